Source: an optimization exercise on an open RTL-to-GDS flow (aim: small area, a short achievable clock period and few clock cycles per item). Production flows keep margins and buffers that such runs may drop.
In this exercise RTL edits were held to simulation tests only and were not proved equivalent to the original.
Order is by start time. A run may have started before the one above it ended, and the first run may already hold edits.
The series may have gaps, and a smaller design here may also do less where the tests do not look.
Power and IR drop assume default switching activity.

==> flow/design.v <==
package ale_pkg;
   localparam int DEPTH_DEF = 64;
   localparam int ELEM_W = 32;
   localparam int IDX_W  = 7;
   localparam int CAP_W  = 7;
   localparam int OP_W   = 4;
   localparam int ST_W   = 2;
   localparam int REQ_TDATA_W = 40;
   localparam int REQ_TUSER_W = OP_W;
   localparam int RSP_TDATA_W = ELEM_W;
   localparam int RSP_TUSER_W = ST_W;
   localparam int CSR_TDATA_W = 8;
   localparam logic [CAP_W-1:0] CAP_RESET = 7'd64;
   typedef enum logic [OP_W-1:0] {
      REQ_APPEND  = 4'd0,
      REQ_INSERT  = 4'd1,
      REQ_DELETE  = 4'd2,
      REQ_SEARCH  = 4'd3,
      REQ_GET     = 4'd4,
      REQ_SET     = 4'd5,
      REQ_MAX     = 4'd6,
      REQ_MIN     = 4'd7,
      REQ_SUM     = 4'd8,
      REQ_AVERAGE = 4'd9
   } req_code_type;
   typedef enum logic [ST_W-1:0] {
      ST_OK       = 2'd0,
      ST_FULL     = 2'd1,
      ST_BADIDX   = 2'd2,
      ST_NOTFOUND = 2'd3
   } status_type;
   typedef enum logic [2:0] {
      S_IDLE,
      S_SCAN,
      S_TAIL,
      S_DIV,
      S_DONE
   } state_type;
endpackage
import ale_pkg::*;
module ale_div #(
   parameter int NUM_W = 39,
   parameter int DEN_W = 7
) (
   input  logic                       clock,
   input  logic                       reset,
   input  logic                       start,
   input  logic [NUM_W-1:0]           num,
   input  logic [DEN_W-1:0]           den,
   output logic                       done,
   output logic [ale_pkg::ELEM_W-1:0] quo
);
   localparam int CNT_W = $clog2(NUM_W + 1);
   logic             busy_ff, busy_in;
   logic             done_ff, done_in;
   logic             neg_ff, neg_in;
   logic [NUM_W-1:0] mag_ff, mag_in;
   logic [DEN_W-1:0] rem_ff, rem_in;
   logic [DEN_W-1:0] den_ff, den_in;
   logic [CNT_W-1:0] cnt_ff, cnt_in;
   logic [DEN_W:0]   trial;
   logic [DEN_W:0]   diff;
   logic             ge;
   assign trial = {rem_ff, mag_ff[NUM_W-1]};
   assign ge    = trial >= {1'b0, den_ff};
   assign diff  = trial - {1'b0, den_ff};
   always_comb begin
      busy_in = busy_ff;
      done_in = 1'b0;
      neg_in  = neg_ff;
      mag_in  = mag_ff;
      rem_in  = rem_ff;
      den_in  = den_ff;
      cnt_in  = cnt_ff;
      if (start) begin
         busy_in = 1'b1;
         neg_in  = num[NUM_W-1];
         mag_in  = num[NUM_W-1] ? NUM_W'(~num + 1'b1) : num;
         rem_in  = '0;
         den_in  = den;
         cnt_in  = CNT_W'(NUM_W);
      end else if (busy_ff) begin
         rem_in = ge ? diff[DEN_W-1:0] : trial[DEN_W-1:0];
         mag_in = {mag_ff[NUM_W-2:0], ge};
         cnt_in = CNT_W'(cnt_ff - 1'b1);
         if (cnt_ff == CNT_W'(1)) begin
            busy_in = 1'b0;
            done_in = 1'b1;
         end
      end
   end
   always_ff @(posedge clock) begin
      if (reset) begin
         busy_ff <= 1'b0;
         done_ff <= 1'b0;
      end else begin
         busy_ff <= busy_in;
         done_ff <= done_in;
      end
   end
   always_ff @(posedge clock) begin
      neg_ff <= neg_in;
      mag_ff <= mag_in;
      rem_ff <= rem_in;
      den_ff <= den_in;
      cnt_ff <= cnt_in;
   end
   assign done = done_ff;
   assign quo  = neg_ff ? ELEM_W'(~mag_ff[ELEM_W-1:0] + 1'b1) : mag_ff[ELEM_W-1:0];
endmodule
import ale_pkg::*;
module array_list_engine #(
   parameter int DEPTH = ale_pkg::DEPTH_DEF
) (
   input  logic                            clock,
   input  logic                            reset,
   input  logic                            req_tvalid,
   output logic                            req_tready,
   input  logic [ale_pkg::REQ_TDATA_W-1:0] req_tdata,
   input  logic [ale_pkg::REQ_TUSER_W-1:0] req_tuser,
   output logic                            rsp_tvalid,
   input  logic                            rsp_tready,
   output logic [ale_pkg::RSP_TDATA_W-1:0] rsp_tdata,
   output logic [ale_pkg::RSP_TUSER_W-1:0] rsp_tuser,
   input  logic                            csr_tvalid,
   output logic                            csr_tready,
   input  logic [ale_pkg::CSR_TDATA_W-1:0] csr_tdata
);
   localparam int AW    = $clog2(DEPTH);
   localparam int CW    = $clog2(DEPTH + 1);
   localparam int CMPW  = (CW > IDX_W) ? CW : IDX_W;
   localparam int SUM_W = ELEM_W + CW;
   localparam logic [CMPW-1:0] DEPTH_C = CMPW'(DEPTH);
   ale_pkg::state_type               state_ff, state_in;
   logic [OP_W-1:0]         op_ff, op_in;
   logic [ELEM_W-1:0]       key_ff, key_in;
   logic [CW-1:0]           count_ff, count_in;
   logic [CAP_W-1:0]        cap_ff, cap_in;
   logic [AW-1:0]           ptr_ff, ptr_in;
   logic [AW-1:0]           last_ff, last_in;
   logic                    down_ff, down_in;
   logic                    issue_ff, issue_in;
   logic                    rd_vld_ff, rd_vld_in;
   logic [AW-1:0]           rd_addr_ff, rd_addr_in;
   logic [ELEM_W-1:0]       rd_data_ff;
   logic [ELEM_W-1:0]       prev_ff, prev_in;
   logic [AW-1:0]           wr_addr_ff, wr_addr_in;
   logic signed [SUM_W-1:0] acc_ff, acc_in, acc_sum;
   logic [ELEM_W-1:0]       val_ff, val_in;
   ale_pkg::status_type              st_ff, st_in;
   logic                    rsp_vld_ff, rsp_vld_in;
   logic [RSP_TDATA_W-1:0]  rsp_data_ff, rsp_data_in;
   logic [RSP_TUSER_W-1:0]  rsp_user_ff, rsp_user_in;
   logic [ELEM_W-1:0]       mem_q [DEPTH];
   logic                    mem_we;
   logic [AW-1:0]           mem_wa;
   logic [ELEM_W-1:0]       mem_wd;
   logic [OP_W-1:0]         req_op;
   logic [IDX_W-1:0]        req_idx;
   logic [ELEM_W-1:0]       req_elem;
   logic [CMPW-1:0]         n_c, i_c, cap_c, cap_eff;
   logic [AW-1:0]           n_a, nm1_a, idx_a;
   ale_pkg::state_type               dsp_state;
   ale_pkg::status_type              dsp_st;
   logic [AW-1:0]           dsp_first, dsp_last, dsp_waddr;
   logic                    rd_last, hit;
   logic                    div_start, div_done;
   logic [ELEM_W-1:0]       div_quo;
   assign req_op   = req_tuser[OP_W-1:0];
   assign req_idx  = req_tdata[IDX_W-1:0];
   assign req_elem = req_tdata[IDX_W +: ELEM_W];
   assign n_c     = CMPW'(count_ff);
   assign i_c     = CMPW'(req_idx);
   assign cap_c   = CMPW'(cap_ff);
   assign cap_eff = (cap_ff == '0) ? CMPW'(1) : ((cap_c > DEPTH_C) ? DEPTH_C : cap_c);
   assign n_a     = count_ff[AW-1:0];
   assign nm1_a   = AW'(count_ff - 1'b1);
   assign idx_a   = i_c[AW-1:0];
   always_comb begin
      dsp_state = S_DONE;
      dsp_st    = ST_OK;
      dsp_first = '0;
      dsp_last  = nm1_a;
      dsp_waddr = idx_a;
      case (req_op)
         REQ_APPEND: begin
            dsp_waddr = n_a;
            if (n_c >= cap_eff) begin
               dsp_st = ST_FULL;
            end else begin
               dsp_state = S_TAIL;
            end
         end
         REQ_INSERT: begin
            if (i_c > n_c) begin
               dsp_st = ST_BADIDX;
            end else if (n_c >= cap_eff) begin
               dsp_st = ST_FULL;
            end else if (i_c == n_c) begin
               dsp_state = S_TAIL;
            end else begin
               dsp_state = S_SCAN;
               dsp_first = nm1_a;
               dsp_last  = idx_a;
            end
         end
         REQ_DELETE: begin
            if (i_c >= n_c) begin
               dsp_st = ST_BADIDX;
            end else begin
               dsp_state = S_SCAN;
               dsp_first = idx_a;
            end
         end
         REQ_SEARCH: begin
            dsp_st    = ST_NOTFOUND;
            dsp_waddr = '0;
            if (n_c != '0) begin
               dsp_state = S_SCAN;
            end
         end
         REQ_GET: begin
            if (i_c >= n_c) begin
               dsp_st = ST_BADIDX;
            end else begin
               dsp_state = S_SCAN;
               dsp_first = idx_a;
               dsp_last  = idx_a;
            end
         end
         REQ_SET: begin
            if (i_c >= n_c) begin
               dsp_st = ST_BADIDX;
            end else begin
               dsp_state = S_TAIL;
            end
         end
         REQ_MAX, REQ_MIN, REQ_AVERAGE: begin
            if (n_c == '0) begin
               dsp_st = ST_BADIDX;
            end else begin
               dsp_state = S_SCAN;
            end
         end
         REQ_SUM: begin
            if (n_c != '0) begin
               dsp_state = S_SCAN;
            end
         end
         default: begin
         end
      endcase
   end
   assign rd_last = rd_addr_ff == last_ff;
   assign hit     = rd_data_ff == key_ff;
   assign acc_sum = acc_ff + SUM_W'($signed(rd_data_ff));
   always_comb begin
      state_in = state_ff;
      case (state_ff)
         S_IDLE: begin
            if (req_tvalid) begin
               state_in = dsp_state;
            end
         end
         S_SCAN: begin
            if (rd_vld_ff) begin
               case (op_ff)
                  REQ_SEARCH: begin
                     if (hit) begin
                        state_in = (rd_addr_ff != '0) ? S_TAIL : S_DONE;
                     end else if (rd_last) begin
                        state_in = S_DONE;
                     end
                  end
                  REQ_INSERT: begin
                     if (rd_last) begin
                        state_in = S_TAIL;
                     end
                  end
                  REQ_AVERAGE: begin
                     if (rd_last) begin
                        state_in = S_DIV;
                     end
                  end
                  default: begin
                     if (rd_last) begin
                        state_in = S_DONE;
                     end
                  end
               endcase
            end
         end
         S_TAIL: begin
            state_in = S_DONE;
         end
         S_DIV: begin
            if (div_done) begin
               state_in = S_DONE;
            end
         end
         S_DONE: begin
            if (!rsp_vld_ff || rsp_tready) begin
               state_in = S_IDLE;
            end
         end
         default: begin
            state_in = S_IDLE;
         end
      endcase
   end
   always_comb begin
      op_in       = op_ff;
      key_in      = key_ff;
      count_in    = count_ff;
      cap_in      = cap_ff;
      ptr_in      = ptr_ff;
      last_in     = last_ff;
      down_in     = down_ff;
      issue_in    = issue_ff;
      prev_in     = prev_ff;
      wr_addr_in  = wr_addr_ff;
      acc_in      = acc_ff;
      val_in      = val_ff;
      st_in       = st_ff;
      rsp_vld_in  = rsp_vld_ff;
      rsp_data_in = rsp_data_ff;
      rsp_user_in = rsp_user_ff;
      mem_we      = 1'b0;
      mem_wa      = rd_addr_ff;
      mem_wd      = rd_data_ff;
      div_start   = 1'b0;
      rd_vld_in  = (state_ff == S_SCAN) && issue_ff;
      rd_addr_in = ptr_ff;
      if ((state_ff == S_SCAN) && issue_ff) begin
         if (ptr_ff == last_ff) begin
            issue_in = 1'b0;
         end else begin
            ptr_in = down_ff ? AW'(ptr_ff - 1'b1) : AW'(ptr_ff + 1'b1);
         end
      end
      if (csr_tvalid) begin
         cap_in = csr_tdata[CAP_W-1:0];
      end
      if (rsp_tready) begin
         rsp_vld_in = 1'b0;
      end
      case (state_ff)
         S_IDLE: begin
            if (req_tvalid) begin
               op_in      = req_op;
               key_in     = req_elem;
               val_in     = '0;
               st_in      = dsp_st;
               acc_in     = '0;
               ptr_in     = dsp_first;
               last_in    = dsp_last;
               down_in    = req_op == REQ_INSERT;
               issue_in   = dsp_state == S_SCAN;
               wr_addr_in = dsp_waddr;
            end
         end
         S_SCAN: begin
            if (rd_vld_ff) begin
               case (op_ff)
                  REQ_INSERT: begin
                     mem_we = 1'b1;
                     mem_wa = AW'(rd_addr_ff + 1'b1);
                  end
                  REQ_DELETE: begin
                     if (rd_addr_ff == wr_addr_ff) begin
                        val_in = rd_data_ff;
                     end else begin
                        mem_we = 1'b1;
                        mem_wa = AW'(rd_addr_ff - 1'b1);
                     end
                     if (rd_last) begin
                        count_in = CW'(count_ff - 1'b1);
                     end
                  end
                  REQ_SEARCH: begin
                     prev_in = rd_data_ff;
                     if (hit) begin
                        val_in     = ELEM_W'(rd_addr_ff);
                        st_in      = ST_OK;
                        wr_addr_in = AW'(rd_addr_ff - 1'b1);
                        if (rd_addr_ff != '0) begin
                           mem_we = 1'b1;
                           mem_wa = rd_addr_ff;
                           mem_wd = prev_ff;
                        end
                     end
                  end
                  REQ_GET: begin
                     val_in = rd_data_ff;
                  end
                  REQ_MAX: begin
                     if ((rd_addr_ff == '0) || ($signed(rd_data_ff) > $signed(val_ff))) begin
                        val_in = rd_data_ff;
                     end
                  end
                  REQ_MIN: begin
                     if ((rd_addr_ff == '0) || ($signed(rd_data_ff) < $signed(val_ff))) begin
                        val_in = rd_data_ff;
                     end
                  end
                  REQ_SUM: begin
                     acc_in = acc_sum;
                     if (rd_last) begin
                        val_in = acc_sum[ELEM_W-1:0];
                     end
                  end
                  REQ_AVERAGE: begin
                     acc_in = acc_sum;
                     if (rd_last) begin
                        div_start = 1'b1;
                     end
                  end
                  default: begin
                  end
               endcase
            end
         end
         S_TAIL: begin
            mem_we = 1'b1;
            mem_wa = wr_addr_ff;
            mem_wd = key_ff;
            if ((op_ff == REQ_APPEND) || (op_ff == REQ_INSERT)) begin
               count_in = CW'(count_ff + 1'b1);
            end
         end
         S_DIV: begin
            if (div_done) begin
               val_in = div_quo;
            end
         end
         S_DONE: begin
            if (!rsp_vld_ff || rsp_tready) begin
               rsp_vld_in  = 1'b1;
               rsp_data_in = val_ff;
               rsp_user_in = st_ff;
            end
         end
         default: begin
         end
      endcase
   end
   always_ff @(posedge clock) begin
      if (reset) begin
         state_ff   <= S_IDLE;
         count_ff   <= '0;
         cap_ff     <= CAP_RESET;
         issue_ff   <= 1'b0;
         rd_vld_ff  <= 1'b0;
         rsp_vld_ff <= 1'b0;
      end else begin
         state_ff   <= state_in;
         count_ff   <= count_in;
         cap_ff     <= cap_in;
         issue_ff   <= issue_in;
         rd_vld_ff  <= rd_vld_in;
         rsp_vld_ff <= rsp_vld_in;
      end
   end
   always_ff @(posedge clock) begin
      op_ff       <= op_in;
      key_ff      <= key_in;
      ptr_ff      <= ptr_in;
      last_ff     <= last_in;
      down_ff     <= down_in;
      rd_addr_ff  <= rd_addr_in;
      prev_ff     <= prev_in;
      wr_addr_ff  <= wr_addr_in;
      acc_ff      <= acc_in;
      val_ff      <= val_in;
      st_ff       <= st_in;
      rsp_data_ff <= rsp_data_in;
      rsp_user_ff <= rsp_user_in;
   end
   always_ff @(posedge clock) begin
      if (mem_we) begin
         mem_q[mem_wa] <= mem_wd;
      end
      rd_data_ff <= mem_q[ptr_ff];
   end
   ale_div #(
      .NUM_W (SUM_W),
      .DEN_W (CW)
   ) u_div (
      .clock (clock),
      .reset (reset),
      .start (div_start),
      .num   (acc_sum),
      .den   (count_ff),
      .done  (div_done),
      .quo   (div_quo)
   );
   assign req_tready = state_ff == S_IDLE;
   assign rsp_tvalid = rsp_vld_ff;
   assign rsp_tdata  = rsp_data_ff;
   assign rsp_tuser  = rsp_user_ff;
   assign csr_tready = 1'b1;
endmodule
==> flow/run.sh <==
#!/bin/bash
# synth_recipe.tcl (not shown) runs the flow's synth.tcl, then flattens the netlist and writes it again
# the make line also repeats each setting of config.mk as NAME=value (left out here)
make -C /OpenROAD-flow-scripts/flow DESIGN_CONFIG=/design/flow/config.mk WORK_HOME=/design/flow/orfs CLKGATE_MAP_FILE= SYNTH_SCRIPT=/design/flow/synth_recipe.tcl finish
==> flow/config.mk <==
export PLATFORM = sky130hd
export DESIGN_NAME = array_list_engine
export DESIGN_NICKNAME = array_list_engine
export VERILOG_FILES = /design/flow/design.v
export SDC_FILE = /design/flow/constraint.sdc
export NUM_CORES = 4
export LEC_CHECK = 0
export CAP_MARGIN = 20
export CORE_MARGIN = 2
export CORE_UTILIZATION = 40
export SLEW_MARGIN = 20
==> flow/constraint.sdc <==
create_clock -name core_clock -period 6.0 [get_ports {clock}]
set_input_delay 1.2000 -clock core_clock [delete_from_list [all_inputs] [get_ports {clock}]]
set_output_delay 1.2000 -clock core_clock [all_outputs]
set_load 0.01 [all_outputs]
==> out/qor.csv, run 1 <==
metric;value;unit
placedInstanceArea;103600;sq um
final.fill_count;19940;
synth.area.top_cells;edfxtp_1, mux4_2, dfxtp_1;
syn_area;96580;sq um
viasPerCell;5.705;
ys_ff_latch;2362;
finalWeightedCongestion;0.8821;
hp-start;val_ff[11];
required;6.44;ns
async_flop_share;0;%
track_usage;19.90;%
initial_core_util;40.19;%
clkPwrFrac;39.3;%
ys_seq_area_share;72.62;%
hold_end;rsp_data_ff[11];
drt-initial-drc-count;5330;
final_nets;5338;
avgSynthCellArea;19.79;sq um
tightestPinTransition;1.091;ns
grt_pass1_vias;49360;
muxShareOfSynthArea;15.98;%
yosysTopAreaCell;edfxtp_1;
clock_sinks;2362;
clk_pin_slew_worst_paths;0.06;ns
synth_enable_flop_cells;2283;
synth_cells;4880;
clock_skew;0.07721;ns
rr_worst_depth;12;
die_w;495.4;microns
drt_wl_total;244400;microns
worst_setup_path_end_kind;register;
antenna_found_initial;17;
cts_hold_buf;0;
max_slew_margin;27.01;%
final.setup.tns;0;ns
numCtsBuffers;233;
io_buffers;90;
synth_compound_area_share;3.382;%
num_io_pins;94;
finalHoldViolations;0;
firstDrtPassIters;5;
final.period_utilization;80.99;%
synthAdderAreaFrac;1.409;%
p_int;27720;uW
maxCapViolCount;0;
cts_tree;built;
fp.dieH;495.4;microns
ir_drop;274.1;uV
synth_cell_types;110;
p_total;36350;uW
hold_path_class;register to register;
leakage;0.03421;uW
layout-drive-gt1-share;25.81;%
power_frac_comb;8.9;%
hpwlAfterDp;146100;microns
post_cts_resized;0;
yosys-top-cells-count;edfxtp_1, mux4_2, nand2_1, nor2_1, clkbuf_1;
yosys.area_share.simple;3.597;%
fp.dieArea;245400;sq um
synthFlopType;edfxtp_1;
cp_max_fo;24;
cp_data_arrival_time;5.30;ns
setup_viol;0;
core;240300;sq um
crit_type;register to register;
synth_top_area_share;70.98;%
drc_errors;0;
grt_max_degree;93;
r2r_slack;1.14;ns
synthToLayoutAreaGrowth;15.06;%
antenna_left;0;
swShare;23.73;%
row_count;180;
p_per_area;327.1;nW/um^2
yosysMostFrequentCell;edfxtp_1;
p_switching;8626;uW
yosys_warnings;2;
vias;48790;
clock_latency;0.88;ns
clk_path_buf_depth;3;
synth_comb_area_leader;multiplexers;
status;complete, no violations;
cts_setup_buffers;0;
overflow;0;
layout_min_cycle_time;4.860;ns
synth_nets;5044;
rsz0062_at_grt;false;
timing.rr.start;rd_data_ff[26];
crit_path_start_kind;register;
cts_root_buffer;clkbuf_16;
finalMaxSlewViolations;0;
synthXorXnorAreaFrac;1.676;%
whs_path_depth;0;
grt_pass1_wl;353700;microns
reg2reg_to;mem_q[8][9];
fmax;205.8;MHz
cts_max_level;4;
seqPwrFrac;51.9;%
fin_area;111100;sq um
wl_per_cell;28.57;microns
==> power by group through the flow <==
| stage | clock [uW] | sequential [uW] | combinational, uW |
|---|---|---|---|
| 2_1_floorplan | 0 | 19200 | 1980 |
| 3_3_place_gp | 0 | 19200 | 3140 |
| 3_5_place_dp | 0 | 19200 | 3200 |
| 4_1_cts | 14500 | 18900 | 3210 |
| 5_1_grt | 15200 | 18900 | 3480 |
| 6_report | 14300 | 18900 | 3220 |
==> routing by layer <==
metal / routed length, microns / vias up / GRT usage (%)
met3: 15570 / 299 / 2.855
met1: 104200 / 26120 / 28.30
met2: 120000 / 1662 / 32.70
met5: 0 / - / 0
li1: - / 20710 / -
met4: 4606 / 0 / 4.303
==> cell families after synthesis <==
group                      after synthesis
xor gates and xnor gates               175
other                                    1
and+or+nand+nor                        723
muxes                                  708
AOI/OAI and AO/OA                      486
adders and majority gates              107
DFF                                   2362
buffers and inverters                  318
==> through the flow <==
step / utilization, % / hold WS, ns / std cells / worst slack (ns)
after floorplan: - / 0.3291 / 4880 / 1.328
after global placement: 43.13 / 0.4188 / 8124 / 1.281
after detailed placement: 43.13 / 0.4201 / 8124 / 1.314
after CTS: 46.24 / 0.4325 / 8547 / 1.270
after global routing: 46.24 / 0.4443 / 8547 / 0.9848
final: 46.24 / 0.4215 / 8552 / 1.140
==> critical path: stages, from the launching register on <==
cell      delay, ns
dfxtp_1        0.29
buf_4          0.17
xnor2_1        0.61
nand4_1        0.24
nor4_1         0.46
buf_4          0.22
nand3_1        0.22
o211ai_1       0.26
a31oi_1        0.22
nor2b_1        0.32
nand2_1        0.54
nor2_4         0.27
buf_4          0.54
==> flip-flops by register name (all words and copies together) (netlist names), 7 cells and up <==
name and flops:
key_ff 32, acc_ff 39, cap_ff 7, prev_ff 32
rd_data_ff 32, count_ff 7, val_ff 32, rsp_data_ff 32
u_div.mag_ff 39, u_div.den_ff 7, mem_q 2048, u_div.rem_ff 7
==> worst max path at each step <==
stage | slack [ns] | depth (start not counted) | end | startpoint
4_1_cts | 1.27 | 12 | mem_q[16][21] | rd_data_ff[26]
2_1_floorplan | 1.33 | 12 | val_ff[0] | rd_data_ff[1]
3_3_place_gp | 1.28 | 11 | last_ff[5] | req_tdata[1]
6_report | 1.14 | 12 | mem_q[8][9] | rd_data_ff[26]
3_5_place_dp | 1.31 | 11 | last_ff[2] | req_tdata[1]
5_1_grt | 0.98 | 12 | mem_q[16][21] | rd_data_ff[26]
==> cell type report <==
class	instances	area [sq um]	share of cell area [%]
Antenna cell	5	12.51	0.01126
Clock buffer	285	6127	5.514
Clock inverter	138	1353	1.217
Inverter	82	309.0	0.2781
Multi-Input combinational cell	2200	25770	23.19
Sequential cell	2362	70160	63.13
Tap cell	3185	3985	3.586
Timing Repair Buffer	295	3416	3.074
==> cell usage in the layout, fill, tap and decap left out, types with 97 or more instances in the layout <==
master,Yosys,routed
edfxtp_1,2283,2283
o21ai_0,97,97
a21oi_1,110,110
clkbuf_16,0,234
buf_4,3,127
mux4_2,665,665
xnor2_1,103,103
nor2_1,220,153
nand2_1,253,223
ha_1,104,104
Testbench counts, summed over its fixed seeds: cycles 444,371, requests 16,000.
==> run 2: changes to the inputs <==
==> flow/design.v (replaced) <==
package ale_pkg;
   localparam int DEPTH_DEF = 64;
   localparam int ELEM_W = 32;
   localparam int IDX_W  = 7;
   localparam int CAP_W  = 7;
   localparam int OP_W   = 4;
   localparam int ST_W   = 2;
   localparam int REQ_TDATA_W = 40;
   localparam int REQ_TUSER_W = OP_W;
   localparam int RSP_TDATA_W = ELEM_W;
   localparam int RSP_TUSER_W = ST_W;
   localparam int CSR_TDATA_W = 8;
   localparam logic [CAP_W-1:0] CAP_RESET = 7'd64;
   typedef enum logic [OP_W-1:0] {
      REQ_APPEND  = 4'd0,
      REQ_INSERT  = 4'd1,
      REQ_DELETE  = 4'd2,
      REQ_SEARCH  = 4'd3,
      REQ_GET     = 4'd4,
      REQ_SET     = 4'd5,
      REQ_MAX     = 4'd6,
      REQ_MIN     = 4'd7,
      REQ_SUM     = 4'd8,
      REQ_AVERAGE = 4'd9
   } req_code_type;
   typedef enum logic [ST_W-1:0] {
      ST_OK       = 2'd0,
      ST_FULL     = 2'd1,
      ST_BADIDX   = 2'd2,
      ST_NOTFOUND = 2'd3
   } status_type;
   typedef enum logic [2:0] {
      S_IDLE,
      S_SCAN,
      S_TAIL,
      S_DIV,
      S_DONE
   } state_type;
endpackage
module ale_div #(
   parameter int STEPS = 8
) (
   input  logic [6:0]       den,
   input  logic [6:0]       rem_i,
   input  logic [STEPS-1:0] bits_i,
   output logic [6:0]       rem_o,
   output logic [STEPS-1:0] quo_o
);
   logic [6:0] r [STEPS+1];
   logic [7:0] t [STEPS];
   logic [7:0] d [STEPS];
   assign r[0] = rem_i;
   genvar s;
   generate
      for (s = 0; s < STEPS; s++) begin : g_step
         assign t[s] = {r[s], bits_i[STEPS-1-s]};
         assign d[s] = t[s] - {1'b0, den};
         assign quo_o[STEPS-1-s] = ~d[s][7];
         assign r[s+1] = d[s][7] ? t[s][6:0] : d[s][6:0];
      end
   endgenerate
   assign rem_o = r[STEPS];
endmodule
import ale_pkg::*;
module array_list_engine #(
   parameter int DEPTH = ale_pkg::DEPTH_DEF
) (
   input  logic                            clock,
   input  logic                            reset,
   input  logic                            req_tvalid,
   output logic                            req_tready,
   input  logic [ale_pkg::REQ_TDATA_W-1:0] req_tdata,
   input  logic [ale_pkg::REQ_TUSER_W-1:0] req_tuser,
   output logic                            rsp_tvalid,
   input  logic                            rsp_tready,
   output logic [ale_pkg::RSP_TDATA_W-1:0] rsp_tdata,
   output logic [ale_pkg::RSP_TUSER_W-1:0] rsp_tuser,
   input  logic                            csr_tvalid,
   output logic                            csr_tready,
   input  logic [ale_pkg::CSR_TDATA_W-1:0] csr_tdata
);
   localparam int AW        = 6;
   localparam int SUM_W     = 38;
   localparam int DIV_STEPS = 8;
   localparam int DIV_CYC   = 32 / DIV_STEPS;
   logic              s1_vld;
   logic [3:0]        s1_op;
   logic [6:0]        s1_idx;
   logic [31:0]       s1_elem;
   logic [6:0]        s1_cap;
   logic [6:0]        cap_ff;
   logic [31:0]       mem [DEPTH];
   logic [6:0]        n_ff;
   logic [SUM_W-1:0]  sum_ff;
   logic [31:0]       mx_ff, mn_ff;
   logic [6:0]        mxc_ff, mnc_ff;
   logic              mxv_ff, mnv_ff;
   logic              scan_ff;
   logic              div_ff;
   logic [AW-1:0]     ptr_ff;
   logic [1:0]        dcnt_ff;
   logic              dneg_ff;
   logic [6:0]        drem_ff;
   logic [31:0]       dq_ff;
   logic              rsp_vld_ff;
   logic [31:0]       rsp_data_ff;
   logic [1:0]        rsp_user_ff;
   logic        op_app, op_ins, op_del, op_srch, op_get, op_set, op_max, op_min, op_sum, op_avg;
   logic        n_zero, full, i_le_n, i_lt_n;
   logic        app_ok, ins_ok, del_ok, set_ok;
   logic [6:0]  n_c, i_c;
   assign n_c = n_ff;
   assign i_c = s1_idx;
   assign op_app  = s1_op == 4'd0;
   assign op_ins  = s1_op == 4'd1;
   assign op_del  = s1_op == 4'd2;
   assign op_srch = s1_op == 4'd3;
   assign op_get  = s1_op == 4'd4;
   assign op_set  = s1_op == 4'd5;
   assign op_max  = s1_op == 4'd6;
   assign op_min  = s1_op == 4'd7;
   assign op_sum  = s1_op == 4'd8;
   assign op_avg  = s1_op == 4'd9;
   assign n_zero = n_c == 7'd0;
   assign full   = n_c >= s1_cap;
   assign i_le_n = i_c <= n_c;
   assign i_lt_n = i_c < n_c;
   logic [AW-1:0] rd_addr;
   logic [31:0]   rd;
   logic          busy;
   logic          scan_op;
   assign busy    = scan_ff | div_ff;
   assign scan_op = s1_vld & ~busy & ~n_zero & ((op_max & ~mxv_ff) | (op_min & ~mnv_ff));
   assign rd_addr = scan_ff ? ptr_ff : ((op_max | op_min) ? '0 : s1_idx[AW-1:0]);
   assign rd      = mem[rd_addr];
   logic [DEPTH-1:0] hit, fh;
   logic [DEPTH:0]   seen;
   logic [AW-1:0]    hit_pos;
   logic             found;
   genvar j;
   generate
      for (j = 0; j < DEPTH; j++) begin : g_cmp
         assign hit[j] = (mem[j] == s1_elem) && (7'(j) < n_c);
      end
   endgenerate
   always_comb begin
      seen[0] = 1'b0;
      for (int k = 0; k < DEPTH; k++) begin
         seen[k+1] = seen[k] | hit[k];
         fh[k]     = hit[k] & ~seen[k];
      end
   end
   always_comb begin
      hit_pos = '0;
      for (int k = 0; k < DEPTH; k++) begin
         if (fh[k]) hit_pos = hit_pos | AW'(k);
      end
   end
   assign found = seen[DEPTH];
   logic [AW-1:0] cur_ptr;
   logic          scan_last;
   logic [31:0]   sc_mx, sc_mn;
   logic [6:0]    sc_mxc, sc_mnc;
   logic          rd_gt, rd_eq, rd_lt, rd_eqn;
   assign cur_ptr   = scan_ff ? ptr_ff : '0;
   assign scan_last = 7'(cur_ptr) == 7'(n_c - 7'd1);
   assign rd_gt     = $signed(rd) > $signed(mx_ff);
   assign rd_eq     = rd == mx_ff;
   assign rd_lt     = $signed(rd) < $signed(mn_ff);
   assign rd_eqn    = rd == mn_ff;
   always_comb begin
      if (!scan_ff || rd_gt) begin
         sc_mx  = rd;
         sc_mxc = 7'd1;
      end else begin
         sc_mx  = mx_ff;
         sc_mxc = rd_eq ? 7'(mxc_ff + 7'd1) : mxc_ff;
      end
      if (!scan_ff || rd_lt) begin
         sc_mn  = rd;
         sc_mnc = 7'd1;
      end else begin
         sc_mn  = mn_ff;
         sc_mnc = rd_eqn ? 7'(mnc_ff + 7'd1) : mnc_ff;
      end
   end
   logic [SUM_W-1:0]     sum_mag;
   logic [6:0]           dv_rem_i, dv_rem_o;
   logic [DIV_STEPS-1:0] dv_bits, dv_quo;
   logic [31:0]          dq_next;
   logic                 div_last;
   logic [31:0]          avg_val;
   assign sum_mag  = sum_ff[SUM_W-1] ? SUM_W'(-sum_ff) : sum_ff;
   assign dv_rem_i = div_ff ? drem_ff : {1'b0, sum_mag[37:32]};
   assign dv_bits  = div_ff ? dq_ff[31 -: DIV_STEPS] : sum_mag[31 -: DIV_STEPS];
   assign dq_next  = div_ff ? {dq_ff[31-DIV_STEPS:0], dv_quo} : {sum_mag[31-DIV_STEPS:0], dv_quo};
   assign div_last = div_ff && (dcnt_ff == 2'(DIV_CYC - 1));
   assign avg_val  = dneg_ff ? 32'(-dq_next) : dq_next;
   ale_div #(
      .STEPS (DIV_STEPS)
   ) u_div (
      .den   (n_c),
      .rem_i (dv_rem_i),
      .bits_i(dv_bits),
      .rem_o (dv_rem_o),
      .quo_o (dv_quo)
   );
   logic        rsp_ok;
   logic        done;
   logic        fire;
   logic        start_scan, start_div;
   logic [31:0] res_val;
   logic [1:0]  res_st;
   assign rsp_ok = !rsp_vld_ff || rsp_tready;
   always_comb begin
      start_scan = 1'b0;
      start_div  = 1'b0;
      done       = 1'b0;
      res_val    = '0;
      res_st     = 2'd0;
      if (scan_ff) begin
         done    = scan_last;
         res_val = op_max ? sc_mx : sc_mn;
      end else if (div_ff) begin
         done    = div_last;
         res_val = avg_val;
      end else if (s1_vld) begin
         done = 1'b1;
         case (s1_op)
            4'd0: begin
               if (full) res_st = 2'd1;
            end
            4'd1: begin
               if (!i_le_n) res_st = 2'd2;
               else if (full) res_st = 2'd1;
            end
            4'd2, 4'd4: begin
               if (!i_lt_n) res_st = 2'd2;
               else res_val = rd;
            end
            4'd3: begin
               if (found) res_val = 32'(hit_pos);
               else res_st = 2'd3;
            end
            4'd5: begin
               if (!i_lt_n) res_st = 2'd2;
            end
            4'd6, 4'd7: begin
               if (n_zero) begin
                  res_st = 2'd2;
               end else if (scan_op) begin
                  res_val    = op_max ? sc_mx : sc_mn;
                  done       = scan_last;
                  start_scan = !scan_last;
               end else begin
                  res_val = op_max ? mx_ff : mn_ff;
               end
            end
            4'd8: begin
               res_val = sum_ff[31:0];
            end
            4'd9: begin
               if (n_zero) begin
                  res_st = 2'd2;
               end else begin
                  done      = 1'b0;
                  start_div = 1'b1;
               end
            end
            default: begin
            end
         endcase
      end
   end
   assign fire = done && rsp_ok;
   logic ex1;
   assign ex1    = fire && !busy && s1_vld;
   assign app_ok = ex1 && op_app && !full;
   assign ins_ok = ex1 && op_ins && i_le_n && !full;
   assign del_ok = ex1 && op_del && i_lt_n;
   assign set_ok = ex1 && op_set && i_lt_n;
   logic srch_ok;
   assign srch_ok = ex1 && op_srch;
   logic [DEPTH-1:0] i_eq, i_gt, n_eq;
   generate
      for (j = 0; j < DEPTH; j++) begin : g_slot
         logic sel_n, sel_l, sel_r;
         logic [31:0] lv, rv;
         assign i_eq[j] = i_c == 7'(j);
         assign i_gt[j] = 7'(j) > i_c;
         assign n_eq[j] = n_c == 7'(j);
         assign sel_n = ((ins_ok || set_ok) && i_eq[j]) || (app_ok && n_eq[j]);
         if (j == 0) begin : g_first
            assign lv    = mem[0];
            assign sel_l = 1'b0;
         end else begin : g_mid
            assign lv    = mem[j-1];
            assign sel_l = (ins_ok && i_gt[j]) || (srch_ok && fh[j]);
         end
         if (j == DEPTH - 1) begin : g_last
            assign rv    = mem[j];
            assign sel_r = del_ok && (i_gt[j] || i_eq[j]);
         end else begin : g_rest
            assign rv    = mem[j+1];
            assign sel_r = (del_ok && (i_gt[j] || i_eq[j])) || (srch_ok && fh[j+1]);
         end
         always_ff @(posedge clock) begin
            if (sel_n) mem[j] <= s1_elem;
            else if (sel_l) mem[j] <= lv;
            else if (sel_r) mem[j] <= rv;
         end
      end
   endgenerate
   logic [SUM_W-1:0] sum_add, sum_sub;
   logic             add_x, rem_v;
   logic             x_gt, x_eq, x_lt, x_eqn, v_eq, v_eqn;
   logic             mxv_r, mnv_r;
   logic [6:0]       mxc_r, mnc_r;
   assign add_x   = app_ok || ins_ok || set_ok;
   assign rem_v   = del_ok || set_ok;
   assign sum_add = add_x ? {{(SUM_W-32){s1_elem[31]}}, s1_elem} : '0;
   assign sum_sub = rem_v ? {{(SUM_W-32){rd[31]}}, rd} : '0;
   assign x_gt  = $signed(s1_elem) > $signed(mx_ff);
   assign x_eq  = s1_elem == mx_ff;
   assign x_lt  = $signed(s1_elem) < $signed(mn_ff);
   assign x_eqn = s1_elem == mn_ff;
   assign v_eq  = rd == mx_ff;
   assign v_eqn = rd == mn_ff;
   always_comb begin
      mxc_r = mxc_ff;
      mxv_r = mxv_ff;
      if (rem_v && mxv_ff && v_eq) begin
         mxc_r = 7'(mxc_ff - 7'd1);
         if (mxc_ff == 7'd1) mxv_r = 1'b0;
      end
      mnc_r = mnc_ff;
      mnv_r = mnv_ff;
      if (rem_v && mnv_ff && v_eqn) begin
         mnc_r = 7'(mnc_ff - 7'd1);
         if (mnc_ff == 7'd1) mnv_r = 1'b0;
      end
   end
   always_ff @(posedge clock) begin
      if (reset) begin
         s1_vld     <= 1'b0;
         cap_ff     <= 7'd64;
         n_ff       <= '0;
         sum_ff     <= '0;
         mxv_ff     <= 1'b0;
         mnv_ff     <= 1'b0;
         scan_ff    <= 1'b0;
         div_ff     <= 1'b0;
         rsp_vld_ff <= 1'b0;
      end else begin
         if (csr_tvalid) cap_ff <= csr_tdata[6:0];
         if (req_tvalid && req_tready) s1_vld <= 1'b1;
         else if (fire) s1_vld <= 1'b0;
         if (app_ok || ins_ok) n_ff <= 7'(n_ff + 7'd1);
         else if (del_ok) n_ff <= 7'(n_ff - 7'd1);
         sum_ff <= SUM_W'(sum_ff + sum_add - sum_sub);
         if ((app_ok || ins_ok) && n_zero) begin
            mxv_ff <= 1'b1;
         end else if (add_x && (x_gt || (x_eq && !mxv_r))) begin
            mxv_ff <= 1'b1;
         end else if (scan_op || scan_ff) begin
            if (fire) mxv_ff <= 1'b1;
         end else begin
            mxv_ff <= mxv_r;
         end
         if ((app_ok || ins_ok) && n_zero) begin
            mnv_ff <= 1'b1;
         end else if (add_x && (x_lt || (x_eqn && !mnv_r))) begin
            mnv_ff <= 1'b1;
         end else if (scan_op || scan_ff) begin
            if (fire) mnv_ff <= 1'b1;
         end else begin
            mnv_ff <= mnv_r;
         end
         if (start_scan) scan_ff <= 1'b1;
         else if (fire) scan_ff <= 1'b0;
         if (start_div) div_ff <= 1'b1;
         else if (fire) div_ff <= 1'b0;
         if (rsp_tready) rsp_vld_ff <= 1'b0;
         if (fire) rsp_vld_ff <= 1'b1;
      end
   end
   always_ff @(posedge clock) begin
      if (req_tvalid && req_tready) begin
         s1_op   <= req_tuser;
         s1_idx  <= req_tdata[6:0];
         s1_elem <= req_tdata[38:7];
         s1_cap  <= (cap_ff == 7'd0) ? 7'd1 : ((cap_ff > 7'd64) ? 7'd64 : cap_ff);
      end
      if ((app_ok || ins_ok) && n_zero) begin
         mx_ff  <= s1_elem;
         mxc_ff <= 7'd1;
         mn_ff  <= s1_elem;
         mnc_ff <= 7'd1;
      end else if (scan_op || scan_ff) begin
         if (!scan_last || fire) begin
         mx_ff  <= sc_mx;
         mxc_ff <= sc_mxc;
         mn_ff  <= sc_mn;
         mnc_ff <= sc_mnc;
         end
      end else begin
         if (add_x && (x_gt || (x_eq && !mxv_r))) begin
            mx_ff  <= s1_elem;
            mxc_ff <= 7'd1;
         end else if (add_x && x_eq) begin
            mxc_ff <= 7'(mxc_r + 7'd1);
         end else begin
            mxc_ff <= mxc_r;
         end
         if (add_x && (x_lt || (x_eqn && !mnv_r))) begin
            mn_ff  <= s1_elem;
            mnc_ff <= 7'd1;
         end else if (add_x && x_eqn) begin
            mnc_ff <= 7'(mnc_r + 7'd1);
         end else begin
            mnc_ff <= mnc_r;
         end
      end
      if (start_scan) ptr_ff <= 6'd1;
      else if (scan_ff && !scan_last) ptr_ff <= AW'(ptr_ff + 1'b1);
      if (start_div) begin
         dneg_ff <= sum_ff[SUM_W-1];
         dcnt_ff <= 2'd1;
      end else if (div_ff && !div_last) begin
         dcnt_ff <= 2'(dcnt_ff + 2'd1);
      end
      if (start_div || (div_ff && !div_last)) begin
         drem_ff <= dv_rem_o;
         dq_ff   <= dq_next;
      end
      if (fire) begin
         rsp_data_ff <= res_val;
         rsp_user_ff <= res_st;
      end
   end
   assign req_tready = !s1_vld || fire;
   assign rsp_tvalid = rsp_vld_ff;
   assign rsp_tdata  = rsp_data_ff;
   assign rsp_tuser  = rsp_user_ff;
   assign csr_tready = 1'b1;
endmodule
==> out/qor.csv, run 2 <==
metric;value;unit;change
yosys-top-cells-count;edfxtp_1, mux2i_1, nor2_1, a21oi_1, nand2_1;;
synth_enable_flop_cells;2236;;-2.1%
synth_cells;17740;;+260%
row_count;237;;+32%
die_w;651.2;microns;+31%
synthFlopType;edfxtp_1;;
avgSynthCellArea;9.443;sq um;-52%
grt_pass1_wl;2493000;microns;
synth.area.top_cells;edfxtp_1, mux2i_1, xor2_1;;
grt_pass1_vias;220300;;
cts_max_level;5;;+1
num_io_pins;94;;unchanged
yosysMostFrequentCell;edfxtp_1;;
overflow;6040;;
async_flop_share;0;%;unchanged
yosys_warnings;6;;+4
io_buffers;90;;unchanged
ys_seq_area_share;41.03;%;-32 points
failing_step;global routing (5_1_grt);;
syn_area;167500;sq um;+73%
clk_path_buf_depth;4;;+1
initial_core_util;40.19;%;about the same
yosysTopAreaCell;edfxtp_1;;
cts_root_buffer;clkbuf_16;;
ys_ff_latch;2316;;-1.9%
status;did not finish;;
grt_max_degree;98;;
hpwlAfterDp;1344000;microns;+820%
synth_top_area_share;40.08;%;-31 points
pre_cts_slack;-12.87;ns;-14.19 ns
track_usage;86.20;%;
fp.dieH;651.2;microns;+31%
synth_nets;18100;;+260%
numCtsBuffers;300;;+29%
error;[ERROR GRT-0116] Global routing finished with congestion. Check the congestion regions in the DRC Viewer.;;
clock_sinks;2316;;-1.9%
finalWeightedCongestion;1.598;;+81%
synth_cell_types;107;;-2.7%
-- run 2: power groups by stage --
stage / clock network, uW / logic, uW / registers (uW)
floorplan: 0 / 68400 / 19400
global placement: 0 / 112000 / 19100
detailed placement: 0 / 113000 / 19100
CTS: 18500 / 164000 / 19000
-- run 2: how the worst max path moves through the flow --
stage              start              end  slack [ns]  depth (start not counted)
3_5_place_dp   sum_ff[0]  rsp_data_ff[28]      -12.87                        100
2_1_floorplan  sum_ff[5]  rsp_data_ff[26]      -12.15                        100
3_3_place_gp   sum_ff[1]  rsp_data_ff[24]      -13.05                         99
4_1_cts        sum_ff[7]  rsp_data_ff[28]      -12.01                         96
-- run 2: per-stage QoR --
stage / cells / total power [uW] / area, sq um / hold WS [ns] / TNS [ns]
floorplan: 17740 / 87810 / 167900 / 0.4064 / -685.34
global placement: 27770 / 131500 / 226200 / 0.4701 / -2339.10
detailed placement: 27770 / 131600 / 226200 / 0.4780 / -2328.15
CTS: 28460 / 201900 / 239000 / 0.4889 / -2276.24
-- run 2: metal layers --
metal,overflow,global-route usage [%]
met1,467,88.57
met2,3333,96.13
met3,513,77.71
met4,1673,78.57
met5,54,58.66
-- run 2: cell families after synthesis --
kind of cell / Yosys count / synth area share, %
AOI/OAI and AO/OA: 4183 / 15.04
and+or+nand+nor: 4805 / 13.10
adders and majority gates: 299 / 2.435
other: 1 / 0.002238
muxes: 2075 / 12.49
DFF: 2316 / 41.03
buffers and inverters: 1856 / 4.343
xor gates and xnor gates: 2208 / 11.56
-- run 2: what timing repair did --
action	CTS
resized for setup	432
hold buffers	0
setup endpoints to repair	2665
setup buffers	160
pin swaps	188
gates cloned	4
Testbench counts for the RTL of run 2, summed over its fixed seeds: cycles 21,742, requests 16,000.
==> run 3: changes to the inputs <==
--- a/flow/design.v
+++ b/flow/design.v
@@ -38,28 +38,58 @@
    } state_type;
 endpackage
 module ale_div #(
-   parameter int STEPS = 8
+   parameter int DIGITS = 4
 ) (
-   input  logic [6:0]       den,
-   input  logic [6:0]       rem_i,
-   input  logic [STEPS-1:0] bits_i,
-   output logic [6:0]       rem_o,
-   output logic [STEPS-1:0] quo_o
+   input  logic [6:0]          n,       
+   input  logic [7:0]          n3,      
+   input  logic [5:0]          rem_i,
+   input  logic [2*DIGITS-1:0] bits_i,
+   output logic [5:0]          rem_o,
+   output logic [2*DIGITS-1:0] quo_o
 );
-   logic [6:0] r [STEPS+1];
-   logic [7:0] t [STEPS];
-   logic [7:0] d [STEPS];
+   logic [7:0] kn [1:3];
+   logic [5:0] a [1:3];
+   logic [1:0] b [1:3];
+   logic [3:0] na0 [1:3];    
+   logic [3:0] na1 [1:3];    
+   assign kn[1] = {1'b0, n};
+   assign kn[2] = {n, 1'b0};
+   assign kn[3] = n3;
+   genvar k, s;
+   generate
+      for (k = 1; k <= 3; k++) begin : g_kn
+         assign a[k]   = kn[k][7:2];
+         assign b[k]   = kn[k][1:0];
+         assign na0[k] = 4'(-a[k][3:0]);
+         assign na1[k] = ~a[k][3:0];
+      end
+   endgenerate
+   logic [5:0] r [DIGITS+1];
    assign r[0] = rem_i;
-   genvar s;
    generate
-      for (s = 0; s < STEPS; s++) begin : g_step
-         assign t[s] = {r[s], bits_i[STEPS-1-s]};
-         assign d[s] = t[s] - {1'b0, den};
-         assign quo_o[STEPS-1-s] = ~d[s][7];
-         assign r[s+1] = d[s][7] ? t[s][6:0] : d[s][6:0];
+      for (s = 0; s < DIGITS; s++) begin : g_dig
+         logic [1:0] d;
+         logic [3:1] c;
+         logic [5:0] cand [4];
+         assign d = bits_i[2*(DIGITS-s)-1 -: 2];
+         assign cand[0] = {r[s][3:0], d};
+         for (k = 1; k <= 3; k++) begin : g_k
+            logic lt_db;
+            logic gt, eq;
+            logic [3:0] kk;
+            assign lt_db   = d < b[k];
+            assign gt      = r[s] > a[k];
+            assign eq      = r[s] == a[k];
+            assign c[k]    = gt || (eq && !lt_db);
+            assign kk      = lt_db ? na1[k] : na0[k];
+            assign cand[k] = {4'(r[s][3:0] + kk), 2'(d - b[k])};
+         end
+         assign r[s+1] = c[3] ? cand[3] : (c[2] ? cand[2] : (c[1] ? cand[1] : cand[0]));
+         assign quo_o[2*(DIGITS-s)-1] = c[2];
+         assign quo_o[2*(DIGITS-s)-2] = c[1] ^ c[2] ^ c[3];
       end
    endgenerate
-   assign rem_o = r[STEPS];
+   assign rem_o = r[DIGITS];
 endmodule
 import ale_pkg::*;
 module array_list_engine #(
@@ -81,8 +111,9 @@
 );
    localparam int AW        = 6;
    localparam int SUM_W     = 38;
-   localparam int DIV_STEPS = 8;
-   localparam int DIV_CYC   = 32 / DIV_STEPS;
+   localparam int DIV_DIG   = 4;                  
+   localparam int DIV_BITS  = 2 * DIV_DIG;
+   localparam int DIV_CYC   = 32 / DIV_BITS;
    logic              s1_vld;
    logic [3:0]        s1_op;
    logic [6:0]        s1_idx;
@@ -91,6 +122,7 @@
    logic [6:0]        cap_ff;
    logic [31:0]       mem [DEPTH];
    logic [6:0]        n_ff;
+   logic [7:0]        n3_ff;               
    logic [SUM_W-1:0]  sum_ff;
    logic [31:0]       mx_ff, mn_ff;
    logic [6:0]        mxc_ff, mnc_ff;
@@ -100,14 +132,14 @@
    logic [AW-1:0]     ptr_ff;
    logic [1:0]        dcnt_ff;
    logic              dneg_ff;
-   logic [6:0]        drem_ff;
+   logic [5:0]        drem_ff;
    logic [31:0]       dq_ff;
    logic              rsp_vld_ff;
    logic [31:0]       rsp_data_ff;
    logic [1:0]        rsp_user_ff;
+   logic              rsp_inc_ff;          
    logic        op_app, op_ins, op_del, op_srch, op_get, op_set, op_max, op_min, op_sum, op_avg;
    logic        n_zero, full, i_le_n, i_lt_n;
-   logic        app_ok, ins_ok, del_ok, set_ok;
    logic [6:0]  n_c, i_c;
    assign n_c = n_ff;
    assign i_c = s1_idx;
@@ -184,22 +216,25 @@
          sc_mnc = rd_eqn ? 7'(mnc_ff + 7'd1) : mnc_ff;
       end
    end
-   logic [SUM_W-1:0]     sum_mag;
-   logic [6:0]           dv_rem_i, dv_rem_o;
-   logic [DIV_STEPS-1:0] dv_bits, dv_quo;
-   logic [31:0]          dq_next;
-   logic                 div_last;
-   logic [31:0]          avg_val;
-   assign sum_mag  = sum_ff[SUM_W-1] ? SUM_W'(-sum_ff) : sum_ff;
-   assign dv_rem_i = div_ff ? drem_ff : {1'b0, sum_mag[37:32]};
-   assign dv_bits  = div_ff ? dq_ff[31 -: DIV_STEPS] : sum_mag[31 -: DIV_STEPS];
-   assign dq_next  = div_ff ? {dq_ff[31-DIV_STEPS:0], dv_quo} : {sum_mag[31-DIV_STEPS:0], dv_quo};
+   logic [SUM_W-1:0]    div_a;
+   logic [5:0]          dv_rem_i, dv_rem_o;
+   logic [DIV_BITS-1:0] dv_bits, dv_quo;
+   logic [31:0]         dq_next;
+   logic                div_last;
+   logic [31:0]         avg_val;
+   logic                avg_inc;
+   assign div_a    = sum_ff ^ {SUM_W{sum_ff[SUM_W-1]}};
+   assign dv_rem_i = div_ff ? drem_ff : div_a[37:32];
+   assign dv_bits  = div_ff ? dq_ff[31 -: DIV_BITS] : div_a[31 -: DIV_BITS];
+   assign dq_next  = div_ff ? {dq_ff[31-DIV_BITS:0], dv_quo} : {div_a[31-DIV_BITS:0], dv_quo};
    assign div_last = div_ff && (dcnt_ff == 2'(DIV_CYC - 1));
-   assign avg_val  = dneg_ff ? 32'(-dq_next) : dq_next;
+   assign avg_val  = dneg_ff ? ~dq_next : dq_next;
+   assign avg_inc  = dneg_ff && (7'(dv_rem_o) != 7'(n_c - 7'd1));
    ale_div #(
-      .STEPS (DIV_STEPS)
+      .DIGITS (DIV_DIG)
    ) u_div (
-      .den   (n_c),
+      .n     (n_c),
+      .n3    (n3_ff),
       .rem_i (dv_rem_i),
       .bits_i(dv_bits),
       .rem_o (dv_rem_o),
@@ -211,6 +246,7 @@
    logic        start_scan, start_div;
    logic [31:0] res_val;
    logic [1:0]  res_st;
+   logic        res_inc;
    assign rsp_ok = !rsp_vld_ff || rsp_tready;
    always_comb begin
       start_scan = 1'b0;
@@ -218,12 +254,14 @@
       done       = 1'b0;
       res_val    = '0;
       res_st     = 2'd0;
+      res_inc    = 1'b0;
       if (scan_ff) begin
          done    = scan_last;
          res_val = op_max ? sc_mx : sc_mn;
       end else if (div_ff) begin
          done    = div_last;
          res_val = avg_val;
+         res_inc = avg_inc;
       end else if (s1_vld) begin
          done = 1'b1;
          case (s1_op)
@@ -273,14 +311,16 @@
       end
    end
    assign fire = done && rsp_ok;
-   logic ex1;
-   assign ex1    = fire && !busy && s1_vld;
-   assign app_ok = ex1 && op_app && !full;
-   assign ins_ok = ex1 && op_ins && i_le_n && !full;
-   assign del_ok = ex1 && op_del && i_lt_n;
-   assign set_ok = ex1 && op_set && i_lt_n;
-   logic srch_ok;
-   assign srch_ok = ex1 && op_srch;
+   logic go;
+   logic app_c, ins_c, del_c, set_c, add_c, rem_c, grow_c;
+   assign go     = fire && !busy && s1_vld;
+   assign app_c  = op_app && !full;
+   assign ins_c  = op_ins && i_le_n && !full;
+   assign del_c  = op_del && i_lt_n;
+   assign set_c  = op_set && i_lt_n;
+   assign add_c  = app_c || ins_c || set_c;
+   assign rem_c  = del_c || set_c;
+   assign grow_c = app_c || ins_c;
    logic [DEPTH-1:0] i_eq, i_gt, n_eq;
    generate
       for (j = 0; j < DEPTH; j++) begin : g_slot
@@ -289,37 +329,36 @@
          assign i_eq[j] = i_c == 7'(j);
          assign i_gt[j] = 7'(j) > i_c;
          assign n_eq[j] = n_c == 7'(j);
-         assign sel_n = ((ins_ok || set_ok) && i_eq[j]) || (app_ok && n_eq[j]);
+         assign sel_n = go && (((ins_c || set_c) && i_eq[j]) || (app_c && n_eq[j]));
          if (j == 0) begin : g_first
             assign lv    = mem[0];
             assign sel_l = 1'b0;
          end else begin : g_mid
             assign lv    = mem[j-1];
-            assign sel_l = (ins_ok && i_gt[j]) || (srch_ok && fh[j]);
+            assign sel_l = go && ((ins_c && i_gt[j]) || (op_srch && fh[j]));
          end
          if (j == DEPTH - 1) begin : g_last
             assign rv    = mem[j];
-            assign sel_r = del_ok && (i_gt[j] || i_eq[j]);
+            assign sel_r = go && del_c && (i_gt[j] || i_eq[j]);
          end else begin : g_rest
             assign rv    = mem[j+1];
-            assign sel_r = (del_ok && (i_gt[j] || i_eq[j])) || (srch_ok && fh[j+1]);
+            assign sel_r = go && ((del_c && (i_gt[j] || i_eq[j])) || (op_srch && fh[j+1]));
          end
+         logic sel_h;
+         assign sel_h = ~(sel_n | sel_l | sel_r);
          always_ff @(posedge clock) begin
-            if (sel_n) mem[j] <= s1_elem;
-            else if (sel_l) mem[j] <= lv;
-            else if (sel_r) mem[j] <= rv;
+            mem[j] <= ({32{sel_n}} & s1_elem) | ({32{sel_l}} & lv) | ({32{sel_r}} & rv) |
+                      ({32{sel_h}} & mem[j]);
          end
       end
    endgenerate
    logic [SUM_W-1:0] sum_add, sum_sub;
-   logic             add_x, rem_v;
    logic             x_gt, x_eq, x_lt, x_eqn, v_eq, v_eqn;
-   logic             mxv_r, mnv_r;
-   logic [6:0]       mxc_r, mnc_r;
-   assign add_x   = app_ok || ins_ok || set_ok;
-   assign rem_v   = del_ok || set_ok;
-   assign sum_add = add_x ? {{(SUM_W-32){s1_elem[31]}}, s1_elem} : '0;
-   assign sum_sub = rem_v ? {{(SUM_W-32){rd[31]}}, rd} : '0;
+   logic             mxv_r, mnv_r, mxv_n, mnv_n;
+   logic [6:0]       mxc_r, mnc_r, mxc_n, mnc_n;
+   logic [31:0]      mx_n, mn_n;
+   assign sum_add = add_c ? {{(SUM_W-32){s1_elem[31]}}, s1_elem} : '0;
+   assign sum_sub = rem_c ? {{(SUM_W-32){rd[31]}}, rd} : '0;
    assign x_gt  = $signed(s1_elem) > $signed(mx_ff);
    assign x_eq  = s1_elem == mx_ff;
    assign x_lt  = $signed(s1_elem) < $signed(mn_ff);
@@ -329,22 +368,43 @@
    always_comb begin
       mxc_r = mxc_ff;
       mxv_r = mxv_ff;
-      if (rem_v && mxv_ff && v_eq) begin
+      if (rem_c && mxv_ff && v_eq) begin
          mxc_r = 7'(mxc_ff - 7'd1);
          if (mxc_ff == 7'd1) mxv_r = 1'b0;
       end
       mnc_r = mnc_ff;
       mnv_r = mnv_ff;
-      if (rem_v && mnv_ff && v_eqn) begin
+      if (rem_c && mnv_ff && v_eqn) begin
          mnc_r = 7'(mnc_ff - 7'd1);
          if (mnc_ff == 7'd1) mnv_r = 1'b0;
       end
+      mx_n  = mx_ff;
+      mxc_n = mxc_r;
+      mxv_n = mxv_r;
+      if ((grow_c && n_zero) || (add_c && (x_gt || (x_eq && !mxv_r)))) begin
+         mx_n  = s1_elem;
+         mxc_n = 7'd1;
+         mxv_n = 1'b1;
+      end else if (add_c && x_eq) begin
+         mxc_n = 7'(mxc_r + 7'd1);
+      end
+      mn_n  = mn_ff;
+      mnc_n = mnc_r;
+      mnv_n = mnv_r;
+      if ((grow_c && n_zero) || (add_c && (x_lt || (x_eqn && !mnv_r)))) begin
+         mn_n  = s1_elem;
+         mnc_n = 7'd1;
+         mnv_n = 1'b1;
+      end else if (add_c && x_eqn) begin
+         mnc_n = 7'(mnc_r + 7'd1);
+      end
    end
    always_ff @(posedge clock) begin
       if (reset) begin
          s1_vld     <= 1'b0;
          cap_ff     <= 7'd64;
          n_ff       <= '0;
+         n3_ff      <= '0;
          sum_ff     <= '0;
          mxv_ff     <= 1'b0;
          mnv_ff     <= 1'b0;
@@ -355,26 +415,22 @@
          if (csr_tvalid) cap_ff <= csr_tdata[6:0];
          if (req_tvalid && req_tready) s1_vld <= 1'b1;
          else if (fire) s1_vld <= 1'b0;
-         if (app_ok || ins_ok) n_ff <= 7'(n_ff + 7'd1);
-         else if (del_ok) n_ff <= 7'(n_ff - 7'd1);
-         sum_ff <= SUM_W'(sum_ff + sum_add - sum_sub);
-         if ((app_ok || ins_ok) && n_zero) begin
-            mxv_ff <= 1'b1;
-         end else if (add_x && (x_gt || (x_eq && !mxv_r))) begin
-            mxv_ff <= 1'b1;
-         end else if (scan_op || scan_ff) begin
-            if (fire) mxv_ff <= 1'b1;
-         end else begin
-            mxv_ff <= mxv_r;
+         if (go && grow_c) begin
+            n_ff  <= 7'(n_ff + 7'd1);
+            n3_ff <= 8'(n3_ff + 8'd3);
+         end else if (go && del_c) begin
+            n_ff  <= 7'(n_ff - 7'd1);
+            n3_ff <= 8'(n3_ff - 8'd3);
          end
-         if ((app_ok || ins_ok) && n_zero) begin
-            mnv_ff <= 1'b1;
-         end else if (add_x && (x_lt || (x_eqn && !mnv_r))) begin
-            mnv_ff <= 1'b1;
-         end else if (scan_op || scan_ff) begin
-            if (fire) mnv_ff <= 1'b1;
-         end else begin
-            mnv_ff <= mnv_r;
+         if (go) sum_ff <= SUM_W'(sum_ff + sum_add - sum_sub);
+         if (scan_op || scan_ff) begin
+            if (fire) begin
+               mxv_ff <= 1'b1;
+               mnv_ff <= 1'b1;
+            end
+         end else if (go) begin
+            mxv_ff <= mxv_n;
+            mnv_ff <= mnv_n;
          end
          if (start_scan) scan_ff <= 1'b1;
          else if (fire) scan_ff <= 1'b0;
@@ -391,35 +447,18 @@
          s1_elem <= req_tdata[38:7];
          s1_cap  <= (cap_ff == 7'd0) ? 7'd1 : ((cap_ff > 7'd64) ? 7'd64 : cap_ff);
       end
-      if ((app_ok || ins_ok) && n_zero) begin
-         mx_ff  <= s1_elem;
-         mxc_ff <= 7'd1;
-         mn_ff  <= s1_elem;
-         mnc_ff <= 7'd1;
-      end else if (scan_op || scan_ff) begin
+      if (scan_op || scan_ff) begin
          if (!scan_last || fire) begin
-         mx_ff  <= sc_mx;
-         mxc_ff <= sc_mxc;
-         mn_ff  <= sc_mn;
-         mnc_ff <= sc_mnc;
-         end
-      end else begin
-         if (add_x && (x_gt || (x_eq && !mxv_r))) begin
-            mx_ff  <= s1_elem;
-            mxc_ff <= 7'd1;
-         end else if (add_x && x_eq) begin
-            mxc_ff <= 7'(mxc_r + 7'd1);
-         end else begin
-            mxc_ff <= mxc_r;
-         end
-         if (add_x && (x_lt || (x_eqn && !mnv_r))) begin
-            mn_ff  <= s1_elem;
-            mnc_ff <= 7'd1;
-         end else if (add_x && x_eqn) begin
-            mnc_ff <= 7'(mnc_r + 7'd1);
-         end else begin
-            mnc_ff <= mnc_r;
+            mx_ff  <= sc_mx;
+            mxc_ff <= sc_mxc;
+            mn_ff  <= sc_mn;
+            mnc_ff <= sc_mnc;
          end
+      end else if (go) begin
+         mx_ff  <= mx_n;
+         mxc_ff <= mxc_n;
+         mn_ff  <= mn_n;
+         mnc_ff <= mnc_n;
       end
       if (start_scan) ptr_ff <= 6'd1;
       else if (scan_ff && !scan_last) ptr_ff <= AW'(ptr_ff + 1'b1);
@@ -436,11 +475,20 @@
       if (fire) begin
          rsp_data_ff <= res_val;
          rsp_user_ff <= res_st;
+         rsp_inc_ff  <= res_inc;
       end
    end
    assign req_tready = !s1_vld || fire;
    assign rsp_tvalid = rsp_vld_ff;
-   assign rsp_tdata  = rsp_data_ff;
+   generate
+      for (j = 0; j < 32; j++) begin : g_inc
+         if (j == 0) begin : g_b0
+            assign rsp_tdata[j] = rsp_data_ff[j] ^ rsp_inc_ff;
+         end else begin : g_bn
+            assign rsp_tdata[j] = rsp_data_ff[j] ^ (rsp_inc_ff & (&rsp_data_ff[j-1:0]));
+         end
+      end
+   endgenerate
    assign rsp_tuser  = rsp_user_ff;
    assign csr_tready = 1'b1;
 endmodule
--- a/flow/config.mk
+++ b/flow/config.mk
@@ -7,5 +7,6 @@
 export LEC_CHECK = 0
 export CAP_MARGIN = 20
 export CORE_MARGIN = 2
-export CORE_UTILIZATION = 40
+export CORE_UTILIZATION = 36
+export PLACE_DENSITY = 0.45
 export SLEW_MARGIN = 20
==> out/qor.csv, run 3 <==
metric;value;unit;change
initial_core_util;36.19;%;-4.0 points
grt_pass1_wl;2376000;microns;
placedInstanceArea;205000;sq um;-9.4%
track_usage;79.09;%;
clock_sinks;2324;;+0.35%
hpwlAfterDp;1324000;microns;-1.5%
grt_max_degree;64;;
overflow;1622;;
ys_seq_area_share;31.61;%;-9.4 points
synthAdderAreaFrac;3.445;%;+1.0 points
synth_enable_flop_cells;202;;-91%
status;did not finish;;
ys_ff_latch;2324;;+0.35%
synth_top_area_share;27.66;%;-12 points
finalWeightedCongestion;1.477;;-7.6%
dp.cells;27410;;-1.3%
synthFlopType;dfxtp_1;;
async_flop_share;0;%;unchanged
muxShareOfSynthArea;0.3007;%;-12 points
error;[ERROR GRT-0116] Global routing finished with congestion. Check the congestion regions in the DRC Viewer.;;
synth.area.top_cells;dfxtp_1, nand2_1, xor2_1;;
cts_hold_buf;0;;unchanged
yosysTopAreaCell;dfxtp_1;;
yosys_warnings;13;;+7
synth_compound_area_share;27.88;%;+13 points
syn_area;153600;sq um;-8.3%
synthXorXnorAreaFrac;13.05;%;+1.5 points
die_w;657.1;microns;+0.91%
row_count;239;;+0.84%
cts_max_level;5;;unchanged
cts_root_buffer;clkbuf_16;;
synth_cells;18110;;+2.1%
grt_pass1_vias;223700;;
avgSynthCellArea;8.478;sq um;-10%
synth_nets;18560;;+2.5%
synth_cell_types;118;;+10%
yosys-top-cells-count;nand2_1, dfxtp_1, a22oi_1, xor2_1, clkbuf_1;;
io_buffers;90;;unchanged
yosys.area_share.simple;18.10;%;+5.0 points
num_io_pins;94;;unchanged
failing_step;global routing (5_1_grt);;
synth_comb_area_leader;compound AO/OA/AOI/OAI gates;;
yosysMostFrequentCell;nand2_1;;
fp.dieH;657.1;microns;+0.91%
clk_path_buf_depth;4;;unchanged
numCtsBuffers;299;;-0.33%
[run 3: cell families after synthesis]
logic type,count (synthesis)
fa+ha+maj,388
mux,45
xor+xnor,2288
other cells,1
buf+inv,1994
simple gates,5920
flops,2324
compound gates,5152
[run 3: per-stage QoR]
stage | worst slack (ns) | setup TNS, ns | total power [uW]
global placement | -4.324 | -1059.47 | 35110
detailed placement | -3.855 | -1178.72 | 34590
CTS | -3.242 | -345.75 | 57440
floorplan | -2.589 | -23.40 | 25360
[run 3: what timing repair did]
action,CTS
setup buffers,197
pin swaps,340
gates resized for setup,860
endpoints found under the setup margin,1538
gates cloned,12
[run 3: routing by layer]
metal / GRT usage, % / overflow
met4: 75.71 / 615
met3: 65.19 / 48
met5: 42.86 / 6
met2: 92.32 / 904
met1: 81.21 / 49
[run 3: worst min-delay path by stage]
stage / to / slack (ns) / start
2_1_floorplan: n3_ff[6] / 0.45 / n3_ff[6]
3_3_place_gp: mem[41][16] / 0.46 / mem[41][16]
4_1_cts: mem[41][16] / 0.49 / mem[41][16]
3_5_place_dp: mem[41][16] / 0.47 / mem[41][16]
[run 3: power groups by stage]
stage | clock (uW) | combinational (uW) | sequential, uW
floorplan | 0 | 8920 | 16400
global placement | 0 | 18600 | 16500
detailed placement | 0 | 18000 | 16500
CTS | 19300 | 21900 | 16200
Testbench counts for the RTL of run 3, summed over its fixed seeds: cycles 21,742, requests 16,000.
==> run 4: changes to the inputs <==
==> flow/design.v (replaced) <==
package ale_pkg;
   localparam int DEPTH_DEF = 64;
   localparam int ELEM_W = 32;
   localparam int IDX_W  = 7;
   localparam int CAP_W  = 7;
   localparam int OP_W   = 4;
   localparam int ST_W   = 2;
   localparam int REQ_TDATA_W = 40;
   localparam int REQ_TUSER_W = OP_W;
   localparam int RSP_TDATA_W = ELEM_W;
   localparam int RSP_TUSER_W = ST_W;
   localparam int CSR_TDATA_W = 8;
   localparam logic [CAP_W-1:0] CAP_RESET = 7'd64;
   typedef enum logic [OP_W-1:0] {
      REQ_APPEND  = 4'd0,
      REQ_INSERT  = 4'd1,
      REQ_DELETE  = 4'd2,
      REQ_SEARCH  = 4'd3,
      REQ_GET     = 4'd4,
      REQ_SET     = 4'd5,
      REQ_MAX     = 4'd6,
      REQ_MIN     = 4'd7,
      REQ_SUM     = 4'd8,
      REQ_AVERAGE = 4'd9
   } req_code_type;
   typedef enum logic [ST_W-1:0] {
      ST_OK       = 2'd0,
      ST_FULL     = 2'd1,
      ST_BADIDX   = 2'd2,
      ST_NOTFOUND = 2'd3
   } status_type;
   typedef enum logic [2:0] {
      S_IDLE,
      S_SCAN,
      S_TAIL,
      S_DIV,
      S_DONE
   } state_type;
endpackage
module ale_div #(
   parameter int DIGITS = 4
) (
   input  logic [6:0]          n,       
   input  logic [7:0]          n3,      
   input  logic [5:0]          rem_i,
   input  logic [2*DIGITS-1:0] bits_i,
   output logic [5:0]          rem_o,
   output logic [2*DIGITS-1:0] quo_o
);
   logic [7:0] kn [1:3];
   logic [5:0] a [1:3];
   logic [1:0] b [1:3];
   logic [3:0] na0 [1:3];    
   logic [3:0] na1 [1:3];    
   assign kn[1] = {1'b0, n};
   assign kn[2] = {n, 1'b0};
   assign kn[3] = n3;
   genvar k, s;
   generate
      for (k = 1; k <= 3; k++) begin : g_kn
         assign a[k]   = kn[k][7:2];
         assign b[k]   = kn[k][1:0];
         assign na0[k] = 4'(-a[k][3:0]);
         assign na1[k] = ~a[k][3:0];
      end
   endgenerate
   logic [5:0] r [DIGITS+1];
   assign r[0] = rem_i;
   generate
      for (s = 0; s < DIGITS; s++) begin : g_dig
         logic [1:0] d;
         logic [3:1] c;
         logic [5:0] cand [4];
         assign d = bits_i[2*(DIGITS-s)-1 -: 2];
         assign cand[0] = {r[s][3:0], d};
         for (k = 1; k <= 3; k++) begin : g_k
            logic lt_db;
            logic gt, eq;
            logic [3:0] kk;
            assign lt_db   = d < b[k];
            assign gt      = r[s] > a[k];
            assign eq      = r[s] == a[k];
            assign c[k]    = gt || (eq && !lt_db);
            assign kk      = lt_db ? na1[k] : na0[k];
            assign cand[k] = {4'(r[s][3:0] + kk), 2'(d - b[k])};
         end
         assign r[s+1] = c[3] ? cand[3] : (c[2] ? cand[2] : (c[1] ? cand[1] : cand[0]));
         assign quo_o[2*(DIGITS-s)-1] = c[2];
         assign quo_o[2*(DIGITS-s)-2] = c[1] ^ c[2] ^ c[3];
      end
   endgenerate
   assign rem_o = r[DIGITS];
endmodule
import ale_pkg::*;
module array_list_engine #(
   parameter int DEPTH = ale_pkg::DEPTH_DEF
) (
   input  logic                            clock,
   input  logic                            reset,
   input  logic                            req_tvalid,
   output logic                            req_tready,
   input  logic [ale_pkg::REQ_TDATA_W-1:0] req_tdata,
   input  logic [ale_pkg::REQ_TUSER_W-1:0] req_tuser,
   output logic                            rsp_tvalid,
   input  logic                            rsp_tready,
   output logic [ale_pkg::RSP_TDATA_W-1:0] rsp_tdata,
   output logic [ale_pkg::RSP_TUSER_W-1:0] rsp_tuser,
   input  logic                            csr_tvalid,
   output logic                            csr_tready,
   input  logic [ale_pkg::CSR_TDATA_W-1:0] csr_tdata
);
   localparam int AW       = 6;
   localparam int SCAN_W   = 4;                   
   localparam int SWB      = $clog2(SCAN_W);
   localparam int GW       = AW - SWB;            
   localparam int SUM_W    = 38;
   localparam int DIV_DIG  = 2;                   
   localparam int DIV_BITS = 2 * DIV_DIG;
   localparam int DIV_CYC  = 32 / DIV_BITS;
   localparam int DCW      = $clog2(DIV_CYC);
   localparam int QN       = DIV_CYC + 1;         
   localparam int QW       = $clog2(QN);
   genvar j;
   logic              s1_vld;
   logic [3:0]        s1_op;
   logic [6:0]        s1_idx;
   logic [31:0]       s1_elem;
   logic [6:0]        s1_cap;
   logic              s1_i64;              
   logic              full_ff;             
   logic [DEPTH-1:0]  s1_ieq;              
   logic [DEPTH-1:0]  s1_igt;              
   logic [DEPTH-1:0]  s1_hv;               
   logic [6:0]        cap_ff;
   logic [31:0]       mem [DEPTH];
   logic [DEPTH-1:0]  vld_ff;              
   logic [6:0]        n_ff;
   logic [7:0]        n3_ff;               
   logic [SUM_W-1:0]  sum_ff;
   logic [31:0]       mx_ff, mn_ff;
   logic [6:0]        mxc_ff, mnc_ff;
   logic              mxv_ff, mnv_ff;
   logic              scan_ff;
   logic              div_ff;
   logic [GW-1:0]     ptr_ff;
   logic [DCW-1:0]    dcnt_ff;
   logic              dneg_ff;
   logic [6:0]        dn_ff;               
   logic [7:0]        dn3_ff;
   logic [QW-1:0]     dslot_ff;            
   logic              dwr_ff;              
   logic [5:0]        drem_ff;
   logic [31:0]       dq_ff;
   logic [31:0]       dnq_ff;              
   logic [31:0]       q_data [QN];
   logic [1:0]        q_user [QN];
   logic [QN-1:0]     q_pend;              
   logic [QW-1:0]     q_wr_ff, q_rd_ff;
   logic [QW:0]       q_cnt_ff;
   logic op_app, op_ins, op_del, op_srch, op_get, op_set, op_max, op_min, op_sum, op_avg;
   logic n_zero, full, i_le_n, i_lt_n;
   assign op_app  = s1_op == 4'd0;
   assign op_ins  = s1_op == 4'd1;
   assign op_del  = s1_op == 4'd2;
   assign op_srch = s1_op == 4'd3;
   assign op_get  = s1_op == 4'd4;
   assign op_set  = s1_op == 4'd5;
   assign op_max  = s1_op == 4'd6;
   assign op_min  = s1_op == 4'd7;
   assign op_sum  = s1_op == 4'd8;
   assign op_avg  = s1_op == 4'd9;
   assign n_zero = !vld_ff[0];
   assign full   = full_ff;
   assign i_lt_n = |(s1_ieq & vld_ff);
   assign i_le_n = (|(s1_ieq & {vld_ff[DEPTH-2:0], 1'b1})) || (s1_i64 && vld_ff[DEPTH-1]);
   logic [DEPTH-1:0] n_eq;
   assign n_eq = vld_ff ^ {vld_ff[DEPTH-2:0], 1'b1};
   logic             busy, scan_op, op_mm;
   logic [DEPTH-1:0] rd_sel;
   logic [31:0]      rd;
   assign busy    = scan_ff;
   assign op_mm   = op_max | op_min;
   assign scan_op = s1_vld & ~busy & ~n_zero & ((op_max & ~mxv_ff) | (op_min & ~mnv_ff));
   generate
      for (j = 0; j < DEPTH; j++) begin : g_rsel
         assign rd_sel[j] = s1_ieq[j];
      end
   endgenerate
   logic [31:0] lane [SCAN_W];
   always_comb begin
      for (int g = 0; g < SCAN_W; g++) begin
         lane[g] = '0;
         for (int k = g; k < DEPTH; k += SCAN_W) begin
            lane[g] = lane[g] | ({32{rd_sel[k]}} & mem[k]);
         end
      end
      rd = '0;
      for (int g = 0; g < SCAN_W; g++) begin
         rd = rd | lane[g];
      end
   end
   logic [DEPTH-1:0] hit, fh;
   logic [DEPTH:0]   seen;
   logic [AW-1:0]    hit_pos;
   logic             found;
   assign hit = s1_hv & vld_ff;
   always_comb begin
      seen[0] = 1'b0;
      for (int k = 0; k < DEPTH; k++) begin
         seen[k+1] = seen[k] | hit[k];
         fh[k]     = hit[k] & ~seen[k];
      end
   end
   always_comb begin
      hit_pos = '0;
      for (int k = 0; k < DEPTH; k++) begin
         if (fh[k]) hit_pos = hit_pos | AW'(k);
      end
   end
   assign found = seen[DEPTH];
   localparam int NC = SCAN_W + 1;                
   logic [GW-1:0]    cur_ptr;
   logic             scan_last;
   logic [31:0]      sc_mx, sc_mn;
   logic [6:0]       sc_mxc, sc_mnc;
   logic [SCAN_W-1:0] e_v;
   logic             e_gt [SCAN_W][SCAN_W];    
   logic             e_eq [SCAN_W][SCAN_W];
   logic [SCAN_W-1:0] mx_gt, mx_eq, mn_lt, mn_eq;  
   assign cur_ptr   = scan_ff ? ptr_ff : '0;
   assign scan_last = 7'({cur_ptr, SWB'(SCAN_W - 1)}) >= 7'(n_ff - 7'd1);
   generate
      for (j = 0; j < SCAN_W; j++) begin : g_sc
         assign e_v[j]   = 7'({cur_ptr, SWB'(j)}) < n_ff;
         assign mx_gt[j] = $signed(lane[j]) > $signed(mx_ff);
         assign mx_eq[j] = lane[j] == mx_ff;
         assign mn_lt[j] = $signed(lane[j]) < $signed(mn_ff);
         assign mn_eq[j] = lane[j] == mn_ff;
         for (genvar b = 0; b < SCAN_W; b++) begin : g_pair
            if (b > j) begin : g_cmp
               assign e_gt[j][b] = $signed(lane[j]) > $signed(lane[b]);
               assign e_eq[j][b] = lane[j] == lane[b];
            end else if (b < j) begin : g_sym
               assign e_gt[j][b] = !e_gt[b][j] && !e_eq[b][j];
               assign e_eq[j][b] = e_eq[b][j];
            end else begin : g_self
               assign e_gt[j][b] = 1'b0;
               assign e_eq[j][b] = 1'b1;
            end
         end
      end
   endgenerate
   always_comb begin
      logic [NC-1:0] win_mx, win_mn;
      logic [6:0]    cnt_mx, cnt_mn;
      logic [2:0]    cnt_e;
      win_mx[0] = scan_ff;
      win_mn[0] = scan_ff;
      for (int a = 0; a < SCAN_W; a++) begin
         win_mx[0] = win_mx[0] && !(e_v[a] && mx_gt[a]);
         win_mn[0] = win_mn[0] && !(e_v[a] && mn_lt[a]);
      end
      for (int a = 0; a < SCAN_W; a++) begin
         win_mx[a+1] = e_v[a] && !(scan_ff && (!mx_gt[a]));
         win_mn[a+1] = e_v[a] && !(scan_ff && (!mn_lt[a]));
         for (int b = 0; b < SCAN_W; b++) begin
            if (b < a) begin
               win_mx[a+1] = win_mx[a+1] && !(e_v[b] && !e_gt[a][b]);
               win_mn[a+1] = win_mn[a+1] && !(e_v[b] && (e_gt[a][b] || e_eq[a][b]));
            end else if (b > a) begin
               win_mx[a+1] = win_mx[a+1] && !(e_v[b] && e_gt[b][a]);
               win_mn[a+1] = win_mn[a+1] && !(e_v[b] && !(e_gt[b][a] || e_eq[b][a]));
            end
         end
      end
      sc_mx  = {32{win_mx[0]}} & mx_ff;
      sc_mn  = {32{win_mn[0]}} & mn_ff;
      cnt_mx = mxc_ff;
      cnt_mn = mnc_ff;
      for (int b = 0; b < SCAN_W; b++) begin
         cnt_mx = 7'(cnt_mx + 7'(e_v[b] && mx_eq[b]));
         cnt_mn = 7'(cnt_mn + 7'(e_v[b] && mn_eq[b]));
      end
      sc_mxc = {7{win_mx[0]}} & cnt_mx;
      sc_mnc = {7{win_mn[0]}} & cnt_mn;
      for (int a = 0; a < SCAN_W; a++) begin
         cnt_e = '0;
         for (int b = 0; b < SCAN_W; b++) begin
            cnt_e = 3'(cnt_e + 3'(e_v[b] && e_eq[a][b]));
         end
         sc_mx  = sc_mx | ({32{win_mx[a+1]}} & lane[a]);
         sc_mn  = sc_mn | ({32{win_mn[a+1]}} & lane[a]);
         sc_mxc = sc_mxc | ({7{win_mx[a+1]}} & 7'(cnt_e));
         sc_mnc = sc_mnc | ({7{win_mn[a+1]}} & 7'(cnt_e));
      end
   end
   logic [SUM_W-1:0]    div_a;
   logic [6:0]          dv_n;
   logic [7:0]          dv_n3;
   logic [5:0]          dv_rem_i, dv_rem_o;
   logic [DIV_BITS-1:0] dv_bits, dv_quo;
   logic [31:0]         dq_next;
   logic                div_last;
   logic [31:0]         avg_val;
   logic [31:0]         dnq_next;
   assign div_a    = sum_ff ^ {SUM_W{sum_ff[SUM_W-1]}};
   assign dv_n     = div_ff ? dn_ff : n_ff;
   assign dv_n3    = div_ff ? dn3_ff : n3_ff;
   assign dv_rem_i = div_ff ? drem_ff : div_a[37:32];
   assign dv_bits  = div_ff ? dq_ff[31 -: DIV_BITS] : div_a[31 -: DIV_BITS];
   assign dq_next  = div_ff ? {dq_ff[31-DIV_BITS:0], dv_quo} : {div_a[31-DIV_BITS:0], dv_quo};
   assign div_last = div_ff && (dcnt_ff == DCW'(DIV_CYC - 1));
   always_comb begin
      logic [31:0] nq, nmq;
      nq  = div_ff ? dnq_ff : '0;
      nmq = '1;
      if (div_ff) begin
         for (int b = 0; b < 32; b++) begin
            if (b < DIV_BITS * int'(dcnt_ff)) nmq[b] = !dq_ff[b];
         end
      end
      for (int g = DIV_DIG - 1; g >= 0; g--) begin
         if (dv_quo[2*g +: 2] == 2'd0) nq = {nq[29:0], 2'b00};
         else nq = {nmq[29:0], 2'(3'd4 - 3'(dv_quo[2*g +: 2]))};
         nmq = {nmq[29:0], 2'(2'd3 - dv_quo[2*g +: 2])};
      end
      dnq_next = nq;
   end
   assign avg_val = !dneg_ff ? dq_ff :
                    ((7'(drem_ff) == 7'(dn_ff - 7'd1)) ? ~dq_ff : dnq_ff);
   ale_div #(
      .DIGITS (DIV_DIG)
   ) u_div (
      .n     (dv_n),
      .n3    (dv_n3),
      .rem_i (dv_rem_i),
      .bits_i(dv_bits),
      .rem_o (dv_rem_o),
      .quo_o (dv_quo)
   );
   logic        rsp_ok;
   logic        done;
   logic        fire;
   logic        start_scan, start_div;
   logic [31:0] res_val;
   logic [1:0]  res_st;
   logic        res_pend;
   logic        q_full, q_head, q_pop;
   assign q_full = q_cnt_ff == (QW+1)'(QN);
   assign q_head = (q_cnt_ff != '0) && !q_pend[q_rd_ff];
   assign q_pop  = q_head && rsp_tready;
   assign rsp_ok = !q_full || q_pop;
   always_comb begin
      start_scan = 1'b0;
      start_div  = 1'b0;
      done       = 1'b0;
      res_val    = '0;
      res_st     = 2'd0;
      res_pend   = 1'b0;
      if (scan_ff) begin
         done    = scan_last;
         res_val = op_max ? sc_mx : sc_mn;
      end else if (s1_vld) begin
         done = 1'b1;
         case (s1_op)
            4'd0: begin
               if (full) res_st = 2'd1;
            end
            4'd1: begin
               if (!i_le_n) res_st = 2'd2;
               else if (full) res_st = 2'd1;
            end
            4'd2, 4'd4: begin
               if (!i_lt_n) res_st = 2'd2;
               else res_val = rd;
            end
            4'd3: begin
               if (found) res_val = 32'(hit_pos);
               else res_st = 2'd3;
            end
            4'd5: begin
               if (!i_lt_n) res_st = 2'd2;
            end
            4'd6, 4'd7: begin
               if (n_zero) begin
                  res_st = 2'd2;
               end else if (scan_op) begin
                  res_val    = op_max ? sc_mx : sc_mn;
                  done       = scan_last;
                  start_scan = !scan_last;
               end else begin
                  res_val = op_max ? mx_ff : mn_ff;
               end
            end
            4'd8: begin
               res_val = sum_ff[31:0];
            end
            4'd9: begin
               if (n_zero) begin
                  res_st = 2'd2;
               end else begin
                  done      = !div_ff;
                  start_div = 1'b1;
                  res_pend  = 1'b1;
               end
            end
            default: begin
            end
         endcase
      end
   end
   assign fire = done && rsp_ok;
   logic go;
   logic app_c, ins_c, del_c, set_c, add_c, rem_c, grow_c;
   assign go     = fire && !busy && s1_vld;
   assign app_c  = op_app && !full;
   assign ins_c  = op_ins && i_le_n && !full;
   assign del_c  = op_del && i_lt_n;
   assign set_c  = op_set && i_lt_n;
   assign add_c  = app_c || ins_c || set_c;
   assign rem_c  = del_c || set_c;
   assign grow_c = app_c || ins_c;
   logic [DEPTH-1:0] sel_n, sel_l, sel_r;
   generate
      for (j = 0; j < DEPTH; j++) begin : g_slot
         logic [31:0] lv, rv;
         logic        sel_h;
         assign sel_n[j] = go && (((ins_c || set_c) && s1_ieq[j]) || (app_c && n_eq[j]));
         if (j == 0) begin : g_first
            assign lv       = mem[0];
            assign sel_l[j] = 1'b0;
         end else begin : g_mid
            assign lv       = mem[j-1];
            assign sel_l[j] = go && ((ins_c && s1_igt[j]) || (op_srch && fh[j]));
         end
         if (j == DEPTH - 1) begin : g_last
            assign rv       = mem[j];
            assign sel_r[j] = go && del_c && (s1_igt[j] || s1_ieq[j]);
         end else begin : g_rest
            assign rv       = mem[j+1];
            assign sel_r[j] = go && ((del_c && (s1_igt[j] || s1_ieq[j])) ||
                                     (op_srch && fh[j+1]));
         end
         assign sel_h = ~(sel_n[j] | sel_l[j] | sel_r[j]);
         always_ff @(posedge clock) begin
            mem[j] <= ({32{sel_n[j]}} & s1_elem) | ({32{sel_l[j]}} & lv) |
                      ({32{sel_r[j]}} & rv) | ({32{sel_h}} & mem[j]);
         end
      end
   endgenerate
   logic [31:0]      in_elem;
   logic [DEPTH-1:0] cmp_now, hv_in;
   logic             cmp_new;
   assign in_elem = req_tdata[38:7];
   assign cmp_new = s1_elem == in_elem;
   generate
      for (j = 0; j < DEPTH; j++) begin : g_hv
         assign cmp_now[j] = mem[j] == in_elem;
      end
      for (j = 0; j < DEPTH; j++) begin : g_hvn
         logic lb, rb;
         if (j == 0) begin : g_first
            assign lb = cmp_now[0];
         end else begin : g_mid
            assign lb = cmp_now[j-1];
         end
         if (j == DEPTH - 1) begin : g_last
            assign rb = cmp_now[j];
         end else begin : g_rest
            assign rb = cmp_now[j+1];
         end
         assign hv_in[j] = (sel_n[j] & cmp_new) | (sel_l[j] & lb) | (sel_r[j] & rb) |
                           (~(sel_n[j] | sel_l[j] | sel_r[j]) & cmp_now[j]);
      end
   endgenerate
   logic [SUM_W-1:0] sum_px, sum_bs, sum_mv, sum_nx;
   logic             x_gt, x_eq, x_lt, x_eqn, v_eq, v_eqn;
   logic             mxv_n, mnv_n;
   logic [6:0]       mxc_n, mnc_n, mxc_inc, mxc_dec, mnc_inc, mnc_dec;
   logic [31:0]      mx_n, mn_n;
   assign sum_px = SUM_W'(sum_ff + {{(SUM_W-32){s1_elem[31]}}, s1_elem});
   assign sum_bs = op_set ? sum_px : sum_ff;
   assign sum_mv = SUM_W'(sum_bs - {{(SUM_W-32){rd[31]}}, rd});
   assign sum_nx = rem_c ? sum_mv : (add_c ? sum_px : sum_ff);
   assign x_gt  = $signed(s1_elem) > $signed(mx_ff);
   assign x_eq  = s1_elem == mx_ff;
   assign x_lt  = $signed(s1_elem) < $signed(mn_ff);
   assign x_eqn = s1_elem == mn_ff;
   assign v_eq  = rd == mx_ff;
   assign v_eqn = rd == mn_ff;
   assign mxc_inc = 7'(mxc_ff + 7'd1);
   assign mxc_dec = 7'(mxc_ff - 7'd1);
   assign mnc_inc = 7'(mnc_ff + 7'd1);
   assign mnc_dec = 7'(mnc_ff - 7'd1);
   always_comb begin
      logic vr, vrn, xnew, xnewn, xeq, xeqn;
      vr    = rem_c && mxv_ff && v_eq;
      vrn   = rem_c && mnv_ff && v_eqn;
      xnew  = (grow_c && n_zero) || (add_c && x_gt) || (add_c && x_eq && !mxv_ff);
      xnewn = (grow_c && n_zero) || (add_c && x_lt) || (add_c && x_eqn && !mnv_ff);
      xeq   = add_c && x_eq;
      xeqn  = add_c && x_eqn;
      if (xnew) begin
         mx_n  = s1_elem;
         mxc_n = 7'd1;
         mxv_n = 1'b1;
      end else if (xeq) begin
         mx_n  = mx_ff;
         mxc_n = vr ? mxc_ff : mxc_inc;
         mxv_n = 1'b1;
      end else begin
         mx_n  = mx_ff;
         mxc_n = vr ? mxc_dec : mxc_ff;
         mxv_n = vr ? (mxc_ff != 7'd1) : mxv_ff;
      end
      if (xnewn) begin
         mn_n  = s1_elem;
         mnc_n = 7'd1;
         mnv_n = 1'b1;
      end else if (xeqn) begin
         mn_n  = mn_ff;
         mnc_n = vrn ? mnc_ff : mnc_inc;
         mnv_n = 1'b1;
      end else begin
         mn_n  = mn_ff;
         mnc_n = vrn ? mnc_dec : mnc_ff;
         mnv_n = vrn ? (mnc_ff != 7'd1) : mnv_ff;
      end
   end
   logic accept;
   assign accept = req_tvalid && req_tready;
   logic [6:0] cap_in, n_up, n_dn;
   logic       f_in_up, f_in_dn, f_in_eq, f_s1_up, f_s1_dn, f_s1_eq, full_nx_in, full_nx_s1;
   assign cap_in  = (cap_ff == 7'd0) ? 7'd1 : ((cap_ff > 7'd64) ? 7'd64 : cap_ff);
   assign n_up    = 7'(n_ff + 7'd1);
   assign n_dn    = 7'(n_ff - 7'd1);
   assign f_in_up = n_up >= cap_in;
   assign f_in_dn = n_dn >= cap_in;
   assign f_in_eq = n_ff >= cap_in;
   assign f_s1_up = n_up >= s1_cap;
   assign f_s1_dn = n_dn >= s1_cap;
   assign f_s1_eq = n_ff >= s1_cap;
   assign full_nx_in = (go && grow_c) ? f_in_up : ((go && del_c) ? f_in_dn : f_in_eq);
   assign full_nx_s1 = (go && grow_c) ? f_s1_up : ((go && del_c) ? f_s1_dn : f_s1_eq);
   always_ff @(posedge clock) begin
      if (reset) begin
         s1_vld     <= 1'b0;
         full_ff    <= 1'b0;
         cap_ff     <= 7'd64;
         n_ff       <= '0;
         n3_ff      <= '0;
         vld_ff     <= '0;
         sum_ff     <= '0;
         mxv_ff     <= 1'b0;
         mnv_ff     <= 1'b0;
         scan_ff    <= 1'b0;
         div_ff     <= 1'b0;
         q_wr_ff    <= '0;
         dwr_ff     <= 1'b0;
         q_rd_ff    <= '0;
         q_cnt_ff   <= '0;
      end else begin
         if (csr_tvalid) cap_ff <= csr_tdata[6:0];
         full_ff <= accept ? full_nx_in : full_nx_s1;
         if (accept) s1_vld <= 1'b1;
         else if (fire) s1_vld <= 1'b0;
         if (go && grow_c) begin
            n_ff   <= n_up;
            n3_ff  <= 8'(n3_ff + 8'd3);
            vld_ff <= {vld_ff[DEPTH-2:0], 1'b1};
         end else if (go && del_c) begin
            n_ff   <= n_dn;
            n3_ff  <= 8'(n3_ff - 8'd3);
            vld_ff <= {1'b0, vld_ff[DEPTH-1:1]};
         end
         if (go) sum_ff <= sum_nx;
         if (scan_op || scan_ff) begin
            if (fire) begin
               mxv_ff <= 1'b1;
               mnv_ff <= 1'b1;
            end
         end else if (go) begin
            mxv_ff <= mxv_n;
            mnv_ff <= mnv_n;
         end
         if (start_scan) scan_ff <= 1'b1;
         else if (fire) scan_ff <= 1'b0;
         if (go && start_div) div_ff <= 1'b1;
         else if (div_last) div_ff <= 1'b0;
         dwr_ff <= div_last;
         if (fire) q_wr_ff <= (q_wr_ff == QW'(QN - 1)) ? '0 : QW'(q_wr_ff + 1'b1);
         if (q_pop) q_rd_ff <= (q_rd_ff == QW'(QN - 1)) ? '0 : QW'(q_rd_ff + 1'b1);
         if (fire && !q_pop) q_cnt_ff <= (QW+1)'(q_cnt_ff + 1'b1);
         else if (!fire && q_pop) q_cnt_ff <= (QW+1)'(q_cnt_ff - 1'b1);
      end
   end
   always_ff @(posedge clock) begin
      if (accept) begin
         s1_op   <= req_tuser;
         s1_idx  <= req_tdata[6:0];
         s1_elem <= in_elem;
         s1_cap  <= cap_in;
         s1_i64  <= req_tdata[6:0] == 7'd64;
         s1_hv   <= hv_in;
         for (int k = 0; k < DEPTH; k++) begin
            s1_ieq[k] <= ((req_tuser == 4'd6) || (req_tuser == 4'd7)) ? (k < SCAN_W) :
                         (req_tdata[6:0] == 7'(k));
            s1_igt[k] <= req_tdata[6:0] < 7'(k);
         end
      end
      if (scan_op || scan_ff) begin
         if (!scan_last || fire) begin
            mx_ff  <= sc_mx;
            mxc_ff <= sc_mxc;
            mn_ff  <= sc_mn;
            mnc_ff <= sc_mnc;
         end
      end else if (go) begin
         mx_ff  <= mx_n;
         mxc_ff <= mxc_n;
         mn_ff  <= mn_n;
         mnc_ff <= mnc_n;
      end
      if (start_scan) ptr_ff <= GW'(1);
      else if (scan_ff && !scan_last) ptr_ff <= GW'(ptr_ff + 1'b1);
      if (start_scan || (scan_ff && !scan_last)) s1_ieq <= s1_ieq << SCAN_W;
      if (go && start_div) begin
         dneg_ff  <= sum_ff[SUM_W-1];
         dn_ff    <= n_ff;
         dn3_ff   <= n3_ff;
         dslot_ff <= q_wr_ff;
         dcnt_ff  <= DCW'(1);
      end else if (div_ff && !div_last) begin
         dcnt_ff <= DCW'(dcnt_ff + 1'b1);
      end
      if ((go && start_div) || div_ff) begin
         drem_ff <= dv_rem_o;
         dq_ff   <= dq_next;
         dnq_ff  <= dnq_next;
      end
      for (int k = 0; k < QN; k++) begin
         if (fire && (q_wr_ff == QW'(k))) begin
            q_data[k] <= res_val;
            q_user[k] <= res_st;
            q_pend[k] <= res_pend;
         end else if (dwr_ff && (dslot_ff == QW'(k))) begin
            q_data[k] <= avg_val;
            q_pend[k] <= 1'b0;
         end
      end
   end
   assign req_tready = !s1_vld || fire;
   assign rsp_tvalid = q_head;
   assign rsp_tuser  = q_user[q_rd_ff];
   assign csr_tready = 1'b1;
   assign rsp_tdata  = q_data[q_rd_ff];
endmodule
--- a/flow/config.mk
+++ b/flow/config.mk
@@ -7,6 +7,7 @@
 export LEC_CHECK = 0
 export CAP_MARGIN = 20
 export CORE_MARGIN = 2
-export CORE_UTILIZATION = 36
-export PLACE_DENSITY = 0.45
+export CORE_UTILIZATION = 34
+export GPL_TIMING_DRIVEN = 0
+export PLACE_DENSITY = 0.42
 export SLEW_MARGIN = 20
==> out/qor.csv, run 4 <==
metric;value;unit;change
status;did not finish;;
failing_step;global routing (5_1_grt);;
error;[ERROR GRT-0116] Global routing finished with congestion. Check the congestion regions in the DRC Viewer.;;
synth_nets;22650;;+22%
synth.area.top_cells;dfxtp_1, edfxtp_1, a222oi_1;;
fp.dieH;748.4;microns;+14%
grt_max_degree;124;;
avgSynthCellArea;8.641;sq um;+1.9%
clock_sinks;2917;;+26%
ys_ff_latch;2917;;+26%
num_io_pins;94;;unchanged
syn_area;188400;sq um;+23%
grt_pass1_wl;3822000;microns;
row_count;273;;+14%
dp.cells;30120;;+9.9%
grt_pass1_vias;292900;;
io_buffers;85;;-5.6%
yosys-top-cells-count;nand2_1, dfxtp_1, a222oi_1, clkbuf_1, xor2_1;;
initial_core_util;34.11;%;-2.1 points
hpwlAfterDp;2137000;microns;+61%
numCtsBuffers;356;;+19%
finalWeightedCongestion;1.593;;+7.9%
ys_seq_area_share;34.79;%;+3.2 points
async_flop_share;0;%;unchanged
yosysMostFrequentCell;nand2_1;;
die_w;748.4;microns;+14%
yosysTopAreaCell;dfxtp_1;;
synth_cells;21800;;+20%
synthFlopType;dfxtp_1;;
cts_root_buffer;clkbuf_16;;
track_usage;100.0;%;
yosys_warnings;16;;+3
clk_path_buf_depth;4;;unchanged
synth_enable_flop_cells;714;;+250%
cts_hold_buf;0;;unchanged
overflow;34090;;
synth_cell_types;108;;-8.5%
synth_top_area_share;23.41;%;-4.3 points
cts_max_level;5;;unchanged
run 4: cell count changes after synthesis, moves of 172 or more:
cell / previous run / this run
nor2_1: 576 / 812
a222oi_1: 801 / 1834
nand2_1: 2978 / 4728
nand3_1: 577 / 284
a22o_1: 958 / 636
xor2_1: 1223 / 1493
o221ai_1: 31 / 272
xnor2_1: 1065 / 893
edfxtp_1: 202 / 714
a22oi_1: 1234 / 643
a221oi_1: 101 / 422
ha_1: 330 / 771
clkbuf_1: 1200 / 1516
a221o_1: 893 / 222
run 4: per-stage QoR:
stage | setup WS, ns | power (uW) | TNS (ns) | util (%) | area [sq um]
after detailed placement | -5.034 | 74310 | -3825.10 | 40.00 | 220900
after floorplan | 0.01263 | 42270 | 0 | - | 188400
after CTS | -0.9594 | 100400 | -342.14 | 43.66 | 241100
after global placement | -8.509 | 71320 | -9658.40 | 35.92 | 198400
run 4: power groups by stage:
stage / clock, uW / combinational [uW] / sequential, uW
global placement: 0 / 31000 / 40400
CTS: 23200 / 37300 / 39900
floorplan: 0 / 15500 / 26800
detailed placement: 0 / 34200 / 40100
run 4: cells by family after synthesis:
group | Yosys count | synth area share (%)
and+or+nand+nor | 7361 | 17.17
AOI/OAI and AO/OA | 5747 | 25.51
DFF | 2917 | 34.79
buffers and inverters | 2472 | 5.166
xor gates and xnor gates | 2387 | 11.10
adders and majority gates | 795 | 5.376
muxes | 121 | 0.8720
other | 1 | 0.001991
run 4: worst max path at each step:
stage / endpoint / cells after the start
3_3_place_gp: q_data[0][28] / 21
2_1_floorplan: dnq_ff[28] / 33
3_5_place_dp: q_data[0][24] / 23
4_1_cts: mxc_ff[1] / 27
run 4: what timing repair did:
item,4_1_cts
gates cloned,7
setup buffers,246
setup endpoints to repair,3364
pin swaps,156
gates resized for setup,1164
run 4: per-layer routing:
layer	track usage, %	overflow
met2	115.6	22070
met3	90.42	2745
met4	100.0	6175
met1	95.24	2851
met5	77.10	250
Testbench counts for the RTL of run 4, summed over its fixed seeds: cycles 17,706, requests 16,000.
==> run 5: changes to the inputs <==
--- a/flow/design.v
+++ b/flow/design.v
@@ -140,7 +140,8 @@
    logic [31:0]       mx_ff, mn_ff;
    logic [6:0]        mxc_ff, mnc_ff;
    logic              mxv_ff, mnv_ff;
-   logic              scan_ff;
+   logic              scan_ff;             
+   logic              sfin_ff;             
    logic              div_ff;
    logic [GW-1:0]     ptr_ff;
    logic [DCW-1:0]    dcnt_ff;
@@ -178,7 +179,7 @@
    logic             busy, scan_op, op_mm;
    logic [DEPTH-1:0] rd_sel;
    logic [31:0]      rd;
-   assign busy    = scan_ff;
+   assign busy    = scan_ff | sfin_ff;
    assign op_mm   = op_max | op_min;
    assign scan_op = s1_vld & ~busy & ~n_zero & ((op_max & ~mxv_ff) | (op_min & ~mnv_ff));
    generate
@@ -357,9 +358,11 @@
       res_val    = '0;
       res_st     = 2'd0;
       res_pend   = 1'b0;
-      if (scan_ff) begin
-         done    = scan_last;
-         res_val = op_max ? sc_mx : sc_mn;
+      if (sfin_ff) begin
+         done    = 1'b1;
+         res_val = op_max ? mx_ff : mn_ff;
+      end else if (scan_ff) begin
+         done    = 1'b0;
       end else if (s1_vld) begin
          done = 1'b1;
          case (s1_op)
@@ -385,9 +388,8 @@
                if (n_zero) begin
                   res_st = 2'd2;
                end else if (scan_op) begin
-                  res_val    = op_max ? sc_mx : sc_mn;
-                  done       = scan_last;
-                  start_scan = !scan_last;
+                  done       = 1'b0;
+                  start_scan = 1'b1;
                end else begin
                   res_val = op_max ? mx_ff : mn_ff;
                end
@@ -554,6 +556,7 @@
          mxv_ff     <= 1'b0;
          mnv_ff     <= 1'b0;
          scan_ff    <= 1'b0;
+         sfin_ff    <= 1'b0;
          div_ff     <= 1'b0;
          q_wr_ff    <= '0;
          dwr_ff     <= 1'b0;
@@ -574,8 +577,8 @@
             vld_ff <= {1'b0, vld_ff[DEPTH-1:1]};
          end
          if (go) sum_ff <= sum_nx;
-         if (scan_op || scan_ff) begin
-            if (fire) begin
+         if (scan_op || scan_ff || sfin_ff) begin
+            if (sfin_ff && fire) begin
                mxv_ff <= 1'b1;
                mnv_ff <= 1'b1;
             end
@@ -583,8 +586,9 @@
             mxv_ff <= mxv_n;
             mnv_ff <= mnv_n;
          end
-         if (start_scan) scan_ff <= 1'b1;
-         else if (fire) scan_ff <= 1'b0;
+         scan_ff <= (start_scan || scan_ff) && !scan_last;
+         if ((start_scan || scan_ff) && scan_last) sfin_ff <= 1'b1;
+         else if (fire) sfin_ff <= 1'b0;
          if (go && start_div) div_ff <= 1'b1;
          else if (div_last) div_ff <= 1'b0;
          dwr_ff <= div_last;
@@ -609,12 +613,10 @@
          end
       end
       if (scan_op || scan_ff) begin
-         if (!scan_last || fire) begin
-            mx_ff  <= sc_mx;
-            mxc_ff <= sc_mxc;
-            mn_ff  <= sc_mn;
-            mnc_ff <= sc_mnc;
-         end
+         mx_ff  <= sc_mx;
+         mxc_ff <= sc_mxc;
+         mn_ff  <= sc_mn;
+         mnc_ff <= sc_mnc;
       end else if (go) begin
          mx_ff  <= mx_n;
          mxc_ff <= mxc_n;
@@ -622,8 +624,8 @@
          mnc_ff <= mnc_n;
       end
       if (start_scan) ptr_ff <= GW'(1);
-      else if (scan_ff && !scan_last) ptr_ff <= GW'(ptr_ff + 1'b1);
-      if (start_scan || (scan_ff && !scan_last)) s1_ieq <= s1_ieq << SCAN_W;
+      else if (scan_ff) ptr_ff <= GW'(ptr_ff + 1'b1);
+      if ((start_scan || scan_ff) && !scan_last) s1_ieq <= s1_ieq << SCAN_W;
       if (go && start_div) begin
          dneg_ff  <= sum_ff[SUM_W-1];
          dn_ff    <= n_ff;
--- a/flow/config.mk
+++ b/flow/config.mk
@@ -7,7 +7,6 @@
 export LEC_CHECK = 0
 export CAP_MARGIN = 20
 export CORE_MARGIN = 2
-export CORE_UTILIZATION = 34
-export GPL_TIMING_DRIVEN = 0
-export PLACE_DENSITY = 0.42
+export CORE_UTILIZATION = 30
+export PLACE_DENSITY = 0.36
 export SLEW_MARGIN = 20
==> out/qor.csv, run 5 <==
metric;value;unit;change
die_w;789.4;microns;+5.5%
muxShareOfSynthArea;1.944;%;+1.1 points
error;[ERROR GRT-0116] Global routing finished with congestion. Check the congestion regions in the DRC Viewer.;;
yosys-top-cells-count;nand2_1, dfxtp_1, a222oi_1, clkbuf_1, xnor2_1;;
failing_step;global routing (5_1_grt);;
grt_max_degree;98;;
grt_pass1_vias;272200;;
status;did not finish;;
synth_comb_area_leader;compound AO/OA/AOI/OAI gates;;
clk_path_buf_depth;4;;unchanged
synthAdderAreaFrac;5.473;%;+0.097 points
synthFlopType;dfxtp_1;;
avgSynthCellArea;8.747;sq um;+1.2%
synth_nets;22010;;-2.9%
synth.area.top_cells;dfxtp_1, edfxtp_1, a222oi_1;;
synth_compound_area_share;24.93;%;-0.58 points
yosys_warnings;16;;unchanged
synthXorXnorAreaFrac;11.29;%;+0.18 points
synth_top_area_share;23.84;%;+0.43 points
async_flop_share;0;%;unchanged
syn_area;185000;sq um;-1.8%
numCtsBuffers;383;;+7.6%
synth_cell_types;103;;-4.6%
yosysTopAreaCell;dfxtp_1;;
overflow;3833;;
cts_max_level;5;;unchanged
yosys.area_share.simple;16.14;%;-1.0 points
synth_enable_flop_cells;714;;unchanged
yosysMostFrequentCell;nand2_1;;
track_usage;78.79;%;
finalWeightedCongestion;1.339;;-16%
fp.dieH;789.4;microns;+5.5%
ys_seq_area_share;35.43;%;+0.64 points
pre_cts_slack;-1.431;ns;+3.602 ns
hpwlAfterDp;1782000;microns;-17%
io_buffers;90;;+5.9%
initial_core_util;30.10;%;-4.0 points
cts_root_buffer;clkbuf_16;;
ys_ff_latch;2918;;+0.034%
clock_sinks;2918;;+0.034%
synth_cells;21160;;-3.0%
num_io_pins;94;;unchanged
grt_pass1_wl;3374000;microns;
row_count;288;;+5.5%
run 5: cell types whose count changed after synthesis, sizes merged, moves of 60 or more:
cell / before / now
nor3: 185 / 261
buf: 514 / 327
nand2: 4728 / 4456
a22oi: 643 / 720
mux2i: 104 / 338
nand4: 461 / 590
nor4: 442 / 308
clkbuf: 1516 / 1576
nor2: 815 / 617
xor2: 1493 / 914
xnor2: 893 / 1468
o221ai: 273 / 9
run 5: worst min path at each step:
stage	endpoint	slack, ns	cells after the start
floorplan	dneg_ff	0.41	0
global placement	mem[61][7]	0.43	2
detailed placement	mem[61][7]	0.43	2
CTS	mem[61][7]	0.44	2
run 5: kinds of logic after synthesis:
kind of cell / count (synthesis)
buffers and inverters: 2315
AOI/OAI and AO/OA: 5538
other: 1
DFF: 2918
xor gates and xnor gates: 2383
muxes: 356
and+or+nand+nor: 6849
adders and majority gates: 795
run 5: metrics by stage:
| step | total power (uW) | utilization (%) | std cells | instance area [sq um] |
|---|---|---|---|---|
| after global placement | 72100 | 38.15 | 32230 | 234500 |
| after floorplan | 38910 | - | 21160 | 185100 |
| after detailed placement | 72060 | 38.15 | 32240 | 234600 |
| after CTS | 97260 | 40.52 | 32960 | 249100 |
run 5: what timing repair did:
action,in CTS
resized for setup,291
setup endpoints to repair,146
cloned,1
hold buffers,0
setup buffers,15
pin swaps,29
hold endpoints to repair,0
run 5: layer usage:
layer	track usage, %	GRT overflow
met1	80.87	19
met2	90.89	2366
met3	67.78	23
met4	74.29	1425
met5	37.96	0
run 5: power by group through the flow:
stage                     clock, uW  combinational (uW)  sequential, uW
after detailed placement          0               41900           30200
after global placement            0               41900           30200
after floorplan                   0               13800           25100
after CTS                     24800               42600           29800
Testbench counts for the RTL of run 5, summed over its fixed seeds: cycles 17,778, requests 16,000.
==> run 6: changes to the inputs <==
--- a/flow/config.mk
+++ b/flow/config.mk
@@ -9,4 +9,5 @@
 export CORE_MARGIN = 2
 export CORE_UTILIZATION = 30
 export PLACE_DENSITY = 0.36
+export SETUP_SLACK_MARGIN = 0.3
 export SLEW_MARGIN = 20
==> out/qor.csv, run 6 <==
metric;value;unit;change
status;did not finish;;
failing_step;global routing (5_1_grt);;
error;[ERROR GRT-0116] Global routing finished with congestion. Check the congestion regions in the DRC Viewer.;;
synthFlopType;dfxtp_1;;
dp.cells;32550;;+0.98%
yosysMostFrequentCell;nand2_1;;
clk_path_buf_depth;4;;unchanged
numCtsBuffers;380;;-0.78%
avgSynthCellArea;8.747;sq um;unchanged
synth_cells;21160;;unchanged
cts_root_buffer;clkbuf_16;;
synth_enable_flop_cells;714;;unchanged
synth_nets;22010;;unchanged
io_buffers;90;;unchanged
grt_max_degree;116;;
grt_pass1_wl;3446000;microns;
yosys_warnings;16;;unchanged
placedInstanceArea;238300;sq um;+1.6%
finalWeightedCongestion;1.353;;+1.1%
syn_area;185000;sq um;unchanged
hpwlAfterDp;1825000;microns;+2.4%
synth_cell_types;103;;unchanged
yosys-top-cells-count;nand2_1, dfxtp_1, a222oi_1, clkbuf_1, xnor2_1;;
synth.area.top_cells;dfxtp_1, edfxtp_1, a222oi_1;;
row_count;288;;unchanged
yosysTopAreaCell;dfxtp_1;;
pre_cts_slack;-1.509;ns;-0.07766 ns
ys_seq_area_share;35.43;%;unchanged
die_w;789.4;microns;unchanged
grt_pass1_vias;276700;;
cts_hold_buf;0;;unchanged
track_usage;80.21;%;
async_flop_share;0;%;unchanged
ys_ff_latch;2918;;unchanged
clock_sinks;2918;;unchanged
cts_max_level;5;;unchanged
num_io_pins;94;;unchanged
synth_top_area_share;23.84;%;unchanged
overflow;4851;;
fp.dieH;789.4;microns;unchanged
initial_core_util;30.10;%;unchanged
-- run 6: timing repair --
action / in CTS
gates resized for setup: 667
gates cloned: 9
setup buffers: 81
pin swaps: 144
setup endpoints to repair: 202
-- run 6: how the worst max path moves through the flow --
stage,depth (start not counted),start,end,slack (ns)
4_1_cts,27,s1_ieq[16],mxc_ff[0],-0.009
3_5_place_dp,23,s1_ieq[62],mxc_ff[0],-1.51
3_3_place_gp,25,s1_ieq[14],mxc_ff[0],-2.18
2_1_floorplan,31,div_ff,dnq_ff[16],0.29
-- run 6: kinds of logic after synthesis --
group / share of synthesized area (%)
and+or+nand+nor: 16.14
AOI/OAI and AO/OA: 24.93
DFF: 35.43
xor gates and xnor gates: 11.29
buffers and inverters: 4.791
adders and majority gates: 5.473
muxes: 1.944
other: 0.002027
-- run 6: stage by stage --
stage	total power, uW	setup TNS, ns	utilization [%]
CTS	100200	-0.02200	41.58
detailed placement	73780	-104.41	38.76
global placement	73820	-155.16	38.75
floorplan	38920	0	-
-- run 6: layer usage --
metal	track usage [%]	GRT overflow
met5	42.99	6
met4	75.85	1818
met3	69.24	57
met2	91.86	2921
met1	82.28	49
-- run 6: power by group through the flow --
stage / sequential [uW] / combinational [uW] / clock [uW]
global placement: 29800 / 44000 / 0
floorplan: 25100 / 13800 / 0
detailed placement: 29800 / 44000 / 0
CTS: 29500 / 45600 / 25100
==> run 7: changes to the inputs <==
--- a/flow/design.v
+++ b/flow/design.v
@@ -129,8 +129,6 @@
    logic              s1_i64;              
    logic              full_ff;             
    logic [DEPTH-1:0]  s1_ieq;              
-   logic [DEPTH-1:0]  s1_igt;              
-   logic [DEPTH-1:0]  s1_hv;               
    logic [6:0]        cap_ff;
    logic [31:0]       mem [DEPTH];
    logic [DEPTH-1:0]  vld_ff;              
@@ -142,6 +140,11 @@
    logic              mxv_ff, mnv_ff;
    logic              scan_ff;             
    logic              sfin_ff;             
+   logic              smrg_ff;             
+   logic              sfirst_ff;           
+   logic              slast_ff;            
+   logic [31:0]       sl_ff [4];           
+   logic [3:0]        sv_ff;               
    logic              div_ff;
    logic [GW-1:0]     ptr_ff;
    logic [DCW-1:0]    dcnt_ff;
@@ -156,8 +159,7 @@
    logic [31:0]       q_data [QN];
    logic [1:0]        q_user [QN];
    logic [QN-1:0]     q_pend;              
-   logic [QW-1:0]     q_wr_ff, q_rd_ff;
-   logic [QW:0]       q_cnt_ff;
+   logic [QW:0]       q_cnt_ff;            
    logic op_app, op_ins, op_del, op_srch, op_get, op_set, op_max, op_min, op_sum, op_avg;
    logic n_zero, full, i_le_n, i_lt_n;
    assign op_app  = s1_op == 4'd0;
@@ -179,7 +181,7 @@
    logic             busy, scan_op, op_mm;
    logic [DEPTH-1:0] rd_sel;
    logic [31:0]      rd;
-   assign busy    = scan_ff | sfin_ff;
+   assign busy    = scan_ff | smrg_ff | sfin_ff;
    assign op_mm   = op_max | op_min;
    assign scan_op = s1_vld & ~busy & ~n_zero & ((op_max & ~mxv_ff) | (op_min & ~mnv_ff));
    generate
@@ -204,7 +206,11 @@
    logic [DEPTH:0]   seen;
    logic [AW-1:0]    hit_pos;
    logic             found;
-   assign hit = s1_hv & vld_ff;
+   generate
+      for (j = 0; j < DEPTH; j++) begin : g_cmp
+         assign hit[j] = (mem[j] == s1_elem) && vld_ff[j];
+      end
+   endgenerate
    always_comb begin
       seen[0] = 1'b0;
       for (int k = 0; k < DEPTH; k++) begin
@@ -224,7 +230,7 @@
    logic             scan_last;
    logic [31:0]      sc_mx, sc_mn;
    logic [6:0]       sc_mxc, sc_mnc;
-   logic [SCAN_W-1:0] e_v;
+   logic [SCAN_W-1:0] e_v, m_v;
    logic             e_gt [SCAN_W][SCAN_W];    
    logic             e_eq [SCAN_W][SCAN_W];
    logic [SCAN_W-1:0] mx_gt, mx_eq, mn_lt, mn_eq;  
@@ -233,14 +239,15 @@
    generate
       for (j = 0; j < SCAN_W; j++) begin : g_sc
          assign e_v[j]   = 7'({cur_ptr, SWB'(j)}) < n_ff;
-         assign mx_gt[j] = $signed(lane[j]) > $signed(mx_ff);
-         assign mx_eq[j] = lane[j] == mx_ff;
-         assign mn_lt[j] = $signed(lane[j]) < $signed(mn_ff);
-         assign mn_eq[j] = lane[j] == mn_ff;
+         assign m_v[j]   = sv_ff[j];
+         assign mx_gt[j] = $signed(sl_ff[j]) > $signed(mx_ff);
+         assign mx_eq[j] = sl_ff[j] == mx_ff;
+         assign mn_lt[j] = $signed(sl_ff[j]) < $signed(mn_ff);
+         assign mn_eq[j] = sl_ff[j] == mn_ff;
          for (genvar b = 0; b < SCAN_W; b++) begin : g_pair
             if (b > j) begin : g_cmp
-               assign e_gt[j][b] = $signed(lane[j]) > $signed(lane[b]);
-               assign e_eq[j][b] = lane[j] == lane[b];
+               assign e_gt[j][b] = $signed(sl_ff[j]) > $signed(sl_ff[b]);
+               assign e_eq[j][b] = sl_ff[j] == sl_ff[b];
             end else if (b < j) begin : g_sym
                assign e_gt[j][b] = !e_gt[b][j] && !e_eq[b][j];
                assign e_eq[j][b] = e_eq[b][j];
@@ -255,22 +262,22 @@
       logic [NC-1:0] win_mx, win_mn;
       logic [6:0]    cnt_mx, cnt_mn;
       logic [2:0]    cnt_e;
-      win_mx[0] = scan_ff;
-      win_mn[0] = scan_ff;
+      win_mx[0] = !sfirst_ff;
+      win_mn[0] = !sfirst_ff;
       for (int a = 0; a < SCAN_W; a++) begin
-         win_mx[0] = win_mx[0] && !(e_v[a] && mx_gt[a]);
-         win_mn[0] = win_mn[0] && !(e_v[a] && mn_lt[a]);
+         win_mx[0] = win_mx[0] && !(m_v[a] && mx_gt[a]);
+         win_mn[0] = win_mn[0] && !(m_v[a] && mn_lt[a]);
       end
       for (int a = 0; a < SCAN_W; a++) begin
-         win_mx[a+1] = e_v[a] && !(scan_ff && (!mx_gt[a]));
-         win_mn[a+1] = e_v[a] && !(scan_ff && (!mn_lt[a]));
+         win_mx[a+1] = m_v[a] && !(!sfirst_ff && (!mx_gt[a]));
+         win_mn[a+1] = m_v[a] && !(!sfirst_ff && (!mn_lt[a]));
          for (int b = 0; b < SCAN_W; b++) begin
             if (b < a) begin
-               win_mx[a+1] = win_mx[a+1] && !(e_v[b] && !e_gt[a][b]);
-               win_mn[a+1] = win_mn[a+1] && !(e_v[b] && (e_gt[a][b] || e_eq[a][b]));
+               win_mx[a+1] = win_mx[a+1] && !(m_v[b] && !e_gt[a][b]);
+               win_mn[a+1] = win_mn[a+1] && !(m_v[b] && (e_gt[a][b] || e_eq[a][b]));
             end else if (b > a) begin
-               win_mx[a+1] = win_mx[a+1] && !(e_v[b] && e_gt[b][a]);
-               win_mn[a+1] = win_mn[a+1] && !(e_v[b] && !(e_gt[b][a] || e_eq[b][a]));
+               win_mx[a+1] = win_mx[a+1] && !(m_v[b] && e_gt[b][a]);
+               win_mn[a+1] = win_mn[a+1] && !(m_v[b] && !(e_gt[b][a] || e_eq[b][a]));
             end
          end
       end
@@ -279,18 +286,18 @@
       cnt_mx = mxc_ff;
       cnt_mn = mnc_ff;
       for (int b = 0; b < SCAN_W; b++) begin
-         cnt_mx = 7'(cnt_mx + 7'(e_v[b] && mx_eq[b]));
-         cnt_mn = 7'(cnt_mn + 7'(e_v[b] && mn_eq[b]));
+         cnt_mx = 7'(cnt_mx + 7'(m_v[b] && mx_eq[b]));
+         cnt_mn = 7'(cnt_mn + 7'(m_v[b] && mn_eq[b]));
       end
       sc_mxc = {7{win_mx[0]}} & cnt_mx;
       sc_mnc = {7{win_mn[0]}} & cnt_mn;
       for (int a = 0; a < SCAN_W; a++) begin
          cnt_e = '0;
          for (int b = 0; b < SCAN_W; b++) begin
-            cnt_e = 3'(cnt_e + 3'(e_v[b] && e_eq[a][b]));
+            cnt_e = 3'(cnt_e + 3'(m_v[b] && e_eq[a][b]));
          end
-         sc_mx  = sc_mx | ({32{win_mx[a+1]}} & lane[a]);
-         sc_mn  = sc_mn | ({32{win_mn[a+1]}} & lane[a]);
+         sc_mx  = sc_mx | ({32{win_mx[a+1]}} & sl_ff[a]);
+         sc_mn  = sc_mn | ({32{win_mn[a+1]}} & sl_ff[a]);
          sc_mxc = sc_mxc | ({7{win_mx[a+1]}} & 7'(cnt_e));
          sc_mnc = sc_mnc | ({7{win_mn[a+1]}} & 7'(cnt_e));
       end
@@ -348,9 +355,12 @@
    logic        res_pend;
    logic        q_full, q_head, q_pop;
    assign q_full = q_cnt_ff == (QW+1)'(QN);
-   assign q_head = (q_cnt_ff != '0) && !q_pend[q_rd_ff];
+   assign q_head = (q_cnt_ff != '0) && !q_pend[0];
    assign q_pop  = q_head && rsp_tready;
    assign rsp_ok = !q_full || q_pop;
+   logic [QW-1:0] q_wpos, q_apos;
+   assign q_wpos = QW'(q_cnt_ff - (QW+1)'(q_pop));
+   assign q_apos = QW'(dslot_ff - QW'(q_pop));
    always_comb begin
       start_scan = 1'b0;
       start_div  = 1'b0;
@@ -361,7 +371,7 @@
       if (sfin_ff) begin
          done    = 1'b1;
          res_val = op_max ? mx_ff : mn_ff;
-      end else if (scan_ff) begin
+      end else if (scan_ff || smrg_ff) begin
          done    = 1'b0;
       end else if (s1_vld) begin
          done = 1'b1;
@@ -423,6 +433,11 @@
    assign rem_c  = del_c || set_c;
    assign grow_c = app_c || ins_c;
    logic [DEPTH-1:0] sel_n, sel_l, sel_r;
+   logic [DEPTH-1:0] s1_igt;               
+   always_comb begin
+      s1_igt[0] = 1'b0;
+      for (int k = 1; k < DEPTH; k++) s1_igt[k] = s1_igt[k-1] | s1_ieq[k-1];
+   end
    generate
       for (j = 0; j < DEPTH; j++) begin : g_slot
          logic [31:0] lv, rv;
@@ -450,31 +465,6 @@
          end
       end
    endgenerate
-   logic [31:0]      in_elem;
-   logic [DEPTH-1:0] cmp_now, hv_in;
-   logic             cmp_new;
-   assign in_elem = req_tdata[38:7];
-   assign cmp_new = s1_elem == in_elem;
-   generate
-      for (j = 0; j < DEPTH; j++) begin : g_hv
-         assign cmp_now[j] = mem[j] == in_elem;
-      end
-      for (j = 0; j < DEPTH; j++) begin : g_hvn
-         logic lb, rb;
-         if (j == 0) begin : g_first
-            assign lb = cmp_now[0];
-         end else begin : g_mid
-            assign lb = cmp_now[j-1];
-         end
-         if (j == DEPTH - 1) begin : g_last
-            assign rb = cmp_now[j];
-         end else begin : g_rest
-            assign rb = cmp_now[j+1];
-         end
-         assign hv_in[j] = (sel_n[j] & cmp_new) | (sel_l[j] & lb) | (sel_r[j] & rb) |
-                           (~(sel_n[j] | sel_l[j] | sel_r[j]) & cmp_now[j]);
-      end
-   endgenerate
    logic [SUM_W-1:0] sum_px, sum_bs, sum_mv, sum_nx;
    logic             x_gt, x_eq, x_lt, x_eqn, v_eq, v_eqn;
    logic             mxv_n, mnv_n;
@@ -556,11 +546,10 @@
          mxv_ff     <= 1'b0;
          mnv_ff     <= 1'b0;
          scan_ff    <= 1'b0;
+         smrg_ff    <= 1'b0;
          sfin_ff    <= 1'b0;
          div_ff     <= 1'b0;
-         q_wr_ff    <= '0;
          dwr_ff     <= 1'b0;
-         q_rd_ff    <= '0;
          q_cnt_ff   <= '0;
       end else begin
          if (csr_tvalid) cap_ff <= csr_tdata[6:0];
@@ -577,7 +566,7 @@
             vld_ff <= {1'b0, vld_ff[DEPTH-1:1]};
          end
          if (go) sum_ff <= sum_nx;
-         if (scan_op || scan_ff || sfin_ff) begin
+         if (scan_op || scan_ff || smrg_ff || sfin_ff) begin
             if (sfin_ff && fire) begin
                mxv_ff <= 1'b1;
                mnv_ff <= 1'b1;
@@ -587,13 +576,12 @@
             mnv_ff <= mnv_n;
          end
          scan_ff <= (start_scan || scan_ff) && !scan_last;
-         if ((start_scan || scan_ff) && scan_last) sfin_ff <= 1'b1;
+         smrg_ff <= start_scan || scan_ff;
+         if (smrg_ff && slast_ff) sfin_ff <= 1'b1;
          else if (fire) sfin_ff <= 1'b0;
          if (go && start_div) div_ff <= 1'b1;
          else if (div_last) div_ff <= 1'b0;
          dwr_ff <= div_last;
-         if (fire) q_wr_ff <= (q_wr_ff == QW'(QN - 1)) ? '0 : QW'(q_wr_ff + 1'b1);
-         if (q_pop) q_rd_ff <= (q_rd_ff == QW'(QN - 1)) ? '0 : QW'(q_rd_ff + 1'b1);
          if (fire && !q_pop) q_cnt_ff <= (QW+1)'(q_cnt_ff + 1'b1);
          else if (!fire && q_pop) q_cnt_ff <= (QW+1)'(q_cnt_ff - 1'b1);
       end
@@ -602,17 +590,21 @@
       if (accept) begin
          s1_op   <= req_tuser;
          s1_idx  <= req_tdata[6:0];
-         s1_elem <= in_elem;
+         s1_elem <= req_tdata[38:7];
          s1_cap  <= cap_in;
          s1_i64  <= req_tdata[6:0] == 7'd64;
-         s1_hv   <= hv_in;
          for (int k = 0; k < DEPTH; k++) begin
             s1_ieq[k] <= ((req_tuser == 4'd6) || (req_tuser == 4'd7)) ? (k < SCAN_W) :
                          (req_tdata[6:0] == 7'(k));
-            s1_igt[k] <= req_tdata[6:0] < 7'(k);
          end
       end
-      if (scan_op || scan_ff) begin
+      if (start_scan || scan_ff) begin
+         for (int g = 0; g < SCAN_W; g++) sl_ff[g] <= lane[g];
+         sv_ff     <= e_v;
+         sfirst_ff <= start_scan;
+         slast_ff  <= scan_last;
+      end
+      if (smrg_ff) begin
          mx_ff  <= sc_mx;
          mxc_ff <= sc_mxc;
          mn_ff  <= sc_mn;
@@ -630,10 +622,11 @@
          dneg_ff  <= sum_ff[SUM_W-1];
          dn_ff    <= n_ff;
          dn3_ff   <= n3_ff;
-         dslot_ff <= q_wr_ff;
+         dslot_ff <= q_wpos;
          dcnt_ff  <= DCW'(1);
-      end else if (div_ff && !div_last) begin
-         dcnt_ff <= DCW'(dcnt_ff + 1'b1);
+      end else begin
+         if (div_ff && !div_last) dcnt_ff <= DCW'(dcnt_ff + 1'b1);
+         if (q_pop) dslot_ff <= QW'(dslot_ff - 1'b1);
       end
       if ((go && start_div) || div_ff) begin
          drem_ff <= dv_rem_o;
@@ -641,19 +634,26 @@
          dnq_ff  <= dnq_next;
       end
       for (int k = 0; k < QN; k++) begin
-         if (fire && (q_wr_ff == QW'(k))) begin
+         if (fire && (q_wpos == QW'(k))) begin
             q_data[k] <= res_val;
             q_user[k] <= res_st;
             q_pend[k] <= res_pend;
-         end else if (dwr_ff && (dslot_ff == QW'(k))) begin
+         end else if (dwr_ff && (q_apos == QW'(k))) begin
             q_data[k] <= avg_val;
+            q_user[k] <= 2'd0;
             q_pend[k] <= 1'b0;
+         end else if (q_pop) begin
+            if (k < QN - 1) begin
+               q_data[k] <= q_data[k+1];
+               q_user[k] <= q_user[k+1];
+               q_pend[k] <= q_pend[k+1];
+            end
          end
       end
    end
    assign req_tready = !s1_vld || fire;
    assign rsp_tvalid = q_head;
-   assign rsp_tuser  = q_user[q_rd_ff];
+   assign rsp_tuser  = q_user[0];
    assign csr_tready = 1'b1;
-   assign rsp_tdata  = q_data[q_rd_ff];
+   assign rsp_tdata  = q_data[0];
 endmodule
--- a/flow/config.mk
+++ b/flow/config.mk
@@ -7,7 +7,6 @@
 export LEC_CHECK = 0
 export CAP_MARGIN = 20
 export CORE_MARGIN = 2
-export CORE_UTILIZATION = 30
-export PLACE_DENSITY = 0.36
-export SETUP_SLACK_MARGIN = 0.3
+export CORE_UTILIZATION = 34
+export PLACE_DENSITY = 0.42
 export SLEW_MARGIN = 20
==> out/qor.csv, run 7 <==
metric;value;unit;change
async_flop_share;0;%;unchanged
yosys-top-cells-count;nand2_1, dfxtp_1, xor2_1, clkbuf_1, a22o_1;;
placedInstanceArea;230100;sq um;-3.4%
synth_enable_flop_cells;721;;+0.98%
overflow;669;;
io_buffers;90;;unchanged
synth_top_area_share;23.33;%;-0.51 points
syn_area;188500;sq um;+1.9%
ys_ff_latch;2918;;unchanged
fp.dieH;748.6;microns;-5.2%
finalWeightedCongestion;1.352;;-0.11%
ys_seq_area_share;34.82;%;-0.61 points
clk_path_buf_depth;4;;unchanged
yosysTopAreaCell;dfxtp_1;;
yosys.area_share.simple;14.10;%;-2.0 points
yosys_warnings;17;;+1
numCtsBuffers;362;;-4.7%
synthFlopType;dfxtp_1;;
synth_comb_area_leader;compound AO/OA/AOI/OAI gates;;
dp.cells;30760;;-5.5%
grt_max_degree;114;;
failing_step;global routing (5_1_grt);;
cts_hold_buf;0;;unchanged
synth_compound_area_share;28.80;%;+3.9 points
clock_sinks;2918;;unchanged
yosysMostFrequentCell;nand2_1;;
synth_cell_types;101;;-1.9%
muxShareOfSynthArea;0.5476;%;-1.4 points
die_w;748.6;microns;-5.2%
hpwlAfterDp;1611000;microns;-12%
cts_root_buffer;clkbuf_16;;
synth.area.top_cells;dfxtp_1, edfxtp_1, xor2_1;;
synth_cells;21240;;+0.40%
initial_core_util;34.11;%;+4.0 points
synthXorXnorAreaFrac;10.89;%;-0.40 points
grt_pass1_wl;2871000;microns;
synth_nets;22060;;+0.22%
row_count;273;;-5.2%
avgSynthCellArea;8.875;sq um;+1.5%
synthAdderAreaFrac;5.140;%;-0.33 points
grt_pass1_vias;247700;;
error;[ERROR GRT-0116] Global routing finished with congestion. Check the congestion regions in the DRC Viewer.;;
cts_max_level;5;;unchanged
track_usage;75.61;%;
status;did not finish;;
num_io_pins;94;;unchanged
## run 7: changes by cell type after synthesis, moves of 629 or more
cell,before,now
a22o_1,681,1352
a221o_1,275,1066
xnor2_1,1468,800
a222oi_1,1779,531
xor2_1,914,1543
nand2_1,4453,2346
## run 7: logic make-up after synthesis
| logic type | after synthesis |
|---|---|
| and+or+nand+nor | 5588 |
| AOI/OAI and AO/OA | 6906 |
| buffers and inverters | 2623 |
| xor gates and xnor gates | 2343 |
| adders and majority gates | 760 |
| DFF | 2918 |
| muxes | 100 |
| other | 1 |
## run 7: power groups by stage
stage | sequential, uW | clock (uW) | combinational [uW]
after floorplan | 29600 | 0 | 11600
after global placement | 36900 | 0 | 36900
after detailed placement | 36900 | 0 | 36900
after CTS | 36500 | 23500 | 37100
## run 7: repair_timing
action / in CTS
setup buffers: 9
gates resized for setup: 20
pin swaps: 5
hold endpoints to repair: 0
endpoints found under the setup margin: 36
## run 7: how the worst min path moves through the flow
stage / startpoint / end / slack (ns) / cells past startpoint
2_1_floorplan: sum_ff[37] / dneg_ff / 0.41 / 0
3_3_place_gp: mem[31][4] / mem[31][4] / 0.43 / 2
3_5_place_dp: mem[31][4] / mem[31][4] / 0.43 / 2
4_1_cts: mem[31][4] / mem[31][4] / 0.44 / 2
## run 7: per-layer routing
metal / overflow / track usage, %
met3: 5 / 63.31
met1: 11 / 77.22
met4: 288 / 71.13
met2: 363 / 88.67
met5: 2 / 40.61
## run 7: per-stage QoR
step | setup WS [ns] | hold slack (ns) | TNS, ns
CTS | 0.004368 | 0.4444 | 0
detailed placement | -0.4130 | 0.4335 | -4.713
floorplan | 0.003673 | 0.4064 | 0
global placement | -0.5729 | 0.4274 | -14.91
Testbench counts for the RTL of run 7, summed over its fixed seeds: cycles 17,850, requests 16,000.
==> run 8: changes to the inputs <==
--- a/flow/design.v
+++ b/flow/design.v
@@ -126,7 +126,8 @@
    logic [6:0]        s1_idx;
    logic [31:0]       s1_elem;
    logic [6:0]        s1_cap;
-   logic              s1_i64;              
+   logic              s1_ilt;              
+   logic              s1_ile;              
    logic              full_ff;             
    logic [DEPTH-1:0]  s1_ieq;              
    logic [6:0]        cap_ff;
@@ -151,6 +152,7 @@
    logic              dneg_ff;
    logic [6:0]        dn_ff;               
    logic [7:0]        dn3_ff;
+   logic [6:0]        dnm1_ff;             
    logic [QW-1:0]     dslot_ff;            
    logic              dwr_ff;              
    logic [5:0]        drem_ff;
@@ -174,8 +176,8 @@
    assign op_avg  = s1_op == 4'd9;
    assign n_zero = !vld_ff[0];
    assign full   = full_ff;
-   assign i_lt_n = |(s1_ieq & vld_ff);
-   assign i_le_n = (|(s1_ieq & {vld_ff[DEPTH-2:0], 1'b1})) || (s1_i64 && vld_ff[DEPTH-1]);
+   assign i_lt_n = s1_ilt;
+   assign i_le_n = s1_ile;
    logic [DEPTH-1:0] n_eq;
    assign n_eq = vld_ff ^ {vld_ff[DEPTH-2:0], 1'b1};
    logic             busy, scan_op, op_mm;
@@ -303,8 +305,6 @@
       end
    end
    logic [SUM_W-1:0]    div_a;
-   logic [6:0]          dv_n;
-   logic [7:0]          dv_n3;
    logic [5:0]          dv_rem_i, dv_rem_o;
    logic [DIV_BITS-1:0] dv_bits, dv_quo;
    logic [31:0]         dq_next;
@@ -312,8 +312,6 @@
    logic [31:0]         avg_val;
    logic [31:0]         dnq_next;
    assign div_a    = sum_ff ^ {SUM_W{sum_ff[SUM_W-1]}};
-   assign dv_n     = div_ff ? dn_ff : n_ff;
-   assign dv_n3    = div_ff ? dn3_ff : n3_ff;
    assign dv_rem_i = div_ff ? drem_ff : div_a[37:32];
    assign dv_bits  = div_ff ? dq_ff[31 -: DIV_BITS] : div_a[31 -: DIV_BITS];
    assign dq_next  = div_ff ? {dq_ff[31-DIV_BITS:0], dv_quo} : {div_a[31-DIV_BITS:0], dv_quo};
@@ -335,12 +333,12 @@
       dnq_next = nq;
    end
    assign avg_val = !dneg_ff ? dq_ff :
-                    ((7'(drem_ff) == 7'(dn_ff - 7'd1)) ? ~dq_ff : dnq_ff);
+                    ((7'(drem_ff) == dnm1_ff) ? ~dq_ff : dnq_ff);
    ale_div #(
       .DIGITS (DIV_DIG)
    ) u_div (
-      .n     (dv_n),
-      .n3    (dv_n3),
+      .n     (dn_ff),
+      .n3    (dn3_ff),
       .rem_i (dv_rem_i),
       .bits_i(dv_bits),
       .rem_o (dv_rem_o),
@@ -534,6 +532,13 @@
    assign f_s1_eq = n_ff >= s1_cap;
    assign full_nx_in = (go && grow_c) ? f_in_up : ((go && del_c) ? f_in_dn : f_in_eq);
    assign full_nx_s1 = (go && grow_c) ? f_s1_up : ((go && del_c) ? f_s1_dn : f_s1_eq);
+   logic [6:0] idx_in;
+   logic       accept_ilt, accept_ile;
+   assign idx_in     = req_tdata[6:0];
+   assign accept_ilt = (go && grow_c) ? (idx_in < n_up) :
+                       ((go && del_c) ? (idx_in < n_dn) : (idx_in < n_ff));
+   assign accept_ile = (go && grow_c) ? (idx_in <= n_up) :
+                       ((go && del_c) ? (idx_in <= n_dn) : (idx_in <= n_ff));
    always_ff @(posedge clock) begin
       if (reset) begin
          s1_vld     <= 1'b0;
@@ -541,6 +546,8 @@
          cap_ff     <= 7'd64;
          n_ff       <= '0;
          n3_ff      <= '0;
+         dn_ff      <= '0;
+         dn3_ff     <= '0;
          vld_ff     <= '0;
          sum_ff     <= '0;
          mxv_ff     <= 1'b0;
@@ -553,6 +560,18 @@
          q_cnt_ff   <= '0;
       end else begin
          if (csr_tvalid) cap_ff <= csr_tdata[6:0];
+         if (!div_ff || div_last) begin
+            if (go && grow_c) begin
+               dn_ff  <= n_up;
+               dn3_ff <= 8'(n3_ff + 8'd3);
+            end else if (go && del_c) begin
+               dn_ff  <= n_dn;
+               dn3_ff <= 8'(n3_ff - 8'd3);
+            end else begin
+               dn_ff  <= n_ff;
+               dn3_ff <= n3_ff;
+            end
+         end
          full_ff <= accept ? full_nx_in : full_nx_s1;
          if (accept) s1_vld <= 1'b1;
          else if (fire) s1_vld <= 1'b0;
@@ -582,6 +601,7 @@
          if (go && start_div) div_ff <= 1'b1;
          else if (div_last) div_ff <= 1'b0;
          dwr_ff <= div_last;
+         if (div_last) dnm1_ff <= 7'(dn_ff - 7'd1);
          if (fire && !q_pop) q_cnt_ff <= (QW+1)'(q_cnt_ff + 1'b1);
          else if (!fire && q_pop) q_cnt_ff <= (QW+1)'(q_cnt_ff - 1'b1);
       end
@@ -592,7 +612,8 @@
          s1_idx  <= req_tdata[6:0];
          s1_elem <= req_tdata[38:7];
          s1_cap  <= cap_in;
-         s1_i64  <= req_tdata[6:0] == 7'd64;
+         s1_ilt  <= accept_ilt;
+         s1_ile  <= accept_ile;
          for (int k = 0; k < DEPTH; k++) begin
             s1_ieq[k] <= ((req_tuser == 4'd6) || (req_tuser == 4'd7)) ? (k < SCAN_W) :
                          (req_tdata[6:0] == 7'(k));
@@ -620,8 +641,6 @@
       if ((start_scan || scan_ff) && !scan_last) s1_ieq <= s1_ieq << SCAN_W;
       if (go && start_div) begin
          dneg_ff  <= sum_ff[SUM_W-1];
-         dn_ff    <= n_ff;
-         dn3_ff   <= n3_ff;
          dslot_ff <= q_wpos;
          dcnt_ff  <= DCW'(1);
       end else begin
--- a/flow/config.mk
+++ b/flow/config.mk
@@ -7,6 +7,6 @@
 export LEC_CHECK = 0
 export CAP_MARGIN = 20
 export CORE_MARGIN = 2
-export CORE_UTILIZATION = 34
-export PLACE_DENSITY = 0.42
+export CORE_UTILIZATION = 32
+export PLACE_DENSITY = 0.39
 export SLEW_MARGIN = 20
==> out/qor.csv, run 8 <==
metric;value;unit;change
ys_ff_latch;2926;;+0.27%
avgSynthCellArea;8.790;sq um;-0.96%
yosys_warnings;17;;unchanged
initial_core_util;32.06;%;-2.0 points
failing_step;global routing (5_1_grt);;
cts_max_level;5;;unchanged
clock_sinks;2926;;+0.27%
synth_nets;22470;;+1.9%
io_buffers;90;;unchanged
cts_root_buffer;clkbuf_16;;
ys_seq_area_share;34.56;%;-0.26 points
fp.dieH;774.9;microns;+3.5%
finalWeightedCongestion;1.336;;-1.2%
dp.cells;32620;;+6.1%
synth_enable_flop_cells;714;;-0.97%
clk_path_buf_depth;4;;unchanged
synthFlopType;dfxtp_1;;
grt_max_degree;135;;
cts_hold_buf;0;;unchanged
synth_cells;21630;;+1.9%
row_count;283;;+3.7%
error;[ERROR GRT-0116] Global routing finished with congestion. Check the congestion regions in the DRC Viewer.;;
synth_top_area_share;23.29;%;-0.046 points
die_w;774.9;microns;+3.5%
num_io_pins;94;;unchanged
grt_pass1_wl;2891000;microns;
grt_pass1_vias;251100;;
hpwlAfterDp;1676000;microns;+4.0%
overflow;49;;
synth.area.top_cells;dfxtp_1, edfxtp_1, xor2_1;;
numCtsBuffers;376;;+3.9%
pre_cts_slack;-0.6295;ns;-0.2164 ns
yosysTopAreaCell;dfxtp_1;;
yosys-top-cells-count;nand2_1, dfxtp_1, xor2_1, clkbuf_1, a222oi_1;;
synth_cell_types;97;;-4.0%
yosysMostFrequentCell;nand2_1;;
status;did not finish;;
track_usage;72.17;%;
async_flop_share;0;%;unchanged
syn_area;190200;sq um;+0.88%
-- run 8: cell count changes after synthesis, moves of 97 or more --
cell	previous run	this run
nor3_1	252	349
nand3_1	754	342
nand2_1	2346	3345
a21oi_1	724	424
nor2_1	747	632
a221o_1	1066	763
o211ai_1	130	280
a22oi_1	1266	848
a222oi_1	531	1194
a22o_1	1352	1027
nor4_1	400	667
-- run 8: logic make-up after synthesis --
| logic type | share of synthesized area, % |
|---|---|
| compound gates | 27.23 |
| xor+xnor | 10.85 |
| fa+ha+maj | 5.190 |
| buf+inv | 5.470 |
| flops | 34.56 |
| mux | 0.5737 |
| other cells | 0.001972 |
| simple gates | 16.13 |
-- run 8: worst max-delay path by stage --
stage	slack (ns)	end	depth (start not counted)	startpoint
after floorplan	0.04	dnq_ff[12]	28	sum_ff[37]
after global placement	-1.32	q_data[0][4]	20	s1_elem[5]
after detailed placement	-0.63	sum_ff[37]	25	s1_ieq[40]
after CTS	-0.10	sum_ff[37]	28	s1_elem[0]
-- run 8: what timing repair did --
item,in CTS
setup buffers,29
endpoints found under the setup margin,122
pin swaps,16
cloned,5
gates resized for setup,85
-- run 8: power by group through the flow --
stage	Clock, uW	Sequential, uW	Combinational, uW
2_1_floorplan	0	31200	14600
3_3_place_gp	0	37800	50800
3_5_place_dp	0	37800	50800
4_1_cts	24500	37400	51100
-- run 8: per-layer routing --
layer	overflow	GRT usage [%]
met5	0	31.63
met4	19	67.35
met3	0	59.09
met2	30	85.02
met1	0	75.03
-- run 8: through the flow --
stage	total power [uW]	utilization (%)	TNS, ns	instance area, sq um
floorplan	45780	-	0	190200
detailed placement	88550	40.37	-17.07	239400
global placement	88510	40.36	-67.18	239400
CTS	113000	42.66	-0.1417	253000
Testbench counts for the RTL of run 8, summed over its fixed seeds: cycles 17,850, requests 16,000.
==> run 9: changes to the inputs <==
--- a/flow/design.v
+++ b/flow/design.v
@@ -91,6 +91,104 @@
    endgenerate
    assign rem_o = r[DIGITS];
 endmodule
+module ale_avg #(
+   parameter int DIV_DIG = 2,
+   parameter int QW      = 4
+) (
+   input  logic          clock,
+   input  logic          reset,
+   input  logic          start,
+   input  logic [37:0]   a,
+   input  logic          neg,
+   input  logic [QW-1:0] slot,
+   input  logic          pop,
+   input  logic [6:0]    n_nx,
+   input  logic [7:0]    n3_nx,
+   output logic          busy,
+   output logic          wr,
+   output logic [QW-1:0] wslot,
+   output logic [31:0]   val
+);
+   localparam int DIV_BITS = 2 * DIV_DIG;
+   localparam int DIV_CYC  = 32 / DIV_BITS;
+   localparam int DCW      = $clog2(DIV_CYC);
+   logic              div_ff, dwr_ff, dneg_ff;
+   logic [DCW-1:0]    dcnt_ff;
+   logic [5:0]        drem_ff;
+   logic [31:0]       dq_ff, dnq_ff;
+   logic [6:0]        dn_ff, dnm1_ff;
+   logic [7:0]        dn3_ff;
+   logic [QW-1:0]     dslot_ff;
+   logic [5:0]          dv_rem_o;
+   logic [DIV_BITS-1:0] dv_quo;
+   logic [31:0]         dq_next, dnq_next;
+   logic                div_last;
+   assign dq_next  = {dq_ff[31-DIV_BITS:0], dv_quo};
+   assign div_last = div_ff && (dcnt_ff == DCW'(DIV_CYC - 1));
+   always_comb begin
+      logic [31:0] nq, nmq;
+      nq  = dnq_ff;
+      nmq = '1;
+      for (int b = 0; b < 32; b++) begin
+         if (b < DIV_BITS * int'(dcnt_ff)) nmq[b] = !dq_ff[b];
+      end
+      for (int g = DIV_DIG - 1; g >= 0; g--) begin
+         if (dv_quo[2*g +: 2] == 2'd0) nq = {nq[29:0], 2'b00};
+         else nq = {nmq[29:0], 2'(3'd4 - 3'(dv_quo[2*g +: 2]))};
+         nmq = {nmq[29:0], 2'(2'd3 - dv_quo[2*g +: 2])};
+      end
+      dnq_next = nq;
+   end
+   ale_div #(
+      .DIGITS (DIV_DIG)
+   ) u_div (
+      .n     (dn_ff),
+      .n3    (dn3_ff),
+      .rem_i (drem_ff),
+      .bits_i(dq_ff[31 -: DIV_BITS]),
+      .rem_o (dv_rem_o),
+      .quo_o (dv_quo)
+   );
+   always_ff @(posedge clock) begin
+      if (reset) begin
+         div_ff <= 1'b0;
+         dwr_ff <= 1'b0;
+         dn_ff  <= '0;
+         dn3_ff <= '0;
+      end else begin
+         if (start) div_ff <= 1'b1;
+         else if (div_last) div_ff <= 1'b0;
+         dwr_ff <= div_last;
+         if (!div_ff || div_last) begin
+            dn_ff  <= n_nx;
+            dn3_ff <= n3_nx;
+         end
+      end
+   end
+   always_ff @(posedge clock) begin
+      if (div_last) dnm1_ff <= 7'(dn_ff - 7'd1);
+      if (start) begin
+         dneg_ff  <= neg;
+         dslot_ff <= slot;
+         dcnt_ff  <= '0;
+         drem_ff  <= a[37:32];
+         dq_ff    <= a[31:0];
+         dnq_ff   <= '0;
+      end else begin
+         if (div_ff && !div_last) dcnt_ff <= DCW'(dcnt_ff + 1'b1);
+         if (pop) dslot_ff <= QW'(dslot_ff - 1'b1);
+         if (div_ff) begin
+            drem_ff <= dv_rem_o;
+            dq_ff   <= dq_next;
+            dnq_ff  <= dnq_next;
+         end
+      end
+   end
+   assign busy  = div_ff;
+   assign wr    = dwr_ff;
+   assign wslot = QW'(dslot_ff - QW'(pop));
+   assign val   = !dneg_ff ? dq_ff : ((7'(drem_ff) == dnm1_ff) ? ~dq_ff : dnq_ff);
+endmodule
 import ale_pkg::*;
 module array_list_engine #(
    parameter int DEPTH = ale_pkg::DEPTH_DEF
@@ -118,7 +216,7 @@
    localparam int DIV_BITS = 2 * DIV_DIG;
    localparam int DIV_CYC  = 32 / DIV_BITS;
    localparam int DCW      = $clog2(DIV_CYC);
-   localparam int QN       = DIV_CYC + 1;         
+   localparam int QN       = DIV_CYC + 2;         
    localparam int QW       = $clog2(QN);
    genvar j;
    logic              s1_vld;
@@ -135,7 +233,8 @@
    logic [DEPTH-1:0]  vld_ff;              
    logic [6:0]        n_ff;
    logic [7:0]        n3_ff;               
-   logic [SUM_W-1:0]  sum_ff;
+   logic [SUM_W-1:0]  sum_ff;              
+   logic [SUM_W-1:0]  px_ff, pv_ff;        
    logic [31:0]       mx_ff, mn_ff;
    logic [6:0]        mxc_ff, mnc_ff;
    logic              mxv_ff, mnv_ff;
@@ -146,18 +245,7 @@
    logic              slast_ff;            
    logic [31:0]       sl_ff [4];           
    logic [3:0]        sv_ff;               
-   logic              div_ff;
    logic [GW-1:0]     ptr_ff;
-   logic [DCW-1:0]    dcnt_ff;
-   logic              dneg_ff;
-   logic [6:0]        dn_ff;               
-   logic [7:0]        dn3_ff;
-   logic [6:0]        dnm1_ff;             
-   logic [QW-1:0]     dslot_ff;            
-   logic              dwr_ff;              
-   logic [5:0]        drem_ff;
-   logic [31:0]       dq_ff;
-   logic [31:0]       dnq_ff;              
    logic [31:0]       q_data [QN];
    logic [1:0]        q_user [QN];
    logic [QN-1:0]     q_pend;              
@@ -304,45 +392,24 @@
          sc_mnc = sc_mnc | ({7{win_mn[a+1]}} & 7'(cnt_e));
       end
    end
-   logic [SUM_W-1:0]    div_a;
-   logic [5:0]          dv_rem_i, dv_rem_o;
-   logic [DIV_BITS-1:0] dv_bits, dv_quo;
-   logic [31:0]         dq_next;
-   logic                div_last;
-   logic [31:0]         avg_val;
-   logic [31:0]         dnq_next;
-   assign div_a    = sum_ff ^ {SUM_W{sum_ff[SUM_W-1]}};
-   assign dv_rem_i = div_ff ? drem_ff : div_a[37:32];
-   assign dv_bits  = div_ff ? dq_ff[31 -: DIV_BITS] : div_a[31 -: DIV_BITS];
-   assign dq_next  = div_ff ? {dq_ff[31-DIV_BITS:0], dv_quo} : {div_a[31-DIV_BITS:0], dv_quo};
-   assign div_last = div_ff && (dcnt_ff == DCW'(DIV_CYC - 1));
-   always_comb begin
-      logic [31:0] nq, nmq;
-      nq  = div_ff ? dnq_ff : '0;
-      nmq = '1;
-      if (div_ff) begin
-         for (int b = 0; b < 32; b++) begin
-            if (b < DIV_BITS * int'(dcnt_ff)) nmq[b] = !dq_ff[b];
-         end
-      end
-      for (int g = DIV_DIG - 1; g >= 0; g--) begin
-         if (dv_quo[2*g +: 2] == 2'd0) nq = {nq[29:0], 2'b00};
-         else nq = {nmq[29:0], 2'(3'd4 - 3'(dv_quo[2*g +: 2]))};
-         nmq = {nmq[29:0], 2'(2'd3 - dv_quo[2*g +: 2])};
-      end
-      dnq_next = nq;
-   end
-   assign avg_val = !dneg_ff ? dq_ff :
-                    ((7'(drem_ff) == dnm1_ff) ? ~dq_ff : dnq_ff);
-   ale_div #(
-      .DIGITS (DIV_DIG)
-   ) u_div (
-      .n     (dn_ff),
-      .n3    (dn3_ff),
-      .rem_i (dv_rem_i),
-      .bits_i(dv_bits),
-      .rem_o (dv_rem_o),
-      .quo_o (dv_quo)
+   logic [SUM_W-1:0] div_a;
+   logic [6:0]       n_nx;
+   logic [7:0]       n3_nx;
+   logic             start0, start1, busy0, busy1, wr0, wr1;
+   logic [QW-1:0]    wslot0, wslot1;
+   logic [31:0]      val0, val1;
+   assign div_a  = sum_eff ^ {SUM_W{sum_eff[SUM_W-1]}};
+   assign start0 = go && start_div && !busy0;
+   assign start1 = go && start_div && busy0;
+   ale_avg #(.DIV_DIG(DIV_DIG), .QW(QW)) u_avg0 (
+      .clock (clock), .reset (reset), .start (start0), .a (div_a), .neg (sum_eff[SUM_W-1]),
+      .slot (q_wpos), .pop (q_pop), .n_nx (n_nx), .n3_nx (n3_nx),
+      .busy (busy0), .wr (wr0), .wslot (wslot0), .val (val0)
+   );
+   ale_avg #(.DIV_DIG(DIV_DIG), .QW(QW)) u_avg1 (
+      .clock (clock), .reset (reset), .start (start1), .a (div_a), .neg (sum_eff[SUM_W-1]),
+      .slot (q_wpos), .pop (q_pop), .n_nx (n_nx), .n3_nx (n3_nx),
+      .busy (busy1), .wr (wr1), .wslot (wslot1), .val (val1)
    );
    logic        rsp_ok;
    logic        done;
@@ -356,9 +423,8 @@
    assign q_head = (q_cnt_ff != '0) && !q_pend[0];
    assign q_pop  = q_head && rsp_tready;
    assign rsp_ok = !q_full || q_pop;
-   logic [QW-1:0] q_wpos, q_apos;
+   logic [QW-1:0] q_wpos;
    assign q_wpos = QW'(q_cnt_ff - (QW+1)'(q_pop));
-   assign q_apos = QW'(dslot_ff - QW'(q_pop));
    always_comb begin
       start_scan = 1'b0;
       start_div  = 1'b0;
@@ -403,13 +469,13 @@
                end
             end
             4'd8: begin
-               res_val = sum_ff[31:0];
+               res_val = sum_eff[31:0];
             end
             4'd9: begin
                if (n_zero) begin
                   res_st = 2'd2;
                end else begin
-                  done      = !div_ff;
+                  done      = !(busy0 && busy1);
                   start_div = 1'b1;
                   res_pend  = 1'b1;
                end
@@ -463,15 +529,14 @@
          end
       end
    endgenerate
-   logic [SUM_W-1:0] sum_px, sum_bs, sum_mv, sum_nx;
    logic             x_gt, x_eq, x_lt, x_eqn, v_eq, v_eqn;
    logic             mxv_n, mnv_n;
    logic [6:0]       mxc_n, mnc_n, mxc_inc, mxc_dec, mnc_inc, mnc_dec;
    logic [31:0]      mx_n, mn_n;
-   assign sum_px = SUM_W'(sum_ff + {{(SUM_W-32){s1_elem[31]}}, s1_elem});
-   assign sum_bs = op_set ? sum_px : sum_ff;
-   assign sum_mv = SUM_W'(sum_bs - {{(SUM_W-32){rd[31]}}, rd});
-   assign sum_nx = rem_c ? sum_mv : (add_c ? sum_px : sum_ff);
+   logic [SUM_W-1:0] x_s, v_s, sum_eff;
+   assign x_s     = {{(SUM_W-32){s1_elem[31]}}, s1_elem};
+   assign v_s     = {{(SUM_W-32){rd[31]}}, rd};
+   assign sum_eff = SUM_W'(sum_ff + px_ff - pv_ff);
    assign x_gt  = $signed(s1_elem) > $signed(mx_ff);
    assign x_eq  = s1_elem == mx_ff;
    assign x_lt  = $signed(s1_elem) < $signed(mn_ff);
@@ -532,6 +597,8 @@
    assign f_s1_eq = n_ff >= s1_cap;
    assign full_nx_in = (go && grow_c) ? f_in_up : ((go && del_c) ? f_in_dn : f_in_eq);
    assign full_nx_s1 = (go && grow_c) ? f_s1_up : ((go && del_c) ? f_s1_dn : f_s1_eq);
+   assign n_nx  = (go && grow_c) ? n_up : ((go && del_c) ? n_dn : n_ff);
+   assign n3_nx = (go && grow_c) ? 8'(n3_ff + 8'd3) : ((go && del_c) ? 8'(n3_ff - 8'd3) : n3_ff);
    logic [6:0] idx_in;
    logic       accept_ilt, accept_ile;
    assign idx_in     = req_tdata[6:0];
@@ -546,32 +613,18 @@
          cap_ff     <= 7'd64;
          n_ff       <= '0;
          n3_ff      <= '0;
-         dn_ff      <= '0;
-         dn3_ff     <= '0;
          vld_ff     <= '0;
          sum_ff     <= '0;
+         px_ff      <= '0;
+         pv_ff      <= '0;
          mxv_ff     <= 1'b0;
          mnv_ff     <= 1'b0;
          scan_ff    <= 1'b0;
          smrg_ff    <= 1'b0;
          sfin_ff    <= 1'b0;
-         div_ff     <= 1'b0;
-         dwr_ff     <= 1'b0;
          q_cnt_ff   <= '0;
       end else begin
          if (csr_tvalid) cap_ff <= csr_tdata[6:0];
-         if (!div_ff || div_last) begin
-            if (go && grow_c) begin
-               dn_ff  <= n_up;
-               dn3_ff <= 8'(n3_ff + 8'd3);
-            end else if (go && del_c) begin
-               dn_ff  <= n_dn;
-               dn3_ff <= 8'(n3_ff - 8'd3);
-            end else begin
-               dn_ff  <= n_ff;
-               dn3_ff <= n3_ff;
-            end
-         end
          full_ff <= accept ? full_nx_in : full_nx_s1;
          if (accept) s1_vld <= 1'b1;
          else if (fire) s1_vld <= 1'b0;
@@ -584,7 +637,9 @@
             n3_ff  <= 8'(n3_ff - 8'd3);
             vld_ff <= {1'b0, vld_ff[DEPTH-1:1]};
          end
-         if (go) sum_ff <= sum_nx;
+         sum_ff <= sum_eff;
+         px_ff  <= (go && add_c) ? x_s : '0;
+         pv_ff  <= (go && rem_c) ? v_s : '0;
          if (scan_op || scan_ff || smrg_ff || sfin_ff) begin
             if (sfin_ff && fire) begin
                mxv_ff <= 1'b1;
@@ -598,10 +653,6 @@
          smrg_ff <= start_scan || scan_ff;
          if (smrg_ff && slast_ff) sfin_ff <= 1'b1;
          else if (fire) sfin_ff <= 1'b0;
-         if (go && start_div) div_ff <= 1'b1;
-         else if (div_last) div_ff <= 1'b0;
-         dwr_ff <= div_last;
-         if (div_last) dnm1_ff <= 7'(dn_ff - 7'd1);
          if (fire && !q_pop) q_cnt_ff <= (QW+1)'(q_cnt_ff + 1'b1);
          else if (!fire && q_pop) q_cnt_ff <= (QW+1)'(q_cnt_ff - 1'b1);
       end
@@ -639,26 +690,13 @@
       if (start_scan) ptr_ff <= GW'(1);
       else if (scan_ff) ptr_ff <= GW'(ptr_ff + 1'b1);
       if ((start_scan || scan_ff) && !scan_last) s1_ieq <= s1_ieq << SCAN_W;
-      if (go && start_div) begin
-         dneg_ff  <= sum_ff[SUM_W-1];
-         dslot_ff <= q_wpos;
-         dcnt_ff  <= DCW'(1);
-      end else begin
-         if (div_ff && !div_last) dcnt_ff <= DCW'(dcnt_ff + 1'b1);
-         if (q_pop) dslot_ff <= QW'(dslot_ff - 1'b1);
-      end
-      if ((go && start_div) || div_ff) begin
-         drem_ff <= dv_rem_o;
-         dq_ff   <= dq_next;
-         dnq_ff  <= dnq_next;
-      end
       for (int k = 0; k < QN; k++) begin
          if (fire && (q_wpos == QW'(k))) begin
             q_data[k] <= res_val;
             q_user[k] <= res_st;
             q_pend[k] <= res_pend;
-         end else if (dwr_ff && (q_apos == QW'(k))) begin
-            q_data[k] <= avg_val;
+         end else if ((wr0 && (wslot0 == QW'(k))) || (wr1 && (wslot1 == QW'(k)))) begin
+            q_data[k] <= wr0 ? val0 : val1;
             q_user[k] <= 2'd0;
             q_pend[k] <= 1'b0;
          end else if (q_pop) begin
--- a/flow/config.mk
+++ b/flow/config.mk
@@ -7,6 +7,8 @@
 export LEC_CHECK = 0
 export CAP_MARGIN = 20
 export CORE_MARGIN = 2
-export CORE_UTILIZATION = 32
-export PLACE_DENSITY = 0.39
+export CORE_UTILIZATION = 22
+export MIN_ROUTING_LAYER = met2
+export PLACE_DENSITY = 0.26
+export SETUP_SLACK_MARGIN = 0.2
 export SLEW_MARGIN = 20
==> out/qor.csv, run 9 <==
metric;value;unit;change
status;did not finish;;
failing_step;global routing (5_1_grt);;
error;[ERROR GRT-0116] Global routing finished with congestion. Check the congestion regions in the DRC Viewer.;;
yosysMostFrequentCell;nand2_1;;
row_count;347;;+23%
finalWeightedCongestion;1.517;;+14%
synth_nets;23390;;+4.1%
synth_enable_flop_cells;767;;+7.4%
grt_pass1_wl;3648000;microns;
die_w;949.9;microns;+23%
synth_top_area_share;24.00;%;+0.71 points
io_buffers;90;;unchanged
clk_path_buf_depth;4;;unchanged
synth_cell_types;98;;+1.0%
yosysTopAreaCell;dfxtp_1;;
overflow;19460;;
synth.area.top_cells;dfxtp_1, edfxtp_1, a222oi_1;;
synth_cells;22480;;+3.9%
avgSynthCellArea;8.757;sq um;-0.38%
fp.dieH;949.9;microns;+23%
grt_max_degree;91;;
hpwlAfterDp;2056000;microns;+23%
yosys-top-cells-count;nand2_1, dfxtp_1, xor2_1, clkbuf_1, a222oi_1;;
pre_cts_slack;-1.183;ns;-0.5531 ns
ys_ff_latch;3127;;+6.9%
synthFlopType;dfxtp_1;;
async_flop_share;0;%;unchanged
numCtsBuffers;421;;+12%
grt_pass1_vias;397000;;
yosys_warnings;18;;+1
ys_seq_area_share;35.70;%;+1.1 points
num_io_pins;94;;unchanged
initial_core_util;22.06;%;-10 points
clock_sinks;3127;;+6.9%
cts_root_buffer;clkbuf_16;;
cts_max_level;5;;unchanged
track_usage;89.98;%;
syn_area;196900;sq um;+3.5%
==> run 9: changes by cell type after synthesis, sizes merged, moves of 194 or more <==
cell / delta
a221o: -266
o21ai: +395
a22o: -230
a222oi: +361
inv: +224
nand2: +303
a22oi: -194
o211ai: -226
==> run 9: worst max path at each step <==
stage | slack [ns] | end | startpoint | depth (start not counted)
after CTS | -0.35 | mem[61][13] | s1_ieq[4] | 19
after detailed placement | -1.18 | q_data[1][1] | s1_elem[27] | 23
after global placement | -2.62 | mnc_ff[3] | s1_ieq[47] | 18
after floorplan | 0.40 | u_avg1.dnq_ff[28] | u_avg1.dn_ff[3] | 26
==> run 9: timing repair <==
| item | CTS |
|---|---|
| gates cloned | 7 |
| endpoints found under the hold margin | 0 |
| pin swaps | 70 |
| setup buffers | 67 |
| hold buffers | 0 |
| setup endpoints to repair | 1521 |
| gates resized for setup | 310 |
==> run 9: cells by family after synthesis <==
family,synth area share (%)
adder cells (fa/ha/maj),5.681
XOR/XNOR,10.58
multiplexers,0.6299
other,0.001905
AO/OA/AOI/OAI,26.07
flip-flops,35.70
AND/OR/NAND/NOR,15.54
buffers and inverters,5.806
==> run 9: metrics by stage <==
step	cell area (sq um)	util (%)	cells
2_1_floorplan	196900	-	22480
3_3_place_gp	252800	28.33	37340
3_5_place_dp	253100	28.37	37360
4_1_cts	270300	30.29	38220
==> run 9: power groups by stage <==
| stage | Sequential [uW] | Clock, uW | Combinational (uW) |
|---|---|---|---|
| floorplan | 33100 | 0 | 15200 |
| global placement | 38800 | 0 | 61200 |
| detailed placement | 38800 | 0 | 60900 |
| CTS | 38400 | 28100 | 61600 |
==> run 9: routing by layer <==
| layer | global-route usage (%) | overflow |
|---|---|---|
| met4 | 78.14 | 1197 |
| met1 | - | - |
| met2 | 89.89 | 2282 |
| met3 | 98.62 | 14700 |
| met5 | 80.78 | 1287 |
Testbench counts for the RTL of run 9, summed over its fixed seeds: cycles 17,215, requests 16,000.
==> run 10: changes to the inputs <==
--- a/flow/config.mk
+++ b/flow/config.mk
@@ -6,9 +6,11 @@
 export NUM_CORES = 4
 export LEC_CHECK = 0
 export CAP_MARGIN = 20
+export CELL_PAD_IN_SITES_DETAIL_PLACEMENT = 2
+export CELL_PAD_IN_SITES_GLOBAL_PLACEMENT = 2
 export CORE_MARGIN = 2
-export CORE_UTILIZATION = 22
+export CORE_UTILIZATION = 18
 export MIN_ROUTING_LAYER = met2
-export PLACE_DENSITY = 0.26
+export PLACE_DENSITY = 0.22
 export SETUP_SLACK_MARGIN = 0.2
 export SLEW_MARGIN = 20
==> out/qor.csv, run 10 <==
metric;value;unit;change
synth_cell_types;98;;unchanged
dp.cells;39980;;+7.0%
hpwlAfterDp;2343000;microns;+14%
num_io_pins;94;;unchanged
finalWeightedCongestion;1.420;;-6.4%
clock_sinks;3127;;unchanged
placedInstanceArea;256600;sq um;+1.4%
fp.dieH;1050;microns;+11%
cts_max_level;5;;unchanged
die_w;1050;microns;+11%
synth_cells;22480;;unchanged
grt_pass1_wl;3835000;microns;
synth_top_area_share;24.00;%;unchanged
avgSynthCellArea;8.757;sq um;unchanged
track_usage;79.83;%;
overflow;11300;;
cts_root_buffer;clkbuf_16;;
synthFlopType;dfxtp_1;;
yosysTopAreaCell;dfxtp_1;;
initial_core_util;18.03;%;-4.0 points
pre_cts_slack;-1.348;ns;-0.1655 ns
status;did not finish;;
synth_enable_flop_cells;767;;unchanged
grt_pass1_vias;403100;;
yosys_warnings;18;;unchanged
async_flop_share;0;%;unchanged
numCtsBuffers;447;;+6.2%
row_count;384;;+11%
syn_area;196900;sq um;unchanged
yosys-top-cells-count;nand2_1, dfxtp_1, xor2_1, clkbuf_1, a222oi_1;;
ys_ff_latch;3127;;unchanged
ys_seq_area_share;35.70;%;unchanged
grt_max_degree;107;;
io_buffers;90;;unchanged
clk_path_buf_depth;5;;+1
yosysMostFrequentCell;nand2_1;;
synth_nets;23390;;unchanged
synth.area.top_cells;dfxtp_1, edfxtp_1, a222oi_1;;
cts_hold_buf;0;;unchanged
error;[ERROR GRT-0116] Global routing finished with congestion. Check the congestion regions in the DRC Viewer.;;
failing_step;global routing (5_1_grt);;
-- run 10: cell counts after synthesis --
Identical to the previous run, type by type.
-- run 10: cell families after synthesis --
group / Yosys count / share of synthesized area (%)
AO/OA/AOI/OAI: 6525 / 26.07
adder cells (fa/ha/maj): 853 / 5.681
AND/OR/NAND/NOR: 6562 / 15.54
multiplexers: 121 / 0.6299
flip-flops: 3127 / 35.70
XOR/XNOR: 2377 / 10.58
buffers and inverters: 2913 / 5.806
other: 1 / 0.001905
-- run 10: worst min-delay path by stage --
| stage | start | slack (ns) | cells past startpoint | to |
|---|---|---|---|---|
| 2_1_floorplan | u_avg0.dnq_ff[31] | 0.43 | 1 | u_avg0.dnq_ff[31] |
| 3_3_place_gp | u_avg0.dnq_ff[31] | 0.44 | 1 | u_avg0.dnq_ff[31] |
| 3_5_place_dp | u_avg0.dnq_ff[30] | 0.45 | 1 | u_avg0.dnq_ff[30] |
| 4_1_cts | reset | 0.41 | 2 | vld_ff[42] |
-- run 10: timing repair --
action,4_1_cts
setup buffers,157
gates cloned,14
pin swaps,93
resized for setup,486
setup endpoints to repair,1720
-- run 10: power by group through the flow --
stage | Clock, uW | Combinational, uW | Sequential, uW
floorplan | 0 | 15200 | 33100
global placement | 0 | 68700 | 38700
detailed placement | 0 | 69000 | 38900
CTS | 29100 | 70300 | 38600
-- run 10: per-layer routing --
layer | track usage (%) | overflow
met5 | 76.15 | 1002
met4 | 59.37 | 45
met3 | 90.86 | 10160
met2 | 81.32 | 86
met1 | - | -
-- run 10: metrics by stage --
stage / setup TNS [ns] / hold slack (ns) / total power (uW)
4_1_cts: 0 / 0.4136 / 138000
2_1_floorplan: 0 / 0.4260 / 48270
3_5_place_dp: -201.59 / 0.4477 / 107900
3_3_place_gp: -265.63 / 0.4417 / 107400
==> run 11: changes to the inputs <==
==> flow/config.mk (replaced) <==
export PLATFORM = sky130hd
export DESIGN_NAME = array_list_engine
export DESIGN_NICKNAME = array_list_engine
export VERILOG_FILES = /design/flow/design.v
export SDC_FILE = /design/flow/constraint.sdc
export NUM_CORES = 4
export LEC_CHECK = 0
export CAP_MARGIN = 20
export CORE_MARGIN = 2
export CORE_UTILIZATION = 15
export MIN_ROUTING_LAYER = met2
export PLACE_DENSITY = 0.2
export SETUP_SLACK_MARGIN = 0.2
export SLEW_MARGIN = 20
==> out/qor.csv, run 11 <==
metric;value;unit;change
status;did not finish;;
failing_step;global routing (5_1_grt);;
error;[ERROR GRT-0116] Global routing finished with congestion. Check the congestion regions in the DRC Viewer.;;
overflow;1958;;
syn_area;196900;sq um;unchanged
yosys_warnings;18;;unchanged
dp.cells;43310;;+8.3%
avgSynthCellArea;8.757;sq um;unchanged
finalWeightedCongestion;1.333;;-6.2%
yosysTopAreaCell;dfxtp_1;;
yosys-top-cells-count;nand2_1, dfxtp_1, xor2_1, clkbuf_1, a222oi_1;;
synth_enable_flop_cells;767;;unchanged
yosysMostFrequentCell;nand2_1;;
synth_top_area_share;24.00;%;unchanged
ys_seq_area_share;35.70;%;unchanged
async_flop_share;0;%;unchanged
cts_root_buffer;clkbuf_16;;
synth.area.top_cells;dfxtp_1, edfxtp_1, a222oi_1;;
synth_nets;23390;;unchanged
grt_pass1_wl;3776000;microns;
synth_cells;22480;;unchanged
fp.dieH;1150;microns;+9.5%
io_buffers;90;;unchanged
row_count;420;;+9.4%
grt_max_degree;91;;
die_w;1150;microns;+9.5%
initial_core_util;15.05;%;-3.0 points
clock_sinks;3127;;unchanged
synth_cell_types;98;;unchanged
synthFlopType;dfxtp_1;;
cts_hold_buf;0;;unchanged
num_io_pins;94;;unchanged
hpwlAfterDp;2430000;microns;+3.7%
clk_path_buf_depth;5;;unchanged
ys_ff_latch;3127;;unchanged
grt_pass1_vias;370300;;
track_usage;68.02;%;
cts_max_level;5;;unchanged
numCtsBuffers;481;;+7.6%
## run 11: stage by stage
step | total power [uW] | cell area, sq um | util, % | setup slack (ns)
after global placement | 109100 | 264600 | 20.23 | -1.956
after CTS | 141100 | 288500 | 22.06 | -0.2718
after detailed placement | 108600 | 264900 | 20.25 | -1.242
after floorplan | 48270 | 196900 | - | 0.3977
## run 11: power groups by stage
stage               Clock, uW  Combinational [uW]  Sequential (uW)
floorplan                   0               15200            33100
global placement            0               69900            39200
detailed placement          0               69400            39100
CTS                     31800               70500            38800
## run 11: layer usage
metal,GRT usage (%),overflow
met5,58.75,176
met4,45.97,0
met3,77.92,1777
met2,71.67,5
met1,-,-
## run 11: repair_timing
item | 4_1_cts
gates cloned | 55
resized for setup | 787
setup endpoints to repair | 1685
pin swaps | 165
setup buffers | 220
## run 11: logic make-up after synthesis
family | Yosys count | share of synthesized area [%]
other cells | 1 | 0.001905
compound gates | 6525 | 26.07
xor+xnor | 2377 | 10.58
simple gates | 6562 | 15.54
buf+inv | 2913 | 5.806
mux | 121 | 0.6299
flops | 3127 | 35.70
fa+ha+maj | 853 | 5.681
## run 11: worst max-delay path by stage
stage                    startpoint           endpoint  slack, ns  cells past startpoint
CTS                      s1_elem[4]       q_data[7][1]      -0.27                     25
global placement          s1_ieq[8]       q_data[1][3]      -1.96                     21
detailed placement      s1_elem[31]       q_data[2][1]      -1.24                     22
floorplan           u_avg1.dn_ff[3]  u_avg1.dnq_ff[28]       0.40                     26
==> run 12: changes to the inputs <==
==> flow/design.v (replaced) <==
package ale_pkg;
   localparam int DEPTH_DEF = 64;
   localparam int ELEM_W = 32;
   localparam int IDX_W  = 7;
   localparam int CAP_W  = 7;
   localparam int OP_W   = 4;
   localparam int ST_W   = 2;
   localparam int REQ_TDATA_W = 40;
   localparam int REQ_TUSER_W = OP_W;
   localparam int RSP_TDATA_W = ELEM_W;
   localparam int RSP_TUSER_W = ST_W;
   localparam int CSR_TDATA_W = 8;
   localparam logic [CAP_W-1:0] CAP_RESET = 7'd64;
   typedef enum logic [OP_W-1:0] {
      REQ_APPEND  = 4'd0,
      REQ_INSERT  = 4'd1,
      REQ_DELETE  = 4'd2,
      REQ_SEARCH  = 4'd3,
      REQ_GET     = 4'd4,
      REQ_SET     = 4'd5,
      REQ_MAX     = 4'd6,
      REQ_MIN     = 4'd7,
      REQ_SUM     = 4'd8,
      REQ_AVERAGE = 4'd9
   } req_code_type;
   typedef enum logic [ST_W-1:0] {
      ST_OK       = 2'd0,
      ST_FULL     = 2'd1,
      ST_BADIDX   = 2'd2,
      ST_NOTFOUND = 2'd3
   } status_type;
   typedef enum logic [2:0] {
      S_IDLE,
      S_SCAN,
      S_TAIL,
      S_DIV,
      S_DONE
   } state_type;
endpackage
import ale_pkg::*;
module ale_div #(
   parameter int NUM_W = 39,
   parameter int DEN_W = 7
) (
   input  logic                       clock,
   input  logic                       reset,
   input  logic                       start,
   input  logic [NUM_W-1:0]           num,
   input  logic [DEN_W-1:0]           den,
   output logic                       done,
   output logic [ale_pkg::ELEM_W-1:0] quo
);
   localparam int CNT_W = $clog2(NUM_W + 1);
   logic             busy_ff, busy_in;
   logic             done_ff, done_in;
   logic             neg_ff, neg_in;
   logic [NUM_W-1:0] mag_ff, mag_in;
   logic [DEN_W-1:0] rem_ff, rem_in;
   logic [DEN_W-1:0] den_ff, den_in;
   logic [CNT_W-1:0] cnt_ff, cnt_in;
   logic [DEN_W:0]   trial;
   logic [DEN_W:0]   diff;
   logic             ge;
   assign trial = {rem_ff, mag_ff[NUM_W-1]};
   assign ge    = trial >= {1'b0, den_ff};
   assign diff  = trial - {1'b0, den_ff};
   always_comb begin
      busy_in = busy_ff;
      done_in = 1'b0;
      neg_in  = neg_ff;
      mag_in  = mag_ff;
      rem_in  = rem_ff;
      den_in  = den_ff;
      cnt_in  = cnt_ff;
      if (start) begin
         busy_in = 1'b1;
         neg_in  = num[NUM_W-1];
         mag_in  = num[NUM_W-1] ? NUM_W'(~num + 1'b1) : num;
         rem_in  = '0;
         den_in  = den;
         cnt_in  = CNT_W'(NUM_W);
      end else if (busy_ff) begin
         rem_in = ge ? diff[DEN_W-1:0] : trial[DEN_W-1:0];
         mag_in = {mag_ff[NUM_W-2:0], ge};
         cnt_in = CNT_W'(cnt_ff - 1'b1);
         if (cnt_ff == CNT_W'(1)) begin
            busy_in = 1'b0;
            done_in = 1'b1;
         end
      end
   end
   always_ff @(posedge clock) begin
      if (reset) begin
         busy_ff <= 1'b0;
         done_ff <= 1'b0;
      end else begin
         busy_ff <= busy_in;
         done_ff <= done_in;
      end
   end
   always_ff @(posedge clock) begin
      neg_ff <= neg_in;
      mag_ff <= mag_in;
      rem_ff <= rem_in;
      den_ff <= den_in;
      cnt_ff <= cnt_in;
   end
   assign done = done_ff;
   assign quo  = neg_ff ? ELEM_W'(~mag_ff[ELEM_W-1:0] + 1'b1) : mag_ff[ELEM_W-1:0];
endmodule
import ale_pkg::*;
module array_list_engine #(
   parameter int DEPTH = ale_pkg::DEPTH_DEF
) (
   input  logic                            clock,
   input  logic                            reset,
   input  logic                            req_tvalid,
   output logic                            req_tready,
   input  logic [ale_pkg::REQ_TDATA_W-1:0] req_tdata,
   input  logic [ale_pkg::REQ_TUSER_W-1:0] req_tuser,
   output logic                            rsp_tvalid,
   input  logic                            rsp_tready,
   output logic [ale_pkg::RSP_TDATA_W-1:0] rsp_tdata,
   output logic [ale_pkg::RSP_TUSER_W-1:0] rsp_tuser,
   input  logic                            csr_tvalid,
   output logic                            csr_tready,
   input  logic [ale_pkg::CSR_TDATA_W-1:0] csr_tdata
);
   localparam int AW    = $clog2(DEPTH);
   localparam int CW    = $clog2(DEPTH + 1);
   localparam int CMPW  = (CW > IDX_W) ? CW : IDX_W;
   localparam int SUM_W = ELEM_W + CW;
   localparam logic [CMPW-1:0] DEPTH_C = CMPW'(DEPTH);
   ale_pkg::state_type               state_ff, state_in;
   logic [OP_W-1:0]         op_ff, op_in;
   logic [ELEM_W-1:0]       key_ff, key_in;
   logic [CW-1:0]           count_ff, count_in;
   logic [CAP_W-1:0]        cap_ff, cap_in;
   logic [AW-1:0]           ptr_ff, ptr_in;
   logic [AW-1:0]           last_ff, last_in;
   logic                    down_ff, down_in;
   logic                    issue_ff, issue_in;
   logic                    rd_vld_ff, rd_vld_in;
   logic [AW-1:0]           rd_addr_ff, rd_addr_in;
   logic [ELEM_W-1:0]       rd_data_ff;
   logic [ELEM_W-1:0]       prev_ff, prev_in;
   logic [AW-1:0]           wr_addr_ff, wr_addr_in;
   logic signed [SUM_W-1:0] acc_ff, acc_in, acc_sum;
   logic signed [SUM_W-1:0] sum_ff, sum_in;
   logic [ELEM_W-1:0]       val_ff, val_in;
   ale_pkg::status_type              st_ff, st_in;
   logic                    rsp_vld_ff, rsp_vld_in;
   logic [RSP_TDATA_W-1:0]  rsp_data_ff, rsp_data_in;
   logic [RSP_TUSER_W-1:0]  rsp_user_ff, rsp_user_in;
   logic [ELEM_W-1:0]       mem_q [DEPTH];
   logic                    mem_we;
   logic [AW-1:0]           mem_wa;
   logic [ELEM_W-1:0]       mem_wd;
   logic [OP_W-1:0]         req_op;
   logic [IDX_W-1:0]        req_idx;
   logic [ELEM_W-1:0]       req_elem;
   logic [CMPW-1:0]         n_c, i_c, cap_c, cap_eff;
   logic [AW-1:0]           n_a, nm1_a, idx_a;
   ale_pkg::state_type               dsp_state;
   ale_pkg::status_type              dsp_st;
   logic [AW-1:0]           dsp_first, dsp_last, dsp_waddr;
   logic                    rd_last, hit;
   logic                    div_start, div_done;
   logic [ELEM_W-1:0]       div_quo;
   assign req_op   = req_tuser[OP_W-1:0];
   assign req_idx  = req_tdata[IDX_W-1:0];
   assign req_elem = req_tdata[IDX_W +: ELEM_W];
   assign n_c     = CMPW'(count_ff);
   assign i_c     = CMPW'(req_idx);
   assign cap_c   = CMPW'(cap_ff);
   assign cap_eff = (cap_ff == '0) ? CMPW'(1) : ((cap_c > DEPTH_C) ? DEPTH_C : cap_c);
   assign n_a     = count_ff[AW-1:0];
   assign nm1_a   = AW'(count_ff - 1'b1);
   assign idx_a   = i_c[AW-1:0];
   always_comb begin
      dsp_state = S_DONE;
      dsp_st    = ST_OK;
      dsp_first = '0;
      dsp_last  = nm1_a;
      dsp_waddr = idx_a;
      case (req_op)
         REQ_APPEND: begin
            dsp_waddr = n_a;
            if (n_c >= cap_eff) begin
               dsp_st = ST_FULL;
            end else begin
               dsp_state = S_TAIL;
            end
         end
         REQ_INSERT: begin
            if (i_c > n_c) begin
               dsp_st = ST_BADIDX;
            end else if (n_c >= cap_eff) begin
               dsp_st = ST_FULL;
            end else if (i_c == n_c) begin
               dsp_state = S_TAIL;
            end else begin
               dsp_state = S_SCAN;
               dsp_first = nm1_a;
               dsp_last  = idx_a;
            end
         end
         REQ_DELETE: begin
            if (i_c >= n_c) begin
               dsp_st = ST_BADIDX;
            end else begin
               dsp_state = S_SCAN;
               dsp_first = idx_a;
            end
         end
         REQ_SEARCH: begin
            dsp_st    = ST_NOTFOUND;
            dsp_waddr = '0;
            if (n_c != '0) begin
               dsp_state = S_SCAN;
            end
         end
         REQ_GET: begin
            if (i_c >= n_c) begin
               dsp_st = ST_BADIDX;
            end else begin
               dsp_state = S_SCAN;
               dsp_first = idx_a;
               dsp_last  = idx_a;
            end
         end
         REQ_SET: begin
            if (i_c >= n_c) begin
               dsp_st = ST_BADIDX;
            end else begin
               dsp_state = S_SCAN;
               dsp_first = idx_a;
               dsp_last  = idx_a;
            end
         end
         REQ_MAX, REQ_MIN: begin
            if (n_c == '0) begin
               dsp_st = ST_BADIDX;
            end else begin
               dsp_state = S_SCAN;
            end
         end
         REQ_AVERAGE: begin
            if (n_c == '0) begin
               dsp_st = ST_BADIDX;
            end else begin
               dsp_state = S_DIV;
            end
         end
         REQ_SUM: begin
         end
         default: begin
         end
      endcase
   end
   assign rd_last = rd_addr_ff == last_ff;
   assign hit     = rd_data_ff == key_ff;
   assign acc_sum = acc_ff + SUM_W'($signed(rd_data_ff));
   always_comb begin
      state_in = state_ff;
      case (state_ff)
         S_IDLE: begin
            if (req_tvalid) begin
               state_in = dsp_state;
            end
         end
         S_SCAN: begin
            if (rd_vld_ff) begin
               case (op_ff)
                  REQ_SEARCH: begin
                     if (hit) begin
                        state_in = (rd_addr_ff != '0) ? S_TAIL : S_DONE;
                     end else if (rd_last) begin
                        state_in = S_DONE;
                     end
                  end
                  REQ_INSERT, REQ_SET: begin
                     if (rd_last) begin
                        state_in = S_TAIL;
                     end
                  end
                  REQ_AVERAGE: begin
                     if (rd_last) begin
                        state_in = S_DIV;
                     end
                  end
                  default: begin
                     if (rd_last) begin
                        state_in = S_DONE;
                     end
                  end
               endcase
            end
         end
         S_TAIL: begin
            state_in = S_DONE;
         end
         S_DIV: begin
            if (div_done) begin
               state_in = S_DONE;
            end
         end
         S_DONE: begin
            if (!rsp_vld_ff || rsp_tready) begin
               state_in = S_IDLE;
            end
         end
         default: begin
            state_in = S_IDLE;
         end
      endcase
   end
   always_comb begin
      op_in       = op_ff;
      key_in      = key_ff;
      count_in    = count_ff;
      cap_in      = cap_ff;
      ptr_in      = ptr_ff;
      last_in     = last_ff;
      down_in     = down_ff;
      issue_in    = issue_ff;
      prev_in     = prev_ff;
      wr_addr_in  = wr_addr_ff;
      acc_in      = acc_ff;
      val_in      = val_ff;
      st_in       = st_ff;
      rsp_vld_in  = rsp_vld_ff;
      rsp_data_in = rsp_data_ff;
      rsp_user_in = rsp_user_ff;
      mem_we      = 1'b0;
      mem_wa      = rd_addr_ff;
      mem_wd      = rd_data_ff;
      div_start   = 1'b0;
      sum_in      = sum_ff;
      rd_vld_in  = (state_ff == S_SCAN) && issue_ff;
      rd_addr_in = ptr_ff;
      if ((state_ff == S_SCAN) && issue_ff) begin
         if (ptr_ff == last_ff) begin
            issue_in = 1'b0;
         end else begin
            ptr_in = down_ff ? AW'(ptr_ff - 1'b1) : AW'(ptr_ff + 1'b1);
         end
      end
      if (csr_tvalid) begin
         cap_in = csr_tdata[CAP_W-1:0];
      end
      if (rsp_tready) begin
         rsp_vld_in = 1'b0;
      end
      case (state_ff)
         S_IDLE: begin
            if (req_tvalid) begin
               op_in      = req_op;
               key_in     = req_elem;
               val_in     = '0;
               st_in      = dsp_st;
               acc_in     = '0;
               ptr_in     = dsp_first;
               last_in    = dsp_last;
               down_in    = req_op == REQ_INSERT;
               issue_in   = dsp_state == S_SCAN;
               wr_addr_in = dsp_waddr;
               if (req_op == REQ_SUM) begin
                  val_in = sum_ff[ELEM_W-1:0];
               end
               if ((req_op == REQ_AVERAGE) && (dsp_state == S_DIV)) begin
                  div_start = 1'b1;
               end
            end
         end
         S_SCAN: begin
            if (rd_vld_ff) begin
               case (op_ff)
                  REQ_INSERT: begin
                     mem_we = 1'b1;
                     mem_wa = AW'(rd_addr_ff + 1'b1);
                  end
                  REQ_DELETE: begin
                     if (rd_addr_ff == wr_addr_ff) begin
                        val_in = rd_data_ff;
                        sum_in = sum_ff - SUM_W'($signed(rd_data_ff));
                     end else begin
                        mem_we = 1'b1;
                        mem_wa = AW'(rd_addr_ff - 1'b1);
                     end
                     if (rd_last) begin
                        count_in = CW'(count_ff - 1'b1);
                     end
                  end
                  REQ_SEARCH: begin
                     prev_in = rd_data_ff;
                     if (hit) begin
                        val_in     = ELEM_W'(rd_addr_ff);
                        st_in      = ST_OK;
                        wr_addr_in = AW'(rd_addr_ff - 1'b1);
                        if (rd_addr_ff != '0) begin
                           mem_we = 1'b1;
                           mem_wa = rd_addr_ff;
                           mem_wd = prev_ff;
                        end
                     end
                  end
                  REQ_GET: begin
                     val_in = rd_data_ff;
                  end
                  REQ_SET: begin
                     sum_in = sum_ff + SUM_W'($signed(key_ff)) - SUM_W'($signed(rd_data_ff));
                  end
                  REQ_MAX: begin
                     if ((rd_addr_ff == '0) || ($signed(rd_data_ff) > $signed(val_ff))) begin
                        val_in = rd_data_ff;
                     end
                  end
                  REQ_MIN: begin
                     if ((rd_addr_ff == '0) || ($signed(rd_data_ff) < $signed(val_ff))) begin
                        val_in = rd_data_ff;
                     end
                  end
                  REQ_SUM: begin
                     acc_in = acc_sum;
                     if (rd_last) begin
                        val_in = acc_sum[ELEM_W-1:0];
                     end
                  end
                  REQ_AVERAGE: begin
                     acc_in = acc_sum;
                     if (rd_last) begin
                        div_start = 1'b1;
                     end
                  end
                  default: begin
                  end
               endcase
            end
         end
         S_TAIL: begin
            mem_we = 1'b1;
            mem_wa = wr_addr_ff;
            mem_wd = key_ff;
            if ((op_ff == REQ_APPEND) || (op_ff == REQ_INSERT)) begin
               count_in = CW'(count_ff + 1'b1);
               sum_in   = sum_ff + SUM_W'($signed(key_ff));
            end
         end
         S_DIV: begin
            if (div_done) begin
               val_in = div_quo;
            end
         end
         S_DONE: begin
            if (!rsp_vld_ff || rsp_tready) begin
               rsp_vld_in  = 1'b1;
               rsp_data_in = val_ff;
               rsp_user_in = st_ff;
            end
         end
         default: begin
         end
      endcase
   end
   always_ff @(posedge clock) begin
      if (reset) begin
         state_ff   <= S_IDLE;
         count_ff   <= '0;
         cap_ff     <= CAP_RESET;
         issue_ff   <= 1'b0;
         rd_vld_ff  <= 1'b0;
         rsp_vld_ff <= 1'b0;
         sum_ff     <= '0;
      end else begin
         state_ff   <= state_in;
         count_ff   <= count_in;
         cap_ff     <= cap_in;
         issue_ff   <= issue_in;
         rd_vld_ff  <= rd_vld_in;
         rsp_vld_ff <= rsp_vld_in;
         sum_ff     <= sum_in;
      end
   end
   always_ff @(posedge clock) begin
      op_ff       <= op_in;
      key_ff      <= key_in;
      ptr_ff      <= ptr_in;
      last_ff     <= last_in;
      down_ff     <= down_in;
      rd_addr_ff  <= rd_addr_in;
      prev_ff     <= prev_in;
      wr_addr_ff  <= wr_addr_in;
      acc_ff      <= acc_in;
      val_ff      <= val_in;
      st_ff       <= st_in;
      rsp_data_ff <= rsp_data_in;
      rsp_user_ff <= rsp_user_in;
   end
   always_ff @(posedge clock) begin
      if (mem_we) begin
         mem_q[mem_wa] <= mem_wd;
      end
      rd_data_ff <= mem_q[ptr_ff];
   end
   ale_div #(
      .NUM_W (SUM_W),
      .DEN_W (CW)
   ) u_div (
      .clock (clock),
      .reset (reset),
      .start (div_start),
      .num   (sum_ff),
      .den   (count_ff),
      .done  (div_done),
      .quo   (div_quo)
   );
   assign req_tready = state_ff == S_IDLE;
   assign rsp_tvalid = rsp_vld_ff;
   assign rsp_tdata  = rsp_data_ff;
   assign rsp_tuser  = rsp_user_ff;
   assign csr_tready = 1'b1;
endmodule
--- a/flow/config.mk
+++ b/flow/config.mk
@@ -7,8 +7,5 @@
 export LEC_CHECK = 0
 export CAP_MARGIN = 20
 export CORE_MARGIN = 2
-export CORE_UTILIZATION = 15
-export MIN_ROUTING_LAYER = met2
-export PLACE_DENSITY = 0.2
-export SETUP_SLACK_MARGIN = 0.2
+export CORE_UTILIZATION = 40
 export SLEW_MARGIN = 20
==> out/qor.csv, run 12 <==
metric;value;unit;change
status;complete, no violations;;
die_w;507.5;microns;-56%
fp.dieH;507.5;microns;-56%
final.fill_count;21110;;
synth.area.top_cells;edfxtp_1, mux4_2, dfxtp_1;;
grt_use_met2;33.74;%;
yosysTopAreaCell;edfxtp_1;;
synth_nets;5864;;-75%
dp.cells;9029;;-79%
placedInstanceArea;108700;sq um;-59%
cts_tree;built;;
clock_latency;0.91;ns;
crit_slowest_cell;edfxtp_1;;
yosysMostFrequentCell;edfxtp_1;;
final.setup.tns;0;ns;
viasPerCell;5.785;;
clock_skew;0.1030;ns;
synth_cells;5630;;-75%
firstDrtPassIters;8;;
cts_setup_buffers;0;;-100%
leakage;0.03707;uW;
crit_type;register to register;;
drc_errors;0;;
fmax;178.5;MHz;
row_count;184;;-56%
fin_hold_ws;0.4165;ns;
setup_viol;0;;
initial_core_util;40.29;%;+25 points
wl_per_cell;28.39;microns;
required;6.77;ns;
fp.dieArea;257500;sq um;
ir_drop;338.4;uV;
finalMaxSlewViolations;0;;
largest_register_ffs;2048;;
synth_enable_flop_cells;2276;;+200%
reg.largest.list;mem_q (2048), sum_ff (39), u_div.mag_ff (39);;
vias;54830;;
syn_area;101400;sq um;-48%
clock_sinks;2394;;-23%
cp_max_fo;6;;
worst_setup_path_end_kind;register;;
met3_usage;3.593;%;
finalNonFillerCells;9478;;
synth_top_area_share;67.41;%;+43 points
final_nets;6153;;
crit_family;compound AO/OA/AOI/OAI gates;;
final_cell_mix;edfxtp_1, mux4_2, clkbuf_16;;
final_common_cell;edfxtp_1;;
top_register;mem_q;;
final.period_utilization;93.39;%;
layout-drive-gt1-share;23.36;%;
clk_path_buf_depth;3;;-2
top_usage_layer;met2;;
yosys-top-cells-count;edfxtp_1, mux4_2, nor2_1, nand2_1, clkbuf_1;;
finalWeightedCongestion;0.9288;;-30%
num_io_pins;94;;unchanged
drt_wl_total;269100;microns;
avgSynthCellArea;18.01;sq um;+110%
clk_pin_slew_worst_paths;0.06;ns;
ys_seq_area_share;69.74;%;+34 points
synthToLayoutAreaGrowth;15.05;%;
multiInputGateArea;29770;sq um;
grt_max_degree;77;;
cts_hold_buf;0;;unchanged
io_buffers;90;;unchanged
overflow;0;;
rsz0062_at_grt;false;;
cts_max_level;4;;-1
antenna_found_initial;20;;
grt_pass1_wl;388400;microns;
hold_path_class;register to register;;
ys_ff_latch;2394;;-23%
fin_area;116600;sq um;
tightestPinTransition;1.080;ns;
crit_path_start_kind;register;;
layout_min_cycle_time;5.603;ns;
max_slew_margin;27.98;%;
grt_pass1_vias;54840;;
finalHoldViolations;0;;
max_stage_delay;0.43;ns;
antenna_left;0;;
core;251600;sq um;
maxCapViolCount;0;;
regArea;70730;sq um;
hpwlAfterDp;165000;microns;-93%
numCtsBuffers;236;;-51%
p_per_area;329.1;nW/um^2;
yosys_warnings;2;;-16
drt-initial-drc-count;5986;;
cts_root_buffer;clkbuf_16;;
track_usage;20.76;%;
grt.met1_usage;28.95;%;
async_flop_share;0;%;unchanged
synthFlopType;edfxtp_1;;
cp_data_arrival_time;6.38;ns;
post_cts_resized;0;;-100%
synth_cell_types;84;;-14%
cp_num_buf_inv;3;;
## run 12: cell types whose count changed after synthesis, moves of 717 or more
| cell | previous run | this run |
|---|---|---|
| a222oi_1 | 1555 | 12 |
| a22o_1 | 797 | 2 |
| clkbuf_1 | 1661 | 212 |
| dfxtp_1 | 2360 | 118 |
| edfxtp_1 | 767 | 2276 |
| inv_1 | 852 | 135 |
| nand2_1 | 3646 | 255 |
| o21ai_0 | 1064 | 206 |
| xor2_1 | 1663 | 94 |
## run 12: final cells by class
type,count,share of cell area [%]
Sequential cell,2394,60.63
Multi-Input combinational cell,2818,25.52
Clock buffer,307,5.420
Tap cell,3348,3.591
Timing Repair Buffer,333,3.018
Clock inverter,139,1.367
Inverter,136,0.4376
Antenna cell,3,0.006436
## run 12: kinds of logic after synthesis
family	Yosys count	share of synthesized area [%]
other	1	0.003699
muxes	721	15.32
and+or+nand+nor	868	3.908
adders and majority gates	177	2.221
DFF	2394	69.74
xor gates and xnor gates	239	2.065
AOI/OAI and AO/OA	812	5.172
buffers and inverters	418	1.569
## run 12: worst paths after layout
kind	slack, ns	start	cells after the start	endpoint
max reg2reg	0.40	key_ff[0]	25	sum_ff[38]
min	0.42	val_ff[22]	0	rsp_data_ff[22]
max	0.40	key_ff[0]	25	sum_ff[38]
min reg2reg	0.42	val_ff[22]	0	rsp_data_ff[22]
## run 12: routing by layer
layer / routed length (microns) / share of wire [%] / vias up
li1: - / - / 23480
met1: 112700 / 42 / 29040
met2: 130200 / 48 / 1951
met3: 18960 / 7.0 / 361
met4: 7225 / 2.7 / 4
met5: 33 / 0.012 / -
## run 12: power by group
| part | switching [uW] | total (uW) | internal, uW |
|---|---|---|---|
| sequential | 391 | 19600 | 19200 |
| combinational | 2500 | 3830 | 1320 |
| clock | 6460 | 15000 | 8500 |
| total | 9360 | 38400 | 29000 |
## run 12: metrics by stage
stage	worst slack (ns)	total power, uW	util, %
after floorplan	0.9836	22110	-
after global placement	0.3214	23650	43.19
after detailed placement	0.2677	23760	43.19
after CTS	0.2271	38650	46.34
after global routing	0.003204	39630	46.35
final	0.3966	38390	46.36
Testbench counts for the RTL of run 12, summed over its fixed seeds: cycles 378,275, requests 16,000.
==> run 13: changes to the inputs <==
--- a/flow/design.v
+++ b/flow/design.v
@@ -147,6 +147,9 @@
    logic [AW-1:0]           wr_addr_ff, wr_addr_in;
    logic signed [SUM_W-1:0] acc_ff, acc_in, acc_sum;
    logic signed [SUM_W-1:0] sum_ff, sum_in;
+   logic [ELEM_W-1:0]       mx_ff, mx_in, mn_ff, mn_in;
+   logic [CW-1:0]           mxc_ff, mxc_in, mnc_ff, mnc_in, scnt_ff, scnt_in;
+   logic                    mxv_ff, mxv_in, mnv_ff, mnv_in;
    logic [ELEM_W-1:0]       val_ff, val_in;
    ale_pkg::status_type              st_ff, st_in;
    logic                    rsp_vld_ff, rsp_vld_in;
@@ -238,10 +241,17 @@
                dsp_last  = idx_a;
             end
          end
-         REQ_MAX, REQ_MIN: begin
+         REQ_MAX: begin
             if (n_c == '0) begin
                dsp_st = ST_BADIDX;
-            end else begin
+            end else if (!mxv_ff) begin
+               dsp_state = S_SCAN;
+            end
+         end
+         REQ_MIN: begin
+            if (n_c == '0) begin
+               dsp_st = ST_BADIDX;
+            end else if (!mnv_ff) begin
                dsp_state = S_SCAN;
             end
          end
@@ -315,6 +325,32 @@
          end
       endcase
    end
+   task automatic trk_remove(input logic [ELEM_W-1:0] v);
+      if (mxv_in && (v == mx_in)) begin
+         if (mxc_in == CW'(1)) mxv_in = 1'b0;
+         mxc_in = CW'(mxc_in - 1'b1);
+      end
+      if (mnv_in && (v == mn_in)) begin
+         if (mnc_in == CW'(1)) mnv_in = 1'b0;
+         mnc_in = CW'(mnc_in - 1'b1);
+      end
+   endtask
+   task automatic trk_add(input logic [ELEM_W-1:0] x, input logic first);
+      if (first || ($signed(x) > $signed(mx_in)) || ((x == mx_in) && !mxv_in)) begin
+         mx_in  = x;
+         mxc_in = CW'(1);
+         mxv_in = 1'b1;
+      end else if (x == mx_in) begin
+         mxc_in = CW'(mxc_in + 1'b1);
+      end
+      if (first || ($signed(x) < $signed(mn_in)) || ((x == mn_in) && !mnv_in)) begin
+         mn_in  = x;
+         mnc_in = CW'(1);
+         mnv_in = 1'b1;
+      end else if (x == mn_in) begin
+         mnc_in = CW'(mnc_in + 1'b1);
+      end
+   endtask
    always_comb begin
       op_in       = op_ff;
       key_in      = key_ff;
@@ -337,6 +373,13 @@
       mem_wd      = rd_data_ff;
       div_start   = 1'b0;
       sum_in      = sum_ff;
+      mx_in       = mx_ff;
+      mxc_in      = mxc_ff;
+      mxv_in      = mxv_ff;
+      mn_in       = mn_ff;
+      mnc_in      = mnc_ff;
+      mnv_in      = mnv_ff;
+      scnt_in     = scnt_ff;
       rd_vld_in  = (state_ff == S_SCAN) && issue_ff;
       rd_addr_in = ptr_ff;
       if ((state_ff == S_SCAN) && issue_ff) begin
@@ -368,6 +411,12 @@
                if (req_op == REQ_SUM) begin
                   val_in = sum_ff[ELEM_W-1:0];
                end
+               if ((req_op == REQ_MAX) && (n_c != '0)) begin
+                  val_in = mx_ff;
+               end
+               if ((req_op == REQ_MIN) && (n_c != '0)) begin
+                  val_in = mn_ff;
+               end
                if ((req_op == REQ_AVERAGE) && (dsp_state == S_DIV)) begin
                   div_start = 1'b1;
                end
@@ -384,6 +433,7 @@
                      if (rd_addr_ff == wr_addr_ff) begin
                         val_in = rd_data_ff;
                         sum_in = sum_ff - SUM_W'($signed(rd_data_ff));
+                        trk_remove(rd_data_ff);
                      end else begin
                         mem_we = 1'b1;
                         mem_wa = AW'(rd_addr_ff - 1'b1);
@@ -410,15 +460,33 @@
                   end
                   REQ_SET: begin
                      sum_in = sum_ff + SUM_W'($signed(key_ff)) - SUM_W'($signed(rd_data_ff));
+                     trk_remove(rd_data_ff);
+                     trk_add(key_ff, 1'b0);
                   end
                   REQ_MAX: begin
                      if ((rd_addr_ff == '0) || ($signed(rd_data_ff) > $signed(val_ff))) begin
-                        val_in = rd_data_ff;
+                        val_in  = rd_data_ff;
+                        scnt_in = CW'(1);
+                     end else if (rd_data_ff == val_ff) begin
+                        scnt_in = CW'(scnt_ff + 1'b1);
+                     end
+                     if (rd_last) begin
+                        mx_in  = val_in;
+                        mxc_in = scnt_in;
+                        mxv_in = 1'b1;
                      end
                   end
                   REQ_MIN: begin
                      if ((rd_addr_ff == '0) || ($signed(rd_data_ff) < $signed(val_ff))) begin
-                        val_in = rd_data_ff;
+                        val_in  = rd_data_ff;
+                        scnt_in = CW'(1);
+                     end else if (rd_data_ff == val_ff) begin
+                        scnt_in = CW'(scnt_ff + 1'b1);
+                     end
+                     if (rd_last) begin
+                        mn_in  = val_in;
+                        mnc_in = scnt_in;
+                        mnv_in = 1'b1;
                      end
                   end
                   REQ_SUM: begin
@@ -445,6 +513,7 @@
             if ((op_ff == REQ_APPEND) || (op_ff == REQ_INSERT)) begin
                count_in = CW'(count_ff + 1'b1);
                sum_in   = sum_ff + SUM_W'($signed(key_ff));
+               trk_add(key_ff, count_ff == '0);
             end
          end
          S_DIV: begin
@@ -472,6 +541,8 @@
          rd_vld_ff  <= 1'b0;
          rsp_vld_ff <= 1'b0;
          sum_ff     <= '0;
+         mxv_ff     <= 1'b0;
+         mnv_ff     <= 1'b0;
       end else begin
          state_ff   <= state_in;
          count_ff   <= count_in;
@@ -480,6 +551,8 @@
          rd_vld_ff  <= rd_vld_in;
          rsp_vld_ff <= rsp_vld_in;
          sum_ff     <= sum_in;
+         mxv_ff     <= mxv_in;
+         mnv_ff     <= mnv_in;
       end
    end
    always_ff @(posedge clock) begin
@@ -496,6 +569,11 @@
       st_ff       <= st_in;
       rsp_data_ff <= rsp_data_in;
       rsp_user_ff <= rsp_user_in;
+      mx_ff       <= mx_in;
+      mxc_ff      <= mxc_in;
+      mn_ff       <= mn_in;
+      mnc_ff      <= mnc_in;
+      scnt_ff     <= scnt_in;
    end
    always_ff @(posedge clock) begin
       if (mem_we) begin
==> out/qor.csv, run 13 <==
metric;value;unit;change
num_io_pins;94;;unchanged
timing.rr.start;key_ff[0];;
yosysMostFrequentCell;edfxtp_1;;
ys_ff_latch;2481;;+3.6%
r2r_slack;0.33;ns;-0.07 ns
initial_core_util;40.20;%;-0.091 points
p_per_area;318.1;nW/um^2;-3.3%
finalNonFillerCells;10770;;+14%
fp.dieArea;279000;sq um;+8.3%
synthFlopType;edfxtp_1;;
regArea;73320;sq um;+3.7%
multiInputGateArea;34940;sq um;+17%
fmax;176.4;MHz;-1.2%
io_buffers;90;;unchanged
row_count;192;;+4.3%
async_flop_share;0;%;unchanged
firstDrtPassIters;8;;unchanged
synth_enable_flop_cells;2361;;+3.7%
finalWeightedCongestion;0.9600;;+3.4%
drc_errors;0;;unchanged
syn_area;109900;sq um;+8.4%
finalHoldViolations;0;;unchanged
fp.dieH;528.2;microns;+4.1%
yosysTopAreaCell;edfxtp_1;;
whs_path_depth;0;;unchanged
hold_path_class;register to register;;
swShare;24.54;%;+0.16 points
antenna_found_initial;16;;-20%
reg2reg_to;sum_ff[35];;
final.fill_count;23370;;+11%
clkPwrFrac;39.9;%;+0.9 points
viasPerCell;5.893;;+1.9%
p_int;30290;uW;+4.3%
rr_worst_depth;28;;+12%
crit_slowest_cell;or3_4;;
hpwlAfterDp;199100;microns;+21%
cpMostUsedCell;buf_4;;
cp_max_fo;4;;-2
synth_cell_types;89;;+6.0%
final_cell_mix;edfxtp_1, mux4_2, a21oi_1;;
worst_setup_path_end_kind;register;;
final.setup.tns;0;ns;unchanged
synthToLayoutAreaGrowth;14.79;%;
clock_latency;0.89;ns;-0.02 ns
layout_min_cycle_time;5.670;ns;+0.06666 ns
setup_ws;0.3299;ns;-0.06666 ns
grt_max_degree;99;;+29%
status;complete, no violations;;
die_w;528.2;microns;+4.1%
numCtsBuffers;272;;+15%
final_common_cell;edfxtp_1;;
synth_top_area_share;64.51;%;-2.9 points
required;6.74;ns;-0.03 ns
drt-initial-drc-count;7055;;+18%
vias;63480;;+16%
tightestPinTransition;1.091;ns;+0.01085 ns
avgSynthCellArea;16.49;sq um;-8.4%
yosys_warnings;2;;unchanged
yosys-top-cells-count;edfxtp_1, mux4_2, nor2_1, a21oi_1;;
clock_sinks;2481;;+3.6%
overflow;0;;unchanged
max_slew_margin;26.99;%;-0.99 points
grt_pass1_wl;451400;microns;+16%
crit_type;register to register;;
antenna_left;0;;unchanged
pre_cts_slack;0.07057;ns;-0.1971 ns
track_usage;22.24;%;+1.5 points
cts_root_buffer;clkbuf_16;;
p_switching;9850;uW;+5.2%
synth_nets;6973;;+19%
layout-drive-gt1-share;21.10;%;-2.3 points
cp_data_arrival_time;6.41;ns;+0.03 ns
final_nets;7274;;+18%
clk_pin_slew_worst_paths;0.06;ns;about the same
grt_pass1_vias;63660;;+16%
largest_register_ffs;2048;;unchanged
drt_wl_total;315300;microns;+17%
core;273400;sq um;+8.6%
crit_family;compound AO/OA/AOI/OAI gates;;
ys_seq_area_share;66.70;%;-3.0 points
reg.largest.list;mem_q (2048), sum_ff (39), u_div.mag_ff (39);;
wl_per_cell;29.27;microns;+3.1%
cts_tree;built;;
final.period_utilization;94.50;%;+1.1 points
max_stage_delay;0.42;ns;about the same
finalMaxSlewViolations;0;;unchanged
power_frac_comb;10.1;%;about the same
cp_num_buf_inv;4;;+1
seqPwrFrac;50.0;%;-1.1 points
top_register;mem_q;;
hold_end;rd_addr_ff[4];;
final_core_util;46.15;%;-0.21 points
leakage;0.04099;uW;+11%
clk_path_buf_depth;4;;+1
crit_path_start_kind;register;;
ir_drop;250.2;uV;-26%
hp-start;ptr_ff[4];;
maxCapViolCount;0;;unchanged
cts_hold_buf;0;;unchanged
dp.cells;10280;;+14%
setup_viol;0;;unchanged
synth_cells;6666;;+18%
synth.area.top_cells;edfxtp_1, mux4_2, ha_1;;
cts_max_level;5;;+1
clock_skew;0.09906;ns;-0.003928 ns
==> run 13: cell count changes after synthesis, moves of 73 or more <==
| cell | change |
|---|---|
| ha_1 | +73 |
| inv_1 | +100 |
| a21oi_1 | +134 |
| clkbuf_1 | +73 |
| o21ai_0 | +101 |
| edfxtp_1 | +85 |
==> run 13: cells by family (layout without fill, tap and decap cells) <==
logic type | count (synthesis) | after routing | synth area share [%]
AOI/OAI and AO/OA | 1162 | 1162 | 6.808
xor gates and xnor gates | 342 | 342 | 2.725
adders and majority gates | 250 | 250 | 2.880
buffers and inverters | 620 | 1129 | 2.160
DFF | 2481 | 2481 | 66.70
muxes | 720 | 720 | 14.10
other | 1 | 8 | 0.003412
and+or+nand+nor | 1090 | 1090 | 4.623
==> run 13: worst max path at each step <==
stage	startpoint	to	depth (start not counted)
4_1_cts	key_ff[2]	sum_ff[38]	24
6_report	key_ff[0]	sum_ff[35]	28
5_1_grt	key_ff[0]	sum_ff[35]	28
3_5_place_dp	key_ff[1]	sum_ff[38]	24
2_1_floorplan	key_ff[31]	val_ff[0]	10
3_3_place_gp	key_ff[1]	sum_ff[38]	24
==> run 13: layout make-up <==
class	instances	share of cell area, %
Sequential cell	2481	58.12
Multi-Input combinational cell	3565	27.69
Clock buffer	354	5.861
Tap cell	3589	3.559
Timing Repair Buffer	411	3.231
Clock inverter	128	0.8231
Inverter	236	0.7022
Antenna cell	7	0.01388
==> run 13: metal layers <==
metal / wire, microns / vias up / track usage (%)
met4: 10450 / 0 / 7.085
met3: 20440 / 491 / 2.860
met2: 151600 / 2456 / 36.49
li1: - / 27260 / -
met5: 0 / - / 0
met1: 132800 / 33270 / 30.83
==> run 13: repair_timing <==
action                                  in CTS  in global routing
setup buffers                                0                  3
endpoints found under the setup margin       0                  6
resized for setup                            0                 10
==> run 13: power by group through the flow <==
stage	combinational [uW]	clock, uW	sequential (uW)
after floorplan	2440	0	20300
after global placement	3880	0	20400
after detailed placement	3980	0	20400
after CTS	3990	16300	20100
after global routing	4360	16900	20100
final	4040	16000	20100
==> run 13: stage by stage <==
| step | area [sq um] | hold WS (ns) | power [uW] |
|---|---|---|---|
| final | 126200 | 0.4628 | 40140 |
| after floorplan | 109900 | 0.3291 | 22700 |
| after CTS | 126000 | 0.4669 | 40380 |
| after global placement | 117600 | 0.4557 | 24280 |
| after global routing | 126100 | 0.4757 | 41370 |
| after detailed placement | 117600 | 0.4597 | 24400 |
Testbench counts for the RTL of run 13, summed over its fixed seeds: cycles 308,026, requests 16,000.
==> run 14: changes to the inputs <==
--- a/flow/design.v
+++ b/flow/design.v
@@ -38,6 +38,60 @@
    } state_type;
 endpackage
 import ale_pkg::*;
+module ale_div_step #(
+   parameter int DIGITS = 4
+) (
+   input  logic [6:0]          n,       
+   input  logic [7:0]          n3,      
+   input  logic [5:0]          rem_i,
+   input  logic [2*DIGITS-1:0] bits_i,
+   output logic [5:0]          rem_o,
+   output logic [2*DIGITS-1:0] quo_o
+);
+   logic [7:0] kn [1:3];
+   logic [5:0] a [1:3];
+   logic [1:0] b [1:3];
+   logic [3:0] na0 [1:3];    
+   logic [3:0] na1 [1:3];    
+   assign kn[1] = {1'b0, n};
+   assign kn[2] = {n, 1'b0};
+   assign kn[3] = n3;
+   genvar k, s;
+   generate
+      for (k = 1; k <= 3; k++) begin : g_kn
+         assign a[k]   = kn[k][7:2];
+         assign b[k]   = kn[k][1:0];
+         assign na0[k] = 4'(-a[k][3:0]);
+         assign na1[k] = ~a[k][3:0];
+      end
+   endgenerate
+   logic [5:0] r [DIGITS+1];
+   assign r[0] = rem_i;
+   generate
+      for (s = 0; s < DIGITS; s++) begin : g_dig
+         logic [1:0] d;
+         logic [3:1] c;
+         logic [5:0] cand [4];
+         assign d = bits_i[2*(DIGITS-s)-1 -: 2];
+         assign cand[0] = {r[s][3:0], d};
+         for (k = 1; k <= 3; k++) begin : g_k
+            logic lt_db;
+            logic gt, eq;
+            logic [3:0] kk;
+            assign lt_db   = d < b[k];
+            assign gt      = r[s] > a[k];
+            assign eq      = r[s] == a[k];
+            assign c[k]    = gt || (eq && !lt_db);
+            assign kk      = lt_db ? na1[k] : na0[k];
+            assign cand[k] = {4'(r[s][3:0] + kk), 2'(d - b[k])};
+         end
+         assign r[s+1] = c[3] ? cand[3] : (c[2] ? cand[2] : (c[1] ? cand[1] : cand[0]));
+         assign quo_o[2*(DIGITS-s)-1] = c[2];
+         assign quo_o[2*(DIGITS-s)-2] = c[1] ^ c[2] ^ c[3];
+      end
+   endgenerate
+   assign rem_o = r[DIGITS];
+endmodule
 module ale_div #(
    parameter int NUM_W = 39,
    parameter int DEN_W = 7
@@ -50,63 +104,75 @@
    output logic                       done,
    output logic [ale_pkg::ELEM_W-1:0] quo
 );
-   localparam int CNT_W = $clog2(NUM_W + 1);
-   logic             busy_ff, busy_in;
-   logic             done_ff, done_in;
-   logic             neg_ff, neg_in;
-   logic [NUM_W-1:0] mag_ff, mag_in;
-   logic [DEN_W-1:0] rem_ff, rem_in;
-   logic [DEN_W-1:0] den_ff, den_in;
-   logic [CNT_W-1:0] cnt_ff, cnt_in;
-   logic [DEN_W:0]   trial;
-   logic [DEN_W:0]   diff;
-   logic             ge;
-   assign trial = {rem_ff, mag_ff[NUM_W-1]};
-   assign ge    = trial >= {1'b0, den_ff};
-   assign diff  = trial - {1'b0, den_ff};
+   localparam int DIV_DIG  = 2;
+   localparam int DIV_BITS = 2 * DIV_DIG;
+   localparam int DIV_CYC  = 32 / DIV_BITS;
+   localparam int DCW      = $clog2(DIV_CYC);
+   logic              div_ff, dwr_ff, dneg_ff;
+   logic [DCW-1:0]    dcnt_ff;
+   logic [5:0]        drem_ff;
+   logic [31:0]       dq_ff, dnq_ff;
+   logic [6:0]        dn_ff;
+   logic [7:0]        dn3_ff;
+   logic [NUM_W-1:0]    a;
+   logic [5:0]          dv_rem_o;
+   logic [DIV_BITS-1:0] dv_quo;
+   logic [31:0]         dnq_next;
+   logic                div_last;
+   assign a        = num ^ {NUM_W{num[NUM_W-1]}};
+   assign div_last = div_ff && (dcnt_ff == DCW'(DIV_CYC - 1));
    always_comb begin
-      busy_in = busy_ff;
-      done_in = 1'b0;
-      neg_in  = neg_ff;
-      mag_in  = mag_ff;
-      rem_in  = rem_ff;
-      den_in  = den_ff;
-      cnt_in  = cnt_ff;
-      if (start) begin
-         busy_in = 1'b1;
-         neg_in  = num[NUM_W-1];
-         mag_in  = num[NUM_W-1] ? NUM_W'(~num + 1'b1) : num;
-         rem_in  = '0;
-         den_in  = den;
-         cnt_in  = CNT_W'(NUM_W);
-      end else if (busy_ff) begin
-         rem_in = ge ? diff[DEN_W-1:0] : trial[DEN_W-1:0];
-         mag_in = {mag_ff[NUM_W-2:0], ge};
-         cnt_in = CNT_W'(cnt_ff - 1'b1);
-         if (cnt_ff == CNT_W'(1)) begin
-            busy_in = 1'b0;
-            done_in = 1'b1;
-         end
+      logic [31:0] nq, nmq;
+      nq  = dnq_ff;
+      nmq = '1;
+      for (int b = 0; b < 32; b++) begin
+         if (b < DIV_BITS * int'(dcnt_ff)) nmq[b] = !dq_ff[b];
+      end
+      for (int g = DIV_DIG - 1; g >= 0; g--) begin
+         if (dv_quo[2*g +: 2] == 2'd0) nq = {nq[29:0], 2'b00};
+         else nq = {nmq[29:0], 2'(3'd4 - 3'(dv_quo[2*g +: 2]))};
+         nmq = {nmq[29:0], 2'(2'd3 - dv_quo[2*g +: 2])};
       end
+      dnq_next = nq;
    end
+   ale_div_step #(
+      .DIGITS (DIV_DIG)
+   ) u_step (
+      .n     (dn_ff),
+      .n3    (dn3_ff),
+      .rem_i (drem_ff),
+      .bits_i(dq_ff[31 -: DIV_BITS]),
+      .rem_o (dv_rem_o),
+      .quo_o (dv_quo)
+   );
    always_ff @(posedge clock) begin
       if (reset) begin
-         busy_ff <= 1'b0;
-         done_ff <= 1'b0;
+         div_ff <= 1'b0;
+         dwr_ff <= 1'b0;
       end else begin
-         busy_ff <= busy_in;
-         done_ff <= done_in;
+         if (start) div_ff <= 1'b1;
+         else if (div_last) div_ff <= 1'b0;
+         dwr_ff <= div_last;
       end
    end
    always_ff @(posedge clock) begin
-      neg_ff <= neg_in;
-      mag_ff <= mag_in;
-      rem_ff <= rem_in;
-      den_ff <= den_in;
-      cnt_ff <= cnt_in;
+      if (start) begin
+         dneg_ff <= num[NUM_W-1];
+         dn_ff   <= 7'(den);
+         dn3_ff  <= 8'(8'(den) + 8'({den, 1'b0}));
+         dcnt_ff <= '0;
+         drem_ff <= a[37:32];
+         dq_ff   <= a[31:0];
+         dnq_ff  <= '0;
+      end else if (div_ff) begin
+         if (!div_last) dcnt_ff <= DCW'(dcnt_ff + 1'b1);
+         drem_ff <= dv_rem_o;
+         dq_ff   <= {dq_ff[31-DIV_BITS:0], dv_quo};
+         dnq_ff  <= dnq_next;
+      end
    end
-   assign done = done_ff;
-   assign quo  = neg_ff ? ELEM_W'(~mag_ff[ELEM_W-1:0] + 1'b1) : mag_ff[ELEM_W-1:0];
+   assign done = dwr_ff;
+   assign quo  = !dneg_ff ? dq_ff : ((7'(drem_ff) == 7'(dn_ff - 7'd1)) ? ~dq_ff : dnq_ff);
 endmodule
 import ale_pkg::*;
 module array_list_engine #(
==> out/qor.csv, run 14 <==
metric;value;unit;change
status;complete, no violations;;
final_common_cell;edfxtp_1;;
max_slew_margin;21.58;%;-5.4 points
layout_min_cycle_time;5.728;ns;+0.05825 ns
setup_ws;0.2716;ns;-0.05825 ns
power_frac_comb;12.1;%;+2.0 points
grt_pass1_wl;489000;microns;+8.3%
finalHoldViolations;0;;unchanged
final.setup.tns;0;ns;unchanged
synth_top_area_share;62.62;%;-1.9 points
wl_per_cell;30.37;microns;+3.8%
finalMaxSlewViolations;0;;unchanged
grt.met1_usage;32.49;%;+1.7 points
vias;67770;;+6.8%
synth_cell_types;111;;+25%
cts_root_buffer;clkbuf_16;;
viasPerCell;5.990;;+1.6%
synthToLayoutAreaGrowth;14.57;%;
ys_ff_latch;2509;;+1.1%
yosys-top-cells-count;edfxtp_1, mux4_2, nor2_1, nand2_1, ha_1;;
placedInstanceArea;121400;sq um;+3.2%
maxCapViolCount;0;;unchanged
top_register;mem_q;;
p_switching;10830;uW;+10%
fp.dieH;536.7;microns;+1.6%
fmax;174.6;MHz;-1.0%
synth.area.top_cells;edfxtp_1, mux4_2, ha_1;;
row_count;195;;+1.6%
drt-initial-drc-count;7904;;+12%
cp_data_arrival_time;6.44;ns;+0.03 ns
synth_cells;7039;;+5.6%
pre_cts_slack;0.1965;ns;+0.1260 ns
io_buffers;90;;unchanged
cts_max_level;5;;unchanged
grt_use_met2;37.99;%;+1.5 points
cp_max_fo;6;;+2
rsz0062_at_grt;false;;
final_nets;7748;;+6.5%
clk_pin_slew_worst_paths;0.06;ns;about the same
clock_skew;0.1019;ns;+0.002808 ns
crit_type;register to register;;
layout-drive-gt1-share;20.95;%;-0.15 points
num_io_pins;94;;unchanged
firstDrtPassIters;9;;+1
crit_path_start_kind;register;;
grt_max_degree;74;;-25%
dp.cells;10840;;+5.4%
yosysMostFrequentCell;edfxtp_1;;
antenna_left;0;;unchanged
hpwlAfterDp;222900;microns;+12%
clk_path_buf_depth;4;;unchanged
leakage;0.04245;uW;+3.5%
required;6.71;ns;-0.03 ns
async_flop_share;0;%;unchanged
clock_latency;0.89;ns;about the same
final_cell_mix;edfxtp_1, mux4_2, nand2_1;;
finalWeightedCongestion;0.9823;;+2.3%
clock_sinks;2509;;+1.1%
top_usage_layer;met2;;
cts_tree;built;;
hold_path_class;register to register;;
numCtsBuffers;270;;-0.74%
met3_usage;3.639;%;+0.78 points
core;282300;sq um;+3.3%
drc_errors;0;;unchanged
synth_enable_flop_cells;2367;;+0.25%
initial_core_util;40.21;%;about the same
synth_nets;7420;;+6.4%
largest_register_ffs;2048;;unchanged
clkPwrFrac;38.6;%;-1.3 points
track_usage;23.54;%;+1.3 points
finalNonFillerCells;11310;;+5.0%
p_int;31190;uW;+3.0%
fp.dieArea;288000;sq um;+3.3%
tightestPinTransition;1.176;ns;+0.08518 ns
setup_viol;0;;unchanged
final.period_utilization;95.47;%;+0.97 points
drt_wl_total;343700;microns;+9.0%
final.fill_count;24090;;+3.1%
yosys_warnings;11;;+9
p_per_area;323.2;nW/um^2;+1.6%
overflow;0;;unchanged
seqPwrFrac;49.3;%;-0.7 points
avgSynthCellArea;16.13;sq um;-2.2%
antenna_found_initial;11;;-5
ir_drop;264.9;uV;+5.9%
synthFlopType;edfxtp_1;;
fin_area;130000;sq um;+3.1%
syn_area;113500;sq um;+3.3%
worst_setup_path_end_kind;register;;
yosysTopAreaCell;edfxtp_1;;
grt_pass1_vias;66730;;+4.8%
reg.largest.list;mem_q (2048), sum_ff (39);;
ys_seq_area_share;65.12;%;-1.6 points
die_w;536.7;microns;+1.6%
swShare;25.78;%;+1.2 points
-- run 14: worst paths after layout --
kind / slack [ns] / depth (start not counted) / end / from
worst max-delay path: 0.27 / 25 / sum_ff[35] / key_ff[7]
worst min-delay path: 0.50 / 2 / u_div.dnq_ff[28] / u_div.dnq_ff[28]
worst max register to register: 0.27 / 25 / sum_ff[35] / key_ff[7]
worst min register to register: 0.50 / 2 / u_div.dnq_ff[28] / u_div.dnq_ff[28]
-- run 14: metal layers --
metal	part of all wire [%]	vias to the layer above
li1	-	28670
met1	41	35500
met2	47	2987
met3	7.6	616
met4	3.8	4
met5	0.0055	-
-- run 14: worst max-delay path, stage by stage, from the launching register on --
cell and delay (ns):
edfxtp_1 0.40, ha_1 0.40, a21o_1 0.22, a211o_1 0.32, o21ai_1 0.15, buf_4 0.17, a21oi_2 0.10, o22ai_1 0.24
o21ai_0 0.17, o41ai_1 0.35, buf_4 0.19, xor2_1 0.20, o21ai_0 0.12, ha_1 0.32, nand4_1 0.23, nor4b_1 0.40
inv_1 0.07, a211oi_1 0.20, buf_4 0.20, o2111ai_1 0.14, buf_4 0.18, nand3_1 0.15, a31oi_1 0.12, xor2_1 0.13
o21ai_0 0.10, o221a_2 0.30
-- run 14: cells by family after synthesis --
group	share of synthesized area [%]
xor+xnor	2.734
other cells	0.003304
fa+ha+maj	3.671
flops	65.12
buf+inv	2.188
simple gates	4.978
mux	14.38
compound gates	6.924
-- run 14: stage by stage --
step	util, %	hold slack (ns)	total power (uW)
final	46.07	0.4968	42020
after global routing	46.06	0.5157	43300
after CTS	46.00	0.4940	42210
after detailed placement	43.00	0.4810	26040
after global placement	42.99	0.4805	25910
after floorplan	-	0.3411	23760
-- run 14: final cells by class --
class	instances	area [sq um]	area share, %
flip-flops and latches	2509	73940	56.86
multi-input cells	3915	37970	29.20
clock buffers	351	7331	5.637
well taps	3743	4683	3.601
repair buffers	435	4078	3.136
clock inverters	121	1142	0.8784
inverters	236	889.6	0.6841
diodes	4	10.01	0.007697
-- run 14: what timing repair did --
| action | in CTS | in global routing |
|---|---|---|
| resized for setup | 0 | 13 |
| setup buffers | 0 | 0 |
| setup endpoints to repair | 0 | 31 |
| hold buffers | 0 | 0 |
-- run 14: power groups by stage --
stage | logic [uW] | registers (uW) | clock network (uW)
floorplan | 3040 | 20700 | 0
global placement | 4840 | 21100 | 0
detailed placement | 4970 | 21100 | 0
CTS | 4990 | 20700 | 16500
global route | 5460 | 20700 | 17100
finish | 5100 | 20700 | 16200
Testbench counts for the RTL of run 14, summed over its fixed seeds: cycles 287,132, requests 16,000.
==> run 15: changes to the inputs <==
--- a/flow/config.mk
+++ b/flow/config.mk
@@ -8,4 +8,5 @@
 export CAP_MARGIN = 20
 export CORE_MARGIN = 2
 export CORE_UTILIZATION = 40
+export SETUP_SLACK_MARGIN = 1.2
 export SLEW_MARGIN = 20
==> out/qor.csv, run 15 <==
metric;value;unit;change
status;complete, no violations;;
seqPwrFrac;49.0;%;-0.3 points
overflow;0;;unchanged
crit_slowest_cell;dfxtp_1;;
required;6.70;ns;about the same
synth.area.top_cells;edfxtp_1, mux4_2, ha_1;;
cts_hold_buf;0;;unchanged
drc_errors;0;;unchanged
largest_register_ffs;2048;;unchanged
p_per_area;320.4;nW/um^2;-0.85%
async_flop_share;0;%;unchanged
synth_enable_flop_cells;2367;;unchanged
ys_seq_area_share;65.12;%;unchanged
hpwlAfterDp;227100;microns;+1.9%
cp_num_cells;23;;-8.0%
maxCapViolCount;0;;unchanged
grt_pass1_wl;499500;microns;+2.1%
swShare;25.99;%;+0.21 points
yosys-top-cells-count;edfxtp_1, mux4_2, nor2_1, nand2_1, ha_1;;
ys_ff_latch;2509;;unchanged
synth_nets;7420;;unchanged
antenna_found_initial;12;;+1
core;282300;sq um;unchanged
max_stage_delay;0.55;ns;+0.15 ns
final_common_cell;edfxtp_1;;
io_buffers;90;;unchanged
num_io_pins;94;;unchanged
final.setup.tns;0;ns;unchanged
rr_worst_depth;23;;-8.0%
wl_per_cell;30.91;microns;+1.8%
p_switching;10960;uW;+1.2%
layout_min_cycle_time;5.128;ns;-0.6005 ns
top_register;mem_q;;
avgSynthCellArea;16.13;sq um;unchanged
worst_setup_path_end_kind;register;;
initial_core_util;40.21;%;unchanged
synthFlopType;edfxtp_1;;
fmax;195.0;MHz;+12%
yosysMostFrequentCell;edfxtp_1;;
die_w;536.7;microns;unchanged
finalHoldViolations;0;;unchanged
ir_drop;246.8;uV;-6.8%
leakage;0.04306;uW;+1.4%
fp.dieArea;288000;sq um;unchanged
clock_sinks;2509;;unchanged
crit_family;compound AO/OA/AOI/OAI gates;;
antenna_left;0;;unchanged
synth_top_area_share;62.62;%;unchanged
synth_cell_types;111;;unchanged
tightestPinTransition;1.162;ns;-0.01427 ns
row_count;195;;unchanged
power_frac_comb;12.5;%;+0.4 points
cp_data_arrival_time;5.83;ns;-0.61 ns
syn_area;113500;sq um;unchanged
clkPwrFrac;38.4;%;-0.2 points
finalWeightedCongestion;0.9647;;-1.8%
cp_cell_sequence;ha_2 -> nand3_1 -> nor3_2 -> a22o_4 -> a31o_4 -> a31o_4 -> a21o_1 -> a21oi_2 -> xor2_2 -> o21ai_1 -> ha_1 -> nand4_1 -> nor4b_2 -> inv_1 -> a211oi_2 -> buf_4 -> o2111ai_4 -> nand3_2 -> buf_6 -> a31oi_4 -> xor2_1 -> o21ai_1 -> o221a_2;;
p_int;31220;uW;about the same
firstDrtPassIters;9;;unchanged
grt_max_degree;97;;+31%
cts_max_level;5;;unchanged
track_usage;24.21;%;+0.66 points
grt_pass1_vias;67640;;+1.4%
final_nets;7837;;+1.1%
final_cell_mix;edfxtp_1, mux4_2, buf_4;;
synth_cells;7039;;unchanged
crit_type;register to register;;
hold_path_class;register to register;;
layout-drive-gt1-share;23.67;%;+2.7 points
numCtsBuffers;272;;+0.74%
yosysTopAreaCell;edfxtp_1;;
yosys_warnings;11;;unchanged
vias;68260;;+0.72%
final.period_utilization;85.46;%;-10 points
setup_viol;0;;unchanged
cp_num_buf_inv;3;;-2
crit_path_start_kind;register;;
drt_wl_total;352700;microns;+2.6%
clock_latency;0.86;ns;-0.03 ns
rsz0062_at_grt;true;;
reg.largest.list;mem_q (2048), sum_ff (39);;
cts_root_buffer;clkbuf_16;;
viasPerCell;5.981;;-0.15%
synthToLayoutAreaGrowth;15.98;%;
cp_max_fo;6;;unchanged
fin_hold_ws;0.4750;ns;-0.02172 ns
clk_pin_slew_worst_paths;0.07;ns;about the same
whs_path_depth;0;;-2
final.fill_count;23990;;-0.41%
max_slew_margin;22.53;%;+0.95 points
clock_skew;0.06132;ns;-0.04055 ns
finalMaxSlewViolations;0;;unchanged
cts_tree;built;;
fp.dieH;536.7;microns;unchanged
clk_path_buf_depth;4;;unchanged
drt-initial-drc-count;7931;;+0.34%
## run 15: cell counts after synthesis
Identical to the previous run, type by type.
## run 15: worst paths after layout
path,start,end,slack (ns)
hold reg to reg,ptr_ff[5],rd_addr_ff[5],0.48
hold / removal,ptr_ff[5],rd_addr_ff[5],0.48
setup reg to reg,sum_ff[9],sum_ff[35],0.87
setup / recovery,sum_ff[9],sum_ff[35],0.87
## run 15: metal layers
layer	GRT usage, %	vias to the layer above	wire length (microns)
met4	8.291	2	13360
li1	-	28820	-
met2	39.37	2926	167700
met1	33.29	35910	145400
met5	0	-	11
met3	3.623	592	26240
## run 15: kinds of logic (layout without fill, tap and decap cells)
| kind of cell | Yosys count | in the layout | share of synthesized area, % |
|---|---|---|---|
| flops | 2509 | 2509 | 65.12 |
| compound gates | 1202 | 1202 | 6.924 |
| buf+inv | 615 | 1240 | 2.188 |
| fa+ha+maj | 324 | 324 | 3.671 |
| xor+xnor | 350 | 350 | 2.734 |
| simple gates | 1232 | 1232 | 4.978 |
| other cells | 1 | 6 | 0.003304 |
| mux | 806 | 806 | 14.38 |
## run 15: power by group through the flow
stage / logic (uW) / registers [uW] / clock network, uW
final: 5290 / 20700 / 16200
after global routing: 5660 / 20700 / 17100
after CTS: 5160 / 20700 / 16500
after detailed placement: 5010 / 21100 / 0
after global placement: 4910 / 21100 / 0
after floorplan: 3040 / 20700 / 0
## run 15: timing repair
item / CTS / global route
pin swaps: 78 / 75
gates resized for setup: 137 / 68
gates cloned: 1 / 0
endpoints found under the setup margin: 126 / 100
setup buffers: 50 / 19
## run 15: per-stage QoR
| stage | cells | total power (uW) | area, sq um | setup WS, ns | util (%) |
|---|---|---|---|---|---|
| floorplan | 7039 | 23760 | 113600 | 1.193 | - |
| global placement | 10850 | 25980 | 121600 | 0.1512 | 43.08 |
| detailed placement | 10850 | 26090 | 121600 | 0.03200 | 43.08 |
| CTS | 11390 | 42350 | 131100 | 0.9422 | 46.45 |
| global route | 11410 | 43450 | 131600 | 0.7317 | 46.63 |
| finish | 11410 | 42180 | 131600 | 0.8722 | 46.64 |
## run 15: layout make-up
| cell class | instances | area (sq um) | share of cell area (%) |
|---|---|---|---|
| Sequential cell | 2509 | 73960 | 56.18 |
| Multi-Input combinational cell | 3915 | 38690 | 29.39 |
| Clock buffer | 366 | 7452 | 5.661 |
| Antenna cell | 5 | 12.51 | 0.009504 |
| Clock inverter | 116 | 1044 | 0.7926 |
| Inverter | 236 | 892.1 | 0.6776 |
| Timing Repair Buffer | 522 | 4912 | 3.731 |
| Tap cell | 3743 | 4683 | 3.557 |
## run 15: worst reg2reg max path: stages (launching register included)
cell and delay [ns]:
dfxtp_1 0.55, ha_2 0.41, nand3_1 0.12, nor3_2 0.06, a22o_4 0.27, a31o_4 0.25
a31o_4 0.25, a21o_1 0.19, a21oi_2 0.16, xor2_2 0.19, o21ai_1 0.10, ha_1 0.34
nand4_1 0.21, nor4b_2 0.35, inv_1 0.12, a211oi_2 0.20, buf_4 0.18, o2111ai_4 0.20
nand3_2 0.16, buf_6 0.12, a31oi_4 0.08, xor2_1 0.16, o21ai_1 0.07, o221a_2 0.26
==> run 16: changes to the inputs <==
--- a/flow/design.v
+++ b/flow/design.v
@@ -525,9 +525,8 @@
                      val_in = rd_data_ff;
                   end
                   REQ_SET: begin
-                     sum_in = sum_ff + SUM_W'($signed(key_ff)) - SUM_W'($signed(rd_data_ff));
+                     sum_in = sum_ff - SUM_W'($signed(rd_data_ff));
                      trk_remove(rd_data_ff);
-                     trk_add(key_ff, 1'b0);
                   end
                   REQ_MAX: begin
                      if ((rd_addr_ff == '0) || ($signed(rd_data_ff) > $signed(val_ff))) begin
@@ -578,6 +577,8 @@
             mem_wd = key_ff;
             if ((op_ff == REQ_APPEND) || (op_ff == REQ_INSERT)) begin
                count_in = CW'(count_ff + 1'b1);
+            end
+            if ((op_ff == REQ_APPEND) || (op_ff == REQ_INSERT) || (op_ff == REQ_SET)) begin
                sum_in   = sum_ff + SUM_W'($signed(key_ff));
                trk_add(key_ff, count_ff == '0);
             end
--- a/flow/config.mk
+++ b/flow/config.mk
@@ -8,5 +8,4 @@
 export CAP_MARGIN = 20
 export CORE_MARGIN = 2
 export CORE_UTILIZATION = 40
-export SETUP_SLACK_MARGIN = 1.2
 export SLEW_MARGIN = 20
==> out/qor.csv, run 16 <==
metric;value;unit;change
status;complete, no violations;;
fp.dieH;531.6;microns;-0.95%
top_usage_layer;met2;;
hpwlAfterDp;207600;microns;-8.6%
die_w;531.6;microns;-0.95%
crit_family;simple AND/OR/NAND/NOR gates;;
cts_tree;built;;
layout-drive-gt1-share;20.56;%;-3.1 points
synthXorXnorAreaFrac;2.509;%;-0.22 points
synth_compound_area_share;6.083;%;-0.84 points
ir_drop;269.0;uV;+9.0%
fin_area;127700;sq um;-3.0%
ys_ff_latch;2509;;unchanged
cts_root_buffer;clkbuf_16;;
yosysMostFrequentCell;edfxtp_1;;
top_register;mem_q;;
final.setup.tns;0;ns;unchanged
ys_seq_area_share;66.39;%;+1.3 points
firstDrtPassIters;6;;-3
grt_max_degree;129;;+33%
final_nets;7344;;-6.3%
wl_per_cell;29.23;microns;-5.4%
cp_cell_sequence;or4_4 -> or4b_1 -> nor3_1 -> buf_4 -> nand2_1 -> nor4_1 -> xnor2_1 -> a21o_1 -> ha_1 -> nand4_1 -> nor4_1 -> o21ai_0 -> a21oi_1 -> nor2_1 -> a21oi_1 -> nor4_1 -> a311o_1;;
yosys-top-cells-count;edfxtp_1, mux4_2, nor2_1, a21oi_1, clkbuf_1;;
reg.largest.list;mem_q (2048), sum_ff (39);;
drt_wl_total;319300;microns;-9.5%
row_count;193;;-1.0%
io_buffers;90;;unchanged
final_core_util;46.13;%;-0.50 points
synthToLayoutAreaGrowth;14.66;%;
syn_area;111300;sq um;-1.9%
crit_path_start_kind;register;;
cp_data_arrival_time;6.16;ns;+0.33 ns
finalHoldViolations;0;;unchanged
async_flop_share;0;%;unchanged
required;6.70;ns;about the same
worst_setup_path_end_kind;register;;
yosys_warnings;11;;unchanged
clk_pin_slew_worst_paths;0.06;ns;about the same
drt-initial-drc-count;7146;;-9.9%
synth_enable_flop_cells;2367;;unchanged
finalWeightedCongestion;0.9708;;+0.63%
met3_usage;2.913;%;-0.71 points
cts_max_level;5;;unchanged
yosysTopAreaCell;edfxtp_1;;
fmax;183.2;MHz;-6.0%
cts_setup_buffers;0;;-100%
max_slew_margin;26.71;%;+4.2 points
rsz0062_at_grt;false;;
finalMaxSlewViolations;0;;unchanged
synth_top_area_share;63.84;%;+1.2 points
cts_hold_buf;0;;unchanged
num_io_pins;94;;unchanged
setup_viol;0;;unchanged
synthAdderAreaFrac;3.286;%;-0.38 points
avgSynthCellArea;16.57;sq um;+2.7%
cp_max_fo;6;;unchanged
p_per_area;351.1;nW/um^2;+9.6%
cp_num_buf_inv;1;;-2
cpMostUsedCell;nor4_1;;
vias;63820;;-6.5%
clock_sinks;2509;;unchanged
fin_hold_ws;0.4413;ns;-0.03376 ns
fp.dieArea;282600;sq um;-1.9%
hold_path_class;register to register;;
synth_nets;7062;;-4.8%
grt.met1_usage;31.08;%;-2.2 points
antenna_left;0;;unchanged
numCtsBuffers;274;;+0.74%
final.period_utilization;90.96;%;+5.5 points
synth_cell_types;84;;-24%
grt_pass1_vias;63150;;-6.6%
muxShareOfSynthArea;15.05;%;+0.67 points
drc_errors;0;;unchanged
clk_path_buf_depth;4;;unchanged
core;276700;sq um;-2.0%
pre_cts_slack;0.2432;ns;+0.2112 ns
antenna_found_initial;19;;+7
synthFlopType;edfxtp_1;;
final.fill_count;23650;;-1.4%
post_cts_resized;0;;-100%
crit_slowest_cell;nor4_1;;
synth_comb_area_leader;multiplexers;;
tightestPinTransition;1.099;ns;-0.06265 ns
grt_use_met2;35.92;%;-3.4 points
yosys.area_share.simple;4.764;%;-0.21 points
largest_register_ffs;2048;;unchanged
leakage;0.04185;uW;-2.8%
final_cell_mix;edfxtp_1, mux4_2, a21oi_1;;
track_usage;22.14;%;-2.1 points
viasPerCell;5.842;;-2.3%
synth.area.top_cells;edfxtp_1, mux4_2, ha_1;;
grt_pass1_wl;458500;microns;-8.2%
regArea;73940;sq um;about the same
crit_type;register to register;;
placedInstanceArea;118900;sq um;-2.2%
clock_skew;0.08090;ns;+0.01958 ns
setup_ws;0.5424;ns;-0.3298 ns
max_stage_delay;0.72;ns;+0.17 ns
multiInputGateArea;36230;sq um;-6.3%
initial_core_util;40.23;%;about the same
final_common_cell;edfxtp_1;;
layout_min_cycle_time;5.458;ns;+0.3298 ns
maxCapViolCount;0;;unchanged
clock_latency;0.87;ns;about the same
overflow;0;;unchanged
synth_cells;6721;;-4.5%
## run 16: final cells by class
type / instances / share of cell area [%]
Clock inverter: 138 / 0.8409
Tap cell: 3705 / 3.631
Antenna cell: 5 / 0.009801
Clock buffer: 348 / 5.761
Inverter: 199 / 0.5851
Multi-Input combinational cell: 3645 / 28.38
Timing Repair Buffer: 374 / 2.868
Sequential cell: 2509 / 57.92
## run 16: kinds of logic after synthesis
| group | Yosys count |
|---|---|
| simple gates | 1133 |
| other cells | 1 |
| flops | 2509 |
| fa+ha+maj | 284 |
| buf+inv | 567 |
| compound gates | 1065 |
| xor+xnor | 319 |
| mux | 843 |
## run 16: per-layer routing
layer  share of wire [%]  wire length, microns
met2                  48                152700
met5               0.012                    37
met3                 6.5                 20590
met1                  42                135000
met4                 3.4                 10980
## run 16: metrics by stage
stage                     cells  power [uW]
final                     10920       44820
after CTS                 10920       45000
after floorplan            6721       25850
after detailed placement  10430       28910
after global routing      10920       46350
after global placement    10430       28770
## run 16: final timing paths
check	start	endpoint	slack [ns]	depth (start not counted)
worst max-delay path	rd_data_ff[5]	sum_ff[36]	0.54	17
worst min-delay path	sum_ff[38]	u_div.dneg_ff	0.44	0
worst max register to register	rd_data_ff[5]	sum_ff[36]	0.54	17
worst min register to register	sum_ff[38]	u_div.dneg_ff	0.44	0
## run 16: report_power, final
part / internal [uW] / total, uW / switching [uW]
registers: 20600 / 21600 / 1010
clock network: 9290 / 16100 / 6820
logic: 2430 / 7070 / 4650
total: 32300 / 44800 / 12500
Testbench counts for the RTL of run 16, summed over its fixed seeds: cycles 287,132, requests 16,000.
==> run 17: changes to the inputs <==
--- a/flow/config.mk
+++ b/flow/config.mk
@@ -8,4 +8,5 @@
 export CAP_MARGIN = 20
 export CORE_MARGIN = 2
 export CORE_UTILIZATION = 40
+export SETUP_SLACK_MARGIN = 1.5
 export SLEW_MARGIN = 20
==> out/qor.csv, run 17 <==
metric;value;unit;change
status;complete, no violations;;
synth_top_area_share;63.84;%;unchanged
cp_cell_sequence;inv_2 -> ha_4 -> inv_4 -> fa_2 -> xnor2_2 -> ha_2 -> inv_2 -> fa_2 -> a21oi_2 -> a21oi_2 -> mux2i_2 -> ha_1 -> a21o_1 -> a21oi_2 -> o21ai_1 -> o21a_1 -> a31oi_1 -> o21ai_2 -> xnor2_4 -> buf_6 -> ha_4 -> buf_6 -> or3b_4 -> a311oi_2;;
crit_path_start_kind;register;;
clk_path_buf_depth;4;;unchanged
die_w;531.6;microns;unchanged
drt-initial-drc-count;6899;;-3.5%
fin_area;129700;sq um;+1.6%
finalMaxSlewViolations;0;;unchanged
p_per_area;350.8;nW/um^2;about the same
ys_seq_area_share;66.39;%;unchanged
grt_pass1_vias;64040;;+1.4%
synth.area.top_cells;edfxtp_1, mux4_2, ha_1;;
rr_worst_depth;24;;+7
viasPerCell;5.869;;+0.47%
crit_slowest_cell;fa_2;;
met3_usage;2.853;%;-0.061 points
cp_num_buf_inv;5;;+4
hold_path_class;register to register;;
final.period_utilization;83.12;%;-7.8 points
synth_nets;7062;;unchanged
synth_enable_flop_cells;2367;;unchanged
cp_data_arrival_time;5.70;ns;-0.46 ns
p_int;32810;uW;+1.4%
cts_hold_buf;0;;unchanged
final_cell_mix;edfxtp_1, mux4_2, a21oi_1;;
setup_viol;0;;unchanged
crit_type;register to register;;
async_flop_share;0;%;unchanged
dp.cells;10420;;-0.13%
vias;64490;;+1.1%
antenna_found_initial;26;;+7
reg.largest.list;mem_q (2048), sum_ff (39);;
finalNonFillerCells;10990;;+0.60%
setup_ws;1.013;ns;+0.4702 ns
yosysTopAreaCell;edfxtp_1;;
seqPwrFrac;47.6;%;-0.7 points
synth_cells;6721;;unchanged
grt_max_degree;129;;unchanged
yosys-top-cells-count;edfxtp_1, mux4_2, nor2_1, a21oi_1, clkbuf_1;;
fp.dieArea;282600;sq um;unchanged
finalWeightedCongestion;0.9382;;-3.4%
cpMostUsedCell;a21oi_2;;
tightestPinTransition;1.235;ns;+0.1358 ns
clk_pin_slew_worst_paths;0.06;ns;about the same
clock_latency;0.90;ns;+0.03 ns
placedInstanceArea;119100;sq um;+0.15%
overflow;0;;unchanged
synth_cell_types;84;;unchanged
grt_pass1_wl;466600;microns;+1.8%
ir_drop;246.9;uV;-8.2%
maxCapViolCount;0;;unchanged
final.setup.tns;0;ns;unchanged
clkPwrFrac;36.2;%;+0.3 points
cts_root_buffer;clkbuf_16;;
yosysMostFrequentCell;edfxtp_1;;
drt_wl_total;324800;microns;+1.7%
final_common_cell;edfxtp_1;;
largest_register_ffs;2048;;unchanged
top_usage_layer;met2;;
fp.dieH;531.6;microns;unchanged
wl_per_cell;29.56;microns;+1.1%
firstDrtPassIters;6;;unchanged
p_switching;12680;uW;+1.6%
synthToLayoutAreaGrowth;16.47;%;
cp_num_cells;24;;+7
cp_max_fo;5;;-1
swShare;27.88;%;+0.036 points
grt.met1_usage;31.31;%;+0.23 points
pre_cts_slack;0.5371;ns;+0.2938 ns
row_count;193;;unchanged
leakage;0.04240;uW;+1.3%
initial_core_util;40.23;%;unchanged
final_nets;7412;;+0.93%
core;276700;sq um;unchanged
clock_sinks;2509;;unchanged
num_io_pins;94;;unchanged
top_register;mem_q;;
max_slew_margin;17.02;%;-9.7 points
numCtsBuffers;273;;-0.36%
worst_setup_path_end_kind;register;;
rsz0062_at_grt;true;;
clock_skew;0.09783;ns;+0.01693 ns
drc_errors;0;;unchanged
cts_tree;built;;
layout_min_cycle_time;4.987;ns;-0.4702 ns
finalHoldViolations;0;;unchanged
crit_family;adder cells;;
fmax;200.5;MHz;+9.4%
hpwlAfterDp;204200;microns;-1.6%
required;6.71;ns;about the same
io_buffers;90;;unchanged
syn_area;111300;sq um;unchanged
power_frac_comb;16.2;%;+0.4 points
track_usage;22.55;%;+0.42 points
max_stage_delay;0.46;ns;-0.26 ns
grt_use_met2;36.90;%;+0.97 points
layout-drive-gt1-share;23.75;%;+3.2 points
yosys_warnings;11;;unchanged
synthFlopType;edfxtp_1;;
cts_max_level;5;;unchanged
ys_ff_latch;2509;;unchanged
avgSynthCellArea;16.57;sq um;unchanged
whs_path_depth;1;;+1
antenna_left;0;;unchanged
[run 17: cell counts after synthesis]
No cell type changed its count.
[run 17: final timing paths]
path | start | endpoint | slack, ns
worst min-delay path | issue_ff | rd_vld_ff | 0.50
worst min register to register | issue_ff | rd_vld_ff | 0.50
worst max-delay path | u_div.dq_ff[30] | u_div.dnq_ff[2] | 1.01
worst max register to register | u_div.dq_ff[30] | u_div.dnq_ff[2] | 1.01
[run 17: cell families (layout without fill, tap and decap cells)]
group                    after synthesis  after routing  synth area share, %
flip-flops                          2509           2509                66.39
XOR/XNOR                             319            319                2.509
buffers and inverters                567           1122                1.917
AND/OR/NAND/NOR                     1133           1133                4.764
adder cells (fa/ha/maj)              284            284                3.286
AO/OA/AOI/OAI                       1065           1065                6.083
multiplexers                         843            843                15.05
other                                  1              8             0.003368
[run 17: final cells by class]
type                       count  area, sq um
fill                       23510       147100
sequential                  2509        73960
multi-input combinational   3645        37170
clock buffer                 358         7443
tap                         3705         4636
timing repair buffer         443         4468
clock inverter               122         1240
inverter                     199        749.5
antenna                        7        17.52
[run 17: power by group through the flow]
stage	clock network, uW	logic [uW]	registers (uW)
3_5_place_dp	0	6940	22000
4_1_cts	16800	7130	21600
5_1_grt	17500	7940	21700
2_1_floorplan	0	4410	21400
3_3_place_gp	0	6790	22000
6_report	16500	7370	21600
[run 17: metal layers]
layer / up-vias / share of wire (%)
met5: - / 0.014
met4: 8 / 3.5
met3: 521 / 6.4
met2: 2503 / 48
met1: 33880 / 42
li1: 27580 / -
[run 17: stage by stage]
| stage | utilization [%] | hold slack [ns] | total power, uW |
|---|---|---|---|
| 2_1_floorplan | - | 0.3290 | 25850 |
| 3_3_place_gp | 43.04 | 0.4864 | 28770 |
| 3_5_place_dp | 43.04 | 0.4865 | 28920 |
| 4_1_cts | 46.57 | 0.4954 | 45580 |
| 5_1_grt | 46.85 | 0.5211 | 47070 |
| 6_report | 46.86 | 0.5049 | 45490 |
[run 17: timing repair]
action | CTS | global route
setup buffers | 56 | 24
gates resized for setup | 134 | 87
setup endpoints to repair | 1958 | 499
pin swaps | 60 | 51
gates cloned | 3 | 0
==> run 18: changes to the inputs <==
--- a/flow/config.mk
+++ b/flow/config.mk
@@ -8,5 +8,5 @@
 export CAP_MARGIN = 20
 export CORE_MARGIN = 2
 export CORE_UTILIZATION = 40
-export SETUP_SLACK_MARGIN = 1.5
+export SETUP_SLACK_MARGIN = 2.0
 export SLEW_MARGIN = 20
==> out/qor.csv, run 18 <==
metric;value;unit;change
status;complete, no violations;;
required;6.72;ns;about the same
yosysMostFrequentCell;edfxtp_1;;
cp_cell_sequence;inv_2 -> ha_4 -> inv_4 -> fa_2 -> xnor2_2 -> ha_2 -> inv_2 -> fa_2 -> a21oi_1 -> a21oi_2 -> mux2i_4 -> buf_4 -> ha_1 -> a21o_1 -> a21oi_2 -> o21ai_2 -> o21a_2 -> xnor2_4 -> xnor2_2 -> buf_6 -> ha_4 -> buf_6 -> or3b_4 -> a311oi_2;;
syn_area;111300;sq um;unchanged
final_cell_mix;edfxtp_1, mux4_2, a21oi_1;;
maxCapViolCount;0;;unchanged
crit_type;register to register;;
synth_comb_area_leader;multiplexers;;
finalWeightedCongestion;0.9339;;-0.46%
yosys.area_share.simple;4.764;%;unchanged
numCtsBuffers;270;;-1.1%
crit_family;adder cells;;
synth.area.top_cells;edfxtp_1, mux4_2, ha_1;;
finalMaxSlewViolations;0;;unchanged
drt-initial-drc-count;7315;;+6.0%
yosysTopAreaCell;edfxtp_1;;
synth_enable_flop_cells;2367;;unchanged
muxShareOfSynthArea;15.05;%;unchanged
clock_sinks;2509;;unchanged
cts_root_buffer;clkbuf_16;;
async_flop_share;0;%;unchanged
synth_cells;6721;;unchanged
fp.dieArea;282600;sq um;unchanged
top_register;mem_q;;
timing.rr.start;u_div.dq_ff[30];;
io_buffers;90;;unchanged
synth_cell_types;84;;unchanged
core;276700;sq um;unchanged
drc_errors;0;;unchanged
regArea;73980;sq um;about the same
clk_path_buf_depth;4;;unchanged
ys_ff_latch;2509;;unchanged
rr_worst_depth;24;;unchanged
max_stage_delay;0.53;ns;+0.07 ns
viasPerCell;5.883;;+0.24%
firstDrtPassIters;6;;unchanged
leakage;0.04272;uW;+0.75%
layout-drive-gt1-share;25.29;%;+1.5 points
setup_viol;0;;unchanged
crit_path_start_kind;register;;
cp_num_buf_inv;6;;+1
placedInstanceArea;119100;sq um;about the same
wl_per_cell;29.33;microns;-0.78%
finalNonFillerCells;11040;;+0.43%
hold_end;rsp_user_ff[1];;
track_usage;22.33;%;-0.22 points
grt_max_degree;129;;unchanged
dp.cells;10420;;+0.029%
antenna_found_initial;19;;-27%
drt_wl_total;323700;microns;-0.35%
r2r_slack;1.02;ns;about the same
yosys_warnings;11;;unchanged
vias;64920;;+0.67%
clk_pin_slew_worst_paths;0.06;ns;about the same
yosys-top-cells-count;edfxtp_1, mux4_2, nor2_1, a21oi_1, clkbuf_1;;
multiInputGateArea;37660;sq um;+1.3%
hold_path_class;register to register;;
p_per_area;347.8;nW/um^2;-0.83%
worst_setup_path_end_kind;register;;
final.period_utilization;82.95;%;-0.17 points
tightestPinTransition;1.075;ns;-0.1604 ns
cts_tree;built;;
num_io_pins;94;;unchanged
initial_core_util;40.23;%;unchanged
cts_max_level;5;;unchanged
synth_nets;7062;;unchanged
rsz0062_at_grt;true;;
ir_drop;350.2;uV;+42%
final.fill_count;23520;;+0.017%
largest_register_ffs;2048;;unchanged
synthXorXnorAreaFrac;2.509;%;unchanged
final.setup.tns;0;ns;unchanged
clock_skew;0.07698;ns;-0.02085 ns
row_count;193;;unchanged
grt_pass1_wl;462300;microns;-0.93%
overflow;0;;unchanged
avgSynthCellArea;16.57;sq um;unchanged
hpwlAfterDp;205200;microns;+0.48%
cp_max_fo;5;;unchanged
final_nets;7462;;+0.67%
fp.dieH;531.6;microns;unchanged
clock_latency;0.87;ns;-0.03 ns
synthAdderAreaFrac;3.286;%;unchanged
layout_min_cycle_time;4.977;ns;-0.01015 ns
ys_seq_area_share;66.39;%;unchanged
hp-start;st_ff[1];;
crit_slowest_cell;fa_2;;
reg.largest.list;mem_q (2048), sum_ff (39);;
final_common_cell;edfxtp_1;;
die_w;531.6;microns;unchanged
synth_compound_area_share;6.083;%;unchanged
fmax;200.9;MHz;+0.20%
reg2reg_to;u_div.dnq_ff[2];;
whs_path_depth;0;;-1
max_slew_margin;28.35;%;+11 points
cp_data_arrival_time;5.70;ns;about the same
synthToLayoutAreaGrowth;17.27;%;
antenna_left;0;;unchanged
fin_area;130600;sq um;+0.69%
grt_pass1_vias;64030;;-0.017%
synth_top_area_share;63.84;%;unchanged
cts_hold_buf;0;;unchanged
finalHoldViolations;0;;unchanged
synthFlopType;edfxtp_1;;
## run 18: cell counts after synthesis
Identical to the previous run, type by type.
## run 18: worst register-to-register path, cell delays in order, from the launching register on
cell	delay, ns
edfxtp_1	0.40
inv_2	0.13
ha_4	0.16
inv_4	0.04
fa_2	0.40
xnor2_2	0.15
ha_2	0.22
inv_2	0.04
fa_2	0.53
a21oi_1	0.08
a21oi_2	0.25
mux2i_4	0.14
buf_4	0.18
ha_1	0.17
a21o_1	0.18
a21oi_2	0.15
o21ai_2	0.08
o21a_2	0.16
xnor2_4	0.19
xnor2_2	0.14
buf_6	0.16
ha_4	0.20
buf_6	0.12
or3b_4	0.37
a311oi_2	0.26
## run 18: cell families after synthesis
| family | count (synthesis) |
|---|---|
| DFF | 2509 |
| and+or+nand+nor | 1133 |
| AOI/OAI and AO/OA | 1065 |
| muxes | 843 |
| buffers and inverters | 567 |
| xor gates and xnor gates | 319 |
| adders and majority gates | 284 |
| other | 1 |
## run 18: area by class of cell
cell class,instances,area share (%)
sequential,2509,56.66
multi-input combinational,3646,28.84
clock buffer,342,5.535
timing repair buffer,495,3.900
tap,3705,3.550
clock inverter,135,0.9285
inverter,199,0.5788
antenna,4,0.007666
## run 18: stage by stage
stage	power, uW	setup WS, ns	hold slack (ns)	util, %
2_1_floorplan	25890	1.410	0.3290	-
3_3_place_gp	28750	0.6325	0.4109	43.02
3_5_place_dp	28930	0.6732	0.4071	43.02
4_1_cts	45260	1.062	0.4206	46.68
5_1_grt	46930	0.8465	0.4261	47.18
6_report	45420	1.023	0.4197	47.18
## run 18: where the power goes
group	internal [uW]	switching, uW	total, uW
combinational	2740	4940	7680
clock	9330	6800	16100
sequential	20600	970	21600
total	32700	12700	45400
## run 18: routing by layer
layer	global-route usage (%)	wire [microns]	vias up
met2	35.93	153700	2731
met5	0	43	-
met3	3.051	22560	548
li1	-	-	27650
met4	7.001	12080	6
met1	31.52	135300	33990
## run 18: worst max-delay path by stage
stage                      from               end  slack [ns]  depth (start not counted)
5_1_grt         u_div.dq_ff[30]   u_div.dnq_ff[2]        0.85                         24
2_1_floorplan    u_div.dn_ff[1]  u_div.dnq_ff[29]        1.41                         25
4_1_cts         u_div.dq_ff[30]  u_div.dnq_ff[31]        1.06                         26
3_5_place_dp   u_div.drem_ff[0]  u_div.dnq_ff[16]        0.67                         26
3_3_place_gp   u_div.drem_ff[0]  u_div.dnq_ff[10]        0.63                         26
6_report        u_div.dq_ff[30]   u_div.dnq_ff[2]        1.02                         24
## run 18: repair_timing
action	in CTS	in global routing
gates resized for setup	221	188
setup endpoints to repair	4271	3093
endpoints found under the hold margin	0	0
pin swaps	103	104
setup buffers	73	53
gates cloned	0	7
==> run 19: changes to the inputs <==
--- a/flow/config.mk
+++ b/flow/config.mk
@@ -7,6 +7,6 @@
 export LEC_CHECK = 0
 export CAP_MARGIN = 20
 export CORE_MARGIN = 2
-export CORE_UTILIZATION = 40
-export SETUP_SLACK_MARGIN = 2.0
+export CORE_UTILIZATION = 50
+export SETUP_SLACK_MARGIN = 1.5
 export SLEW_MARGIN = 20
==> out/qor.csv, run 19 <==
metric;value;unit;change
status;complete, no violations;;
row_count;173;;-10%
maxCapViolCount;0;;unchanged
clock_skew;0.07243;ns;-0.004553 ns
syn_area;111300;sq um;unchanged
wl_per_cell;31.44;microns;+7.2%
finalWeightedCongestion;0.9695;;+3.8%
p_total;45550;uW;+0.28%
finalHoldViolations;0;;unchanged
layout_min_cycle_time;4.908;ns;-0.06965 ns
worstSetupStartpoint;u_div.dq_ff[30];;
cp_data_arrival_time;5.72;ns;+0.02 ns
worst_setup_path_end_kind;register;;
drt_wl_total;323400;microns;about the same
synthToLayoutAreaGrowth;15.87;%;
max_slew_margin;22.82;%;-5.5 points
yosysMostFrequentCell;edfxtp_1;;
async_flop_share;0;%;unchanged
vias;64940;;+0.023%
overflow;0;;unchanged
cts_max_level;5;;unchanged
grt_pass1_wl;460100;microns;-0.47%
synthFlopType;edfxtp_1;;
cp_num_cells;26;;+8.3%
crit_family;adder cells;;
setup_viol;0;;unchanged
final.setup.tns;0;ns;unchanged
met3_usage;4.029;%;+0.98 points
antenna_left;0;;unchanged
crit_path_start_kind;register;;
layout-drive-gt1-share;23.94;%;-1.4 points
final_nets;7449;;-0.17%
finalMaxSlewViolations;0;;unchanged
reg2reg_to;u_div.dnq_ff[17];;
clock_latency;0.94;ns;+0.07 ns
ys_seq_area_share;66.39;%;unchanged
final_common_cell;edfxtp_1;;
top_register;mem_q;;
timing.rr.start;u_div.dq_ff[30];;
clk_path_buf_depth;4;;unchanged
grt_pass1_vias;64040;;+0.027%
top_usage_layer;met2;;
pre_cts_slack;0.6859;ns;+0.01273 ns
grt_max_degree;97;;-25%
core;221900;sq um;-20%
fmax;203.8;MHz;+1.4%
yosysTopAreaCell;edfxtp_1;;
endpoint;u_div.dnq_ff[17];;
cts_hold_buf;0;;unchanged
cts_root_buffer;clkbuf_16;;
synth_top_area_share;63.84;%;unchanged
die_w;475.9;microns;-10%
ys_ff_latch;2509;;unchanged
p_per_area;353.0;nW/um^2;+1.5%
required;6.81;ns;+0.09 ns
viasPerCell;6.313;;+7.3%
rr_worst_depth;26;;+8.3%
synth_cell_types;84;;unchanged
cpMostUsedCell;a21oi_2;;
final.period_utilization;81.79;%;-1.2 points
yosys-top-cells-count;edfxtp_1, mux4_2, nor2_1, a21oi_1, clkbuf_1;;
setup_ws;1.092;ns;+0.06965 ns
hpwlAfterDp;205000;microns;about the same
cts_tree;built;;
drc_errors;0;;unchanged
fp.dieArea;226500;sq um;-20%
ir_drop;311.5;uV;-11%
cp_max_fo;8;;+3
fp.dieH;475.9;microns;-10%
rsz0062_at_grt;true;;
largest_register_ffs;2048;;unchanged
avgSynthCellArea;16.57;sq um;unchanged
grt_use_met2;46.11;%;+10 points
clk_pin_slew_worst_paths;0.06;ns;about the same
num_io_pins;94;;unchanged
io_buffers;90;;unchanged
synth.area.top_cells;edfxtp_1, mux4_2, ha_1;;
max_stage_delay;0.54;ns;about the same
final_cell_mix;edfxtp_1, mux4_2, a21oi_1;;
antenna_found_initial;9;;-10
fin_hold_ws;0.4409;ns;+0.02123 ns
synth_enable_flop_cells;2367;;unchanged
tightestPinTransition;1.126;ns;+0.05082 ns
r2r_slack;1.09;ns;+0.07 ns
yosys_warnings;11;;unchanged
clock_sinks;2509;;unchanged
hold_path_class;register to register;;
grt.met1_usage;38.81;%;+7.3 points
drt-initial-drc-count;7059;;-3.5%
crit_type;register to register;;
synth_nets;7062;;unchanged
cp_num_buf_inv;6;;unchanged
initial_core_util;50.18;%;+9.9 points
synth_cells;6721;;unchanged
numCtsBuffers;286;;+5.9%
leakage;0.04258;uW;-0.31%
crit_slowest_cell;fa_2;;
firstDrtPassIters;6;;unchanged
reg.largest.list;mem_q (2048), sum_ff (39);;
track_usage;28.52;%;+6.2 points
run 19: through the flow:
step / utilization, % / cells / instance area [sq um]
6_report: 58.15 / 10290 / 129000
5_1_grt: 58.14 / 10280 / 129000
4_1_cts: 57.70 / 10250 / 128000
3_5_place_dp: 53.32 / 9707 / 118300
3_3_place_gp: 53.31 / 9706 / 118300
2_1_floorplan: - / 6721 / 111600
run 19: worst min-delay path by stage:
stage,start,to,slack [ns],cells past startpoint
global placement,st_ff[1],rsp_user_ff[1],0.41,0
CTS,st_ff[1],rsp_user_ff[1],0.45,0
floorplan,ptr_ff[5],rd_addr_ff[5],0.33,0
detailed placement,st_ff[1],rsp_user_ff[1],0.43,0
global route,st_ff[1],rsp_user_ff[1],0.45,0
finish,st_ff[1],rsp_user_ff[1],0.44,0
run 19: final cells by class:
type | count | area, sq um
clock buffer | 358 | 7594
timing repair buffer | 465 | 4543
tap | 2975 | 3722
clock inverter | 129 | 1202
antenna | 5 | 12.51
multi-input combinational | 3647 | 37230
fill | 16720 | 92860
inverter | 199 | 757.0
sequential | 2509 | 73950
run 19: logic make-up (layout without fill, tap and decap cells):
kind of cell    count (synthesis)  after routing  share of synthesized area (%)
simple gates                 1133           1135                          4.764
flops                        2509           2509                          66.39
other cells                     1              6                       0.003368
fa+ha+maj                     284            284                          3.286
mux                           843            843                          15.05
compound gates               1065           1065                          6.083
xor+xnor                      319            319                          2.509
buf+inv                       567           1151                          1.917
run 19: what timing repair did:
item                                    in CTS  in global routing
setup buffers                               53                 32
endpoints found under the setup margin     391                562
gates resized for setup                    114                114
cloned                                       3                  0
pin swaps                                   45                 80
run 19: worst register-to-register path: stages, from the launching register on:
cell	delay, ns
edfxtp_1	0.40
inv_2	0.11
ha_4	0.14
inv_4	0.04
fa_2	0.49
xnor2_2	0.19
ha_2	0.21
inv_2	0.04
fa_2	0.54
a21oi_2	0.06
a21oi_2	0.14
mux2i_2	0.11
buf_4	0.15
buf_4	0.15
ha_1	0.17
a21o_1	0.18
a21oi_2	0.15
o21ai_2	0.07
o21a_2	0.15
xnor2_4	0.14
xnor2_2	0.25
ha_4	0.26
nand2_8	0.12
buf_12	0.19
a31oi_1	0.19
mux2i_1	0.10
nor2_1	0.12
run 19: report_power, final:
| group | switching (uW) | internal (uW) | total [uW] |
|---|---|---|---|
| registers | 998 | 20600 | 21600 |
| clock network | 6800 | 9830 | 16600 |
| logic | 4710 | 2580 | 7290 |
| total | 12500 | 33000 | 45500 |
run 19: layer usage:
metal	routed length (microns)	part of all wire, %
met5	27	0.0083
met4	16270	5.0
met3	22040	6.8
met2	155600	48
met1	129500	40

[static timing again, ports no longer ideal]
No port has a modelled driver above. Below, the same layouts with a new extraction and two added sets of constraints.
Step 1, drivers: a clkbuf_16 drives clock and a buf_2 each remaining input, both assumed.
Step 2 also shifts input and output timing later by t, the mid clock arrival at the registers, as if the neighbouring blocks saw the same clock.
Slacks: ideal / step 1 / step 2; pairs: ideal / step 1.
| run | t (ns) | setup slack, ns | slew at the worst register clock pin (ns) |
|---|---|---|---|
| run 1 | 0.931 | 1.140 / 1.140 / 1.140 | 0.07 / 0.07 |
| run 12 | 0.945 | 0.397 / 0.397 / 0.397 | 0.07 / 0.07 |
| run 13 | 0.938 | 0.330 / 0.330 / 0.330 | 0.07 / 0.07 |
| run 14 | 0.931 | 0.272 / 0.272 / 0.272 | 0.07 / 0.07 |
| run 15 | 0.928 | 0.872 / 0.872 / 0.855 | 0.07 / 0.07 |
| run 16 | 0.921 | 0.542 / 0.542 / 0.542 | 0.07 / 0.07 |
| run 17 | 0.939 | 1.013 / 1.013 / 1.013 | 0.07 / 0.07 |
| run 18 | 0.923 | 1.023 / 1.023 / 1.023 | 0.06 / 0.06 |
| run 19 | 0.990 | 1.092 / 1.092 / 1.092 | 0.07 / 0.07 |
After both steps every run listed still meets setup and hold. The setup slack of run 15, which loses most, moves by 0.000 ns with the drivers and by -0.017 ns with both steps.
